Background: an optimization exercise with open tools, aiming at small area. Do not read the settings as production practice. The RTL was checked by simulation tests, not by an equivalence proof against the original design. Runs are listed by start time; runs that overlapped did not see each other's results, and the first one shown may already differ from the original design. The series may have gaps, and a smaller design here may also do less where the tests do not look. In runs 17 to 25 the design's own scripts or RTL, not TritonCTS, make the clock network. The clock input has no modelled driver; a real chip could not lean on it and would need a root buffer or a full tree.

==> flow/run.sh <==
#!/bin/bash
# synth_recipe.tcl (not shown) runs the flow's synth.tcl, then flattens the netlist and writes it again
# the make line also repeats each setting of config.mk as NAME=value (left out here)
make -C /OpenROAD-flow-scripts/flow DESIGN_CONFIG=/design/flow/config.mk WORK_HOME=/design/flow/orfs CLKGATE_MAP_FILE= SYNTH_SCRIPT=/design/flow/synth_recipe.tcl finish
==> flow/config.mk <==
export PLATFORM = sky130hd
export DESIGN_NAME = calendar_time_add_minutes
export DESIGN_NICKNAME = calendar_time_add_minutes
export VERILOG_FILES = /design/flow/design.v
export SDC_FILE = /design/flow/constraint.sdc
export NUM_CORES = 4
export LEC_CHECK = 0
export CAP_MARGIN = 20
export CORE_MARGIN = 2
export CORE_UTILIZATION = 40
export SLEW_MARGIN = 20
==> flow/constraint.sdc <==
create_clock -name core_clock -period 10.0 [get_ports {clk}]
set_input_delay 2.0000 -clock core_clock [delete_from_list [all_inputs] [get_ports {clk}]]
set_output_delay 2.0000 -clock core_clock [all_outputs]
set_load 0.01 [all_outputs]
==> flow/design.v <==
`default_nettype none
package cta_pkg;
    localparam int DAY_W    = 5;
    localparam int MONTH_W  = 4;
    localparam int YEAR_W   = 16;
    localparam int HOUR_W   = 5;
    localparam int MINUTE_W = 6;
    localparam int ADD_W    = 16;
    localparam int DAYS_W   = 7;    
    localparam int DIV_W     = 17;
    localparam int DIVISOR_W = 6;
    localparam int                 RECIP_W     = 19;
    localparam int                 RECIP_SHIFT = 23;
    localparam logic [RECIP_W-1:0] RECIP_60    = 19'd139811;
    localparam logic [RECIP_W-1:0] RECIP_24    = 19'd349526;
    localparam logic [RECIP_W-1:0] RECIP_25    = 19'd335545;
    localparam logic [DIVISOR_W-1:0] MIN_PER_HOUR = 6'd60;
    localparam logic [DIVISOR_W-1:0] HOUR_PER_DAY = 6'd24;
    localparam logic [DIVISOR_W-1:0] LEAP_DIVISOR = 6'd25;
    localparam logic [HOUR_W-1:0]   HOUR_MAX   = 5'd23;
    localparam logic [MINUTE_W-1:0] MINUTE_MAX = 6'd59;
    localparam logic [MONTH_W-1:0] MONTH_JAN = 4'd1;
    localparam logic [MONTH_W-1:0] MONTH_FEB = 4'd2;
    localparam logic [MONTH_W-1:0] MONTH_APR = 4'd4;
    localparam logic [MONTH_W-1:0] MONTH_JUN = 4'd6;
    localparam logic [MONTH_W-1:0] MONTH_SEP = 4'd9;
    localparam logic [MONTH_W-1:0] MONTH_NOV = 4'd11;
    localparam logic [MONTH_W-1:0] MONTH_DEC = 4'd12;
    localparam logic [DAY_W-1:0] LEN_SHORT_FEB = 5'd28;
    localparam logic [DAY_W-1:0] LEN_LEAP_FEB  = 5'd29;
    localparam logic [DAY_W-1:0] LEN_30        = 5'd30;
    localparam logic [DAY_W-1:0] LEN_31        = 5'd31;
    localparam logic [DAY_W-1:0] DAY_FIRST     = 5'd1;
    localparam logic [MINUTE_W-1:0] RESET_MINUTE = 6'd0;
    localparam logic [HOUR_W-1:0]   RESET_HOUR   = 5'd0;
    localparam logic [DAY_W-1:0]    RESET_DAY    = 5'd1;
    localparam logic [MONTH_W-1:0]  RESET_MONTH  = 4'd1;
    localparam logic [YEAR_W-1:0]   RESET_YEAR   = 16'd2000;
    localparam logic                RESET_LEAP   = 1'b1;
    localparam logic REQ_LOAD = 1'b0;
    localparam logic REQ_ADD  = 1'b1;
    localparam logic [2:0] ST_IDLE      = 3'd0;
    localparam logic [2:0] ST_LOAD_LEAP = 3'd1;
    localparam logic [2:0] ST_ADD_MIN   = 3'd2;
    localparam logic [2:0] ST_ADD_HOUR  = 3'd3;
    localparam logic [2:0] ST_DAY_STEP  = 3'd4;
    localparam logic [2:0] ST_YEAR_LEAP = 3'd5;
    localparam logic [2:0] ST_DONE      = 3'd6;
endpackage
`default_nettype wire
`default_nettype none
import cta_pkg::*;
module cta_divider (
    input  wire logic              clk,
    input  wire logic              rst_n,
    input  wire logic                 req_start,
    input  wire logic [DIV_W-1:0]     req_dividend,
    input  wire logic [DIVISOR_W-1:0] req_divisor,
    output wire logic                 rsp_done,
    output wire logic [DIV_W-1:0]     rsp_quot,
    output wire logic [DIVISOR_W-1:0] rsp_rem
);
    localparam int PROD_W = DIV_W + RECIP_W;
    logic                 stage_reg, stage_next;
    logic                 done_reg, done_next;
    logic [DIV_W-1:0]     dividend_reg, dividend_next;
    logic [DIVISOR_W-1:0] divisor_reg, divisor_next;
    logic [DIV_W-1:0]     quot_reg, quot_next;
    logic [DIVISOR_W-1:0] rem_reg, rem_next;
    logic [RECIP_W-1:0]   recip;
    logic [PROD_W-1:0]    product;
    logic [DIV_W-1:0]     back;
    always_comb
    begin
        case (req_divisor)
            MIN_PER_HOUR: recip = RECIP_60;
            HOUR_PER_DAY: recip = RECIP_24;
            LEAP_DIVISOR: recip = RECIP_25;
            default:      recip = '0;
        endcase
        product = PROD_W'(req_dividend) * PROD_W'(recip);
        back    = quot_reg * DIV_W'(divisor_reg);
        stage_next    = req_start;
        done_next     = stage_reg;
        dividend_next = dividend_reg;
        divisor_next  = divisor_reg;
        quot_next     = quot_reg;
        rem_next      = rem_reg;
        if (req_start)
        begin
            dividend_next = req_dividend;
            divisor_next  = req_divisor;
            quot_next     = DIV_W'(product >> RECIP_SHIFT);
        end
        if (stage_reg)
        begin
            rem_next = DIVISOR_W'(dividend_reg - back);
        end
    end
    always_ff @(posedge clk or negedge rst_n)
    begin
        if (!rst_n)
        begin
            stage_reg <= 1'b0;
            done_reg  <= 1'b0;
        end
        else
        begin
            stage_reg <= stage_next;
            done_reg  <= done_next;
        end
    end
    always_ff @(posedge clk)
    begin
        dividend_reg <= dividend_next;
        divisor_reg  <= divisor_next;
        quot_reg     <= quot_next;
        rem_reg      <= rem_next;
    end
    assign rsp_done = done_reg;
    assign rsp_quot = quot_reg;
    assign rsp_rem  = rem_reg;
endmodule
`default_nettype wire
`default_nettype none
import cta_pkg::*;
module calendar_time_add_minutes #(
    parameter int MAX_ADD_MINUTES = 65535
) (
    input  wire logic                     clk,
    input  wire logic                     rst_n,
    input  wire logic                     cmd_valid,
    output wire logic                     cmd_ready,
    input  wire logic                     cmd_req_type,
    input  wire logic [cta_pkg::ADD_W-1:0]    cmd_add_minutes,
    input  wire logic [cta_pkg::DAY_W-1:0]    cmd_load_day,
    input  wire logic [cta_pkg::MONTH_W-1:0]  cmd_load_month,
    input  wire logic [cta_pkg::YEAR_W-1:0]   cmd_load_year,
    input  wire logic [cta_pkg::HOUR_W-1:0]   cmd_load_hour,
    input  wire logic [cta_pkg::MINUTE_W-1:0] cmd_load_minute,
    output wire logic                     rsp_valid,
    input  wire logic                     rsp_ready,
    output wire logic [cta_pkg::DAY_W-1:0]    rsp_out_day,
    output wire logic [cta_pkg::MONTH_W-1:0]  rsp_out_month,
    output wire logic [cta_pkg::YEAR_W-1:0]   rsp_out_year,
    output wire logic [cta_pkg::HOUR_W-1:0]   rsp_out_hour,
    output wire logic [cta_pkg::MINUTE_W-1:0] rsp_out_minute,
    output wire logic                     rsp_leap_flag,
    output wire logic [cta_pkg::DAY_W-1:0]    rsp_month_length
);
    localparam int SAT_W = ($clog2(MAX_ADD_MINUTES + 1) > ADD_W) ?
                           $clog2(MAX_ADD_MINUTES + 1) : ADD_W;
    logic [2:0]          state_reg, state_next;
    logic [MINUTE_W-1:0] cur_minute_reg, cur_minute_next;
    logic [HOUR_W-1:0]   cur_hour_reg, cur_hour_next;
    logic [DAY_W-1:0]    cur_day_reg, cur_day_next;
    logic [MONTH_W-1:0]  cur_month_reg, cur_month_next;
    logic [YEAR_W-1:0]   cur_year_reg, cur_year_next;
    logic                leap_reg, leap_next;
    logic [DAYS_W-1:0]   days_reg, days_next;
    logic                rsp_valid_reg, rsp_valid_next;
    logic [DAY_W-1:0]    out_day_reg;
    logic [MONTH_W-1:0]  out_month_reg;
    logic [YEAR_W-1:0]   out_year_reg;
    logic [HOUR_W-1:0]   out_hour_reg;
    logic [MINUTE_W-1:0] out_minute_reg;
    logic                out_leap_reg;
    logic [DAY_W-1:0]    out_len_reg;
    logic                 div_req_start;
    logic [DIV_W-1:0]     div_req_dividend;
    logic [DIVISOR_W-1:0] div_req_divisor;
    logic                 div_rsp_done;
    logic [DIV_W-1:0]     div_rsp_quot;
    logic [DIVISOR_W-1:0] div_rsp_rem;
    logic                cmd_fire;
    logic                out_free;
    logic                out_load;
    logic                leap_calc;
    logic [DAY_W-1:0]    mlen_cur;
    logic [DAY_W-1:0]    mlen_calc;
    logic                day_carry;
    logic [ADD_W-1:0]    add_sat;
    function automatic logic [DAY_W-1:0] month_len(input logic [MONTH_W-1:0] month,
                                                   input logic leap);
        logic [DAY_W-1:0] len;
        case (month)
            MONTH_FEB:                               len = leap ? LEN_LEAP_FEB : LEN_SHORT_FEB;
            MONTH_APR, MONTH_JUN, MONTH_SEP, MONTH_NOV: len = LEN_30;
            default:                                 len = LEN_31;
        endcase
        month_len = len;
    endfunction
    cta_divider u_divider (
        .clk   (clk),
        .rst_n (rst_n),
        .req_start    (div_req_start),
        .req_dividend (div_req_dividend),
        .req_divisor  (div_req_divisor),
        .rsp_done     (div_rsp_done),
        .rsp_quot     (div_rsp_quot),
        .rsp_rem      (div_rsp_rem)
    );
    assign cmd_ready = (state_reg == ST_IDLE);
    assign cmd_fire  = cmd_valid && cmd_ready;
    assign out_free  = !rsp_valid_reg || rsp_ready;
    assign out_load  = (state_reg == ST_DONE) && out_free;
    assign leap_calc = (cur_year_reg[1:0] == 2'd0) &&
                       ((div_rsp_rem != '0) || (cur_year_reg[3:0] == 4'd0));
    assign mlen_cur  = month_len(cur_month_reg, leap_reg);
    assign mlen_calc = month_len(cur_month_reg, leap_calc);
    assign day_carry = (days_reg > DAYS_W'(mlen_cur));
    assign add_sat = (SAT_W'(cmd_add_minutes) > SAT_W'(MAX_ADD_MINUTES)) ?
                     ADD_W'(MAX_ADD_MINUTES) : cmd_add_minutes;
    always_comb
    begin
        state_next = state_reg;
        case (state_reg)
            ST_IDLE:
            begin
                if (cmd_fire)
                begin
                    state_next = (cmd_req_type == REQ_LOAD) ? ST_LOAD_LEAP : ST_ADD_MIN;
                end
            end
            ST_LOAD_LEAP:
            begin
                if (div_rsp_done)
                begin
                    state_next = ST_DONE;
                end
            end
            ST_ADD_MIN:
            begin
                if (div_rsp_done)
                begin
                    state_next = ST_ADD_HOUR;
                end
            end
            ST_ADD_HOUR:
            begin
                if (div_rsp_done)
                begin
                    state_next = ST_DAY_STEP;
                end
            end
            ST_DAY_STEP:
            begin
                if (!day_carry)
                begin
                    state_next = ST_DONE;
                end
                else if (cur_month_reg == MONTH_DEC)
                begin
                    state_next = ST_YEAR_LEAP;
                end
            end
            ST_YEAR_LEAP:
            begin
                if (div_rsp_done)
                begin
                    state_next = ST_DAY_STEP;
                end
            end
            ST_DONE:
            begin
                if (out_free)
                begin
                    state_next = ST_IDLE;
                end
            end
            default:
            begin
                state_next = ST_IDLE;
            end
        endcase
    end
    always_comb
    begin
        cur_minute_next  = cur_minute_reg;
        cur_hour_next    = cur_hour_reg;
        cur_day_next     = cur_day_reg;
        cur_month_next   = cur_month_reg;
        cur_year_next    = cur_year_reg;
        leap_next        = leap_reg;
        days_next        = days_reg;
        div_req_start    = 1'b0;
        div_req_dividend = '0;
        div_req_divisor  = '0;
        case (state_reg)
            ST_IDLE:
            begin
                if (cmd_fire)
                begin
                    if (cmd_req_type == REQ_LOAD)
                    begin
                        if (cmd_load_month < MONTH_JAN)
                        begin
                            cur_month_next = MONTH_JAN;
                        end
                        else if (cmd_load_month > MONTH_DEC)
                        begin
                            cur_month_next = MONTH_DEC;
                        end
                        else
                        begin
                            cur_month_next = cmd_load_month;
                        end
                        cur_hour_next    = (cmd_load_hour > HOUR_MAX) ? HOUR_MAX : cmd_load_hour;
                        cur_minute_next  = (cmd_load_minute > MINUTE_MAX) ?
                                           MINUTE_MAX : cmd_load_minute;
                        cur_year_next    = cmd_load_year;
                        days_next        = DAYS_W'(cmd_load_day);
                        div_req_start    = 1'b1;
                        div_req_dividend = DIV_W'(cmd_load_year);
                        div_req_divisor  = LEAP_DIVISOR;
                    end
                    else
                    begin
                        div_req_start    = 1'b1;
                        div_req_dividend = DIV_W'(cur_minute_reg) + DIV_W'(add_sat);
                        div_req_divisor  = MIN_PER_HOUR;
                    end
                end
            end
            ST_LOAD_LEAP:
            begin
                if (div_rsp_done)
                begin
                    leap_next = leap_calc;
                    if (days_reg == '0)
                    begin
                        cur_day_next = DAY_FIRST;
                    end
                    else if (days_reg > DAYS_W'(mlen_calc))
                    begin
                        cur_day_next = mlen_calc;
                    end
                    else
                    begin
                        cur_day_next = days_reg[DAY_W-1:0];
                    end
                end
            end
            ST_ADD_MIN:
            begin
                if (div_rsp_done)
                begin
                    cur_minute_next  = div_rsp_rem;
                    div_req_start    = 1'b1;
                    div_req_dividend = DIV_W'(cur_hour_reg) + div_rsp_quot;
                    div_req_divisor  = HOUR_PER_DAY;
                end
            end
            ST_ADD_HOUR:
            begin
                if (div_rsp_done)
                begin
                    cur_hour_next = div_rsp_rem[HOUR_W-1:0];
                    days_next     = DAYS_W'(cur_day_reg) + div_rsp_quot[DAYS_W-1:0];
                end
            end
            ST_DAY_STEP:
            begin
                if (day_carry)
                begin
                    days_next = days_reg - DAYS_W'(mlen_cur);
                    if (cur_month_reg == MONTH_DEC)
                    begin
                        cur_month_next   = MONTH_JAN;
                        cur_year_next    = cur_year_reg + 1'b1;
                        div_req_start    = 1'b1;
                        div_req_dividend = DIV_W'(cur_year_next);
                        div_req_divisor  = LEAP_DIVISOR;
                    end
                    else
                    begin
                        cur_month_next = cur_month_reg + 1'b1;
                    end
                end
                else
                begin
                    cur_day_next = days_reg[DAY_W-1:0];
                end
            end
            ST_YEAR_LEAP:
            begin
                if (div_rsp_done)
                begin
                    leap_next = leap_calc;
                end
            end
            ST_DONE:
            begin
            end
            default:
            begin
            end
        endcase
    end
    assign rsp_valid_next = (rsp_valid_reg && !rsp_ready) || out_load;
    always_ff @(posedge clk or negedge rst_n)
    begin
        if (!rst_n)
        begin
            state_reg      <= ST_IDLE;
            cur_minute_reg <= RESET_MINUTE;
            cur_hour_reg   <= RESET_HOUR;
            cur_day_reg    <= RESET_DAY;
            cur_month_reg  <= RESET_MONTH;
            cur_year_reg   <= RESET_YEAR;
            leap_reg       <= RESET_LEAP;
            rsp_valid_reg  <= 1'b0;
        end
        else
        begin
            state_reg      <= state_next;
            cur_minute_reg <= cur_minute_next;
            cur_hour_reg   <= cur_hour_next;
            cur_day_reg    <= cur_day_next;
            cur_month_reg  <= cur_month_next;
            cur_year_reg   <= cur_year_next;
            leap_reg       <= leap_next;
            rsp_valid_reg  <= rsp_valid_next;
        end
    end
    always_ff @(posedge clk)
    begin
        days_reg <= days_next;
        if (out_load)
        begin
            out_day_reg    <= cur_day_reg;
            out_month_reg  <= cur_month_reg;
            out_year_reg   <= cur_year_reg;
            out_hour_reg   <= cur_hour_reg;
            out_minute_reg <= cur_minute_reg;
            out_leap_reg   <= leap_reg;
            out_len_reg    <= mlen_cur;
        end
    end
    assign rsp_valid        = rsp_valid_reg;
    assign rsp_out_day      = out_day_reg;
    assign rsp_out_month    = out_month_reg;
    assign rsp_out_year     = out_year_reg;
    assign rsp_out_hour     = out_hour_reg;
    assign rsp_out_minute   = out_minute_reg;
    assign rsp_leap_flag    = out_leap_reg;
    assign rsp_month_length = out_len_reg;
endmodule
`default_nettype wire
==> qor.yml, run 1 <==
run_status:
  outcome: "no timing/DRC/antenna violations"
worst_hold_path:
  worstHoldPathCells: 0
  hold_path_class: "reg2reg"
  whs_endpoint: "out_minute_reg[1]"
  hp-start: "cur_minute_reg[1]"
layout:
  design_area_um2: 18600
  diodes: 0
  layout.nets: 2274
  drive_gt1_share_pct: 8.02
  layout-area-overhead-vs-synth_pct: 17.3
synthesis:
  netlist_instances: 1628
  avgSynthCellArea_um2: 9.75
  yosysWarnings: 2
  synth_top_area_cell: "fa_1"
  synthTopCellsByCount: "inv_1, fa_1, ha_1"
  synth_top_area_share_pct: 30.3
  synthFlopType: "edfxtp_1"
  synth_area_um2: 15900
  yosysUniqueCellTypes: 73
  synthMostInstantiatedCell: "inv_1"
  netlist_top_cells_area: "fa_1, edfxtp_1, ha_1"
  synth_edf_count: 74
  postSynth.asyncResetShare_pct: 36.8
  ys_ff_latch: 117
  ys_seq_area_share_pct: 20.9
floorplanning:
  rows: 72
  start_util_pct: 40.8
  core_um2: 38900
  chipWidth_um: 203
  chipHeight_um: 203
  die-area_um2: 41300
  boundaryPins: 101
routing:
  ant_nets: 0
  drc: 0
  viasPerCell: 5.10
  drt_iter0_drc: 686
  wirelength_mm: 47.3
  wl_per_cell_um: 20.2
  wl_met1_mm: 21.3
  wl_met3_mm: 2.46
  vias: 11900
  firstDrtPassIters: 5
  wl_met2_mm: 22.6
  routed.top_layer: "met5"
setup_path:
  arrival_ns: 9.75
  cp_max_fo: 4
  end_kind: "register"
  critPathRequiredTime_ns: 10.18
  reg2reg_depth: 31
  reg2reg_from: "cur_month_reg[0]"
  r2r_setup_slack_ns: 0.81
  critical_path_class: "in2reg"
  startpoint_type: "primary input"
  r2r-end: "u_divider.quot_reg[12]"
clocking:
  clkLatencyLatePin_ns: 0.45
  ctsRootBufferMaster: "clkbuf_16"
  cts.htree.levels: 4
  cts_buffers: 17
  post-cts-setup-buffers: 0
  cts_hold_buf: 0
  clkTransAtPathRegs_ns: 0.06
  cts_tree: "built"
  cts_buffer_depth: 2
  cts_num_sinks: 117
flow_run:
  drv_cap: 0
sta:
  rsz0062_at_grt: "false"
  fin_crit_sh_pct: 95.7
  setup_viol: 0
  clock.fmax_ghz: 0.105
  tightest_slew_ns: 0.917
  max_slew_margin_pct: 38.1
  finalClockSkew_ns: 0.0198
  period_needed_ns: 9.57
  hold_violations: 0
  timing.hold.ws_ns: 0.494
  drv_slew: 0
global_routing:
  gr-total-overflow: 0
  grt_use_total_pct: 24.4
  grt_pass1_wl_mm: 75.4
  grt_pass1_vias: 12800
  antenna_found_initial: 1
  grt_max_degree: 44
placed_design:
  place_area_um2: 18000
  gp_congestion: 0.971
  port_buffers: 97
  post-dp-hpwl_mm: 41.2
-- area by class of cell --
cell class	count	area (um^2)
clock buffers	18	450
clock inverters	14	165
fillers	3703	20300
inverters	388	1460
multi-input cells	1114	11100
flip-flops and latches	117	3310
well taps	518	648
repair buffers	170	1520
-- how the worst max path moves through the flow --
stage                              to  slack (ns)          startpoint
6_report       u_divider.quot_reg[12]        0.43  cmd_add_minutes[0]
3_5_place_dp   u_divider.quot_reg[12]       -0.07  cmd_add_minutes[0]
4_1_cts        u_divider.quot_reg[12]        0.33  cmd_add_minutes[0]
2_1_floorplan   u_divider.quot_reg[9]        1.08  cmd_add_minutes[0]
5_1_grt        u_divider.quot_reg[12]       0.003  cmd_add_minutes[0]
3_3_place_gp   u_divider.quot_reg[12]        0.06  cmd_add_minutes[0]
-- layout by cell type, fill, tap and decap left out, drive strengths merged, types with 17 or more instances in the layout --
cell,synthesis,layout
a21o,17,17
a21oi,82,82
and2,19,19
and3,19,19
buf,11,74
clkbuf,19,18
clkdlybuf4s50,0,96
conb,2,23
dfrtp,34,34
edfxtp,74,74
fa,240,240
ha,169,169
inv,388,395
nand2,108,108
nand3,18,18
nor2,105,105
nor3,17,17
o21ai,65,65
xnor2,39,39
xor2,34,34
-- worst max-delay path, cell delays in order --
cell             delay, ns
clkdlybuf4s50_1       0.40
ha_1                  0.21
inv_1                 0.06
fa_1                  0.20
nor2b_1               0.08
o31a_1                0.27
o311ai_0              0.42
xor2_1                0.18
a21oi_1               0.16
o22ai_1               0.49
inv_1                 0.22
fa_1                  0.60
fa_1                  0.42
ha_1                  0.33
fa_1                  0.54
fa_1                  0.57
inv_1                 0.06
fa_1                  0.53
inv_1                 0.04
ha_1                  0.33
a21o_1                0.24
a211oi_1              0.30
o21ai_0               0.23
buf_4                 0.19
a211o_1               0.29
a211oi_1              0.26
xnor2_1               0.10
-- timing repair --
action,CTS,global route
setup endpoints to repair,0,3
resized for setup,0,2
hold endpoints to repair,0,0
-- stage by stage --
stage	setup TNS [ns]	cells	utilization, %	worst slack, ns
after global routing	0	2339	47.8	0.00319
after global placement	0	2307	46.2	0.0571
after detailed placement	-0.0664	2307	46.2	-0.0664
final	0	2339	47.8	0.432
after CTS	0	2339	47.8	0.326
after floorplan	0	1649	-	1.08
-- routing by layer --
| layer | global-route usage (%) | vias to the layer above |
|---|---|---|
| met5 | 0 | - |
| met3 | 3.21 | 64 |
| met1 | 33.9 | 5930 |
| met2 | 40.5 | 362 |
| met4 | 6.31 | 2 |
| li1 | - | 5567 |
-- cells by family (layout without fill, tap and decap cells) --
family	after synthesis	after routing	synth area share, %
fa+ha+maj	410	410	43.7
simple gates	336	336	10.1
other cells	2	23	0.0473
flops	117	117	20.9
compound gates	258	258	10.3
buf+inv	418	590	10.0
xor+xnor	73	73	4.03
mux	14	14	0.915
Power of run 1 is not shown: the default activity estimate is doubtful for this run.
==> run 2, diff against run 1 <==
==> flow/design.v (replaced) <==
`default_nettype none
package cta_pkg;
    localparam int DAY_W    = 5;
    localparam int MONTH_W  = 4;
    localparam int YEAR_W   = 16;
    localparam int HOUR_W   = 5;
    localparam int MINUTE_W = 6;
    localparam int ADD_W    = 16;
    localparam logic [MINUTE_W-1:0] RESET_MINUTE = 6'd0;
    localparam logic [HOUR_W-1:0]   RESET_HOUR   = 5'd0;
    localparam logic [DAY_W-1:0]    RESET_DAY    = 5'd1;
    localparam logic [MONTH_W-1:0]  RESET_MONTH  = 4'd1;
    localparam logic [YEAR_W-1:0]   RESET_YEAR   = 16'd2000;
    localparam logic [4:0]          RESET_YMOD25 = 5'd0;     
    localparam logic REQ_LOAD = 1'b0;
    localparam logic REQ_ADD  = 1'b1;
endpackage
`default_nettype wire
`default_nettype none
import cta_pkg::*;
module calendar_time_add_minutes #(
    parameter int MAX_ADD_MINUTES = 65535
) (
    input  wire logic                     clk,
    input  wire logic                     rst_n,
    input  wire logic                     cmd_valid,
    output wire logic                     cmd_ready,
    input  wire logic                     cmd_req_type,
    input  wire logic [cta_pkg::ADD_W-1:0]    cmd_add_minutes,
    input  wire logic [cta_pkg::DAY_W-1:0]    cmd_load_day,
    input  wire logic [cta_pkg::MONTH_W-1:0]  cmd_load_month,
    input  wire logic [cta_pkg::YEAR_W-1:0]   cmd_load_year,
    input  wire logic [cta_pkg::HOUR_W-1:0]   cmd_load_hour,
    input  wire logic [cta_pkg::MINUTE_W-1:0] cmd_load_minute,
    output wire logic                     rsp_valid,
    input  wire logic                     rsp_ready,
    output wire logic [cta_pkg::DAY_W-1:0]    rsp_out_day,
    output wire logic [cta_pkg::MONTH_W-1:0]  rsp_out_month,
    output wire logic [cta_pkg::YEAR_W-1:0]   rsp_out_year,
    output wire logic [cta_pkg::HOUR_W-1:0]   rsp_out_hour,
    output wire logic [cta_pkg::MINUTE_W-1:0] rsp_out_minute,
    output wire logic                     rsp_leap_flag,
    output wire logic [cta_pkg::DAY_W-1:0]    rsp_month_length
);
    logic [5:0]  min_q;
    logic [4:0]  hour_q;
    logic [4:0]  day_q;
    logic [3:0]  mon_q;
    logic [15:0] year_q;
    logic [4:0]  ymod_q;      
    logic [6:0]  cnt_q;
    logic        rsp_valid_q;
    logic        work, is_add, last;
    logic        leap;
    logic [4:0]  mlen;
    assign leap = (year_q[1:0] == 2'd0) && ((ymod_q != 5'd0) || (year_q[3:2] == 2'd0));
    always_comb
    begin
        case (mon_q)
            4'd2:                      mlen = leap ? 5'd29 : 5'd28;
            4'd4, 4'd6, 4'd9, 4'd11:   mlen = 5'd30;
            default:                   mlen = 5'd31;
        endcase
    end
    assign work   = cmd_valid && !rsp_valid_q;
    assign is_add = (cmd_req_type == REQ_ADD);
    assign last   = is_add ? (cnt_q == 7'd127) : (cnt_q == 7'd16);
    assign cmd_ready = work && last;
    logic [3:0] bi;
    logic [2:0] sub;
    logic [1:0] fld;      
    logic [2:0] sh;
    logic       abit;
    assign bi   = cnt_q[6:3];
    assign sub  = cnt_q[2:0];
    assign abit = cmd_add_minutes[bi];
    always_comb
    begin
        fld = 2'd0;
        sh  = 3'd0;
        case ({bi, sub})
            {4'd0, 3'd0}:  begin fld = 2'd1; sh = 3'd0; end
            {4'd1, 3'd0}:  begin fld = 2'd1; sh = 3'd1; end
            {4'd2, 3'd0}:  begin fld = 2'd1; sh = 3'd2; end
            {4'd3, 3'd0}:  begin fld = 2'd1; sh = 3'd3; end
            {4'd4, 3'd0}:  begin fld = 2'd1; sh = 3'd4; end
            {4'd5, 3'd0}:  begin fld = 2'd1; sh = 3'd5; end
            {4'd6, 3'd0}:  begin fld = 2'd1; sh = 3'd2; end
            {4'd6, 3'd1}:  begin fld = 2'd2; sh = 3'd0; end
            {4'd7, 3'd0}:  begin fld = 2'd1; sh = 3'd3; end
            {4'd7, 3'd1}:  begin fld = 2'd2; sh = 3'd1; end
            {4'd8, 3'd0}:  begin fld = 2'd1; sh = 3'd4; end
            {4'd8, 3'd1}:  begin fld = 2'd2; sh = 3'd2; end
            {4'd9, 3'd0}:  begin fld = 2'd1; sh = 3'd5; end
            {4'd9, 3'd1}:  begin fld = 2'd2; sh = 3'd3; end
            {4'd10, 3'd0}: begin fld = 2'd1; sh = 3'd2; end
            {4'd10, 3'd1}: begin fld = 2'd2; sh = 3'd0; end
            {4'd10, 3'd2}: begin fld = 2'd2; sh = 3'd4; end
            {4'd11, 3'd0}: begin fld = 2'd1; sh = 3'd3; end
            {4'd11, 3'd1}: begin fld = 2'd2; sh = 3'd1; end
            {4'd11, 3'd2}: begin fld = 2'd2; sh = 3'd3; end
            {4'd11, 3'd3}: begin fld = 2'd3; sh = 3'd0; end
            {4'd12, 3'd0}: begin fld = 2'd1; sh = 3'd4; end
            {4'd12, 3'd1}: begin fld = 2'd2; sh = 3'd2; end
            {4'd12, 3'd2}: begin fld = 2'd2; sh = 3'd4; end
            {4'd12, 3'd3}: begin fld = 2'd3; sh = 3'd1; end
            {4'd13, 3'd0}: begin fld = 2'd1; sh = 3'd5; end
            {4'd13, 3'd2}: begin fld = 2'd2; sh = 3'd4; end
            {4'd13, 3'd3}: begin fld = 2'd3; sh = 3'd0; end
            {4'd13, 3'd4}: begin fld = 2'd3; sh = 3'd2; end
            {4'd14, 3'd0}: begin fld = 2'd1; sh = 3'd2; end
            {4'd14, 3'd1}: begin fld = 2'd2; sh = 3'd0; end
            {4'd14, 3'd2}: begin fld = 2'd2; sh = 3'd3; end
            {4'd14, 3'd3}: begin fld = 2'd3; sh = 3'd0; end
            {4'd14, 3'd4}: begin fld = 2'd3; sh = 3'd1; end
            {4'd14, 3'd5}: begin fld = 2'd3; sh = 3'd3; end
            {4'd15, 3'd0}: begin fld = 2'd1; sh = 3'd3; end
            {4'd15, 3'd1}: begin fld = 2'd2; sh = 3'd1; end
            {4'd15, 3'd2}: begin fld = 2'd2; sh = 3'd4; end
            {4'd15, 3'd3}: begin fld = 2'd3; sh = 3'd1; end
            {4'd15, 3'd4}: begin fld = 2'd3; sh = 3'd2; end
            {4'd15, 3'd5}: begin fld = 2'd3; sh = 3'd4; end
            default:       begin fld = 2'd0; sh = 3'd0; end
        endcase
    end
    logic       step;
    logic [6:0] inj;
    assign step = work && is_add && abit;
    assign inj  = 7'd1 << sh;
    logic [6:0] min_s;
    logic       c_h;
    logic [5:0] min_n;
    always_comb
    begin
        min_s = {1'b0, min_q} + ((step && fld == 2'd1) ? inj : 7'd0);
        c_h   = (min_s >= 7'd60);
        min_n = c_h ? 6'(min_s - 7'd60) : min_s[5:0];
    end
    logic [5:0] hour_s;
    logic       c_d;
    logic [4:0] hour_n;
    always_comb
    begin
        hour_s = {1'b0, hour_q} + ((step && fld == 2'd2) ? inj[5:0] : 6'd0) + 6'(c_h);
        c_d    = (hour_s >= 6'd24);
        hour_n = c_d ? 5'(hour_s - 6'd24) : hour_s[4:0];
    end
    logic [5:0] day_s;
    logic       c_m;
    logic [4:0] day_n;
    always_comb
    begin
        day_s = {1'b0, day_q} + ((step && fld == 2'd3) ? inj[5:0] : 6'd0) + 6'(c_d);
        c_m   = (day_s > {1'b0, mlen});
        day_n = c_m ? 5'(day_s - {1'b0, mlen}) : day_s[4:0];
    end
    logic       c_y;
    logic [3:0] mon_n;
    logic [15:0] year_n;
    logic        ywrap;
    logic [4:0]  ymod_n;
    always_comb
    begin
        c_y    = c_m && (mon_q == 4'd12);
        mon_n  = c_y ? 4'd1 : mon_q + 4'(c_m);
        year_n = year_q + 16'(c_y);
        ywrap  = c_y && (year_q == 16'hFFFF);
        if (!c_y)
            ymod_n = ymod_q;
        else if (ywrap || ymod_q == 5'd24)
            ymod_n = 5'd0;
        else
            ymod_n = ymod_q + 5'd1;
    end
    logic        ybit;
    logic [5:0]  r2;
    logic [4:0]  rmod;
    logic [3:0]  lmon;
    logic [4:0]  lday;
    assign ybit = cmd_load_year[~cnt_q[3:0]];
    always_comb
    begin
        r2   = {(cnt_q[3:0] == 4'd0) ? 5'd0 : ymod_q, ybit};
        rmod = (r2 >= 6'd25) ? 5'(r2 - 6'd25) : r2[4:0];
        if (cmd_load_month == 4'd0)
            lmon = 4'd1;
        else if (cmd_load_month > 4'd12)
            lmon = 4'd12;
        else
            lmon = cmd_load_month;
        if (cmd_load_day == 5'd0)
            lday = 5'd1;
        else if (cmd_load_day > mlen)
            lday = mlen;
        else
            lday = cmd_load_day;
    end
    logic load_shift, load_day;
    assign load_shift = work && !is_add && !cnt_q[4];
    assign load_day   = work && !is_add && cnt_q[4];
    always_ff @(posedge clk or negedge rst_n)
    begin
        if (!rst_n)
        begin
            min_q       <= RESET_MINUTE;
            hour_q      <= RESET_HOUR;
            day_q       <= RESET_DAY;
            mon_q       <= RESET_MONTH;
            year_q      <= RESET_YEAR;
            ymod_q      <= RESET_YMOD25;
            cnt_q       <= '0;
            rsp_valid_q <= 1'b0;
        end
        else
        begin
            if (load_shift)
            begin
                min_q  <= (cmd_load_minute > 6'd59) ? 6'd59 : cmd_load_minute;
                hour_q <= (cmd_load_hour > 5'd23) ? 5'd23 : cmd_load_hour;
                mon_q  <= lmon;
                year_q <= {year_q[14:0], ybit};
                ymod_q <= rmod;
            end
            else if (load_day)
            begin
                day_q <= lday;
            end
            else
            begin
                min_q  <= min_n;
                hour_q <= hour_n;
                day_q  <= day_n;
                mon_q  <= mon_n;
                year_q <= year_n;
                ymod_q <= ymod_n;
            end
            if (work)
                cnt_q <= last ? 7'd0 : cnt_q + 7'd1;
            if (cmd_ready)
                rsp_valid_q <= 1'b1;
            else if (rsp_ready)
                rsp_valid_q <= 1'b0;
        end
    end
    assign rsp_valid        = rsp_valid_q;
    assign rsp_out_day      = day_q;
    assign rsp_out_month    = mon_q;
    assign rsp_out_year     = year_q;
    assign rsp_out_hour     = hour_q;
    assign rsp_out_minute   = min_q;
    assign rsp_leap_flag    = leap;
    assign rsp_month_length = mlen;
endmodule
`default_nettype wire
==> run 2 against run 1 <==
Against the previous run:
- largest cell class unchanged
- still clean
- maximum frequency down 0.33%
- highest routed layer is now met4
- via count down 58%
- routed wire length down 70%
- non-clock buffer count down 25
- utilization up 6.9 points
==> qor.yml, run 2 <==
sta:
  setup_ws_ns: 0.400
  period_needed_ns: 9.60
  tightest_slew_ns: 0.833
  finalClockSkew_ns: 0.0103
  setup_viol: 0
  drv_slew: 0
  max_slew_margin_pct: 44.3
  fin_crit_sh_pct: 96.0
  clock.fmax_ghz: 0.104
  final.setup.tns_ns: 0
  timing.hold.ws_ns: 0.489
  hold_violations: 0
setup_path:
  slowest_stage: "or4_4"
  critPathTopFamily: "adder cells"
  crit_buf_inv: 4
  cp_max_fo: 3
  critical_path_class: "in2reg"
  arrival_ns: 9.79
  end_kind: "register"
  crit_top_cell: "fa_2"
  startpoint_type: "primary input"
  max_stage_delay_ns: 0.54
  critPathRequiredTime_ns: 10.19
global_routing:
  use_met2_pct: 39.6
  grt_pass1_wl_mm: 24.1
  grt-busiest-layer: "met2"
  grt_max_degree: 50
  grt_use_total_pct: 22.4
  gr-total-overflow: 0
  grt_use_met3_pct: 2.48
  grt_pass1_vias: 4983
  grt_use_met1_pct: 29.3
  antenna_found_initial: 0
synthesis:
  synth_edf_count: 0
  avgSynthCellArea_um2: 8.33
  ys_ff_latch: 49
  netlist_instances: 591
  netlist_top_cells_area: "dfrtp_1, ha_1, dfstp_2"
  synthMostInstantiatedCell: "nand2_1"
  synth_top_area_share_pct: 20.8
  synth_top_area_cell: "dfrtp_1"
  yosysWarnings: 1
  synthTopCellsByCount: "nand2_1, nor2_1, dfrtp_1"
  postSynth.asyncResetShare_pct: 100
  yosysUniqueCellTypes: 82
  synthFlopType: "dfrtp_1"
  synth_area_um2: 4920
  ys_seq_area_share_pct: 25.1
routing:
  wl_per_cell_um: 16.7
  drt_iter0_drc: 351
  ant_nets: 0
  wirelength_mm: 14.4
  vias: 5017
  firstDrtPassIters: 5
  drc: 0
  viasPerCell: 5.84
layout:
  largest_register_ffs: 16
  regMostFlops: "year_q"
  layout.nets: 809
  diodes: 0
  final_common_cell: "clkdlybuf4s50_1"
  fin_cells: 859
  drive_gt1_share_pct: 16.2
  layout-area-overhead-vs-synth_pct: 33.4
  mostFrequentLayoutCells: "clkdlybuf4s50_1, nand2_1, nor2_1"
floorplanning:
  chipWidth_um: 115
  boundaryPins: 101
  chipHeight_um: 115
  die-area_um2: 13200
  rows: 40
  start_util_pct: 41.0
  core_um2: 12000
run_status:
  outcome: "no timing/DRC/antenna violations"
placed_design:
  post-dp-hpwl_mm: 11.0
  port_buffers: 97
  pre_cts_slack_ns: -0.533
  gp_congestion: 0.892
  dp_cells: 849
clocking:
  cts_buffers: 5
  cts_buffer_depth: 2
  cts_hold_buf: 0
  cts_num_sinks: 49
  clkLatencyLatePin_ns: 0.30
  cts.htree.levels: 2
  ctsRootBufferMaster: "clkbuf_16"
  cts_tree: "built"
  clkTransAtPathRegs_ns: 0.07
flow_run:
  drv_cap: 0
worst_hold_path:
  hold_path_class: "reg2reg"
-- run 2: cell count changes after synthesis, moves of 11 or more --
cell / before / now
inv_1: 384 / 38
xnor2_1: 39 / 10
nor2_1: 102 / 50
xor2_1: 34 / 6
nand2_1: 108 / 52
edfxtp_1: 74 / 0
ha_1: 169 / 35
a21o_1: 17 / 6
fa_1: 240 / 6
a21oi_1: 80 / 34
o21ai_0: 54 / 29
-- run 2: layer usage --
| layer | routed length [um] | part of all wire [%] |
|---|---|---|
| met5 | 0 | 0 |
| met4 | 182 | 1.3 |
| met3 | 613 | 4.3 |
| met2 | 7100 | 49 |
| met1 | 6450 | 45 |
-- run 2: layout make-up --
cell class              count  area, um^2
clock buffers               6         139
inverters                  39         146
flip-flops and latches     49        1240
well taps                 147         184
repair buffers            145        1330
multi-input cells         471        3500
clock inverters             2        37.5
fillers                  1098        5440
-- run 2: cell families after synthesis --
kind of cell / count (synthesis) / share of synthesized area [%]
fa+ha+maj: 41 / 11.3
buf+inv: 73 / 6.35
flops: 49 / 25.1
simple gates: 222 / 23.1
xor+xnor: 16 / 2.85
compound gates: 167 / 24.5
other cells: 1 / 0.0761
mux: 22 / 6.71
-- run 2: path summary, 6_finish.rpt --
| path | startpoint | endpoint | slack (ns) | cells after the start |
|---|---|---|---|---|
| max | cmd_add_minutes[1] | year_q[14] | 0.40 | 38 |
| min | year_q[6] | year_q[6] | 0.49 | 2 |
| max reg2reg | cnt_q[5] | year_q[14] | 1.24 | 38 |
| min reg2reg | year_q[6] | year_q[6] | 0.49 | 2 |
| max in group asynchronous | rst_n | min_q[2] | 7.75 | 2 |
| min in group asynchronous | rst_n | rsp_valid_q | 1.80 | 2 |
-- run 2: timing repair --
action,4_1_cts,5_1_grt
setup buffers,2,0
resized for setup,5,18
endpoints found under the setup margin,5,21
pin swaps,5,14
-- run 2: per-stage QoR --
stage,area [um^2],util [%]
6_report,6570,54.7
5_1_grt,6570,54.7
4_1_cts,6490,54.1
3_5_place_dp,6290,52.4
3_3_place_gp,6290,52.4
2_1_floorplan,4960,-
-- run 2: tightest hold or removal path, delay by kind of cell (launching register included) --
family / cells / cell delay [ns]
buffers and inverters: 1 / 0.05
flip-flops: 1 / 0.39
AO/OA/AOI/OAI: 1 / 0.05
Power of run 2 is not shown: the default activity estimate is doubtful for this run.
==> run 3, diff against run 2 <==
==> flow/design.v (replaced) <==
`default_nettype none
package cta_pkg;
    localparam int DAY_W    = 5;
    localparam int MONTH_W  = 4;
    localparam int YEAR_W   = 16;
    localparam int HOUR_W   = 5;
    localparam int MINUTE_W = 6;
    localparam int ADD_W    = 16;
    localparam logic [MINUTE_W-1:0] RESET_MINUTE = 6'd0;
    localparam logic [HOUR_W-1:0]   RESET_HOUR   = 5'd0;
    localparam logic [DAY_W-1:0]    RESET_DAY    = 5'd1;
    localparam logic [MONTH_W-1:0]  RESET_MONTH  = 4'd1;
    localparam logic [YEAR_W-1:0]   RESET_YEAR   = 16'd2000;
    localparam logic [4:0]          RESET_YRES   = 5'd0;     
    localparam logic REQ_LOAD = 1'b0;
    localparam logic REQ_ADD  = 1'b1;
endpackage
`default_nettype wire
`default_nettype none
import cta_pkg::*;
module calendar_time_add_minutes #(
    parameter int MAX_ADD_MINUTES = 65535
) (
    input  wire logic                     clk,
    input  wire logic                     rst_n,
    input  wire logic                     cmd_valid,
    output wire logic                     cmd_ready,
    input  wire logic                     cmd_req_type,
    input  wire logic [cta_pkg::ADD_W-1:0]    cmd_add_minutes,
    input  wire logic [cta_pkg::DAY_W-1:0]    cmd_load_day,
    input  wire logic [cta_pkg::MONTH_W-1:0]  cmd_load_month,
    input  wire logic [cta_pkg::YEAR_W-1:0]   cmd_load_year,
    input  wire logic [cta_pkg::HOUR_W-1:0]   cmd_load_hour,
    input  wire logic [cta_pkg::MINUTE_W-1:0] cmd_load_minute,
    output wire logic                     rsp_valid,
    input  wire logic                     rsp_ready,
    output wire logic [cta_pkg::DAY_W-1:0]    rsp_out_day,
    output wire logic [cta_pkg::MONTH_W-1:0]  rsp_out_month,
    output wire logic [cta_pkg::YEAR_W-1:0]   rsp_out_year,
    output wire logic [cta_pkg::HOUR_W-1:0]   rsp_out_hour,
    output wire logic [cta_pkg::MINUTE_W-1:0] rsp_out_minute,
    output wire logic                     rsp_leap_flag,
    output wire logic [cta_pkg::DAY_W-1:0]    rsp_month_length
);
    logic [5:0]  min_q;
    logic [4:0]  hour_q;
    logic [4:0]  day_q;
    logic [3:0]  mon_q;
    logic [15:0] year_q;
    logic [4:0]  yres_q;      
    logic        yc_q;        
    logic [5:0]  slot_q;
    logic [4:0]  rep_q;
    logic        rsp_valid_q;
    logic        work, is_add;
    logic        leap;
    logic [4:0]  mlen;
    assign leap = (year_q[1:0] == 2'd0) && ((yres_q != 5'd0) || (year_q[3:2] == 2'd0));
    always_comb
    begin
        case (mon_q)
            4'd2:                      mlen = leap ? 5'd29 : 5'd28;
            4'd4, 4'd6, 4'd9, 4'd11:   mlen = 5'd30;
            default:                   mlen = 5'd31;
        endcase
    end
    logic [3:0] bi;
    logic [1:0] fld;
    logic       ok;           
    logic [4:0] lastrep;      
    logic       rot, fin, op, slot_end;
    assign work   = cmd_valid && !rsp_valid_q;
    assign is_add = (cmd_req_type == REQ_ADD);
    assign bi     = slot_q[5:2];
    assign fld    = slot_q[1:0];
    always_comb
    begin
        ok      = 1'b0;
        lastrep = 5'd16;
        case (slot_q)
            {4'd0, 2'd0}: begin ok = 1'b1; lastrep = 5'd0; end
            {4'd1, 2'd0}: begin ok = 1'b1; lastrep = 5'd1; end
            {4'd2, 2'd0}: begin ok = 1'b1; lastrep = 5'd3; end
            {4'd3, 2'd0}: begin ok = 1'b1; lastrep = 5'd7; end
            {4'd4, 2'd0}: begin ok = 1'b1; lastrep = 5'd15; end
            {4'd5, 2'd0}: begin ok = 1'b1; lastrep = 5'd31; end
            {4'd6, 2'd0}: begin ok = 1'b1; lastrep = 5'd3; end
            {4'd6, 2'd1}: begin ok = 1'b1; lastrep = 5'd0; end
            {4'd7, 2'd0}: begin ok = 1'b1; lastrep = 5'd7; end
            {4'd7, 2'd1}: begin ok = 1'b1; lastrep = 5'd1; end
            {4'd8, 2'd0}: begin ok = 1'b1; lastrep = 5'd15; end
            {4'd8, 2'd1}: begin ok = 1'b1; lastrep = 5'd3; end
            {4'd9, 2'd0}: begin ok = 1'b1; lastrep = 5'd31; end
            {4'd9, 2'd1}: begin ok = 1'b1; lastrep = 5'd7; end
            {4'd10, 2'd0}: begin ok = 1'b1; lastrep = 5'd3; end
            {4'd10, 2'd1}: begin ok = 1'b1; lastrep = 5'd16; end
            {4'd11, 2'd0}: begin ok = 1'b1; lastrep = 5'd7; end
            {4'd11, 2'd1}: begin ok = 1'b1; lastrep = 5'd9; end
            {4'd11, 2'd2}: begin ok = 1'b1; lastrep = 5'd0; end
            {4'd12, 2'd0}: begin ok = 1'b1; lastrep = 5'd15; end
            {4'd12, 2'd1}: begin ok = 1'b1; lastrep = 5'd19; end
            {4'd12, 2'd2}: begin ok = 1'b1; lastrep = 5'd1; end
            {4'd13, 2'd0}: begin ok = 1'b1; lastrep = 5'd31; end
            {4'd13, 2'd1}: begin ok = 1'b1; lastrep = 5'd15; end
            {4'd13, 2'd2}: begin ok = 1'b1; lastrep = 5'd4; end
            {4'd14, 2'd0}: begin ok = 1'b1; lastrep = 5'd3; end
            {4'd14, 2'd1}: begin ok = 1'b1; lastrep = 5'd8; end
            {4'd14, 2'd2}: begin ok = 1'b1; lastrep = 5'd10; end
            {4'd15, 2'd0}: begin ok = 1'b1; lastrep = 5'd7; end
            {4'd15, 2'd1}: begin ok = 1'b1; lastrep = 5'd17; end
            {4'd15, 2'd2}: begin ok = 1'b1; lastrep = 5'd21; end
            default: begin ok = 1'b0; lastrep = 5'd16; end
        endcase
    end
    assign rot      = (slot_q == 6'd63) && !rep_q[4];
    assign fin      = (slot_q == 6'd63) && rep_q[4];
    assign op       = is_add && ok && cmd_add_minutes[bi];
    assign slot_end = (rep_q == lastrep) || (!op && !(slot_q == 6'd63));
    assign cmd_ready = work && fin;
    logic inc_m, inc_h, inc_d, inc_mo, inc_y;
    assign inc_m  = work && op && (fld == 2'd0);
    assign inc_h  = (work && op && (fld == 2'd1)) || (inc_m && (min_q == 6'd59));
    assign inc_d  = (work && op && (fld == 2'd2)) || (inc_h && (hour_q == 5'd23));
    assign inc_mo = inc_d && (day_q == mlen);
    assign inc_y  = inc_mo && (mon_q == 4'd12);
    logic       sbit;
    logic [4:0] r0, rh;
    logic [4:0] rn;
    assign sbit = is_add ? (year_q[0] ^ yc_q) : cmd_load_year[rep_q[3:0]];
    always_comb
    begin
        r0 = (rep_q[3:0] == 4'd0) ? 5'd0 : yres_q;
        rh = r0[0] ? 5'((6'(r0) + 6'd25) >> 1) : (r0 >> 1);
        rn = (rh == 5'd24 && sbit) ? 5'd0 : rh + 5'(sbit);
    end
    logic [3:0] lmon;
    logic [4:0] lday;
    logic       load;
    assign load = work && !is_add;
    always_comb
    begin
        if (cmd_load_month == 4'd0)
            lmon = 4'd1;
        else if (cmd_load_month > 4'd12)
            lmon = 4'd12;
        else
            lmon = cmd_load_month;
        if (cmd_load_day == 5'd0)
            lday = 5'd1;
        else if (cmd_load_day > mlen)
            lday = mlen;
        else
            lday = cmd_load_day;
    end
    always_ff @(posedge clk or negedge rst_n)
    begin
        if (!rst_n)
        begin
            min_q       <= RESET_MINUTE;
            hour_q      <= RESET_HOUR;
            day_q       <= RESET_DAY;
            mon_q       <= RESET_MONTH;
            year_q      <= RESET_YEAR;
            yres_q      <= RESET_YRES;
            yc_q        <= 1'b0;
            slot_q      <= '0;
            rep_q       <= '0;
            rsp_valid_q <= 1'b0;
        end
        else
        begin
            if (load)
            begin
                min_q  <= (cmd_load_minute > 6'd59) ? 6'd59 : cmd_load_minute;
                hour_q <= (cmd_load_hour > 5'd23) ? 5'd23 : cmd_load_hour;
                mon_q  <= lmon;
                if (fin)
                    day_q <= lday;
            end
            else
            begin
                if (inc_m)
                    min_q <= (min_q == 6'd59) ? 6'd0 : min_q + 6'd1;
                if (inc_h)
                    hour_q <= (hour_q == 5'd23) ? 5'd0 : hour_q + 5'd1;
                if (inc_d)
                    day_q <= (day_q == mlen) ? 5'd1 : day_q + 5'd1;
                if (inc_mo)
                    mon_q <= (mon_q == 4'd12) ? 4'd1 : mon_q + 4'd1;
            end
            if (work && rot)
            begin
                year_q <= {sbit, year_q[15:1]};
                yres_q <= rn;
                yc_q   <= year_q[0] & yc_q;
            end
            else if (inc_y)
            begin
                yc_q <= 1'b1;
            end
            else if (work && fin)
            begin
                yc_q <= 1'b0;
            end
            if (work)
            begin
                if (slot_end)
                begin
                    slot_q <= slot_q + 6'd1;
                    rep_q  <= '0;
                end
                else
                begin
                    rep_q <= rep_q + 5'd1;
                end
            end
            if (cmd_ready)
                rsp_valid_q <= 1'b1;
            else if (rsp_ready)
                rsp_valid_q <= 1'b0;
        end
    end
    assign rsp_valid        = rsp_valid_q;
    assign rsp_out_day      = day_q;
    assign rsp_out_month    = mon_q;
    assign rsp_out_year     = year_q;
    assign rsp_out_hour     = hour_q;
    assign rsp_out_minute   = min_q;
    assign rsp_leap_flag    = leap;
    assign rsp_month_length = mlen;
endmodule
`default_nettype wire
==> run 3 against run 2 <==
Against the previous run:
- maximum frequency up 67%
- routed wire length down 29%
- setup slack improved by 3.8 ns
- critical endpoint is now cmd_ready
- largest cell class unchanged
==> qor.yml, run 3 <==
layout:
  mostFrequentLayoutCells: "clkdlybuf4s50_1, nand2_1, dfrtp_1"
  final_common_cell: "clkdlybuf4s50_1"
  largest_register_ffs: 16
  layout.nets: 623
  layout-area-overhead-vs-synth_pct: 28.4
  drive_gt1_share_pct: 8.27
  final.fill_count: 943
  diodes: 0
  regMostFlops: "year_q"
synthesis:
  netlist_top_cells_area: "dfrtp_1, nand2_1, ha_1"
  yosysWarnings: 1
  synth_xor_area_share_pct: 3.92
  synth_area_um2: 4020
  synthFlopType: "dfrtp_1"
  synth_top_area_cell: "dfrtp_1"
  synth_top_area_share_pct: 28.7
  synth_edf_count: 0
  ys_ff_latch: 54
  synth_comb_area_leader: "simple AND/OR/NAND/NOR gates"
  avgSynthCellArea_um2: 8.79
  synthSimpleGateAreaFrac_pct: 22.0
  postSynth.asyncResetShare_pct: 100
  yosysUniqueCellTypes: 77
  synthTopCellsByCount: "nand2_1, dfrtp_1, o21ai_0"
  netlist_instances: 457
  ys_seq_area_share_pct: 33.9
  synthMostInstantiatedCell: "nand2_1"
  synth-compound-area-share_pct: 19.0
  yosys.area_share.adder_pct: 7.41
  synthMuxAreaShare_pct: 7.79
sta:
  finalClockSkew_ns: 0.0168
  period_needed_ns: 5.76
  final.setup.tns_ns: 0
  rsz0062_at_grt: "false"
  hold_violations: 0
  fin_crit_sh_pct: 57.6
  drv_slew: 0
  tightest_slew_ns: 0.853
  clock.fmax_ghz: 0.174
  setup_viol: 0
  max_slew_margin_pct: 43.1
setup_path:
  worstPathCellList: "clkdlybuf4s50_1 -> nand2_1 -> nor2_1 -> nand2_1 -> inv_1 -> clkdlybuf4s50_1"
  critPathRequiredTime_ns: 8.00
  arrival_ns: 3.76
  crit_buf_inv: 3
  cp_max_fo: 13
  critPathTopFamily: "buffers and inverters"
  slowest_stage: "clkdlybuf4s50_1"
  max_stage_delay_ns: 0.52
  startpoint_type: "primary input"
  critical_path_class: "in2out"
  end_kind: "output pin"
routing:
  viasPerCell: 5.34
  vias: 3617
  firstDrtPassIters: 4
  wl_met3_um: 574
  wl_met2_mm: 4.65
  drc: 0
  drt_iter0_drc: 174
  wl_met1_mm: 4.87
  ant_nets: 0
  wl_per_cell_um: 15.0
  routed.top_layer: "met4"
  wirelength_mm: 10.2
placed_design:
  gp_congestion: 0.862
  post-dp-hpwl_mm: 7.52
  port_buffers: 97
global_routing:
  gr-total-overflow: 0
  grt_pass1_wl_mm: 17.3
  grt_pass1_vias: 3487
  grt_max_degree: 55
  grt_use_total_pct: 19.0
  antenna_found_initial: 0
clocking:
  ctsRootBufferMaster: "clkbuf_8"
  clkLatencyLatePin_ns: 0.31
  cts_tree: "built"
  cts_buffers: 5
  ctsResizeCount: 0
  clkTransAtPathRegs_ns: 0.11
  post-cts-setup-buffers: 0
  cts_num_sinks: 54
  cts.htree.levels: 2
  cts_buffer_depth: 2
  cts_hold_buf: 0
floorplanning:
  rows: 36
  boundaryPins: 101
  chipHeight_um: 104
  start_util_pct: 41.1
  die-area_um2: 10900
  core_um2: 9770
  chipWidth_um: 104
worst_hold_path:
  hold_path_class: "reg2reg"
run_status:
  outcome: "no timing/DRC/antenna violations"
flow_run:
  drv_cap: 0
[run 3: cell types whose count changed after synthesis, moves of 9 or more]
cell / change
nand2_1: +33
nor2_1: -27
a21oi_1: -14
inv_1: -14
ha_1: -12
clkbuf_1: -10
nor3_1: -10
nand3_1: -9
[run 3: per-stage QoR]
stage | setup WS, ns | cell area, um^2 | hold slack (ns) | utilization (%) | cells
2_1_floorplan | 5.63 | 4030 | 0.466 | - | 459
3_3_place_gp | 4.28 | 5040 | 0.448 | 51.6 | 668
4_1_cts | 4.23 | 5150 | 0.470 | 52.7 | 676
6_report | 4.24 | 5160 | 0.469 | 52.8 | 677
3_5_place_dp | 4.23 | 5040 | 0.452 | 51.6 | 668
5_1_grt | 4.15 | 5160 | 0.483 | 52.8 | 677
[run 3: layout make-up]
| class | instances | area [um^2] | area share, % |
|---|---|---|---|
| multi-input cells | 356 | 2430 | 47.2 |
| flip-flops and latches | 54 | 1360 | 26.4 |
| repair buffers | 100 | 988 | 19.2 |
| well taps | 133 | 166 | 3.23 |
| inverters | 26 | 97.6 | 1.89 |
| clock buffers | 6 | 72.6 | 1.41 |
| clock inverters | 2 | 38.8 | 0.752 |
[run 3: final timing paths]
check,startpoint,end,slack (ns),cells after the start
hold / removal,year_q[7],year_q[6],0.47,2
hold reg to reg,year_q[7],year_q[6],0.47,2
setup / recovery,cmd_valid,cmd_ready,4.24,6
max in group asynchronous,rst_n,slot_q[5],7.71,2
min in group asynchronous,rst_n,hour_q[2],1.81,2
setup reg to reg,slot_q[1],slot_q[2],6.81,9
[run 3: layer usage]
| metal | GRT usage (%) | up-vias |
|---|---|---|
| li1 | - | 1795 |
| met1 | 26.7 | 1718 |
| met2 | 30.5 | 98 |
| met3 | 4.20 | 6 |
| met4 | 3.28 | 0 |
| met5 | 0 | - |
[run 3: logic make-up after synthesis]
| family | Yosys count |
|---|---|
| AO/OA/AOI/OAI | 109 |
| XOR/XNOR | 18 |
| adder cells (fa/ha/maj) | 24 |
| buffers and inverters | 49 |
| flip-flops | 54 |
| multiplexers | 21 |
| other | 1 |
| AND/OR/NAND/NOR | 181 |
[run 3: tightest hold or removal path: cells and delay by family, from the launching register on]
kind / cells / cell delay [ns]
flops: 1 / 0.39
simple gates: 2 / 0.09
Power of run 3 is not shown: the default activity estimate is doubtful for this run.
==> run 4, diff against run 3 <==
--- a/flow/config.mk
+++ b/flow/config.mk
@@ -6,4 +6,5 @@
 export NUM_CORES = 4
 export LEC_CHECK = 0
+export ABC_AREA = 1
 export CAP_MARGIN = 20
 export CORE_MARGIN = 2
==> run 4 against run 3 <==
Against the previous run:
- clock skew fell by 0.0013 ns
- utilization fell by 0.80 points
- critical path depth fell by 2
- cell count rose by 25%
- setup slack improved by 0.29 ns
- design area rose by 2.2%
- sequential cell count did not move
- global-route usage rose by 0.29 points
==> qor.yml, run 4 <==
clocking:
  cts_num_sinks: 54
  cts_tree: "built"
  cts_buffer_depth: 2
  ctsResizeCount: 0
  ctsRootBufferMaster: "clkbuf_8"
  cts.htree.levels: 2
  clkLatencyLatePin_ns: 0.32
  clkTransAtPathRegs_ns: 0.11
  post-cts-setup-buffers: 0
  cts_hold_buf: 0
  cts_buffers: 5
floorplanning:
  start_util_pct: 40.6
  chipHeight_um: 105
  core_um2: 10100
  rows: 37
  chipWidth_um: 105
  boundaryPins: 101
  die-area_um2: 11100
routing:
  ant_nets: 0
  wl_per_cell_um: 12.6
  viasPerCell: 5.06
  wirelength_mm: 10.7
  vias: 4278
  firstDrtPassIters: 5
  drt_iter0_drc: 213
  drc: 0
synthesis:
  netlist_top_cells_area: "dfrtp_1, nand2_1, nand3_1"
  synthMostInstantiatedCell: "nand2_1"
  synth_top_area_cell: "dfrtp_1"
  synthFlopType: "dfrtp_1"
  ys_ff_latch: 54
  synth_edf_count: 0
  ys_seq_area_share_pct: 33.1
  yosysUniqueCellTypes: 36
  postSynth.asyncResetShare_pct: 100
  avgSynthCellArea_um2: 6.65
  synth_area_um2: 4110
  synthTopCellsByCount: "nand2_1, nand3_1, inv_1"
  netlist_instances: 618
  yosysWarnings: 1
  synth_top_area_share_pct: 28.0
setup_path:
  cp_max_fo: 6
  crit_top_cell: "clkdlybuf4s50_1"
  r2r_setup_slack_ns: 6.97
  startpoint_type: "primary input"
  slowest_stage: "clkdlybuf4s50_1"
  max_stage_delay_ns: 0.58
  arrival_ns: 3.47
  end_kind: "output pin"
  critical_path_class: "in2out"
  critPathRequiredTime_ns: 8.00
  worstPathCellList: "clkdlybuf4s50_1 -> nand2_1 -> nor3_1 -> clkdlybuf4s50_1"
layout:
  fin_cells: 845
  mostFrequentLayoutCells: "nand2_1, clkdlybuf4s50_1, nand3_1"
  final_common_cell: "nand2_1"
  fin_util_pct: 52.0
  layout-area-overhead-vs-synth_pct: 28.2
  regMostFlops: "year_q"
  largest_register_ffs: 16
  drive_gt1_share_pct: 4.65
  layout.nets: 788
  diodes: 0
sta:
  rsz0062_at_grt: "false"
  hold_violations: 0
  drv_slew: 0
  setup_viol: 0
  fin_crit_sh_pct: 54.7
  period_needed_ns: 5.47
  final.setup.tns_ns: 0
  tightest_slew_ns: 0.711
  finalClockSkew_ns: 0.0155
  max_slew_margin_pct: 52.6
  clock.fmax_ghz: 0.183
placed_design:
  post-dp-hpwl_mm: 8.20
  gp_congestion: 0.883
  dp_cells: 837
  port_buffers: 97
global_routing:
  grt_use_total_pct: 19.3
  antenna_found_initial: 0
  grt_pass1_wl_mm: 18.0
  grt_pass1_vias: 3924
  gr-total-overflow: 0
  grt_max_degree: 55
worst_hold_path:
  hold_path_class: "reg2reg"
run_status:
  outcome: "no timing/DRC/antenna violations"
flow_run:
  drv_cap: 0
==> run 4: cell types whose count changed after synthesis, moves of 13 or more <==
| cell | previous run | this run |
|---|---|---|
| nand3_1 | 19 | 63 |
| xor2_1 | 1 | 16 |
| o21ai_0 | 27 | 43 |
| nand2b_1 | 13 | 0 |
| nand2_1 | 85 | 223 |
| inv_1 | 24 | 54 |
| nor2_1 | 23 | 46 |
| xnor2_1 | 17 | 3 |
==> run 4: final cells by class <==
class / instances / area [um^2]
Fill cell: 1073 / 4870
Multi-Input combinational cell: 486 / 2420
Sequential cell: 54 / 1360
Timing Repair Buffer: 100 / 988
Inverter: 61 / 229
Tap cell: 136 / 170
Clock buffer: 5 / 68.8
Clock inverter: 3 / 28.8
==> run 4: stage by stage <==
| stage | cell area (um^2) | hold WS, ns | worst slack, ns |
|---|---|---|---|
| 2_1_floorplan | 4120 | 0.474 | 5.51 |
| 3_3_place_gp | 5170 | 0.459 | 4.56 |
| 3_5_place_dp | 5170 | 0.465 | 4.52 |
| 4_1_cts | 5270 | 0.485 | 4.51 |
| 5_1_grt | 5270 | 0.501 | 4.42 |
| 6_report | 5270 | 0.480 | 4.53 |
==> run 4: final timing paths <==
kind                             from         end  depth (start not counted)
hold / removal             year_q[10]  year_q[10]                          2
setup reg to reg            slot_q[1]   slot_q[0]                         18
setup / recovery            cmd_valid   cmd_ready                          4
min in group asynchronous       rst_n   slot_q[2]                          2
max in group asynchronous       rst_n   year_q[1]                          2
hold reg to reg            year_q[10]  year_q[10]                          2
==> run 4: critical path: cells and delay by family <==
| family | cells | cell delay [ns] |
|---|---|---|
| buffers and inverters | 2 | 1.03 |
| AND/OR/NAND/NOR | 2 | 0.44 |
==> run 4: logic make-up (layout without fill, tap and decap cells) <==
logic type	count (synthesis)	count (layout)	synth area share [%]
AND/OR/NAND/NOR	353	353	35.5
AO/OA/AOI/OAI	87	87	11.8
buffers and inverters	80	169	8.13
flip-flops	54	54	33.1
adder cells (fa/ha/maj)	23	23	7.00
XOR/XNOR	19	19	4.05
other	1	3	0.0912
multiplexers	1	1	0.243
==> run 4: routing by layer <==
layer / track usage [%] / share of wire, %
met1: 25.9 / 48
met2: 32.8 / 46
met3: 2.84 / 4.8
met4: 4.57 / 1.4
met5: 0 / 0
Power of run 4 is not shown: the default activity estimate is doubtful for this run.
==> run 5, diff against run 4 <==
==> flow/flow/run.sh (new file) <==
#!/bin/bash
# The standard layout, with the port buffers made of the smallest buffer cell.
set -euo pipefail
export BUFFER_PORTS_ARGS="-buffer_cell sky130_fd_sc_hd__buf_1"
bash standard.sh > standard.log 2>&1
==> flow/standard.sh (new file) <==
#!/bin/bash
# synth_recipe.tcl (not shown) runs the flow's synth.tcl, then flattens the netlist and writes it again
# the make line also repeats each setting of config.mk as NAME=value (left out here)
make -C /OpenROAD-flow-scripts/flow DESIGN_CONFIG=/design/flow/config.mk WORK_HOME=/design/flow/orfs CLKGATE_MAP_FILE= SYNTH_SCRIPT=/design/flow/synth_recipe.tcl "${@:-finish}"
removed: flow/run.sh
==> run 5 against run 4 <==
Against the previous run:
- still clean
- critical path depth stayed put
- design area is 11% lower
- cell count stayed put
- synthesized cell count stayed put
- maximum frequency is 18% higher
- critical endpoint unchanged
- highest routed layer unchanged
==> qor.yml, run 5 <==
clocking:
  ctsResizeCount: 0
  cts_num_sinks: 54
  cts_tree: "built"
  cts_buffers: 5
  clkTransAtPathRegs_ns: 0.10
  cts_hold_buf: 0
  cts_buffer_depth: 2
  cts.htree.levels: 2
  clkLatencyLatePin_ns: 0.31
  ctsRootBufferMaster: "clkbuf_8"
  post-cts-setup-buffers: 0
layout:
  fin_cells: 845
  regMostFlops: "year_q"
  diodes: 0
  layout.nets: 788
  final_common_cell: "nand2_1"
  final.fill_count: 1119
  layout-area-overhead-vs-synth_pct: 14.2
  mostFrequentLayoutCells: "nand2_1, buf_1, nand3_1"
  largest_register_ffs: 16
  drive_gt1_share_pct: 4.65
  design_area_um2: 4690
  fin_util_pct: 46.3
setup_path:
  startpoint_type: "primary input"
  crit_top_cell: "buf_1"
  critical_path_class: "in2out"
  r2r-end: "slot_q[3]"
  r2r_setup_slack_ns: 7.07
  max_stage_delay_ns: 0.26
  critPathTopFamily: "simple AND/OR/NAND/NOR gates"
  end_kind: "output pin"
  critPathLaunch: "cmd_valid"
  reg2reg_depth: 18
  slowest_stage: "nor3_1"
  reg2reg_from: "slot_q[1]"
  crit_end: "cmd_ready"
  cp_max_fo: 6
  critPathRequiredTime_ns: 8.00
  arrival_ns: 2.65
  worstPathCellList: "buf_1 -> nand2_1 -> nor3_1 -> buf_1"
  crit_buf_inv: 2
  cp.depth: 4
synthesis:
  synth_top_area_cell: "dfrtp_1"
  synth_edf_count: 0
  synth_comb_area_leader: "simple AND/OR/NAND/NOR gates"
  synth_area_um2: 4110
  netlist_top_cells_area: "dfrtp_1, nand2_1, nand3_1"
  ys_ff_latch: 54
  synth-compound-area-share_pct: 11.8
  synth_top_area_share_pct: 28.0
  yosys.area_share.adder_pct: 7.00
  synthTopCellsByCount: "nand2_1, nand3_1, inv_1"
  yosysWarnings: 1
  netlist_instances: 618
  ys_seq_area_share_pct: 33.1
  yosysUniqueCellTypes: 36
  synthMuxAreaShare_pct: 0.243
  synthSimpleGateAreaFrac_pct: 35.5
  postSynth.asyncResetShare_pct: 100
  avgSynthCellArea_um2: 6.65
  synthFlopType: "dfrtp_1"
  synthMostInstantiatedCell: "nand2_1"
  synth_xor_area_share_pct: 4.05
routing:
  wirelength_mm: 10.4
  drc: 0
  ant_nets: 0
  wl_per_cell_um: 12.3
  viasPerCell: 4.98
  vias: 4209
  firstDrtPassIters: 5
  drt_iter0_drc: 227
sta:
  finalClockSkew_ns: 0.0138
  setup_viol: 0
  clock.fmax_ghz: 0.215
  max_slew_margin_pct: 52.7
  tightest_slew_ns: 0.709
  rsz0062_at_grt: "false"
  drv_slew: 0
  period_needed_ns: 4.65
  fin_crit_sh_pct: 46.5
  hold_violations: 0
  final.setup.tns_ns: 0
floorplanning:
  die-area_um2: 11100
  chipHeight_um: 105
  rows: 37
  start_util_pct: 40.6
  boundaryPins: 101
  chipWidth_um: 105
  core_um2: 10100
global_routing:
  antenna_found_initial: 0
  grt_pass1_wl_mm: 18.2
  gr-total-overflow: 0
  grt_max_degree: 55
  grt_pass1_vias: 4022
  grt_use_total_pct: 19.4
worst_hold_path:
  hp-start: "year_q[9]"
  hold_path_class: "reg2reg"
run_status:
  outcome: "no timing/DRC/antenna violations"
placed_design:
  post-dp-hpwl_mm: 7.97
  port_buffers: 97
  place_area_um2: 4570
  dp_cells: 837
  gp_congestion: 0.888
flow_run:
  drv_cap: 0
## run 5: worst min path at each step
| stage | end | cells after the start |
|---|---|---|
| final | year_q[9] | 2 |
| after floorplan | year_q[10] | 2 |
| after CTS | year_q[9] | 2 |
| after global placement | year_q[10] | 2 |
| after detailed placement | year_q[9] | 2 |
| after global routing | year_q[9] | 2 |
## run 5: metal layers
| metal | part of all wire (%) | up-vias | global-route usage, % |
|---|---|---|---|
| li1 | - | 2175 | - |
| met4 | 1.1 | 0 | 4.86 |
| met3 | 4.5 | 8 | 2.72 |
| met1 | 48 | 1924 | 26.0 |
| met5 | 0 | - | 0 |
| met2 | 46 | 102 | 33.0 |
## run 5: metrics by stage
stage	hold slack [ns]	setup slack [ns]
2_1_floorplan	0.474	5.51
3_3_place_gp	0.458	5.36
3_5_place_dp	0.462	5.33
4_1_cts	0.478	5.33
5_1_grt	0.491	5.26
6_report	0.474	5.35
## run 5: area by class of cell
class / count / area (um^2) / area share, %
Clock buffer: 6 / 82.6 / 1.76
Clock inverter: 2 / 38.8 / 0.826
Inverter: 61 / 229 / 4.88
Multi-Input combinational cell: 486 / 2420 / 51.6
Sequential cell: 54 / 1360 / 29.0
Tap cell: 136 / 170 / 3.63
Timing Repair Buffer: 100 / 388 / 8.26
## run 5: logic make-up after synthesis
group,Yosys count
xor+xnor,19
mux,1
flops,54
compound gates,87
fa+ha+maj,23
buf+inv,80
other cells,1
simple gates,353
## run 5: worst min-delay path, stage by stage (launching register included)
cell and delay (ns):
dfstp_2 0.39, nand2_1 0.05, nand2_1 0.04
Power of run 5 is not shown: the default activity estimate is doubtful for this run.
==> run 6, diff against run 5 <==
==> flow/flow/run.sh (replaced) <==
#!/bin/bash
# The standard layout (standard.sh), with three changes:
#  - synthesis maps the logic with an area-oriented ABC script (flow/abc.script,
#    through flow/synth.tcl, which is synth_recipe.tcl plus that one change),
#    without the platform's adder cells and the Kogge-Stone carry map;
#  - the port buffers are the smallest buffer cell.
set -euo pipefail
here=$(pwd)
export MY_ABC_SCRIPT=$here/flow/abc.script
export BUFFER_PORTS_ARGS="-buffer_cell sky130_fd_sc_hd__buf_1"
sed -e "s#SYNTH_SCRIPT=[^ ]*#SYNTH_SCRIPT=$here/flow/synth.tcl ADDER_MAP_FILE= SYNTH_OPERATIONS_ARGS=-nofsm#" standard.sh > own.sh
bash own.sh > own.log 2>&1
==> flow/flow/abc.script (new file) <==
strash
&get -n
&deepsyn -T 20
&put
dch -f
amap -m -F 4 -A 8
==> flow/flow/synth.tcl (new file) <==
# The standard flow's synthesis script (synth_recipe.tcl), with the technology mapping
# done by our own ABC script (flow/abc.script, an area-oriented one).
proc synth {args} { yosys synth -nofsm -noshare {*}$args }
proc abc {args} {
  set i [lsearch -exact $args -script]
  if { $i >= 0 } { set args [lreplace $args $i [expr {$i + 1}] -script $::env(MY_ABC_SCRIPT)] }
  yosys abc {*}$args
}
source $::env(SCRIPTS_DIR)/synth.tcl
# left out here: clear keep_hierarchy, flatten, clean up, hide names made inside functions, write 1_2_yosys.v
--- a/flow/config.mk
+++ b/flow/config.mk
@@ -6,5 +6,4 @@
 export NUM_CORES = 4
 export LEC_CHECK = 0
-export ABC_AREA = 1
 export CAP_MARGIN = 20
 export CORE_MARGIN = 2
==> run 6 against run 5 <==
Against the previous run:
- still clean on timing, DRC and antenna
- critical path depth increased by 2
- register-to-register slack got worse by 0.97 ns
- global-route usage decreased by 0.32 points
- count of clock-buffer cells in the layout decreased by 1
- setup slack got worse by 0.15 ns
==> qor.yml, run 6 <==
routing:
  drt_iter0_drc: 173
  ant_nets: 0
  drc: 0
  vias: 3152
  viasPerCell: 5.45
  firstDrtPassIters: 7
  wirelength_mm: 7.87
  wl_per_cell_um: 13.6
sta:
  tightest_slew_ns: 0.959
  period_needed_ns: 4.80
  finalClockSkew_ns: 0.0129
  fin_crit_sh_pct: 48.0
  clock.fmax_ghz: 0.208
  setup_viol: 0
  rsz0062_at_grt: "false"
  final.setup.tns_ns: 0
  hold_violations: 0
  drv_slew: 0
  max_slew_margin_pct: 35.8
layout:
  final.fill_count: 769
  final_common_cell: "buf_1"
  multi_input_area_um2: 1460
  layout-area-overhead-vs-synth_pct: 19.1
  regArea_um2: 1360
  drive_gt1_share_pct: 3.97
  fin_util_pct: 50.0
  regMostFlops: "year_q"
  mostFrequentLayoutCells: "buf_1, clkinv_1, nor2_1"
  layout.nets: 535
  largest_register_ffs: 16
  diodes: 0
placed_design:
  gp_congestion: 0.862
  port_buffers: 97
  post-dp-hpwl_mm: 5.97
floorplanning:
  die-area_um2: 8410
  boundaryPins: 101
  chipWidth_um: 91.7
  core_um2: 7330
  rows: 31
  start_util_pct: 42.0
  chipHeight_um: 91.7
synthesis:
  synthMostInstantiatedCell: "clkinv_1"
  netlist_instances: 373
  synth_top_area_share_pct: 37.4
  yosysUniqueCellTypes: 38
  synth_edf_count: 0
  synth_area_um2: 3080
  ys_seq_area_share_pct: 44.3
  postSynth.asyncResetShare_pct: 100
  avgSynthCellArea_um2: 8.25
  synth_top_area_cell: "dfrtp_1"
  netlist_top_cells_area: "dfrtp_1, clkinv_1, dfstp_2"
  yosysWarnings: 1
  synthTopCellsByCount: "clkinv_1, nor2_1, dfrtp_1"
  synthFlopType: "dfrtp_1"
  ys_ff_latch: 54
global_routing:
  grt_pass1_vias: 2903
  gr-total-overflow: 0
  grt_use_total_pct: 19.1
  grt_max_degree: 55
  grt_pass1_wl_mm: 13.3
  antenna_found_initial: 0
worst_hold_path:
  worstHoldPathCells: 1
  hold_path_class: "reg2reg"
setup_path:
  reg2reg_depth: 19
  critical_path_class: "in2out"
  critPathRequiredTime_ns: 8.00
  end_kind: "output pin"
  startpoint_type: "primary input"
  arrival_ns: 2.80
  cp_max_fo: 5
clocking:
  cts_num_sinks: 54
  cts_buffer_depth: 2
  cts_hold_buf: 0
  cts_tree: "built"
  post-cts-setup-buffers: 0
  clkLatencyLatePin_ns: 0.31
  ctsRootBufferMaster: "clkbuf_8"
  cts.htree.levels: 2
  clkTransAtPathRegs_ns: 0.10
  ctsResizeCount: 0
  cts_buffers: 5
flow_run:
  drv_cap: 0
run_status:
  outcome: "no timing/DRC/antenna violations"
-- run 6: cell count changes after synthesis, sizes merged, moves of 7 or more --
| cell | delta |
|---|---|
| ha | -23 |
| inv | -59 |
| o21ai | -17 |
| o22a | +17 |
| clkinv | +61 |
| a222oi | +11 |
| nand3 | -55 |
| xor2 | -16 |
| nand2 | -197 |
| o211ai | -7 |
| buf | -10 |
-- run 6: per-stage QoR --
stage               hold WS [ns]  worst slack [ns]  std cells  cell area, um^2
floorplan                  0.502              5.57        375             3080
CTS                        0.552              5.21        578             3660
detailed placement         0.518              5.13        570             3560
global placement           0.513              5.24        570             3560
finish                     0.543              5.20        578             3660
global route               0.562              5.05        578             3660
-- run 6: path summary, 6_finish.rpt --
kind	end	slack [ns]	start
min in group asynchronous	rep_q[0]	1.80	rst_n
max in group asynchronous	yres_q[1]	7.73	rst_n
max	cmd_ready	5.20	cmd_valid
min reg2reg	hour_q[3]	0.54	hour_q[4]
min	hour_q[3]	0.54	hour_q[4]
max reg2reg	slot_q[5]	6.10	slot_q[3]
-- run 6: metal layers --
metal / share of wire (%) / up-vias / GRT usage, %
li1: - / 1573 / -
met2: 45 / 84 / 29.5
met1: 50 / 1487 / 27.3
met4: 1.1 / 0 / 6.44
met5: 0 / - / 0
met3: 4.4 / 8 / 3.04
-- run 6: cell type report --
class	count	area share, %
sequential	54	37.2
timing repair buffer	99	10.4
clock inverter	3	0.786
clock buffer	5	1.88
inverter	63	6.46
multi-input combinational	255	39.9
tap	99	3.38
-- run 6: critical path, cell delays in order --
cell and delay, ns:
buf_1 0.07, nand2_1 0.13, clkinv_1 0.09, nand2_1 0.06, nor2_1 0.25, buf_1 0.19
-- run 6: cell families (layout without fill, tap and decap cells) --
logic type / Yosys count / count (layout) / share of synthesized area, %
buffers and inverters: 66 / 170 / 8.42
other: 1 / 3 / 0.122
AOI/OAI and AO/OA: 131 / 131 / 30.1
and+or+nand+nor: 121 / 121 / 17.0
DFF: 54 / 54 / 44.3
Power of run 6 is not shown: the default activity estimate is doubtful for this run.
==> run 7, diff against run 6 <==
--- a/flow/design.v
+++ b/flow/design.v
@@ -50,6 +50,5 @@
     logic [4:0]  yres_q;      
     logic        yc_q;        
-    logic [5:0]  slot_q;
-    logic [4:0]  rep_q;
+    logic [9:0]  cnt_q;
     logic        rsp_valid_q;
     logic        work, is_add;
@@ -65,56 +64,80 @@
         endcase
     end
-    logic [3:0] bi;
-    logic [1:0] fld;
+    logic [2:0] pass;
+    logic [2:0] lsb;          
+    logic       pulse;        
     logic       ok;           
-    logic [4:0] lastrep;      
-    logic       rot, fin, op, slot_end;
+    logic [3:0] bi;           
+    logic [1:0] fld;          
+    logic       rot, fin, op;
     assign work   = cmd_valid && !rsp_valid_q;
     assign is_add = (cmd_req_type == REQ_ADD);
-    assign bi     = slot_q[5:2];
-    assign fld    = slot_q[1:0];
-    always_comb
-    begin
-        ok      = 1'b0;
-        lastrep = 5'd16;
-        case (slot_q)
-            {4'd0, 2'd0}: begin ok = 1'b1; lastrep = 5'd0; end
-            {4'd1, 2'd0}: begin ok = 1'b1; lastrep = 5'd1; end
-            {4'd2, 2'd0}: begin ok = 1'b1; lastrep = 5'd3; end
-            {4'd3, 2'd0}: begin ok = 1'b1; lastrep = 5'd7; end
-            {4'd4, 2'd0}: begin ok = 1'b1; lastrep = 5'd15; end
-            {4'd5, 2'd0}: begin ok = 1'b1; lastrep = 5'd31; end
-            {4'd6, 2'd0}: begin ok = 1'b1; lastrep = 5'd3; end
-            {4'd6, 2'd1}: begin ok = 1'b1; lastrep = 5'd0; end
-            {4'd7, 2'd0}: begin ok = 1'b1; lastrep = 5'd7; end
-            {4'd7, 2'd1}: begin ok = 1'b1; lastrep = 5'd1; end
-            {4'd8, 2'd0}: begin ok = 1'b1; lastrep = 5'd15; end
-            {4'd8, 2'd1}: begin ok = 1'b1; lastrep = 5'd3; end
-            {4'd9, 2'd0}: begin ok = 1'b1; lastrep = 5'd31; end
-            {4'd9, 2'd1}: begin ok = 1'b1; lastrep = 5'd7; end
-            {4'd10, 2'd0}: begin ok = 1'b1; lastrep = 5'd3; end
-            {4'd10, 2'd1}: begin ok = 1'b1; lastrep = 5'd16; end
-            {4'd11, 2'd0}: begin ok = 1'b1; lastrep = 5'd7; end
-            {4'd11, 2'd1}: begin ok = 1'b1; lastrep = 5'd9; end
-            {4'd11, 2'd2}: begin ok = 1'b1; lastrep = 5'd0; end
-            {4'd12, 2'd0}: begin ok = 1'b1; lastrep = 5'd15; end
-            {4'd12, 2'd1}: begin ok = 1'b1; lastrep = 5'd19; end
-            {4'd12, 2'd2}: begin ok = 1'b1; lastrep = 5'd1; end
-            {4'd13, 2'd0}: begin ok = 1'b1; lastrep = 5'd31; end
-            {4'd13, 2'd1}: begin ok = 1'b1; lastrep = 5'd15; end
-            {4'd13, 2'd2}: begin ok = 1'b1; lastrep = 5'd4; end
-            {4'd14, 2'd0}: begin ok = 1'b1; lastrep = 5'd3; end
-            {4'd14, 2'd1}: begin ok = 1'b1; lastrep = 5'd8; end
-            {4'd14, 2'd2}: begin ok = 1'b1; lastrep = 5'd10; end
-            {4'd15, 2'd0}: begin ok = 1'b1; lastrep = 5'd7; end
-            {4'd15, 2'd1}: begin ok = 1'b1; lastrep = 5'd17; end
-            {4'd15, 2'd2}: begin ok = 1'b1; lastrep = 5'd21; end
-            default: begin ok = 1'b0; lastrep = 5'd16; end
+    assign pass   = cnt_q[8:6];
+    always_comb
+    begin
+        pulse = 1'b1;
+        if (cnt_q[0])      lsb = 3'd0;
+        else if (cnt_q[1]) lsb = 3'd1;
+        else if (cnt_q[2]) lsb = 3'd2;
+        else if (cnt_q[3]) lsb = 3'd3;
+        else if (cnt_q[4]) lsb = 3'd4;
+        else if (cnt_q[5]) lsb = 3'd5;
+        else
+        begin
+            lsb   = 3'd0;
+            pulse = 1'b0;
+        end
+    end
+    always_comb
+    begin
+        ok  = 1'b0;
+        bi  = 4'd0;
+        fld = 2'd0;
+        case ({pass, lsb})
+            {3'd0, 3'd0}: begin ok = 1'b1; bi = 4'd5; fld = 2'd0; end
+            {3'd0, 3'd1}: begin ok = 1'b1; bi = 4'd4; fld = 2'd0; end
+            {3'd0, 3'd2}: begin ok = 1'b1; bi = 4'd3; fld = 2'd0; end
+            {3'd0, 3'd3}: begin ok = 1'b1; bi = 4'd2; fld = 2'd0; end
+            {3'd0, 3'd4}: begin ok = 1'b1; bi = 4'd1; fld = 2'd0; end
+            {3'd0, 3'd5}: begin ok = 1'b1; bi = 4'd0; fld = 2'd0; end
+            {3'd1, 3'd0}: begin ok = 1'b1; bi = 4'd9; fld = 2'd0; end
+            {3'd1, 3'd1}: begin ok = 1'b1; bi = 4'd8; fld = 2'd0; end
+            {3'd1, 3'd2}: begin ok = 1'b1; bi = 4'd7; fld = 2'd0; end
+            {3'd1, 3'd3}: begin ok = 1'b1; bi = 4'd6; fld = 2'd0; end
+            {3'd1, 3'd4}: begin ok = 1'b1; bi = 4'd7; fld = 2'd1; end
+            {3'd1, 3'd5}: begin ok = 1'b1; bi = 4'd6; fld = 2'd1; end
+            {3'd2, 3'd0}: begin ok = 1'b1; bi = 4'd11; fld = 2'd1; end
+            {3'd2, 3'd1}: begin ok = 1'b1; bi = 4'd10; fld = 2'd1; end
+            {3'd2, 3'd2}: begin ok = 1'b1; bi = 4'd9; fld = 2'd1; end
+            {3'd2, 3'd3}: begin ok = 1'b1; bi = 4'd8; fld = 2'd1; end
+            {3'd2, 3'd4}: begin ok = 1'b1; bi = 4'd11; fld = 2'd1; end
+            {3'd2, 3'd5}: begin ok = 1'b1; bi = 4'd10; fld = 2'd1; end
+            {3'd3, 3'd0}: begin ok = 1'b1; bi = 4'd13; fld = 2'd0; end
+            {3'd3, 3'd1}: begin ok = 1'b1; bi = 4'd12; fld = 2'd0; end
+            {3'd3, 3'd2}: begin ok = 1'b1; bi = 4'd11; fld = 2'd0; end
+            {3'd3, 3'd3}: begin ok = 1'b1; bi = 4'd10; fld = 2'd0; end
+            {3'd3, 3'd4}: begin ok = 1'b1; bi = 4'd12; fld = 2'd2; end
+            {3'd3, 3'd5}: begin ok = 1'b1; bi = 4'd13; fld = 2'd2; end
+            {3'd4, 3'd0}: begin ok = 1'b1; bi = 4'd14; fld = 2'd1; end
+            {3'd4, 3'd1}: begin ok = 1'b1; bi = 4'd12; fld = 2'd1; end
+            {3'd4, 3'd2}: begin ok = 1'b1; bi = 4'd14; fld = 2'd2; end
+            {3'd4, 3'd3}: begin ok = 1'b1; bi = 4'd12; fld = 2'd1; end
+            {3'd4, 3'd4}: begin ok = 1'b1; bi = 4'd14; fld = 2'd2; end
+            {3'd4, 3'd5}: begin ok = 1'b1; bi = 4'd14; fld = 2'd1; end
+            {3'd5, 3'd1}: begin ok = 1'b1; bi = 4'd13; fld = 2'd1; end
+            {3'd5, 3'd2}: begin ok = 1'b1; bi = 4'd15; fld = 2'd0; end
+            {3'd5, 3'd3}: begin ok = 1'b1; bi = 4'd13; fld = 2'd2; end
+            {3'd5, 3'd4}: begin ok = 1'b1; bi = 4'd15; fld = 2'd1; end
+            {3'd6, 3'd1}: begin ok = 1'b1; bi = 4'd15; fld = 2'd1; end
+            {3'd6, 3'd3}: begin ok = 1'b1; bi = 4'd14; fld = 2'd0; end
+            {3'd6, 3'd4}: begin ok = 1'b1; bi = 4'd15; fld = 2'd2; end
+            {3'd7, 3'd1}: begin ok = 1'b1; bi = 4'd15; fld = 2'd2; end
+            {3'd7, 3'd3}: begin ok = 1'b1; bi = 4'd15; fld = 2'd2; end
+            default: begin ok = 1'b0; bi = 4'd0; fld = 2'd0; end
         endcase
     end
-    assign rot      = (slot_q == 6'd63) && !rep_q[4];
-    assign fin      = (slot_q == 6'd63) && rep_q[4];
-    assign op       = is_add && ok && cmd_add_minutes[bi];
-    assign slot_end = (rep_q == lastrep) || (!op && !(slot_q == 6'd63));
+    assign rot       = cnt_q[9] && !cnt_q[4];
+    assign fin       = cnt_q[9] && cnt_q[4];
+    assign op        = is_add && !cnt_q[9] && pulse && ok && cmd_add_minutes[bi];
     assign cmd_ready = work && fin;
     logic inc_m, inc_h, inc_d, inc_mo, inc_y;
@@ -127,8 +150,8 @@
     logic [4:0] r0, rh;
     logic [4:0] rn;
-    assign sbit = is_add ? (year_q[0] ^ yc_q) : cmd_load_year[rep_q[3:0]];
-    always_comb
-    begin
-        r0 = (rep_q[3:0] == 4'd0) ? 5'd0 : yres_q;
+    assign sbit = is_add ? (year_q[0] ^ yc_q) : cmd_load_year[cnt_q[3:0]];
+    always_comb
+    begin
+        r0 = (cnt_q[3:0] == 4'd0) ? 5'd0 : yres_q;
         rh = r0[0] ? 5'((6'(r0) + 6'd25) >> 1) : (r0 >> 1);
         rn = (rh == 5'd24 && sbit) ? 5'd0 : rh + 5'(sbit);
@@ -161,9 +184,4 @@
             day_q       <= RESET_DAY;
             mon_q       <= RESET_MONTH;
-            year_q      <= RESET_YEAR;
-            yres_q      <= RESET_YRES;
-            yc_q        <= 1'b0;
-            slot_q      <= '0;
-            rep_q       <= '0;
             rsp_valid_q <= 1'b0;
         end
@@ -189,34 +207,34 @@
                     mon_q <= (mon_q == 4'd12) ? 4'd1 : mon_q + 4'd1;
             end
-            if (work && rot)
-            begin
-                year_q <= {sbit, year_q[15:1]};
-                yres_q <= rn;
-                yc_q   <= year_q[0] & yc_q;
-            end
-            else if (inc_y)
-            begin
-                yc_q <= 1'b1;
-            end
-            else if (work && fin)
-            begin
-                yc_q <= 1'b0;
-            end
-            if (work)
-            begin
-                if (slot_end)
-                begin
-                    slot_q <= slot_q + 6'd1;
-                    rep_q  <= '0;
-                end
-                else
-                begin
-                    rep_q <= rep_q + 5'd1;
-                end
-            end
             if (cmd_ready)
                 rsp_valid_q <= 1'b1;
             else if (rsp_ready)
                 rsp_valid_q <= 1'b0;
+        end
+    end
+    always_ff @(posedge clk)
+    begin
+        if (!work || fin)
+            cnt_q <= '0;
+        else
+            cnt_q <= cnt_q + 10'd1;
+        if (!work)
+            yc_q <= 1'b0;
+        else if (rot)
+            yc_q <= year_q[0] & yc_q;
+        else if (inc_y)
+            yc_q <= 1'b1;
+    end
+    always_ff @(posedge clk or negedge rst_n)
+    begin
+        if (!rst_n)
+        begin
+            year_q <= RESET_YEAR;
+            yres_q <= RESET_YRES;
+        end
+        else if (work && rot)
+        begin
+            year_q <= {sbit, year_q[15:1]};
+            yres_q <= rn;
         end
     end
==> run 7 against run 6 <==
Against the previous run:
- via count down 1.6%
- global-route usage up 0.22 points
- non-clock buffer count up 1
- first-iteration DRC count down 42%
- utilization down 0.84 points
- die area down 3.7%
- cell count down 2.1%
- critical path depth up 12
- clock skew down 0.0036 ns
- sequential cell count down 1
==> qor.yml, run 7 <==
run_status:
  outcome: "no timing/DRC/antenna violations"
floorplanning:
  die-area_um2: 8090
  chipWidth_um: 90.0
  start_util_pct: 41.0
  rows: 31
  boundaryPins: 101
  chipHeight_um: 90.0
  core_um2: 7210
sta:
  finalClockSkew_ns: 0.00926
  fin_crit_sh_pct: 47.8
  drv_slew: 0
  period_needed_ns: 4.78
  setup_ws_ns: 5.22
  hold_violations: 0
  tightest_slew_ns: 0.698
  clock.fmax_ghz: 0.209
  final.setup.tns_ns: 0
  setup_viol: 0
  max_slew_margin_pct: 52.9
  rsz0062_at_grt: "false"
setup_path:
  critical_path_class: "reg2reg"
  crit_top_cell: "nor2_1"
  critPathRequiredTime_ns: 10.23
  slowest_stage: "or3_1"
  max_stage_delay_ns: 0.45
  end_kind: "register"
  arrival_ns: 5.02
  critPathLaunch: "cnt_q[1]"
  startpoint_type: "register"
  crit_buf_inv: 2
  worstPathCellList: "nor2_1 -> clkinv_1 -> nor2_1 -> clkinv_1 -> nor3_1 -> o21ai_0 -> o22ai_1 -> a221oi_1 -> o32a_1 -> nor2_1 -> o2111ai_1 -> or3_1 -> nor2_1 -> nand2_1 -> a21oi_1 -> and3_1 -> o221ai_1 -> o21ai_0"
  cp_max_fo: 7
  critPathTopFamily: "simple AND/OR/NAND/NOR gates"
  reg2reg_from: "cnt_q[1]"
routing:
  ant_nets: 0
  firstDrtPassIters: 4
  wl_per_cell_um: 13.8
  viasPerCell: 5.48
  drt_iter0_drc: 101
  vias: 3100
  wirelength_mm: 7.83
  drc: 0
placed_design:
  gp_congestion: 0.902
  pre_cts_slack_ns: 5.31
  post-dp-hpwl_mm: 6.00
  port_buffers: 97
layout:
  largest_register_ffs: 16
  mostFrequentLayoutCells: "buf_1, clkinv_1, nor2_1"
  layout.nets: 523
  regMostFlops: "year_q"
  final_common_cell: "buf_1"
  diodes: 0
  layout-area-overhead-vs-synth_pct: 19.9
  drive_gt1_share_pct: 4.28
clocking:
  clkLatencyLatePin_ns: 0.31
  post-cts-setup-buffers: 0
  cts_buffer_depth: 2
  clkTransAtPathRegs_ns: 0.10
  ctsRootBufferMaster: "clkbuf_8"
  ctsResizeCount: 0
  cts_hold_buf: 0
  cts_num_sinks: 53
  cts_buffers: 5
  cts.htree.levels: 2
  cts_tree: "built"
synthesis:
  netlist_top_cells_area: "dfrtp_1, clkinv_1, dfxtp_1"
  synth_edf_count: 0
  synth_top_area_share_pct: 28.8
  netlist_instances: 360
  synthTopCellsByCount: "clkinv_1, nor2_1, dfrtp_1, o21ai_0, o22a_1"
  synth_area_um2: 2960
  synth_top_area_cell: "dfrtp_1"
  postSynth.asyncResetShare_pct: 79.2
  ys_ff_latch: 53
  ys_seq_area_share_pct: 43.4
  yosysWarnings: 1
  synthMostInstantiatedCell: "clkinv_1"
  avgSynthCellArea_um2: 8.21
  yosysUniqueCellTypes: 39
  synthFlopType: "dfrtp_1"
global_routing:
  grt_max_degree: 43
  grt_use_total_pct: 19.3
  grt_pass1_wl_mm: 13.0
  antenna_found_initial: 0
  gr-total-overflow: 0
  grt_pass1_vias: 2843
worst_hold_path:
  hp-start: "cnt_q[0]"
  hold_path_class: "reg2reg"
flow_run:
  drv_cap: 0
## run 7: cell count changes after synthesis, sizes merged, moves of 4 or more
| cell | delta |
|---|---|
| a211oi | +5 |
| dfxtp | +11 |
| clkinv | -4 |
| a222oi | -7 |
| nor2 | -4 |
| and3 | +4 |
| dfrtp | -12 |
| nand2 | -10 |
| a221oi | +7 |
| o22a | +5 |
## run 7: through the flow
stage	util (%)	instances	hold WS, ns	area (um^2)
finish	49.1	566	0.455	3540
CTS	49.1	566	0.458	3540
floorplan	-	362	0.417	2960
global placement	47.9	558	0.434	3460
global route	49.1	566	0.492	3540
detailed placement	47.9	558	0.441	3460
## run 7: per-layer routing
| layer | vias to the layer above | wire length [um] | track usage, % |
|---|---|---|---|
| met5 | - | 0 | 0 |
| met4 | 0 | 185 | 6.92 |
| met3 | 19 | 434 | 3.94 |
| met2 | 102 | 3560 | 31.5 |
| met1 | 1440 | 3650 | 25.6 |
| li1 | 1539 | - | - |
## run 7: final cells by class
cell class	instances	area (um^2)
sequential	53	1280
clock buffer	6	72.6
clock inverter	2	13.8
inverter	59	221
fill	725	3670
multi-input combinational	247	1440
tap	99	124
timing repair buffer	100	388
## run 7: kinds of logic after synthesis
group           after synthesis  synth area share, %
compound gates              137                 32.4
buf+inv                      62                 8.26
flops                        53                 43.4
other cells                   1                0.127
simple gates                107                 15.9
## run 7: worst reg2reg max path, delay by kind of cell (launching register included)
family / cells / cell delay (ns)
and+or+nand+nor: 8 / 2.05
DFF: 1 / 0.36
AOI/OAI and AO/OA: 8 / 1.81
buffers and inverters: 2 / 0.48
## run 7: path summary, 6_finish.rpt
kind	endpoint	slack [ns]	cells past startpoint
max	min_q[5]	5.22	18
min	cnt_q[0]	0.46	1
max reg2reg	min_q[5]	5.22	18
min reg2reg	cnt_q[0]	0.46	1
max in group asynchronous	year_q[4]	7.88	2
min in group asynchronous	hour_q[3]	1.74	2
Power of run 7 is not shown: the default activity estimate is doubtful for this run.
==> run 8, diff against run 7 <==
--- a/flow/design.v
+++ b/flow/design.v
@@ -12,5 +12,5 @@
     localparam logic [MONTH_W-1:0]  RESET_MONTH  = 4'd1;
     localparam logic [YEAR_W-1:0]   RESET_YEAR   = 16'd2000;
-    localparam logic [4:0]          RESET_YRES   = 5'd0;     
+    localparam logic                RESET_Y25    = 1'b1;    
     localparam logic REQ_LOAD = 1'b0;
     localparam logic REQ_ADD  = 1'b1;
@@ -49,11 +49,12 @@
     logic [15:0] year_q;
     logic [4:0]  yres_q;      
+    logic        y25_q;       
     logic        yc_q;        
-    logic [9:0]  cnt_q;
+    logic [8:0]  cnt_q;
     logic        rsp_valid_q;
     logic        work, is_add;
     logic        leap;
     logic [4:0]  mlen;
-    assign leap = (year_q[1:0] == 2'd0) && ((yres_q != 5'd0) || (year_q[3:2] == 2'd0));
+    assign leap = (year_q[1:0] == 2'd0) && (!y25_q || (year_q[3:2] == 2'd0));
     always_comb
     begin
@@ -123,21 +124,23 @@
             {3'd4, 3'd2}: begin ok = 1'b1; bi = 4'd14; fld = 2'd2; end
             {3'd4, 3'd3}: begin ok = 1'b1; bi = 4'd12; fld = 2'd1; end
-            {3'd4, 3'd4}: begin ok = 1'b1; bi = 4'd14; fld = 2'd2; end
+            {3'd4, 3'd4}: begin ok = 1'b1; bi = 4'd13; fld = 2'd2; end
             {3'd4, 3'd5}: begin ok = 1'b1; bi = 4'd14; fld = 2'd1; end
+            {3'd5, 3'd0}: begin ok = 1'b1; bi = 4'd15; fld = 2'd1; end
             {3'd5, 3'd1}: begin ok = 1'b1; bi = 4'd13; fld = 2'd1; end
             {3'd5, 3'd2}: begin ok = 1'b1; bi = 4'd15; fld = 2'd0; end
-            {3'd5, 3'd3}: begin ok = 1'b1; bi = 4'd13; fld = 2'd2; end
-            {3'd5, 3'd4}: begin ok = 1'b1; bi = 4'd15; fld = 2'd1; end
-            {3'd6, 3'd1}: begin ok = 1'b1; bi = 4'd15; fld = 2'd1; end
-            {3'd6, 3'd3}: begin ok = 1'b1; bi = 4'd14; fld = 2'd0; end
-            {3'd6, 3'd4}: begin ok = 1'b1; bi = 4'd15; fld = 2'd2; end
-            {3'd7, 3'd1}: begin ok = 1'b1; bi = 4'd15; fld = 2'd2; end
-            {3'd7, 3'd3}: begin ok = 1'b1; bi = 4'd15; fld = 2'd2; end
+            {3'd5, 3'd3}: begin ok = 1'b1; bi = 4'd14; fld = 2'd0; end
+            {3'd5, 3'd4}: begin ok = 1'b1; bi = 4'd13; fld = 2'd2; end
+            {3'd5, 3'd5}: begin ok = 1'b1; bi = 4'd14; fld = 2'd2; end
+            {3'd6, 3'd0}: begin ok = 1'b1; bi = 4'd15; fld = 2'd1; end
+            {3'd6, 3'd1}: begin ok = 1'b1; bi = 4'd15; fld = 2'd2; end
+            {3'd6, 3'd3}: begin ok = 1'b1; bi = 4'd15; fld = 2'd2; end
+            {3'd6, 3'd4}: begin ok = 1'b1; bi = 4'd15; fld = 2'd1; end
+            {3'd6, 3'd5}: begin ok = 1'b1; bi = 4'd14; fld = 2'd2; end
             default: begin ok = 1'b0; bi = 4'd0; fld = 2'd0; end
         endcase
     end
-    assign rot       = cnt_q[9] && !cnt_q[4];
-    assign fin       = cnt_q[9] && cnt_q[4];
-    assign op        = is_add && !cnt_q[9] && pulse && ok && cmd_add_minutes[bi];
+    assign rot       = (pass == 3'd7) && !cnt_q[4];
+    assign fin       = (pass == 3'd7) && cnt_q[4];
+    assign op        = is_add && pulse && ok && cmd_add_minutes[bi];
     assign cmd_ready = work && fin;
     logic inc_m, inc_h, inc_d, inc_mo, inc_y;
@@ -153,5 +156,5 @@
     always_comb
     begin
-        r0 = (cnt_q[3:0] == 4'd0) ? 5'd0 : yres_q;
+        r0 = yres_q;
         rh = r0[0] ? 5'((6'(r0) + 6'd25) >> 1) : (r0 >> 1);
         rn = (rh == 5'd24 && sbit) ? 5'd0 : rh + 5'(sbit);
@@ -218,5 +221,6 @@
             cnt_q <= '0;
         else
-            cnt_q <= cnt_q + 10'd1;
+            cnt_q <= cnt_q + 9'd1;
+        yres_q <= rot ? rn : 5'd0;
         if (!work)
             yc_q <= 1'b0;
@@ -231,10 +235,11 @@
         begin
             year_q <= RESET_YEAR;
-            yres_q <= RESET_YRES;
+            y25_q  <= RESET_Y25;
         end
         else if (work && rot)
         begin
             year_q <= {sbit, year_q[15:1]};
-            yres_q <= rn;
+            if (cnt_q[3:0] == 4'd15)
+                y25_q <= (rn == 5'd0);
         end
     end
==> flow/flow/abc.script (replaced) <==
strash
&get -n
&deepsyn -T 20 -S @SEED@
&put
dch -f
amap -m -F 4 -A 8
==> flow/flow/synth.tcl (replaced) <==
# The standard flow's synthesis script (synth_recipe.tcl), with one change: the technology
# mapping is done by our own area-oriented ABC script (flow/abc.script), tried
# with a few random seeds of its &deepsyn step, keeping the smallest result.
proc synth {args} { yosys synth -nofsm -noshare {*}$args }
proc abc_area_now {} {
  set lib_args ""
  foreach lib $::env(LIB_FILES) { append lib_args "-liberty $lib " }
  set s [tee -q -s result.string stat {*}$lib_args]
  regexp {Chip area for module[^:]*: *([0-9.]+)} $s -> a
  return $a
}
proc abc {args} {
  set i [lsearch -exact $args -script]
  set fh [open $::env(MY_ABC_SCRIPT) r]
  set tmpl [read $fh]
  close $fh
  yosys design -save pre_abc
  set best -1
  foreach seed {0 1 2 3} {
    yosys design -load pre_abc
    set f $::env(RESULTS_DIR)/abc_seed$seed.script
    set fh [open $f w]
    puts $fh [string map [list @SEED@ $seed] $tmpl]
    close $fh
    set a2 [lreplace $args $i [expr {$i + 1}] -script $f]
    yosys abc {*}$a2
    set area [abc_area_now]
    puts "abc seed $seed: area $area"
    if { $best < 0 || $area < $best } {
      set best $area
      yosys design -save best_abc
    }
  }
  yosys design -load best_abc
  puts "abc: kept area $best"
}
source $::env(SCRIPTS_DIR)/synth.tcl
# left out here: clear keep_hierarchy, flatten, clean up, hide names made inside functions, write 1_2_yosys.v
--- a/flow/config.mk
+++ b/flow/config.mk
@@ -9,3 +9,4 @@
 export CORE_MARGIN = 2
 export CORE_UTILIZATION = 40
+export CTS_BUF_LIST = sky130_fd_sc_hd__clkbuf_4 sky130_fd_sc_hd__clkbuf_8
 export SLEW_MARGIN = 20
==> run 8 against run 7 <==
Against the previous run:
- setup slack got worse by 0.58 ns
- count of clock-buffer cells in the layout rose by 1
- cell count down 2.3%
- synthesized cell count is 2.2% lower
- design area fell by 2.4%
- first-iteration DRC count increased by 60%
- sequential cell count is the same
- sequential share of layout area increased by 0.33 points
- maximum frequency fell by 11%
- routed wire length decreased by 3.1%
- critical path depth rose by 9
==> qor.yml, run 8 <==
layout:
  regMostFlops: "year_q"
  final_common_cell: "buf_1"
  drive_gt1_share_pct: 4.16
  largest_register_ffs: 16
  layout-area-overhead-vs-synth_pct: 20.9
  fin_util_pct: 50.4
  fin_cells: 553
  mostFrequentLayoutCells: "buf_1, clkinv_1, nor2_1"
  diodes: 0
  layout.nets: 513
  design_area_um2: 3460
floorplanning:
  boundaryPins: 101
  core_um2: 6870
  start_util_pct: 41.7
  die-area_um2: 7850
  rows: 30
  chipHeight_um: 88.6
  chipWidth_um: 88.6
synthesis:
  netlist_top_cells_area: "dfrtp_1, dfxtp_1, dfstp_2"
  synthFlopType: "dfrtp_1"
  synth_area_um2: 2860
  ys_seq_area_share_pct: 44.1
  synthMostInstantiatedCell: "clkinv_1"
  yosysWarnings: 1
  postSynth.asyncResetShare_pct: 71.7
  synthTopCellsByCount: "clkinv_1, nor2_1, dfrtp_1"
  synth_top_area_share_pct: 25.4
  yosysUniqueCellTypes: 35
  avgSynthCellArea_um2: 8.13
  synth_top_area_cell: "dfrtp_1"
  synth_edf_count: 0
  netlist_instances: 352
  ys_ff_latch: 53
routing:
  ant_nets: 0
  wl_per_cell_um: 13.7
  viasPerCell: 5.39
  drc: 0
  drt_iter0_drc: 162
  wirelength_mm: 7.59
  vias: 2981
  firstDrtPassIters: 4
setup_path:
  crit_top_cell: "clkinv_1"
  end_kind: "register"
  crit_buf_inv: 6
  slowest_stage: "o32ai_1"
  critPathTopFamily: "compound AO/OA/AOI/OAI gates"
  cp_max_fo: 8
  max_stage_delay_ns: 0.46
  arrival_ns: 5.55
  critical_path_class: "reg2reg"
  startpoint_type: "register"
  critPathRequiredTime_ns: 10.20
flow_run:
  drv_cap: 0
global_routing:
  grt_pass1_vias: 2788
  antenna_found_initial: 0
  grt_pass1_wl_mm: 12.6
  gr-total-overflow: 0
  grt_use_total_pct: 20.2
  grt_max_degree: 39
sta:
  finalClockSkew_ns: 0.0136
  final.setup.tns_ns: 0
  max_slew_margin_pct: 32.7
  tightest_slew_ns: 1.01
  rsz0062_at_grt: "false"
  fin_crit_sh_pct: 53.6
  period_needed_ns: 5.36
  setup_viol: 0
  hold_violations: 0
  drv_slew: 0
  clock.fmax_ghz: 0.187
placed_design:
  port_buffers: 97
  dp_cells: 545
  gp_congestion: 0.899
  place_area_um2: 3340
  post-dp-hpwl_mm: 5.91
worst_hold_path:
  hold_path_class: "reg2reg"
clocking:
  cts_buffers: 5
  clkLatencyLatePin_ns: 0.31
  cts_buffer_depth: 2
  clkTransAtPathRegs_ns: 0.10
  cts_tree: "built"
  cts_hold_buf: 0
  ctsRootBufferMaster: "clkbuf_8"
  post-cts-setup-buffers: 0
  cts.htree.levels: 2
  ctsResizeCount: 0
  cts_num_sinks: 53
run_status:
  outcome: "no timing/DRC/antenna violations"
[run 8: cell types whose count changed after synthesis, sizes merged, moves of 5 or more]
cell and change:
nand2 +5, dfrtp -5, o22ai +6, o21ai -7
[run 8: cells by family (layout without fill, tap and decap cells)]
| family | Yosys count | in the layout | synth area share, % |
|---|---|---|---|
| buf+inv | 60 | 163 | 8.26 |
| flops | 53 | 53 | 44.1 |
| compound gates | 128 | 128 | 30.7 |
| simple gates | 110 | 110 | 16.7 |
| other cells | 1 | 3 | 0.131 |
[run 8: path summary, 6_finish.rpt]
check,cells past startpoint,to,from,slack [ns]
max,27,mon_q[2],cnt_q[1],4.64
min,2,y25_q,y25_q,0.50
max reg2reg,27,mon_q[2],cnt_q[1],4.64
min reg2reg,2,y25_q,y25_q,0.50
max in group asynchronous,1,year_q[0],rst_n,7.65
min in group asynchronous,1,day_q[2],rst_n,1.80
[run 8: area by class of cell]
class                           instances  area (um^2)
Multi-Input combinational cell        241         1370
Inverter                               57          214
Timing Repair Buffer                   98          373
Fill cell                             713         3410
Clock inverter                          1         30.0
Sequential cell                        53         1260
Clock buffer                            7         90.1
Tap cell                               96          120
[run 8: metrics by stage]
step | hold WS [ns] | setup slack [ns]
detailed placement | 0.481 | 4.71
floorplan | 0.438 | 5.65
global placement | 0.473 | 4.73
CTS | 0.495 | 4.66
global route | 0.532 | 3.82
finish | 0.495 | 4.64
[run 8: worst min-delay path: stages (launching register included)]
cell	delay (ns)
dfstp_2	0.38
o21ai_0	0.06
nand2_1	0.06
[run 8: routing by layer]
layer | wire [um] | up-vias | global-route usage (%) | share of wire [%]
li1 | - | 1497 | - | -
met1 | 3500 | 1388 | 27.3 | 46
met2 | 3600 | 86 | 34.0 | 47
met3 | 407 | 10 | 3.64 | 5.4
met4 | 82 | 0 | 4.82 | 1.1
met5 | 0 | - | 0 | 0
Power of run 8 is not shown: the default activity estimate is doubtful for this run.
==> run 9, diff against run 8 <==
--- a/flow/config.mk
+++ b/flow/config.mk
@@ -9,4 +9,3 @@
 export CORE_MARGIN = 2
 export CORE_UTILIZATION = 40
-export CTS_BUF_LIST = sky130_fd_sc_hd__clkbuf_4 sky130_fd_sc_hd__clkbuf_8
 export SLEW_MARGIN = 20
==> run 9 against run 8 <==
Against the previous run:
- largest cell class unchanged
- first-iteration DRC count unchanged
- routed wire length decreased by 0.20%
- critical path depth unchanged
- synthesized cell count stayed put
- critical path type unchanged
- critical endpoint unchanged
==> qor.yml, run 9 <==
sta:
  tightest_slew_ns: 1.00
  max_slew_margin_pct: 32.8
  setup_viol: 0
  period_needed_ns: 5.36
  final.setup.tns_ns: 0
  rsz0062_at_grt: "false"
  fin_crit_sh_pct: 53.6
  hold_violations: 0
  drv_slew: 0
  finalClockSkew_ns: 0.0134
  clock.fmax_ghz: 0.187
floorplanning:
  core_um2: 6870
  boundaryPins: 101
  die-area_um2: 7850
  start_util_pct: 41.7
  chipHeight_um: 88.6
  rows: 30
  chipWidth_um: 88.6
synthesis:
  avgSynthCellArea_um2: 8.13
  synth_edf_count: 0
  ys_seq_area_share_pct: 44.1
  yosysUniqueCellTypes: 35
  synthMostInstantiatedCell: "clkinv_1"
  synthTopCellsByCount: "clkinv_1, nor2_1, dfrtp_1"
  ys_ff_latch: 53
  synth_top_area_share_pct: 25.4
  netlist_instances: 352
  synth_top_area_cell: "dfrtp_1"
  synth_area_um2: 2860
  netlist_top_cells_area: "dfrtp_1, dfxtp_1, dfstp_2"
  yosysWarnings: 1
  postSynth.asyncResetShare_pct: 71.7
  synthFlopType: "dfrtp_1"
clocking:
  ctsRootBufferMaster: "clkbuf_8"
  post-cts-setup-buffers: 0
  cts_hold_buf: 0
  cts_num_sinks: 53
  cts_tree: "built"
  cts_buffers: 5
  cts_buffer_depth: 2
  ctsResizeCount: 0
  cts.htree.levels: 2
  clkLatencyLatePin_ns: 0.31
  clkTransAtPathRegs_ns: 0.10
routing:
  drc: 0
  wl_per_cell_um: 13.7
  viasPerCell: 5.38
  ant_nets: 0
  firstDrtPassIters: 4
  vias: 2975
  drt_iter0_drc: 162
  wirelength_mm: 7.58
setup_path:
  critical_path_class: "reg2reg"
  critPathLaunch: "cnt_q[1]"
  arrival_ns: 5.55
  cp_max_fo: 8
  crit_end: "mon_q[2]"
  slowest_stage: "o32ai_1"
  reg2reg_depth: 27
  max_stage_delay_ns: 0.46
  critPathRequiredTime_ns: 10.20
  r2r-end: "mon_q[2]"
  end_kind: "register"
  crit_top_cell: "clkinv_1"
  reg2reg_from: "cnt_q[1]"
  r2r_setup_slack_ns: 4.64
  startpoint_type: "register"
layout:
  final.fill_count: 714
  regMostFlops: "year_q"
  mostFrequentLayoutCells: "buf_1, clkinv_1, nor2_1"
  final_common_cell: "buf_1"
  drive_gt1_share_pct: 3.94
  layout.nets: 513
  diodes: 0
  design_area_um2: 3460
  largest_register_ffs: 16
  layout-area-overhead-vs-synth_pct: 20.8
global_routing:
  grt_max_degree: 39
  gr-total-overflow: 0
  grt_use_met3_pct: 3.64
  grt_pass1_wl_mm: 12.6
  use_met2_pct: 34.0
  antenna_found_initial: 0
  grt_pass1_vias: 2788
  grt-busiest-layer: "met2"
  grt_use_met1_pct: 27.3
  grt_use_total_pct: 20.2
flow_run:
  drv_cap: 0
run_status:
  outcome: "no timing/DRC/antenna violations"
placed_design:
  post-dp-hpwl_mm: 5.91
  port_buffers: 97
  gp_congestion: 0.899
  place_area_um2: 3340
worst_hold_path:
  worstHoldPathCells: 2
  hold_path_class: "reg2reg"
[run 9: cell types whose count changed in the layout (fill, tap and decap cells not counted)]
| cell | delta |
|---|---|
| clkbuf_1 | +1 |
| clkbuf_4 | -1 |
[run 9: worst min-delay path by stage]
stage	slack, ns	endpoint	startpoint
finish	0.50	y25_q	y25_q
global route	0.53	yres_q[4]	yres_q[4]
CTS	0.50	y25_q	y25_q
detailed placement	0.48	y25_q	y25_q
global placement	0.47	cnt_q[0]	cnt_q[0]
floorplan	0.44	cnt_q[0]	cnt_q[0]
[run 9: cells by family after synthesis]
family,count (synthesis),share of synthesized area (%)
AND/OR/NAND/NOR,110,16.7
other,1,0.131
flip-flops,53,44.1
AO/OA/AOI/OAI,128,30.7
buffers and inverters,60,8.26
[run 9: critical path: cells and delay by family, from the launching register on]
| family | cells | cell delay, ns |
|---|---|---|
| simple gates | 10 | 1.72 |
| flops | 1 | 0.40 |
| compound gates | 11 | 2.28 |
| buf+inv | 6 | 0.84 |
[run 9: layout make-up]
class                           count  area [um^2]  area share [%]
Clock buffer                        7         86.3            2.50
Multi-Input combinational cell    241         1370            39.6
Sequential cell                    53         1260            36.5
Tap cell                           96          120            3.48
Inverter                           57          214            6.19
Timing Repair Buffer               98          373            10.8
Clock inverter                      1         30.0           0.869
[run 9: metal layers]
layer | vias to the layer above | part of all wire [%] | routed length [um]
met2 | 84 | 48 | 3620
li1 | 1497 | - | -
met3 | 6 | 5.7 | 430
met4 | 0 | 0.84 | 64
met5 | - | 0 | 0
met1 | 1388 | 46 | 3460
[run 9: through the flow]
stage | setup slack (ns) | utilization, % | hold WS [ns] | instances
2_1_floorplan | 5.65 | - | 0.438 | 354
3_3_place_gp | 4.73 | 48.6 | 0.473 | 545
3_5_place_dp | 4.71 | 48.6 | 0.481 | 545
4_1_cts | 4.66 | 50.3 | 0.495 | 553
5_1_grt | 3.82 | 50.3 | 0.532 | 553
6_report | 4.64 | 50.3 | 0.495 | 553
Power of run 9 is not shown: the default activity estimate is doubtful for this run.
==> run 10, diff against run 9 <==
--- a/flow/config.mk
+++ b/flow/config.mk
@@ -9,3 +9,6 @@
 export CORE_MARGIN = 2
 export CORE_UTILIZATION = 40
+export CTS_BUF_LIST = sky130_fd_sc_hd__clkbuf_8
+export CTS_CLUSTER_DIAMETER = 200
+export CTS_CLUSTER_SIZE = 30
 export SLEW_MARGIN = 20
==> run 10 against run 9 <==
Against the previous run:
- synthesized cell count unchanged
- via count up 0.30%
- clock skew about the same
- non-clock buffer count unchanged
- global-route usage unchanged
- register-to-register slack worse by 0.02 ns
- utilization unchanged
- cell count unchanged
- sequential share of layout area unchanged
- die area unchanged
- hold slack about the same
- sequential cell count unchanged
- critical endpoint unchanged
==> qor.yml, run 10 <==
synthesis:
  yosysWarnings: 1
  ys_seq_area_share_pct: 44.1
  synth_xor_area_share_pct: 0
  synthSimpleGateAreaFrac_pct: 16.7
  synthFlopType: "dfrtp_1"
  netlist_instances: 352
  synth_top_area_cell: "dfrtp_1"
  avgSynthCellArea_um2: 8.13
  postSynth.asyncResetShare_pct: 71.7
  synth_area_um2: 2860
  synthMuxAreaShare_pct: 0
  synth_top_area_share_pct: 25.4
  synthTopCellsByCount: "clkinv_1, nor2_1, dfrtp_1"
  yosysUniqueCellTypes: 35
  synth_edf_count: 0
  ys_ff_latch: 53
  synthMostInstantiatedCell: "clkinv_1"
  yosys.area_share.adder_pct: 0
  netlist_top_cells_area: "dfrtp_1, dfxtp_1, dfstp_2"
  synth-compound-area-share_pct: 30.7
  synth_comb_area_leader: "compound AO/OA/AOI/OAI gates"
layout:
  layout.nets: 513
  diodes: 0
  layout-area-overhead-vs-synth_pct: 20.8
  regMostFlops: "year_q"
  mostFrequentLayoutCells: "buf_1, clkinv_1, nor2_1"
  drive_gt1_share_pct: 3.94
  final.fill_count: 714
  largest_register_ffs: 16
  final_common_cell: "buf_1"
sta:
  finalClockSkew_ns: 0.0135
  clock.fmax_ghz: 0.186
  tightest_slew_ns: 0.998
  max_slew_margin_pct: 33.2
  setup_viol: 0
  fin_crit_sh_pct: 53.7
  final.setup.tns_ns: 0
  period_needed_ns: 5.37
  rsz0062_at_grt: "false"
  hold_violations: 0
  drv_slew: 0
floorplanning:
  start_util_pct: 41.7
  die-area_um2: 7850
  boundaryPins: 101
  rows: 30
  chipHeight_um: 88.6
  chipWidth_um: 88.6
  core_um2: 6870
run_status:
  outcome: "no timing/DRC/antenna violations"
global_routing:
  gr-total-overflow: 0
  grt_pass1_wl_mm: 12.6
  grt_use_total_pct: 20.2
  antenna_found_initial: 0
  grt_pass1_vias: 2788
  grt_max_degree: 39
clocking:
  ctsResizeCount: 0
  ctsRootBufferMaster: "clkbuf_8"
  post-cts-setup-buffers: 0
  clkLatencyLatePin_ns: 0.30
  cts_buffers: 5
  cts_num_sinks: 53
  cts.htree.levels: 2
  cts_hold_buf: 0
  cts_tree: "built"
  clkTransAtPathRegs_ns: 0.10
  cts_buffer_depth: 2
routing:
  wl_per_cell_um: 13.7
  ant_nets: 0
  firstDrtPassIters: 4
  viasPerCell: 5.40
  drt_iter0_drc: 163
  drc: 0
  vias: 2984
  wirelength_mm: 7.59
setup_path:
  end_kind: "register"
  startpoint_type: "register"
  r2r_setup_slack_ns: 4.63
  cp_max_fo: 8
  critical_path_class: "reg2reg"
  arrival_ns: 5.56
  critPathRequiredTime_ns: 10.19
placed_design:
  gp_congestion: 0.899
  port_buffers: 97
  post-dp-hpwl_mm: 5.91
worst_hold_path:
  hold_path_class: "reg2reg"
flow_run:
  drv_cap: 0
## run 10: changes by cell type in the layout (fill, tap and decap cells not counted), sizes merged
| cell | delta |
|---|---|
| clkbuf | -1 |
| inv | +1 |
## run 10: path summary, 6_finish.rpt
| check | cells after the start | to | from |
|---|---|---|---|
| setup / recovery | 27 | mon_q[2] | cnt_q[1] |
| hold / removal | 2 | y25_q | y25_q |
| setup reg to reg | 27 | mon_q[2] | cnt_q[1] |
| hold reg to reg | 2 | y25_q | y25_q |
| max in group asynchronous | 1 | year_q[0] | rst_n |
| min in group asynchronous | 1 | day_q[2] | rst_n |
## run 10: critical path, stage by stage, from the launching register on
cell and delay (ns):
dfxtp_1 0.40, nor2_1 0.20, clkinv_1 0.23, nor3_1 0.42
clkinv_1 0.20, o21a_1 0.23, a31oi_1 0.22, clkinv_1 0.14
o32ai_1 0.46, nor2_1 0.15, clkinv_1 0.11, a22oi_1 0.09
a21oi_1 0.15, a211oi_1 0.06, o21ai_0 0.17, o211ai_1 0.14
a211oi_1 0.35, and3_1 0.27, nand2_1 0.08, clkinv_1 0.07
nand3_1 0.10, o21ai_0 0.14, nand2_1 0.12, clkinv_1 0.08
nand2_1 0.08, nor2_1 0.22, nor2_1 0.07, a221oi_1 0.29
## run 10: per-stage QoR
step                      hold slack (ns)  cells  cell area [um^2]  setup slack [ns]  utilization (%)
after floorplan                     0.438    354              2870              5.65                -
after global placement              0.473    545              3340              4.73             48.6
after detailed placement            0.481    545              3340              4.71             48.6
after CTS                           0.495    553              3460              4.66             50.3
after global routing                0.532    553              3460              3.82             50.3
final                               0.495    553              3460              4.63             50.3
## run 10: layer usage
| layer | track usage (%) | up-vias | share of wire (%) |
|---|---|---|---|
| met5 | 0 | - | 0 |
| li1 | - | 1499 | - |
| met2 | 34.0 | 94 | 47 |
| met3 | 3.64 | 8 | 5.7 |
| met4 | 4.82 | 0 | 0.79 |
| met1 | 27.3 | 1383 | 46 |
## run 10: layout make-up
cell class	count	area, um^2	share of cell area, %
Timing Repair Buffer	98	373	10.8
Clock inverter	2	33.8	0.978
Clock buffer	6	82.6	2.39
Inverter	57	214	6.19
Tap cell	96	120	3.48
Multi-Input combinational cell	241	1370	39.6
Sequential cell	53	1260	36.5
## run 10: logic make-up after synthesis
logic type      Yosys count
simple gates            110
other cells               1
compound gates          128
buf+inv                  60
flops                    53
Power of run 10 is not shown: the default activity estimate is doubtful for this run.
==> run 11, diff against run 10 <==
--- a/flow/flow/run.sh
+++ b/flow/flow/run.sh
@@ -8,4 +8,5 @@
 here=$(pwd)
 export MY_ABC_SCRIPT=$here/flow/abc.script
+export CTS_ARGS="-sink_clustering_enable -repair_clock_nets -buf_list sky130_fd_sc_hd__clkbuf_8 -dont_use_dummy_load"
 export BUFFER_PORTS_ARGS="-buffer_cell sky130_fd_sc_hd__buf_1"
 sed -e "s#SYNTH_SCRIPT=[^ ]*#SYNTH_SCRIPT=$here/flow/synth.tcl ADDER_MAP_FILE= SYNTH_OPERATIONS_ARGS=-nofsm#" standard.sh > own.sh
--- a/flow/config.mk
+++ b/flow/config.mk
@@ -9,6 +9,3 @@
 export CORE_MARGIN = 2
 export CORE_UTILIZATION = 40
-export CTS_BUF_LIST = sky130_fd_sc_hd__clkbuf_8
-export CTS_CLUSTER_DIAMETER = 200
-export CTS_CLUSTER_SIZE = 30
 export SLEW_MARGIN = 20
==> run 11 against run 10 <==
Against the previous run:
- still clean on timing, DRC and antenna
- synthesized area about the same
- sequential share of layout area up 0.54 points
- maximum frequency up 14%
- sequential cell count unchanged
- die area about the same
- design area down 1.4%
- non-clock buffer count unchanged
- cell count unchanged
- count of clock-buffer cells in the layout down 1
- first-iteration DRC count up 16%
- setup slack better by 0.67 ns
- via count down 1.5%
- largest cell class unchanged
- highest routed layer unchanged
==> qor.yml, run 11 <==
synthesis:
  netlist_instances: 355
  netlist_top_cells_area: "dfrtp_1, dfxtp_1, dfstp_2"
  synthMostInstantiatedCell: "nor2_1"
  yosysUniqueCellTypes: 38
  yosysWarnings: 1
  ys_seq_area_share_pct: 44.2
  synth_top_area_cell: "dfrtp_1"
  avgSynthCellArea_um2: 8.05
  synthTopCellsByCount: "nor2_1, clkinv_1, o21ai_0"
  postSynth.asyncResetShare_pct: 71.7
  synth_edf_count: 0
  synth_area_um2: 2860
  ys_ff_latch: 53
  synth_top_area_share_pct: 25.4
  synthFlopType: "dfrtp_1"
floorplanning:
  core_um2: 6870
  chipWidth_um: 88.5
  chipHeight_um: 88.5
  boundaryPins: 101
  rows: 30
  start_util_pct: 41.6
  die-area_um2: 7840
sta:
  drv_slew: 0
  period_needed_ns: 4.70
  hold_violations: 0
  final.setup.tns_ns: 0
  tightest_slew_ns: 0.934
  max_slew_margin_pct: 37.8
  finalClockSkew_ns: 0.0274
  rsz0062_at_grt: "false"
  setup_viol: 0
  clock.fmax_ghz: 0.213
  fin_crit_sh_pct: 47.0
placed_design:
  gp_congestion: 0.887
  post-dp-hpwl_mm: 5.58
  port_buffers: 97
routing:
  wl_per_cell_um: 13.0
  firstDrtPassIters: 5
  ant_nets: 0
  drt_iter0_drc: 189
  viasPerCell: 5.32
  wirelength_mm: 7.19
  drc: 0
  vias: 2940
setup_path:
  max_stage_delay_ns: 0.70
  slowest_stage: "nor2_1"
  startpoint_type: "primary input"
  worstPathCellList: "buf_1 -> nand2_1 -> nor2_1 -> clkinv_1 -> nor2_1 -> clkinv_1 -> nand2_1 -> nand2_1 -> nor2_1 -> nand2_1 -> nand2_1 -> o21ai_0 -> o22a_1"
  crit_top_cell: "nand2_1"
  cp_max_fo: 13
  arrival_ns: 4.88
  end_kind: "register"
  reg2reg_depth: 21
  r2r_setup_slack_ns: 5.47
  critical_path_class: "in2reg"
  critPathRequiredTime_ns: 10.18
global_routing:
  grt_pass1_wl_mm: 11.4
  grt_use_total_pct: 18.3
  gr-total-overflow: 0
  antenna_found_initial: 0
  grt_pass1_vias: 2522
  grt_max_degree: 39
clocking:
  cts_num_sinks: 53
  clkTransAtPathRegs_ns: 0.10
  cts_buffer_depth: 2
  cts.htree.levels: 2
  post-cts-setup-buffers: 0
  cts_tree: "built"
  ctsRootBufferMaster: "clkbuf_8"
  cts_hold_buf: 0
  ctsResizeCount: 0
  cts_buffers: 5
  clkLatencyLatePin_ns: 0.30
layout:
  layout-area-overhead-vs-synth_pct: 19.1
  regArea_um2: 1260
  final_common_cell: "buf_1"
  diodes: 0
  final.fill_count: 705
  largest_register_ffs: 16
  drive_gt1_share_pct: 3.50
  layout.nets: 516
  regMostFlops: "year_q"
  multi_input_area_um2: 1390
  mostFrequentLayoutCells: "buf_1, nor2_1, clkinv_1"
worst_hold_path:
  worstHoldPathCells: 1
  hold_path_class: "reg2reg"
run_status:
  outcome: "no timing/DRC/antenna violations"
flow_run:
  drv_cap: 0
-- run 11: path summary, 6_finish.rpt --
| path | start | end |
|---|---|---|
| min reg2reg | yres_q[3] | y25_q |
| max | cmd_valid | day_q[4] |
| min in group asynchronous | rst_n | hour_q[0] |
| max in group asynchronous | rst_n | hour_q[4] |
| max reg2reg | cnt_q[0] | mon_q[3] |
| min | yres_q[3] | y25_q |
-- run 11: final cells by class --
cell class                      instances  share of cell area, %
Clock buffer                            5                   2.02
Inverter                               52                   5.73
Multi-Input combinational cell        249                   40.7
Sequential cell                        53                   37.1
Tap cell                               96                   3.53
Timing Repair Buffer                   98                   10.9
-- run 11: critical path, delay by kind of cell --
kind | cells | cell delay, ns
simple gates | 8 | 1.74
compound gates | 2 | 0.23
buf+inv | 3 | 0.90
-- run 11: routing by layer --
layer | vias up | wire, um | global-route usage (%)
li1 | 1497 | - | -
met1 | 1350 | 3540 | 26.0
met2 | 91 | 3150 | 29.3
met3 | 2 | 484 | 3.64
met4 | 0 | 17 | 3.31
met5 | - | 0 | 0
-- run 11: logic make-up after synthesis --
kind of cell | count (synthesis) | share of synthesized area, %
AND/OR/NAND/NOR | 120 | 18.0
flip-flops | 53 | 44.2
other | 1 | 0.131
AO/OA/AOI/OAI | 126 | 30.1
buffers and inverters | 55 | 7.61
-- run 11: per-stage QoR --
| stage | setup WS (ns) | util [%] | instance area, um^2 | std cells | hold slack [ns] |
|---|---|---|---|---|---|
| 2_1_floorplan | 5.72 | - | 2870 | 357 | 0.419 |
| 5_1_grt | 4.92 | 49.6 | 3410 | 553 | 0.512 |
| 4_1_cts | 5.35 | 49.6 | 3410 | 553 | 0.465 |
| 3_5_place_dp | 5.06 | 48.6 | 3340 | 548 | 0.450 |
| 6_report | 5.30 | 49.6 | 3410 | 553 | 0.471 |
| 3_3_place_gp | 5.19 | 48.6 | 3340 | 548 | 0.452 |
Power of run 11 is not shown: the default activity estimate is doubtful for this run.
==> run 12, diff against run 11 <==
--- a/flow/flow/run.sh
+++ b/flow/flow/run.sh
@@ -8,5 +8,5 @@
 here=$(pwd)
 export MY_ABC_SCRIPT=$here/flow/abc.script
-export CTS_ARGS="-sink_clustering_enable -repair_clock_nets -buf_list sky130_fd_sc_hd__clkbuf_8 -dont_use_dummy_load"
+export CTS_ARGS="-repair_clock_nets -buf_list sky130_fd_sc_hd__clkbuf_16 -dont_use_dummy_load"
 export BUFFER_PORTS_ARGS="-buffer_cell sky130_fd_sc_hd__buf_1"
 sed -e "s#SYNTH_SCRIPT=[^ ]*#SYNTH_SCRIPT=$here/flow/synth.tcl ADDER_MAP_FILE= SYNTH_OPERATIONS_ARGS=-nofsm#" standard.sh > own.sh
==> run 12 against run 11 <==
Against the previous run:
- still clean on timing, DRC and antenna
- count of clock-buffer cells in the layout unchanged
- die area is the same
- critical path depth unchanged
- routed wire length decreased by 0.75%
- first-iteration DRC count unchanged
- cell count is the same
- register-to-register slack better by 0.04 ns
- largest cell class unchanged
- critical path type unchanged
- utilization rose by 0.82 points
==> qor.yml, run 12 <==
run_status:
  outcome: "no timing/DRC/antenna violations"
layout:
  mostFrequentLayoutCells: "buf_1, nor2_1, clkinv_1"
  layout-area-overhead-vs-synth_pct: 21.1
  final_common_cell: "buf_1"
  final.fill_count: 705
  largest_register_ffs: 16
  diodes: 0
  layout.nets: 516
  drive_gt1_share_pct: 3.50
  regMostFlops: "year_q"
  fin_util_pct: 50.4
setup_path:
  critical_path_class: "in2reg"
  startpoint_type: "primary input"
  critPathRequiredTime_ns: 10.17
  arrival_ns: 4.84
  max_stage_delay_ns: 0.68
  reg2reg_depth: 21
  reg2reg_from: "cnt_q[0]"
  cp_max_fo: 13
  r2r_setup_slack_ns: 5.51
  critPathLaunch: "cmd_valid"
  crit_buf_inv: 3
  end_kind: "register"
  r2r-end: "mon_q[3]"
  crit_top_cell: "nand2_1"
  slowest_stage: "nor2_1"
  critPathTopFamily: "simple AND/OR/NAND/NOR gates"
  worstPathCellList: "buf_1 -> nand2_1 -> nor2_1 -> clkinv_1 -> nor2_1 -> clkinv_1 -> nand2_1 -> nand2_1 -> nor2_1 -> nand2_1 -> nand2_1 -> o21ai_0 -> o22a_1"
routing:
  ant_nets: 0
  wirelength_mm: 7.14
  drc: 0
  wl_per_cell_um: 12.9
  drt_iter0_drc: 189
  vias: 2905
  firstDrtPassIters: 4
  viasPerCell: 5.25
clocking:
  cts_tree: "built"
  clkTransAtPathRegs_ns: 0.07
  cts_buffers: 5
  ctsRootBufferMaster: "clkbuf_16"
  post-cts-setup-buffers: 0
  cts.htree.levels: 2
  cts_buffer_depth: 2
  clkLatencyLatePin_ns: 0.28
  cts_hold_buf: 0
  cts_num_sinks: 53
  ctsResizeCount: 0
placed_design:
  pre_cts_slack_ns: 5.06
  port_buffers: 97
  gp_congestion: 0.887
  post-dp-hpwl_mm: 5.58
global_routing:
  grt_pass1_wl_mm: 11.4
  antenna_found_initial: 0
  grt_pass1_vias: 2533
  gr-total-overflow: 0
  grt_max_degree: 39
  grt_use_total_pct: 18.3
flow_run:
  drv_cap: 0
synthesis:
  synthMostInstantiatedCell: "nor2_1"
  synth_top_area_cell: "dfrtp_1"
  netlist_instances: 355
  yosysUniqueCellTypes: 38
  avgSynthCellArea_um2: 8.05
  ys_seq_area_share_pct: 44.2
  synthTopCellsByCount: "nor2_1, clkinv_1, o21ai_0"
  synth_top_area_share_pct: 25.4
  synth_edf_count: 0
  yosysWarnings: 1
  postSynth.asyncResetShare_pct: 71.7
  ys_ff_latch: 53
  synthFlopType: "dfrtp_1"
  synth_area_um2: 2860
  netlist_top_cells_area: "dfrtp_1, dfxtp_1, dfstp_2"
sta:
  max_slew_margin_pct: 38.1
  final.setup.tns_ns: 0
  fin_crit_sh_pct: 46.7
  setup_viol: 0
  tightest_slew_ns: 0.928
  rsz0062_at_grt: "false"
  finalClockSkew_ns: 0.0197
  clock.fmax_ghz: 0.214
  timing.hold.ws_ns: 0.460
  setup_ws_ns: 5.33
  hold_violations: 0
  period_needed_ns: 4.67
  drv_slew: 0
floorplanning:
  chipWidth_um: 88.5
  boundaryPins: 101
  rows: 30
  die-area_um2: 7840
  core_um2: 6870
  start_util_pct: 41.6
  chipHeight_um: 88.5
worst_hold_path:
  worstHoldPathCells: 1
  hold_path_class: "reg2reg"
  whs_endpoint: "y25_q"
  hp-start: "yres_q[3]"
run 12: cells by family after synthesis:
logic type | synth area share (%)
AO/OA/AOI/OAI | 30.1
AND/OR/NAND/NOR | 18.0
buffers and inverters | 7.61
flip-flops | 44.2
other | 0.131
run 12: per-layer routing:
| metal | GRT usage, % | up-vias | share of wire [%] |
|---|---|---|---|
| li1 | - | 1501 | - |
| met1 | 25.7 | 1322 | 49 |
| met2 | 29.7 | 80 | 45 |
| met3 | 3.92 | 2 | 6.0 |
| met4 | 2.89 | 0 | 0.24 |
| met5 | 0 | - | 0 |
run 12: layout make-up:
class                      count  area [um^2]  area share [%]
inverter                      52          195            5.64
timing repair buffer          98          373            10.8
multi-input combinational    249         1390            40.0
clock buffer                   5          125            3.61
tap                           96          120            3.47
sequential                    53         1260            36.5
run 12: how the worst max path moves through the flow:
stage / to / slack, ns / depth (start not counted)
6_report: day_q[4] / 5.33 / 13
5_1_grt: mon_q[3] / 4.90 / 22
4_1_cts: day_q[4] / 5.33 / 13
3_5_place_dp: day_q[4] / 5.06 / 13
3_3_place_gp: day_q[4] / 5.19 / 13
2_1_floorplan: cmd_ready / 5.72 / 2
run 12: through the flow:
step           cell area, um^2  std cells
4_1_cts                   3460        553
3_3_place_gp              3340        548
6_report                  3460        553
5_1_grt                   3460        553
3_5_place_dp              3340        548
2_1_floorplan             2870        357
Power of run 12 is not shown: the default activity estimate is doubtful for this run.
==> run 13, diff against run 12 <==
--- a/flow/design.v
+++ b/flow/design.v
@@ -251,5 +251,5 @@
     assign rsp_out_minute   = min_q;
     assign rsp_leap_flag    = leap;
-    assign rsp_month_length = mlen;
+    assign rsp_month_length = {{3{rsp_valid_q}}, mlen[1:0]};
 endmodule
 `default_nettype wire
==> flow/flow/run.sh (replaced) <==
#!/bin/bash
# The standard layout (standard.sh), with these changes:
#  - synthesis maps the logic with an area-oriented ABC script (flow/abc.script,
#    run with a few seeds of its &deepsyn step, keeping the smallest result;
#    flow/synth.tcl is synth_recipe.tcl plus that one change), without the
#    platform's adder cells and the Kogge-Stone carry map;
#  - the port buffers are the smallest buffer cell;
#  - clock tree synthesis inserts no dummy loads.
set -euo pipefail
here=$(pwd)
export MY_ABC_SCRIPT=$here/flow/abc.script
export CTS_ARGS="-sink_clustering_enable -repair_clock_nets -buf_list sky130_fd_sc_hd__clkbuf_8 -dont_use_dummy_load"
export BUFFER_PORTS_ARGS="-buffer_cell sky130_fd_sc_hd__buf_1"
sed -e "s#SYNTH_SCRIPT=[^ ]*#SYNTH_SCRIPT=$here/flow/synth.tcl ADDER_MAP_FILE= SYNTH_OPERATIONS_ARGS=-nofsm#" standard.sh > own.sh
bash own.sh > own.log 2>&1
==> run 13 against run 12 <==
Against the previous run:
- synthesized cell count is 1.1% lower
- sequential share of layout area up 0.58 points
- first-iteration DRC count is 17% lower
- non-clock buffer count rose by 3
- register-to-register slack worse by 1.1 ns
- via count rose by 0.48%
- count of clock-buffer cells in the layout did not move
- maximum frequency decreased by 16%
- largest cell class unchanged
==> qor.yml, run 13 <==
global_routing:
  grt_pass1_wl_mm: 12.1
  antenna_found_initial: 0
  gr-total-overflow: 0
  grt_pass1_vias: 2714
  grt_max_degree: 39
  grt_use_total_pct: 19.5
synthesis:
  synthFlopType: "dfrtp_1"
  yosysWarnings: 1
  synth_top_area_cell: "dfrtp_1"
  synth_top_area_share_pct: 25.4
  synthMostInstantiatedCell: "clkinv_1"
  yosysUniqueCellTypes: 34
  postSynth.asyncResetShare_pct: 71.7
  synth_edf_count: 0
  netlist_top_cells_area: "dfrtp_1, dfxtp_1, dfstp_2"
  ys_seq_area_share_pct: 44.2
  ys_ff_latch: 53
  synth_area_um2: 2860
  avgSynthCellArea_um2: 8.14
  netlist_instances: 351
  synthTopCellsByCount: "clkinv_1, nor2_1, dfrtp_1"
routing:
  drc: 0
  drt_iter0_drc: 156
  wirelength_mm: 7.40
  ant_nets: 0
  viasPerCell: 5.31
  wl_per_cell_um: 13.5
  firstDrtPassIters: 4
  vias: 2919
setup_path:
  critical_path_class: "reg2reg"
  arrival_ns: 5.76
  cp_max_fo: 8
  critPathRequiredTime_ns: 10.20
  startpoint_type: "register"
  end_kind: "register"
clocking:
  ctsRootBufferMaster: "clkbuf_8"
  cts_num_sinks: 53
  cts_tree: "built"
  ctsResizeCount: 0
  cts_hold_buf: 0
  cts_buffer_depth: 2
  cts_buffers: 5
  clkLatencyLatePin_ns: 0.32
  clkTransAtPathRegs_ns: 0.11
  post-cts-setup-buffers: 0
  cts.htree.levels: 2
layout:
  layout.nets: 513
  diodes: 0
  drive_gt1_share_pct: 3.52
  regMostFlops: "year_q"
  final.fill_count: 730
  final_common_cell: "buf_1"
  mostFrequentLayoutCells: "buf_1, clkinv_1, nor2_1"
  fin_cells: 550
  largest_register_ffs: 16
  layout-area-overhead-vs-synth_pct: 19.3
  design_area_um2: 3410
sta:
  rsz0062_at_grt: "false"
  finalClockSkew_ns: 0.0283
  timing.hold.ws_ns: 0.490
  max_slew_margin_pct: 33.3
  period_needed_ns: 5.56
  clock.fmax_ghz: 0.180
  drv_slew: 0
  setup_viol: 0
  hold_violations: 0
  fin_crit_sh_pct: 55.6
  tightest_slew_ns: 0.996
  final.setup.tns_ns: 0
floorplanning:
  start_util_pct: 41.6
  die-area_um2: 7840
  chipHeight_um: 88.5
  boundaryPins: 101
  core_um2: 6870
  chipWidth_um: 88.5
  rows: 30
placed_design:
  port_buffers: 100
  gp_congestion: 0.880
  post-dp-hpwl_mm: 5.76
  place_area_um2: 3340
  dp_cells: 545
flow_run:
  drv_cap: 0
run_status:
  outcome: "no timing/DRC/antenna violations"
worst_hold_path:
  hold_path_class: "reg2reg"
## run 13: path summary, 6_finish.rpt
| kind | end | cells past startpoint | start | slack, ns |
|---|---|---|---|---|
| max | mon_q[2] | 27 | cnt_q[1] | 4.44 |
| min | y25_q | 2 | y25_q | 0.49 |
| max reg2reg | mon_q[2] | 27 | cnt_q[1] | 4.44 |
| min reg2reg | y25_q | 2 | y25_q | 0.49 |
| max in group asynchronous | year_q[15] | 1 | rst_n | 7.57 |
| min in group asynchronous | year_q[0] | 1 | rst_n | 1.82 |
## run 13: kinds of logic (layout without fill, tap and decap cells)
group,count (synthesis),count (layout),share of synthesized area (%)
buf+inv,60,163,8.28
simple gates,110,110,16.8
flops,53,53,44.2
compound gates,128,128,30.8
## run 13: layout make-up
type | count | area [um^2] | share of cell area (%)
Sequential cell | 53 | 1260 | 37.0
Timing Repair Buffer | 101 | 384 | 11.3
Inverter | 57 | 214 | 6.28
Clock buffer | 5 | 68.8 | 2.02
Tap cell | 96 | 120 | 3.52
Multi-Input combinational cell | 238 | 1360 | 39.9
## run 13: per-stage QoR
step           worst slack (ns)  utilization (%)
2_1_floorplan              5.65                -
3_3_place_gp               4.66             48.6
3_5_place_dp               4.55             48.6
4_1_cts                    4.50             49.6
5_1_grt                    3.72             49.6
6_report                   4.44             49.6
## run 13: layer usage
metal  track usage [%]  vias to the layer above  routed length, um  part of all wire [%]
met1              25.8                     1341               3430                    46
met3              3.82                        8                367                   5.0
met5                 0                        -                  0                     0
met2              33.2                       76               3530                    48
met4              4.55                        0                 65                  0.88
li1                  -                     1494                  -                     -
## run 13: worst max-delay path: stages, from the launching register on
cell and delay, ns:
dfxtp_1 0.39, nor2_1 0.19, clkinv_1 0.24, nor3_1 0.49, clkinv_1 0.24, o21a_1 0.25, a31oi_1 0.22, clkinv_1 0.15
o32ai_1 0.54, nor2_1 0.15, clkinv_1 0.12, a22oi_1 0.09, a21oi_1 0.15, a211oi_1 0.08, o21ai_0 0.16, o211ai_1 0.15
a211oi_1 0.38, and3_1 0.27, nand2_1 0.08, clkinv_1 0.07, nand3_1 0.10, o21ai_0 0.13, nand2_1 0.12, clkinv_1 0.08
nand2_1 0.08, nor2_1 0.22, nor2_1 0.07, a221oi_1 0.26
Power of run 13 is not shown: the default activity estimate is doubtful for this run.
==> run 14, diff against run 13 <==
--- a/flow/design.v
+++ b/flow/design.v
@@ -182,4 +182,13 @@
     begin
         if (!rst_n)
+            rsp_valid_q <= 1'b0;
+        else if (cmd_ready)
+            rsp_valid_q <= 1'b1;
+        else if (rsp_ready)
+            rsp_valid_q <= 1'b0;
+    end
+    always_ff @(posedge clk)
+    begin
+        if (!rst_n)
         begin
             min_q       <= RESET_MINUTE;
@@ -187,5 +196,4 @@
             day_q       <= RESET_DAY;
             mon_q       <= RESET_MONTH;
-            rsp_valid_q <= 1'b0;
         end
         else
@@ -210,8 +218,4 @@
                     mon_q <= (mon_q == 4'd12) ? 4'd1 : mon_q + 4'd1;
             end
-            if (cmd_ready)
-                rsp_valid_q <= 1'b1;
-            else if (rsp_ready)
-                rsp_valid_q <= 1'b0;
         end
     end
@@ -230,5 +234,5 @@
             yc_q <= 1'b1;
     end
-    always_ff @(posedge clk or negedge rst_n)
+    always_ff @(posedge clk)
     begin
         if (!rst_n)
@@ -251,5 +255,5 @@
     assign rsp_out_minute   = min_q;
     assign rsp_leap_flag    = leap;
-    assign rsp_month_length = {{3{rsp_valid_q}}, mlen[1:0]};
+    assign rsp_month_length = mlen;
 endmodule
 `default_nettype wire
--- a/flow/flow/run.sh
+++ b/flow/flow/run.sh
@@ -2,5 +2,5 @@
 # The standard layout (standard.sh), with these changes:
 #  - synthesis maps the logic with an area-oriented ABC script (flow/abc.script,
-#    run with a few seeds of its &deepsyn step, keeping the smallest result;
+#    run with eight seeds of its &deepsyn step, keeping the smallest result;
 #    flow/synth.tcl is synth_recipe.tcl plus that one change), without the
 #    platform's adder cells and the Kogge-Stone carry map;
--- a/flow/flow/synth.tcl
+++ b/flow/flow/synth.tcl
@@ -17,5 +17,5 @@
   yosys design -save pre_abc
   set best -1
-  foreach seed {0 1 2 3} {
+  foreach seed {0 1 2 3 4 5 6 7} {
     yosys design -load pre_abc
     set f $::env(RESULTS_DIR)/abc_seed$seed.script
==> run 14 against run 13 <==
Against the previous run:
- critical path depth shrank 2
- non-clock buffer count shrank 4
- still clean on timing, DRC and antenna
- critical endpoint is now mon_q[2]
- first-iteration DRC count shrank 36%
- die area shrank 3.3%
- critical path type is now in2reg
- global-route usage grew 0.10 points
- register-to-register slack gained 0.21 ns
- sequential cell count is the same
==> qor.yml, run 14 <==
synthesis:
  netlist_instances: 386
  synth_top_area_share_pct: 37.7
  ys_ff_latch: 53
  yosysWarnings: 1
  netlist_top_cells_area: "dfxtp_1, clkinv_1, nor2_1"
  yosysUniqueCellTypes: 39
  synthTopCellsByCount: "clkinv_1, nor2_1, dfxtp_1"
  synth_comb_area_leader: "compound AO/OA/AOI/OAI gates"
  postSynth.asyncResetShare_pct: 1.89
  synthMostInstantiatedCell: "clkinv_1"
  synthFlopType: "dfxtp_1"
  synth_area_um2: 2760
  synth_xor_area_share_pct: 0
  yosys.area_share.adder_pct: 0
  synth-compound-area-share_pct: 29.6
  synth_top_area_cell: "dfxtp_1"
  synth_edf_count: 0
  synthMuxAreaShare_pct: 0
  avgSynthCellArea_um2: 7.14
  synthSimpleGateAreaFrac_pct: 20.3
  ys_seq_area_share_pct: 38.7
clocking:
  ctsRootBufferMaster: "clkbuf_8"
  cts_tree: "built"
  cts.htree.levels: 2
  cts_buffer_depth: 2
  cts_hold_buf: 0
  cts_num_sinks: 53
  ctsResizeCount: 0
  clkTransAtPathRegs_ns: 0.09
  post-cts-setup-buffers: 0
  cts_buffers: 5
  clkLatencyLatePin_ns: 0.30
routing:
  drt_iter0_drc: 100
  vias: 3024
  wl_per_cell_um: 12.9
  viasPerCell: 5.33
  wirelength_mm: 7.32
  firstDrtPassIters: 5
  ant_nets: 0
  drc: 0
layout:
  fin_util_pct: 48.8
  regMostFlops: "year_q"
  multi_input_area_um2: 1390
  diodes: 0
  final_common_cell: "buf_1"
  regArea_um2: 1070
  final.fill_count: 712
  layout-area-overhead-vs-synth_pct: 18.8
  drive_gt1_share_pct: 1.03
  largest_register_ffs: 16
  layout.nets: 546
  mostFrequentLayoutCells: "buf_1, clkinv_1, nor2_1"
setup_path:
  r2r-end: "mon_q[2]"
  critPathLaunch: "cmd_add_minutes[5]"
  cp_max_fo: 4
  startpoint_type: "primary input"
  r2r_setup_slack_ns: 4.65
  max_stage_delay_ns: 0.46
  reg2reg_from: "cnt_q[3]"
  arrival_ns: 6.15
  slowest_stage: "or4_1"
  end_kind: "register"
  critical_path_class: "in2reg"
  reg2reg_depth: 27
  critPathRequiredTime_ns: 10.23
sta:
  tightest_slew_ns: 0.588
  fin_crit_sh_pct: 59.3
  finalClockSkew_ns: 0.0138
  rsz0062_at_grt: "false"
  drv_slew: 0
  period_needed_ns: 5.93
  hold_violations: 0
  timing.hold.ws_ns: 0.482
  final.setup.tns_ns: 0
  clock.fmax_ghz: 0.169
  max_slew_margin_pct: 60.3
  setup_viol: 0
flow_run:
  drv_cap: 0
floorplanning:
  start_util_pct: 41.0
  rows: 30
  core_um2: 6720
  chipHeight_um: 87.0
  chipWidth_um: 87.0
  boundaryPins: 101
  die-area_um2: 7570
global_routing:
  grt_max_degree: 17
  antenna_found_initial: 0
  grt_pass1_wl_mm: 12.1
  grt_use_total_pct: 19.6
  grt_pass1_vias: 2724
  gr-total-overflow: 0
placed_design:
  gp_congestion: 0.879
  post-dp-hpwl_mm: 5.86
  port_buffers: 97
worst_hold_path:
  worstHoldPathCells: 2
  whs_endpoint: "year_q[11]"
  hold_path_class: "reg2reg"
  hp-start: "year_q[12]"
run_status:
  outcome: "no timing/DRC/antenna violations"
run 14: cells by family after synthesis:
logic type             count (synthesis)
AO/OA/AOI/OAI                        122
flip-flops                            53
AND/OR/NAND/NOR                      130
other                                  1
buffers and inverters                 80
run 14: cell type report:
class,count,area share (%)
Inverter,77,8.82
Tap cell,80,3.06
Multi-Input combinational cell,255,42.4
Timing Repair Buffer,97,11.1
Clock buffer,5,2.10
Sequential cell,53,32.5
run 14: stage by stage:
stage	cell area, um^2	setup WS (ns)	std cells
5_1_grt	3280	3.59	567
4_1_cts	3280	4.13	567
3_3_place_gp	3210	4.05	562
2_1_floorplan	2770	4.48	388
6_report	3280	4.07	567
3_5_place_dp	3210	3.85	562
run 14: worst max-delay path, delay by kind of cell:
family | cells | cell delay (ns)
simple gates | 15 | 3.08
buf+inv | 3 | 0.22
compound gates | 7 | 0.87
run 14: worst max-delay path by stage:
stage	to	slack, ns	cells after the start
finish	mon_q[2]	4.07	25
global route	mon_q[2]	3.59	25
CTS	mon_q[2]	4.13	25
detailed placement	mon_q[2]	3.85	25
global placement	mon_q[2]	4.05	25
floorplan	mon_q[2]	4.48	24
run 14: layer usage:
layer	vias to the layer above	track usage, %	wire length [um]
met2	108	32.8	3280
met3	7	3.51	444
li1	1564	-	-
met1	1345	26.1	3510
met5	-	0	0
met4	0	4.97	89
Power of run 14 is not shown: the default activity estimate is doubtful for this run.
==> run 15, diff against run 14 <==
--- a/flow/config.mk
+++ b/flow/config.mk
@@ -8,4 +8,4 @@
 export CAP_MARGIN = 20
 export CORE_MARGIN = 2
-export CORE_UTILIZATION = 40
+export CORE_UTILIZATION = 60
 export SLEW_MARGIN = 20
==> run 15 against run 14 <==
Against the previous run:
- maximum frequency is 3.0% higher
- die area is 32% lower
- cell count is 6.5% lower
- largest cell class unchanged
==> qor.yml, run 15 <==
sta:
  tightest_slew_ns: 0.739
  clock.fmax_ghz: 0.174
  period_needed_ns: 5.75
  setup_ws_ns: 4.25
  setup_viol: 0
  rsz0062_at_grt: "false"
  fin_crit_sh_pct: 57.5
  hold_violations: 0
  drv_slew: 0
  max_slew_margin_pct: 50.3
  final.setup.tns_ns: 0
  finalClockSkew_ns: 0.0199
synthesis:
  synthMostInstantiatedCell: "clkinv_1"
  yosysWarnings: 1
  yosysUniqueCellTypes: 40
  synth_edf_count: 0
  netlist_top_cells_area: "dfxtp_1, clkinv_1, nor2_1"
  postSynth.asyncResetShare_pct: 1.89
  synthTopCellsByCount: "clkinv_1, nor2_1, dfxtp_1"
  avgSynthCellArea_um2: 7.33
  synth_area_um2: 2760
  synth_top_area_share_pct: 37.7
  ys_seq_area_share_pct: 38.6
  synth_top_area_cell: "dfxtp_1"
  synthFlopType: "dfxtp_1"
  netlist_instances: 377
  ys_ff_latch: 53
setup_path:
  critPathLaunch: "cnt_q[0]"
  critical_path_class: "reg2reg"
  end_kind: "register"
  startpoint_type: "register"
  reg2reg_from: "cnt_q[0]"
  cp_max_fo: 9
  critPathRequiredTime_ns: 10.20
  arrival_ns: 5.95
layout:
  largest_register_ffs: 16
  final.fill_count: 396
  layout.nets: 537
  layout-area-overhead-vs-synth_pct: 17.5
  multi_input_area_um2: 1420
  regArea_um2: 1070
  drive_gt1_share_pct: 1.05
  regMostFlops: "year_q"
  final_common_cell: "buf_1"
  diodes: 0
  mostFrequentLayoutCells: "buf_1, clkinv_1, nor2_1"
clocking:
  clkTransAtPathRegs_ns: 0.09
  post-cts-setup-buffers: 0
  ctsResizeCount: 0
  cts_buffers: 5
  clkLatencyLatePin_ns: 0.31
  cts_hold_buf: 0
  cts_num_sinks: 53
  cts.htree.levels: 2
  cts_tree: "built"
  cts_buffer_depth: 2
  ctsRootBufferMaster: "clkbuf_8"
floorplanning:
  start_util_pct: 63.0
  core_um2: 4380
  chipWidth_um: 71.9
  die-area_um2: 5160
  chipHeight_um: 71.9
  boundaryPins: 101
  rows: 24
placed_design:
  port_buffers: 97
  post-dp-hpwl_mm: 5.38
  pre_cts_slack_ns: 4.38
  gp_congestion: 0.967
global_routing:
  gr-total-overflow: 0
  antenna_found_initial: 0
  grt_use_met1_pct: 36.1
  grt_pass1_wl_mm: 11.7
  grt_max_degree: 17
  grt_use_total_pct: 28.3
  grt_pass1_vias: 2774
  grt-busiest-layer: "met2"
  grt_use_met3_pct: 6.33
  use_met2_pct: 45.9
worst_hold_path:
  hold_path_class: "reg2reg"
  hp-start: "year_q[4]"
routing:
  ant_nets: 0
  viasPerCell: 5.82
  firstDrtPassIters: 6
  wl_per_cell_um: 13.1
  drt_iter0_drc: 299
  wirelength_mm: 6.92
  drc: 0
  vias: 3082
flow_run:
  drv_cap: 0
run_status:
  outcome: "no timing/DRC/antenna violations"
run 15: cell types whose count changed after synthesis, sizes merged, moves of 4 or more:
| cell | previous run | this run |
|---|---|---|
| a21oi | 17 | 11 |
| clkinv | 77 | 69 |
| nand2 | 20 | 27 |
| nor2 | 72 | 67 |
| nor2b | 5 | 0 |
| o21a | 2 | 6 |
| o21ai | 32 | 20 |
| o22a | 7 | 12 |
| o22ai | 20 | 24 |
run 15: kinds of logic after synthesis:
family,count (synthesis),synth area share [%]
and+or+nand+nor,132,20.2
AOI/OAI and AO/OA,119,30.9
buffers and inverters,72,10.2
other,1,0.136
DFF,53,38.6
run 15: per-layer routing:
metal	up-vias	part of all wire [%]
met1	1362	43
met5	-	0
li1	1558	-
met4	0	2.0
met2	145	46
met3	17	8.5
run 15: worst max-delay path: stages (launching register included):
cell       delay [ns]
dfxtp_1          0.36
nor2_1           0.26
clkinv_1         0.29
nor3_1           0.52
a221oi_1         0.23
o31ai_1          0.70
clkinv_1         0.33
o21ai_0          0.23
o22ai_1          0.09
o21ai_0          0.10
o2111ai_1        0.12
a31oi_1          0.27
clkinv_1         0.13
nor2_1           0.09
o21ai_0          0.10
nor2_1           0.18
and2_0           0.22
nand2_1          0.09
clkinv_1         0.07
a32oi_1          0.15
nand2b_1         0.24
nor4_1           0.43
o21ai_0          0.18
o32ai_1          0.25
run 15: cell type report:
type,instances,area share [%]
clock buffer,5,2.12
inverter,69,7.98
multi-input combinational,254,43.8
sequential,53,32.8
tap,52,2.00
timing repair buffer,97,11.2
run 15: final timing paths:
check | endpoint | slack [ns] | cells past startpoint
setup / recovery | mon_q[3] | 4.25 | 23
hold / removal | year_q[3] | 0.45 | 2
setup reg to reg | mon_q[3] | 4.25 | 23
hold reg to reg | year_q[3] | 0.45 | 2
max in group asynchronous | rsp_valid_q | 8.05 | 1
min in group asynchronous | rsp_valid_q | 1.62 | 1
run 15: metrics by stage:
step                      utilization [%]  hold WS (ns)  std cells  instance area, um^2
final                                74.0         0.452        530                 3250
after floorplan                         -         0.440        379                 2770
after detailed placement             72.5         0.463        525                 3180
after global routing                 74.0         0.473        530                 3250
after CTS                            74.0         0.460        530                 3250
after global placement               72.5         0.458        525                 3180
Power of run 15 is not shown: the default activity estimate is doubtful for this run.
==> run 16, diff against run 15 <==
--- a/flow/flow/run.sh
+++ b/flow/flow/run.sh
@@ -10,5 +10,5 @@
 here=$(pwd)
 export MY_ABC_SCRIPT=$here/flow/abc.script
-export CTS_ARGS="-sink_clustering_enable -repair_clock_nets -buf_list sky130_fd_sc_hd__clkbuf_8 -dont_use_dummy_load"
+export CTS_ARGS="-sink_clustering_enable -repair_clock_nets -buf_list sky130_fd_sc_hd__clkbuf_16 -root_buf sky130_fd_sc_hd__clkbuf_16 -sink_clustering_size 60 -sink_clustering_max_diameter 400 -sink_buffer_max_cap_derate 1.0 -dont_use_dummy_load"
 export BUFFER_PORTS_ARGS="-buffer_cell sky130_fd_sc_hd__buf_1"
 sed -e "s#SYNTH_SCRIPT=[^ ]*#SYNTH_SCRIPT=$here/flow/synth.tcl ADDER_MAP_FILE= SYNTH_OPERATIONS_ARGS=-nofsm#" standard.sh > own.sh
--- a/flow/config.mk
+++ b/flow/config.mk
@@ -8,4 +8,4 @@
 export CAP_MARGIN = 20
 export CORE_MARGIN = 2
-export CORE_UTILIZATION = 60
+export CORE_UTILIZATION = 40
 export SLEW_MARGIN = 20
==> run 16 against run 15 <==
Against the previous run:
- die area increased by 47%
- synthesized cell count increased by 2.4%
- via count decreased by 1.6%
- global-route usage decreased by 8.5 points
- utilization decreased by 24 points
- clock skew decreased by 0.011 ns
- hold slack improved by 0.026 ns
- cell count increased by 7.0%
- design area increased by 2.7%
- count of clock-buffer cells in the layout unchanged
==> qor.yml, run 16 <==
setup_path:
  startpoint_type: "primary input"
  critical_path_class: "in2reg"
  arrival_ns: 6.17
  cp_max_fo: 4
  max_stage_delay_ns: 0.46
  end_kind: "register"
  r2r-end: "mon_q[2]"
  r2r_setup_slack_ns: 4.63
  slowest_stage: "or4_1"
  reg2reg_depth: 27
  reg2reg_from: "cnt_q[3]"
  critPathRequiredTime_ns: 10.21
worst_hold_path:
  worstHoldPathCells: 2
  hp-start: "year_q[12]"
  whs_endpoint: "year_q[11]"
  hold_path_class: "reg2reg"
sta:
  fin_crit_sh_pct: 59.7
  setup_viol: 0
  drv_slew: 0
  period_needed_ns: 5.97
  tightest_slew_ns: 0.589
  hold_violations: 0
  rsz0062_at_grt: "false"
  clock.fmax_ghz: 0.168
  finalClockSkew_ns: 0.00876
  max_slew_margin_pct: 60.2
  final.setup.tns_ns: 0
synthesis:
  synth_top_area_cell: "dfxtp_1"
  ys_ff_latch: 53
  synthFlopType: "dfxtp_1"
  avgSynthCellArea_um2: 7.14
  yosysWarnings: 1
  netlist_top_cells_area: "dfxtp_1, clkinv_1, nor2_1"
  ys_seq_area_share_pct: 38.7
  postSynth.asyncResetShare_pct: 1.89
  synth_top_area_share_pct: 37.7
  synthTopCellsByCount: "clkinv_1, nor2_1, dfxtp_1"
  synthMostInstantiatedCell: "clkinv_1"
  synth_area_um2: 2760
  synth_edf_count: 0
  netlist_instances: 386
  yosysUniqueCellTypes: 39
flow_run:
  drv_cap: 0
floorplanning:
  chipHeight_um: 87.0
  die-area_um2: 7570
  boundaryPins: 101
  start_util_pct: 41.0
  rows: 30
  core_um2: 6720
  chipWidth_um: 87.0
global_routing:
  grt_use_total_pct: 19.8
  grt_pass1_vias: 2777
  grt_pass1_wl_mm: 12.2
  grt_max_degree: 17
  gr-total-overflow: 0
  antenna_found_initial: 0
layout:
  largest_register_ffs: 16
  final.fill_count: 709
  layout.nets: 546
  layout-area-overhead-vs-synth_pct: 20.8
  regMostFlops: "year_q"
  drive_gt1_share_pct: 1.03
  diodes: 0
  mostFrequentLayoutCells: "buf_1, clkinv_1, nor2_1"
  final_common_cell: "buf_1"
routing:
  wl_per_cell_um: 13.0
  wirelength_mm: 7.40
  firstDrtPassIters: 5
  viasPerCell: 5.35
  drt_iter0_drc: 119
  ant_nets: 0
  vias: 3032
  drc: 0
clocking:
  cts.htree.levels: 2
  clkLatencyLatePin_ns: 0.29
  post-cts-setup-buffers: 0
  cts_buffers: 5
  cts_tree: "built"
  cts_buffer_depth: 2
  cts_num_sinks: 53
  ctsResizeCount: 0
  clkTransAtPathRegs_ns: 0.07
  ctsRootBufferMaster: "clkbuf_16"
  cts_hold_buf: 0
run_status:
  outcome: "no timing/DRC/antenna violations"
placed_design:
  port_buffers: 97
  post-dp-hpwl_mm: 5.86
  gp_congestion: 0.879
[run 16: cell count changes after synthesis, sizes merged, moves of 4 or more]
cell	previous run	this run
a21oi	11	17
clkinv	69	77
nand2	27	20
nor2	67	72
nor2b	0	5
o21a	6	2
o21ai	20	32
o22a	12	7
o22ai	24	20
[run 16: cells by family after synthesis]
group	Yosys count	synth area share [%]
buffers and inverters	80	11.3
flip-flops	53	38.7
AO/OA/AOI/OAI	122	29.6
other	1	0.136
AND/OR/NAND/NOR	130	20.3
[run 16: cell type report]
class | count | area, um^2 | area share (%)
multi-input cells | 255 | 1390 | 41.6
flip-flops and latches | 53 | 1070 | 32.0
repair buffers | 97 | 364 | 10.9
inverters | 77 | 289 | 8.67
clock buffers | 5 | 125 | 3.76
well taps | 80 | 100 | 3.00
[run 16: worst max-delay path: cells and delay by family]
family | cells | cell delay, ns
AOI/OAI and AO/OA | 7 | 0.86
buffers and inverters | 3 | 0.22
and+or+nand+nor | 15 | 3.07
[run 16: worst max path at each step]
stage | start | endpoint
6_report | cmd_add_minutes[5] | mon_q[2]
5_1_grt | cmd_add_minutes[1] | mon_q[3]
4_1_cts | cmd_add_minutes[5] | mon_q[2]
3_5_place_dp | cmd_add_minutes[5] | mon_q[2]
3_3_place_gp | cmd_add_minutes[5] | mon_q[2]
2_1_floorplan | cmd_add_minutes[0] | mon_q[2]
[run 16: per-stage QoR]
stage | hold slack, ns | utilization, % | cells | setup WS (ns) | cell area, um^2
global placement | 0.460 | 47.7 | 562 | 4.05 | 3210
global route | 0.497 | 49.6 | 567 | 3.56 | 3330
CTS | 0.480 | 49.6 | 567 | 4.10 | 3330
floorplan | 0.443 | - | 388 | 4.48 | 2770
finish | 0.478 | 49.6 | 567 | 4.03 | 3330
detailed placement | 0.468 | 47.7 | 562 | 3.85 | 3210
[run 16: per-layer routing]
metal / wire [um] / GRT usage (%) / share of wire (%) / vias to the layer above
li1: - / - / - / 1563
met1: 3550 / 26.4 / 48 / 1351
met2: 3340 / 32.8 / 45 / 109
met3: 421 / 2.65 / 5.7 / 9
met4: 85 / 6.82 / 1.1 / 0
met5: 0 / 0 / 0 / -
Power of run 16 is not shown: the default activity estimate is doubtful for this run.
==> run 17, diff against run 16 <==
==> flow/flow/run.sh (replaced) <==
#!/bin/bash
# The standard layout (standard.sh), with these changes:
#  - synthesis maps the logic with an area-oriented ABC script (flow/abc.script,
#    run with eight seeds of its &deepsyn step, keeping the smallest result;
#    flow/synth.tcl is synth_recipe.tcl plus that one change), without the
#    platform's adder cells and the Kogge-Stone carry map;
#  - the port buffers are the smallest buffer cell;
#  - the clock reaches the flip-flops through one clkbuf_16 (flow/pre_cts.tcl)
#    instead of a clock tree.
set -euo pipefail
here=$(pwd)
export MY_ABC_SCRIPT=$here/flow/abc.script
export PRE_CTS_TCL=$here/flow/pre_cts.tcl
export BUFFER_PORTS_ARGS="-buffer_cell sky130_fd_sc_hd__buf_1"
sed -e "s#SYNTH_SCRIPT=[^ ]*#SYNTH_SCRIPT=$here/flow/synth.tcl ADDER_MAP_FILE= SYNTH_OPERATIONS_ARGS=-nofsm#" standard.sh > own.sh
bash own.sh > own.log 2>&1
==> flow/flow/pre_cts.tcl (new file) <==
# Clock distribution for this small design: the clock port drives 4
# clkbuf_8 buffers directly, each driving the clock pins of one group of
# flip-flops (the flip-flops split by position: halves by x, then by y),
# in place of the clock tree that clock_tree_synthesis would build.
# Sourced by ORFS's cts.tcl (PRE_CTS_TCL) before its clock_tree_synthesis
# call, which it then turns into a no-op; the rest of cts.tcl (placement
# legalisation, timing repair) runs as usual.
set block [ord::get_db_block]
set clk_net [$block findNet clk]
set master [[ord::get_db] findMaster sky130_fd_sc_hd__clkbuf_8]
set pins {}
foreach it [$clk_net getITerms] {
  set loc [[$it getInst] getLocation]
  lappend pins [list $it [lindex $loc 0] [lindex $loc 1]]
}
proc split_by { items idx } {
  set s [lsort -integer -index $idx $items]
  set h [expr {[llength $s] / 2}]
  return [list [lrange $s 0 [expr {$h - 1}]] [lrange $s $h end]]
}
set groups [list $pins]
if { 4 >= 2 } { set groups [split_by $pins 1] }
if { 4 >= 4 } {
  set g {}
  foreach grp $groups { foreach h [split_by $grp 2] { lappend g $h } }
  set groups $g
}
set k 0
foreach grp $groups {
  set buf [odb::dbInst_create $block $master clkbuf_leaf_$k]
  set net [odb::dbNet_create $block clknet_leaf_$k]
  $net setSigType CLOCK
  set xs 0
  set ys 0
  foreach p $grp {
    lassign $p it x y
    incr xs $x
    incr ys $y
    $it disconnect
    $it connect $net
  }
  [$buf findITerm A] connect $clk_net
  [$buf findITerm X] connect $net
  set n [llength $grp]
  $buf setLocation [expr {$xs / $n}] [expr {$ys / $n}]
  $buf setPlacementStatus PLACED
  puts "pre_cts: clkbuf_leaf_$k drives $n clock pins"
  incr k
}
rename clock_tree_synthesis orfs_clock_tree_synthesis
proc clock_tree_synthesis { args } {
  puts "clock_tree_synthesis skipped: clock buffered by pre_cts.tcl"
}
==> run 17 against run 16 <==
Against the previous run:
- setup slack lost 0.12 ns
- die area unchanged
- sequential cell count is the same
- maximum frequency fell by 2.0%
- register-to-register slack barely moved
- still clean on timing, DRC and antenna
- critical endpoint unchanged
- highest routed layer unchanged
- global-route usage shrank 1.1 points
- largest cell class unchanged
==> qor.yml, run 17 <==
global_routing:
  grt_pass1_vias: 2703
  grt_use_total_pct: 18.7
  grt_max_degree: 17
  antenna_found_initial: 0
  grt_pass1_wl_mm: 12.0
  gr-total-overflow: 0
placed_design:
  pre_cts_slack_ns: 3.85
  gp_congestion: 0.879
  post-dp-hpwl_mm: 5.86
  port_buffers: 97
clocking:
  ctsResizeCount: 0
  clkTransAtPathRegs_ns: 0.09
  post-cts-setup-buffers: 0
  cts_hold_buf: 0
  clkLatencyLatePin_ns: 0.15
setup_path:
  reg2reg_from: "cnt_q[3]"
  critPathRequiredTime_ns: 10.07
  reg2reg_depth: 27
  r2r_setup_slack_ns: 4.63
  arrival_ns: 6.16
  r2r-end: "mon_q[2]"
  cp_max_fo: 4
  startpoint_type: "primary input"
  critical_path_class: "in2reg"
  end_kind: "register"
  max_stage_delay_ns: 0.46
  slowest_stage: "or4_1"
layout:
  fin_util_pct: 48.5
  mostFrequentLayoutCells: "buf_1, clkinv_1, nor2_1"
  largest_register_ffs: 16
  layout-area-overhead-vs-synth_pct: 18.3
  layout.nets: 545
  final.fill_count: 715
  drive_gt1_share_pct: 0.823
  regMostFlops: "year_q"
  diodes: 0
  final_common_cell: "buf_1"
synthesis:
  yosysWarnings: 1
  netlist_instances: 386
  synth_area_um2: 2760
  netlist_top_cells_area: "dfxtp_1, clkinv_1, nor2_1"
  synth_comb_area_leader: "compound AO/OA/AOI/OAI gates"
  yosysUniqueCellTypes: 39
  ys_seq_area_share_pct: 38.7
  synthFlopType: "dfxtp_1"
  synthMuxAreaShare_pct: 0
  synthSimpleGateAreaFrac_pct: 20.3
  ys_ff_latch: 53
  postSynth.asyncResetShare_pct: 1.89
  synth_top_area_cell: "dfxtp_1"
  synthMostInstantiatedCell: "clkinv_1"
  synth_edf_count: 0
  synth_xor_area_share_pct: 0
  synthTopCellsByCount: "clkinv_1, nor2_1, dfxtp_1"
  synth_top_area_share_pct: 37.7
  synth-compound-area-share_pct: 29.6
  avgSynthCellArea_um2: 7.14
  yosys.area_share.adder_pct: 0
flow_run:
  drv_cap: 0
routing:
  wirelength_mm: 7.31
  firstDrtPassIters: 5
  ant_nets: 0
  drt_iter0_drc: 103
  viasPerCell: 5.30
  drc: 0
  wl_per_cell_um: 12.9
  vias: 3000
floorplanning:
  start_util_pct: 41.0
  boundaryPins: 101
  chipWidth_um: 87.0
  core_um2: 6720
  die-area_um2: 7570
  chipHeight_um: 87.0
  rows: 30
sta:
  setup_viol: 0
  setup_ws_ns: 3.91
  final.setup.tns_ns: 0
  finalClockSkew_ns: 0.0119
  clock.fmax_ghz: 0.164
  max_slew_margin_pct: 60.5
  rsz0062_at_grt: "false"
  tightest_slew_ns: 0.586
  timing.hold.ws_ns: 0.480
  hold_violations: 0
  drv_slew: 0
  period_needed_ns: 6.09
  fin_crit_sh_pct: 60.9
worst_hold_path:
  worstHoldPathCells: 2
  hold_path_class: "reg2reg"
  hp-start: "year_q[12]"
  whs_endpoint: "year_q[11]"
run_status:
  outcome: "no timing/DRC/antenna violations"
==> run 17: cell counts after synthesis <==
No cell type changed its count.
==> run 17: cell families after synthesis <==
logic type,after synthesis
simple gates,130
compound gates,122
buf+inv,80
flops,53
other cells,1
==> run 17: critical path, delay by kind of cell <==
family | cells | cell delay, ns
compound gates | 7 | 0.87
buf+inv | 3 | 0.22
simple gates | 15 | 3.10
==> run 17: cell type report <==
cell class | count | area, um^2 | share of cell area, %
buffer | 4 | 55.1 | 1.69
sequential | 53 | 1070 | 32.7
inverter | 77 | 289 | 8.86
multi-input combinational | 255 | 1390 | 42.5
timing repair buffer | 97 | 364 | 11.2
tap | 80 | 100 | 3.07
==> run 17: how the worst max path moves through the flow <==
| stage | start | to | slack (ns) | cells past startpoint |
|---|---|---|---|---|
| 2_1_floorplan | cmd_add_minutes[0] | mon_q[2] | 4.48 | 24 |
| 6_report | cmd_add_minutes[5] | mon_q[2] | 3.91 | 25 |
| 3_3_place_gp | cmd_add_minutes[5] | mon_q[2] | 4.05 | 25 |
| 5_1_grt | cmd_add_minutes[1] | mon_q[2] | 3.43 | 25 |
| 4_1_cts | cmd_add_minutes[5] | mon_q[2] | 3.81 | 25 |
| 3_5_place_dp | cmd_add_minutes[5] | mon_q[2] | 3.85 | 25 |
==> run 17: metrics by stage <==
step,instance area (um^2),instances
after floorplan,2770,388
after global placement,3210,562
after detailed placement,3210,562
after CTS,3260,566
after global routing,3260,566
final,3260,566
==> run 17: routing by layer <==
metal | vias up | part of all wire [%] | GRT usage (%)
met5 | - | 0 | 0
met4 | 0 | 0.96 | 1.70
met3 | 5 | 6.7 | 1.61
met2 | 102 | 44 | 32.5
met1 | 1330 | 48 | 26.2
li1 | 1563 | - | -
Power of run 17 is not shown: the default activity estimate is doubtful for this run.
==> run 18, diff against run 17 <==
--- a/flow/flow/pre_cts.tcl
+++ b/flow/flow/pre_cts.tcl
@@ -1,4 +1,4 @@
-# Clock distribution for this small design: the clock port drives 4
-# clkbuf_8 buffers directly, each driving the clock pins of one group of
+# Clock distribution for this small design: the clock port drives 2
+# clkbuf_16 buffers directly, each driving the clock pins of one group of
 # flip-flops (the flip-flops split by position: halves by x, then by y),
 # in place of the clock tree that clock_tree_synthesis would build.
@@ -8,5 +8,5 @@
 set block [ord::get_db_block]
 set clk_net [$block findNet clk]
-set master [[ord::get_db] findMaster sky130_fd_sc_hd__clkbuf_8]
+set master [[ord::get_db] findMaster sky130_fd_sc_hd__clkbuf_16]
 set pins {}
 foreach it [$clk_net getITerms] {
@@ -20,6 +20,6 @@
 }
 set groups [list $pins]
-if { 4 >= 2 } { set groups [split_by $pins 1] }
-if { 4 >= 4 } {
+if { 2 >= 2 } { set groups [split_by $pins 1] }
+if { 2 >= 4 } {
   set g {}
   foreach grp $groups { foreach h [split_by $grp 2] { lappend g $h } }
==> run 18 against run 17 <==
Against the previous run:
- global-route usage decreased by 0.059 points
- setup slack improved by 0.034 ns
- highest routed layer unchanged
- clock skew rose by 0.0010 ns
- synthesized area unchanged
- still clean
==> qor.yml, run 18 <==
setup_path:
  max_stage_delay_ns: 0.46
  end_kind: "register"
  slowest_stage: "or4_1"
  critical_path_class: "in2reg"
  cp_max_fo: 4
  startpoint_type: "primary input"
  critPathRequiredTime_ns: 10.10
  critPathLaunch: "cmd_add_minutes[5]"
  crit_end: "mon_q[2]"
  reg2reg_from: "cnt_q[3]"
  r2r-end: "mon_q[2]"
  reg2reg_depth: 27
  r2r_setup_slack_ns: 4.65
  arrival_ns: 6.15
global_routing:
  grt_use_total_pct: 18.6
  grt_pass1_wl_mm: 12.0
  gr-total-overflow: 0
  grt_max_degree: 28
  grt_pass1_vias: 2693
  antenna_found_initial: 0
clocking:
  clkLatencyLatePin_ns: 0.17
  cts_hold_buf: 0
  ctsResizeCount: 0
  clkTransAtPathRegs_ns: 0.11
  post-cts-setup-buffers: 0
routing:
  ant_nets: 0
  firstDrtPassIters: 4
  drc: 0
  wirelength_mm: 7.27
  viasPerCell: 5.34
  drt_iter0_drc: 108
  vias: 3014
  wl_per_cell_um: 12.9
floorplanning:
  start_util_pct: 41.0
  rows: 30
  die-area_um2: 7570
  boundaryPins: 101
  chipWidth_um: 87.0
  core_um2: 6720
  chipHeight_um: 87.0
worst_hold_path:
  hp-start: "year_q[12]"
  hold_path_class: "reg2reg"
layout:
  final_common_cell: "buf_1"
  layout.nets: 543
  drive_gt1_share_pct: 0.413
  diodes: 0
  regMostFlops: "year_q"
  layout-area-overhead-vs-synth_pct: 18.1
  largest_register_ffs: 16
  mostFrequentLayoutCells: "buf_1, clkinv_1, nor2_1"
synthesis:
  synthMostInstantiatedCell: "clkinv_1"
  synth_top_area_cell: "dfxtp_1"
  synthTopCellsByCount: "clkinv_1, nor2_1, dfxtp_1"
  avgSynthCellArea_um2: 7.14
  netlist_instances: 386
  synth_top_area_share_pct: 37.7
  ys_ff_latch: 53
  synth_area_um2: 2760
  yosysUniqueCellTypes: 39
  postSynth.asyncResetShare_pct: 1.89
  synth_edf_count: 0
  netlist_top_cells_area: "dfxtp_1, clkinv_1, nor2_1"
  synthFlopType: "dfxtp_1"
  yosysWarnings: 1
  ys_seq_area_share_pct: 38.7
placed_design:
  port_buffers: 97
  gp_congestion: 0.879
  post-dp-hpwl_mm: 5.86
run_status:
  outcome: "no timing/DRC/antenna violations"
sta:
  fin_crit_sh_pct: 60.6
  final.setup.tns_ns: 0
  setup_viol: 0
  hold_violations: 0
  max_slew_margin_pct: 60.2
  finalClockSkew_ns: 0.0129
  tightest_slew_ns: 0.589
  rsz0062_at_grt: "false"
  clock.fmax_ghz: 0.165
  drv_slew: 0
  period_needed_ns: 6.06
flow_run:
  drv_cap: 0
run 18: cell counts after synthesis:
Identical to the previous run, type by type.
run 18: worst max-delay path, delay by kind of cell:
| family | cells | cell delay, ns |
|---|---|---|
| simple gates | 15 | 3.06 |
| compound gates | 7 | 0.86 |
| buf+inv | 3 | 0.22 |
run 18: logic make-up (layout without fill, tap and decap cells):
kind of cell	count (synthesis)	count (layout)	synth area share, %
buffers and inverters	80	176	11.3
AOI/OAI and AO/OA	122	122	29.6
other	1	3	0.136
DFF	53	53	38.7
and+or+nand+nor	130	130	20.3
run 18: worst min path at each step:
| stage | end | cells after the start |
|---|---|---|
| after floorplan | cnt_q[5] | 1 |
| after global placement | year_q[11] | 2 |
| after detailed placement | year_q[5] | 2 |
| after CTS | year_q[11] | 2 |
| after global routing | year_q[11] | 2 |
| final | year_q[11] | 2 |
run 18: per-stage QoR:
stage | worst slack, ns | util (%) | cells | instance area [um^2] | hold slack, ns
finish | 3.94 | 48.5 | 564 | 3260 | 0.482
global route | 3.46 | 48.5 | 564 | 3260 | 0.503
CTS | 3.81 | 48.5 | 564 | 3260 | 0.470
detailed placement | 3.85 | 47.7 | 562 | 3210 | 0.468
global placement | 4.05 | 47.7 | 562 | 3210 | 0.460
floorplan | 4.48 | - | 388 | 2770 | 0.443
run 18: final cells by class:
class / instances / area [um^2]
Buffer: 2 / 50.0
Sequential cell: 53 / 1070
Fill cell: 713 / 3460
Tap cell: 80 / 100
Multi-Input combinational cell: 255 / 1390
Timing Repair Buffer: 97 / 364
Inverter: 77 / 289
run 18: routing by layer:
layer	vias to the layer above	part of all wire (%)	track usage [%]
met5	-	0	0
met4	0	1.1	1.42
met3	8	6.0	1.14
met2	109	45	33.1
met1	1339	48	25.9
li1	1558	-	-
Power of run 18 is not shown: the default activity estimate is doubtful for this run.
==> run 19, diff against run 18 <==
--- a/flow/flow/run.sh
+++ b/flow/flow/run.sh
@@ -6,6 +6,7 @@
 #    platform's adder cells and the Kogge-Stone carry map;
 #  - the port buffers are the smallest buffer cell;
-#  - the clock reaches the flip-flops through one clkbuf_16 (flow/pre_cts.tcl)
-#    instead of a clock tree.
+#  - the clock port drives four clkbuf_8, each feeding a quarter of the
+#    flip-flops (flow/pre_cts.tcl), in place of the clock tree synthesis;
+#    the rest of the flow is unchanged.
 set -euo pipefail
 here=$(pwd)
--- a/flow/flow/pre_cts.tcl
+++ b/flow/flow/pre_cts.tcl
@@ -1,4 +1,4 @@
-# Clock distribution for this small design: the clock port drives 2
-# clkbuf_16 buffers directly, each driving the clock pins of one group of
+# Clock distribution for this small design: the clock port drives 4
+# clkbuf_8 buffers directly, each driving the clock pins of one group of
 # flip-flops (the flip-flops split by position: halves by x, then by y),
 # in place of the clock tree that clock_tree_synthesis would build.
@@ -8,5 +8,5 @@
 set block [ord::get_db_block]
 set clk_net [$block findNet clk]
-set master [[ord::get_db] findMaster sky130_fd_sc_hd__clkbuf_16]
+set master [[ord::get_db] findMaster sky130_fd_sc_hd__clkbuf_8]
 set pins {}
 foreach it [$clk_net getITerms] {
@@ -20,6 +20,6 @@
 }
 set groups [list $pins]
-if { 2 >= 2 } { set groups [split_by $pins 1] }
-if { 2 >= 4 } {
+if { 4 >= 2 } { set groups [split_by $pins 1] }
+if { 4 >= 4 } {
   set g {}
   foreach grp $groups { foreach h [split_by $grp 2] { lappend g $h } }
==> run 19 against run 18 <==
Against the previous run:
- hold slack worse by 0.0026 ns
- global-route usage up 0.059 points
- routed wire length grew 0.56%
- first-iteration DRC count is 4.6% lower
- die area is the same
- register-to-register slack got worse by 0.02 ns
- maximum frequency decreased by 0.56%
==> qor.yml, run 19 <==
run_status:
  outcome: "no timing/DRC/antenna violations"
setup_path:
  arrival_ns: 6.16
  critical_path_class: "in2reg"
  startpoint_type: "primary input"
  end_kind: "register"
  cp_max_fo: 4
  critPathRequiredTime_ns: 10.07
sta:
  hold_violations: 0
  drv_slew: 0
  fin_crit_sh_pct: 60.9
  clock.fmax_ghz: 0.164
  max_slew_margin_pct: 60.5
  period_needed_ns: 6.09
  final.setup.tns_ns: 0
  finalClockSkew_ns: 0.0119
  tightest_slew_ns: 0.586
  setup_viol: 0
  rsz0062_at_grt: "false"
floorplanning:
  start_util_pct: 41.0
  core_um2: 6720
  rows: 30
  die-area_um2: 7570
  boundaryPins: 101
  chipHeight_um: 87.0
  chipWidth_um: 87.0
global_routing:
  grt_use_total_pct: 18.7
  grt_pass1_wl_mm: 12.0
  grt_pass1_vias: 2703
  grt_max_degree: 17
  antenna_found_initial: 0
  gr-total-overflow: 0
synthesis:
  synthSimpleGateAreaFrac_pct: 20.3
  synthMostInstantiatedCell: "clkinv_1"
  ys_ff_latch: 53
  synth_top_area_share_pct: 37.7
  netlist_top_cells_area: "dfxtp_1, clkinv_1, nor2_1"
  avgSynthCellArea_um2: 7.14
  postSynth.asyncResetShare_pct: 1.89
  yosys.area_share.adder_pct: 0
  synthMuxAreaShare_pct: 0
  synth_top_area_cell: "dfxtp_1"
  synth-compound-area-share_pct: 29.6
  synth_edf_count: 0
  synth_area_um2: 2760
  yosysUniqueCellTypes: 39
  yosysWarnings: 1
  netlist_instances: 386
  synthFlopType: "dfxtp_1"
  ys_seq_area_share_pct: 38.7
  synth_xor_area_share_pct: 0
  synthTopCellsByCount: "clkinv_1, nor2_1, dfxtp_1"
  synth_comb_area_leader: "compound AO/OA/AOI/OAI gates"
routing:
  drt_iter0_drc: 103
  drc: 0
  firstDrtPassIters: 5
  wl_met1_mm: 3.50
  vias: 3000
  wl_met3_um: 487
  ant_nets: 0
  wl_per_cell_um: 12.9
  routed.top_layer: "met4"
  wirelength_mm: 7.31
  wl_met2_mm: 3.25
  viasPerCell: 5.30
clocking:
  clkTransAtPathRegs_ns: 0.09
  ctsResizeCount: 0
  clkLatencyLatePin_ns: 0.15
  post-cts-setup-buffers: 0
  cts_hold_buf: 0
layout:
  mostFrequentLayoutCells: "buf_1, clkinv_1, nor2_1"
  layout-area-overhead-vs-synth_pct: 18.3
  largest_register_ffs: 16
  layout.nets: 545
  regMostFlops: "year_q"
  final_common_cell: "buf_1"
  diodes: 0
  drive_gt1_share_pct: 0.823
flow_run:
  drv_cap: 0
placed_design:
  port_buffers: 97
  post-dp-hpwl_mm: 5.86
  gp_congestion: 0.879
worst_hold_path:
  hold_path_class: "reg2reg"
[run 19: cell counts after synthesis]
No cell type changed its count.
[run 19: cells by family (layout without fill, tap and decap cells)]
group / Yosys count / in the layout
DFF: 53 / 53
other: 1 / 3
buffers and inverters: 80 / 178
and+or+nand+nor: 130 / 130
AOI/OAI and AO/OA: 122 / 122
[run 19: critical path, stage by stage]
cell	delay, ns
buf_1	0.07
clkinv_1	0.05
o21ai_0	0.16
a211oi_1	0.08
nor3_1	0.20
nor3b_1	0.08
nor4b_1	0.31
o21ai_0	0.18
nor2b_1	0.16
nor2b_1	0.20
clkinv_1	0.10
nor3_1	0.27
nand4_1	0.16
nor2_1	0.11
o21ai_0	0.12
nor2_1	0.18
and2_0	0.24
nand2_1	0.12
nor2_1	0.18
a21oi_1	0.12
nand2b_1	0.19
nor2_1	0.24
a22oi_1	0.13
or4_1	0.46
o21ai_0	0.08
[run 19: metal layers]
layer  vias to the layer above  GRT usage [%]
li1                       1563              -
met1                      1330           26.2
met2                       102           32.5
met3                         5           1.61
met4                         0           1.70
met5                         -              0
[run 19: area by class of cell]
| cell class | count | area [um^2] |
|---|---|---|
| multi-input combinational | 255 | 1390 |
| tap | 80 | 100 |
| timing repair buffer | 97 | 364 |
| buffer | 4 | 55.1 |
| sequential | 53 | 1070 |
| fill | 715 | 3460 |
| inverter | 77 | 289 |
[run 19: path summary, 6_finish.rpt]
kind	end	slack, ns	startpoint	depth (start not counted)
setup reg to reg	mon_q[2]	4.63	cnt_q[3]	27
hold / removal	year_q[11]	0.48	year_q[12]	2
setup / recovery	mon_q[2]	3.91	cmd_add_minutes[5]	25
min in group asynchronous	rsp_valid_q	1.75	rst_n	1
max in group asynchronous	rsp_valid_q	7.97	rst_n	1
hold reg to reg	year_q[11]	0.48	year_q[12]	2
[run 19: through the flow]
stage / hold WS, ns / util (%) / std cells / setup slack [ns] / area [um^2]
2_1_floorplan: 0.443 / - / 388 / 4.48 / 2770
3_3_place_gp: 0.460 / 47.7 / 562 / 4.05 / 3210
3_5_place_dp: 0.468 / 47.7 / 562 / 3.85 / 3210
4_1_cts: 0.470 / 48.5 / 566 / 3.81 / 3260
5_1_grt: 0.500 / 48.5 / 566 / 3.43 / 3260
6_report: 0.480 / 48.5 / 566 / 3.91 / 3260
Power of run 19 is not shown: the default activity estimate is doubtful for this run.
==> run 20, diff against run 19 <==
--- a/flow/design.v
+++ b/flow/design.v
@@ -108,26 +108,26 @@
             {3'd1, 3'd4}: begin ok = 1'b1; bi = 4'd7; fld = 2'd1; end
             {3'd1, 3'd5}: begin ok = 1'b1; bi = 4'd6; fld = 2'd1; end
-            {3'd2, 3'd0}: begin ok = 1'b1; bi = 4'd11; fld = 2'd1; end
-            {3'd2, 3'd1}: begin ok = 1'b1; bi = 4'd10; fld = 2'd1; end
-            {3'd2, 3'd2}: begin ok = 1'b1; bi = 4'd9; fld = 2'd1; end
-            {3'd2, 3'd3}: begin ok = 1'b1; bi = 4'd8; fld = 2'd1; end
+            {3'd2, 3'd0}: begin ok = 1'b1; bi = 4'd13; fld = 2'd0; end
+            {3'd2, 3'd1}: begin ok = 1'b1; bi = 4'd12; fld = 2'd0; end
+            {3'd2, 3'd2}: begin ok = 1'b1; bi = 4'd11; fld = 2'd0; end
+            {3'd2, 3'd3}: begin ok = 1'b1; bi = 4'd10; fld = 2'd0; end
             {3'd2, 3'd4}: begin ok = 1'b1; bi = 4'd11; fld = 2'd1; end
             {3'd2, 3'd5}: begin ok = 1'b1; bi = 4'd10; fld = 2'd1; end
-            {3'd3, 3'd0}: begin ok = 1'b1; bi = 4'd13; fld = 2'd0; end
-            {3'd3, 3'd1}: begin ok = 1'b1; bi = 4'd12; fld = 2'd0; end
-            {3'd3, 3'd2}: begin ok = 1'b1; bi = 4'd11; fld = 2'd0; end
-            {3'd3, 3'd3}: begin ok = 1'b1; bi = 4'd10; fld = 2'd0; end
-            {3'd3, 3'd4}: begin ok = 1'b1; bi = 4'd12; fld = 2'd2; end
-            {3'd3, 3'd5}: begin ok = 1'b1; bi = 4'd13; fld = 2'd2; end
+            {3'd3, 3'd0}: begin ok = 1'b1; bi = 4'd11; fld = 2'd1; end
+            {3'd3, 3'd1}: begin ok = 1'b1; bi = 4'd10; fld = 2'd1; end
+            {3'd3, 3'd2}: begin ok = 1'b1; bi = 4'd15; fld = 2'd0; end
+            {3'd3, 3'd3}: begin ok = 1'b1; bi = 4'd14; fld = 2'd0; end
+            {3'd3, 3'd4}: begin ok = 1'b1; bi = 4'd15; fld = 2'd1; end
+            {3'd3, 3'd5}: begin ok = 1'b1; bi = 4'd14; fld = 2'd1; end
             {3'd4, 3'd0}: begin ok = 1'b1; bi = 4'd14; fld = 2'd1; end
             {3'd4, 3'd1}: begin ok = 1'b1; bi = 4'd12; fld = 2'd1; end
-            {3'd4, 3'd2}: begin ok = 1'b1; bi = 4'd14; fld = 2'd2; end
-            {3'd4, 3'd3}: begin ok = 1'b1; bi = 4'd12; fld = 2'd1; end
-            {3'd4, 3'd4}: begin ok = 1'b1; bi = 4'd13; fld = 2'd2; end
-            {3'd4, 3'd5}: begin ok = 1'b1; bi = 4'd14; fld = 2'd1; end
+            {3'd4, 3'd2}: begin ok = 1'b1; bi = 4'd9; fld = 2'd1; end
+            {3'd4, 3'd3}: begin ok = 1'b1; bi = 4'd8; fld = 2'd1; end
+            {3'd4, 3'd4}: begin ok = 1'b1; bi = 4'd12; fld = 2'd2; end
+            {3'd4, 3'd5}: begin ok = 1'b1; bi = 4'd13; fld = 2'd2; end
             {3'd5, 3'd0}: begin ok = 1'b1; bi = 4'd15; fld = 2'd1; end
             {3'd5, 3'd1}: begin ok = 1'b1; bi = 4'd13; fld = 2'd1; end
-            {3'd5, 3'd2}: begin ok = 1'b1; bi = 4'd15; fld = 2'd0; end
-            {3'd5, 3'd3}: begin ok = 1'b1; bi = 4'd14; fld = 2'd0; end
+            {3'd5, 3'd2}: begin ok = 1'b1; bi = 4'd14; fld = 2'd2; end
+            {3'd5, 3'd3}: begin ok = 1'b1; bi = 4'd12; fld = 2'd1; end
             {3'd5, 3'd4}: begin ok = 1'b1; bi = 4'd13; fld = 2'd2; end
             {3'd5, 3'd5}: begin ok = 1'b1; bi = 4'd14; fld = 2'd2; end
@@ -135,5 +135,5 @@
             {3'd6, 3'd1}: begin ok = 1'b1; bi = 4'd15; fld = 2'd2; end
             {3'd6, 3'd3}: begin ok = 1'b1; bi = 4'd15; fld = 2'd2; end
-            {3'd6, 3'd4}: begin ok = 1'b1; bi = 4'd15; fld = 2'd1; end
+            {3'd6, 3'd4}: begin ok = 1'b1; bi = 4'd13; fld = 2'd2; end
             {3'd6, 3'd5}: begin ok = 1'b1; bi = 4'd14; fld = 2'd2; end
             default: begin ok = 1'b0; bi = 4'd0; fld = 2'd0; end
==> run 20 against run 19 <==
Against the previous run:
- cell count is 2.5% lower
- clock skew increased by 0.0029 ns
- global-route usage down 0.26 points
- critical path depth increased by 5
- critical endpoint is now day_q[4]
- largest cell class unchanged
==> qor.yml, run 20 <==
run_status:
  outcome: "no timing/DRC/antenna violations"
sta:
  finalClockSkew_ns: 0.0148
  max_slew_margin_pct: 44.2
  hold_violations: 0
  rsz0062_at_grt: "false"
  clock.fmax_ghz: 0.161
  fin_crit_sh_pct: 62.0
  final.setup.tns_ns: 0
  drv_slew: 0
  tightest_slew_ns: 0.831
  setup_viol: 0
  period_needed_ns: 6.20
synthesis:
  netlist_instances: 372
  avgSynthCellArea_um2: 7.35
  synth_top_area_cell: "dfxtp_1"
  synth_edf_count: 0
  ys_ff_latch: 53
  ys_seq_area_share_pct: 39.0
  yosysUniqueCellTypes: 41
  synthTopCellsByCount: "clkinv_1, nor2_1, dfxtp_1"
  postSynth.asyncResetShare_pct: 1.89
  synthMostInstantiatedCell: "clkinv_1"
  yosysWarnings: 1
  synth_area_um2: 2730
  synthFlopType: "dfxtp_1"
  synth_top_area_share_pct: 38.1
  netlist_top_cells_area: "dfxtp_1, clkinv_1, nor2_1"
layout:
  drive_gt1_share_pct: 0.847
  diodes: 0
  largest_register_ffs: 16
  fin_cells: 552
  fin_util_pct: 48.2
  mostFrequentLayoutCells: "buf_1, clkinv_1, nor2_1"
  final_common_cell: "buf_1"
  final.fill_count: 704
  layout.nets: 531
  layout-area-overhead-vs-synth_pct: 18.5
  regMostFlops: "year_q"
setup_path:
  max_stage_delay_ns: 0.52
  arrival_ns: 6.28
  r2r-end: "day_q[4]"
  critPathRequiredTime_ns: 10.08
  r2r_setup_slack_ns: 3.80
  reg2reg_depth: 30
  cp_max_fo: 5
  critPathLaunch: "cnt_q[2]"
  startpoint_type: "register"
  slowest_stage: "o32ai_1"
  end_kind: "register"
  crit_top_cell: "clkinv_1"
  reg2reg_from: "cnt_q[2]"
  critical_path_class: "reg2reg"
floorplanning:
  boundaryPins: 101
  chipWidth_um: 86.7
  core_um2: 6720
  die-area_um2: 7510
  chipHeight_um: 86.7
  rows: 30
  start_util_pct: 40.7
routing:
  wirelength_mm: 7.28
  drc: 0
  drt_iter0_drc: 141
  viasPerCell: 5.31
  firstDrtPassIters: 4
  ant_nets: 0
  vias: 2929
  wl_per_cell_um: 13.2
placed_design:
  gp_congestion: 0.881
  post-dp-hpwl_mm: 5.86
  dp_cells: 548
  port_buffers: 97
global_routing:
  antenna_found_initial: 0
  grt_use_total_pct: 18.4
  gr-total-overflow: 0
  grt_max_degree: 17
  grt_pass1_wl_mm: 11.6
  grt_pass1_vias: 2624
flow_run:
  drv_cap: 0
worst_hold_path:
  whs_endpoint: "year_q[11]"
  worstHoldPathCells: 2
  hold_path_class: "reg2reg"
  hp-start: "year_q[11]"
clocking:
  post-cts-setup-buffers: 0
  cts_hold_buf: 0
  clkTransAtPathRegs_ns: 0.09
  ctsResizeCount: 0
  clkLatencyLatePin_ns: 0.15
-- run 20: cell count changes after synthesis, sizes merged, moves of 3 or more --
cell	before	now
nand2	20	23
o21ai	32	23
nor2b	5	2
nor2	72	60
o211ai	3	0
-- run 20: layer usage --
layer  track usage [%]  vias up  share of wire [%]
li1                  -     1531                  -
met1              25.9     1306                 48
met2              31.7       87                 45
met3              2.29        5                6.0
met4              1.56        0               0.96
met5                 0        -                  0
-- run 20: cell families (layout without fill, tap and decap cells) --
logic type | after synthesis | in the layout | share of synthesized area [%]
and+or+nand+nor | 121 | 121 | 19.1
other | 1 | 3 | 0.137
buffers and inverters | 79 | 177 | 11.3
DFF | 53 | 53 | 39.0
AOI/OAI and AO/OA | 118 | 118 | 30.4
-- run 20: area by class of cell --
| type | count | area (um^2) | area share (%) |
|---|---|---|---|
| plain buffers | 4 | 55.1 | 1.70 |
| well taps | 80 | 100 | 3.09 |
| multi-input cells | 242 | 1370 | 42.2 |
| inverters | 76 | 285 | 8.81 |
| flip-flops and latches | 53 | 1070 | 32.9 |
| repair buffers | 97 | 364 | 11.2 |
-- run 20: worst max path at each step --
stage / depth (start not counted) / end
floorplan: 23 / day_q[4]
global placement: 30 / day_q[4]
detailed placement: 30 / day_q[4]
CTS: 30 / day_q[4]
global route: 30 / day_q[4]
finish: 30 / day_q[4]
-- run 20: worst max-delay path, delay by kind of cell, from the launching register on --
family	cells	cell delay, ns
AND/OR/NAND/NOR	11	2.33
AO/OA/AOI/OAI	14	2.62
buffers and inverters	5	0.81
flip-flops	1	0.36
-- run 20: stage by stage --
stage	hold WS (ns)	area, um^2	setup slack (ns)
floorplan	0.451	2740	4.91
global placement	0.460	3180	4.31
detailed placement	0.468	3180	3.96
CTS	0.476	3240	3.94
global route	0.510	3240	3.00
finish	0.481	3240	3.80
Power of run 20 is not shown: the default activity estimate is doubtful for this run.
==> run 21, diff against run 20 <==
--- a/flow/design.v
+++ b/flow/design.v
@@ -222,5 +222,5 @@
     always_ff @(posedge clk)
     begin
-        if (!work || fin)
+        if (!work)
             cnt_q <= '0;
         else
==> run 21 against run 20 <==
Against the previous run:
- maximum frequency is 25% higher
- utilization is 0.14 points higher
- routed wire length is 4.8% lower
- design area is 0.27% lower
- critical path type is now in2out
- critical endpoint is now cmd_ready
- largest cell class unchanged
- highest routed layer unchanged
==> qor.yml, run 21 <==
layout:
  design_area_um2: 3230
  fin_util_pct: 48.3
  layout.nets: 529
  final_common_cell: "buf_1"
  mostFrequentLayoutCells: "buf_1, clkinv_1, nor2_1"
  layout-area-overhead-vs-synth_pct: 18.7
  diodes: 0
  regMostFlops: "year_q"
  drive_gt1_share_pct: 1.06
  largest_register_ffs: 16
global_routing:
  grt_pass1_vias: 2610
  antenna_found_initial: 0
  gr-total-overflow: 0
  grt_pass1_wl_mm: 11.5
  grt_max_degree: 19
  use_met2_pct: 31.0
  grt-busiest-layer: "met2"
  grt_use_met3_pct: 0.762
  grt_use_met1_pct: 25.7
  grt_use_total_pct: 18.0
synthesis:
  synthFlopType: "dfxtp_1"
  synth_top_area_share_pct: 38.3
  synth_comb_area_leader: "compound AO/OA/AOI/OAI gates"
  synthMostInstantiatedCell: "clkinv_1"
  synth_edf_count: 0
  yosys.area_share.adder_pct: 0
  synth_xor_area_share_pct: 0
  synthSimpleGateAreaFrac_pct: 19.5
  synthTopCellsByCount: "clkinv_1, nor2_1, dfxtp_1"
  ys_ff_latch: 53
  synth_top_area_cell: "dfxtp_1"
  avgSynthCellArea_um2: 7.35
  postSynth.asyncResetShare_pct: 1.89
  yosysWarnings: 1
  synthMuxAreaShare_pct: 0
  yosysUniqueCellTypes: 42
  netlist_instances: 370
  synth_area_um2: 2720
  ys_seq_area_share_pct: 39.2
  netlist_top_cells_area: "dfxtp_1, clkinv_1, nor2_1"
  synth-compound-area-share_pct: 30.6
clocking:
  clkLatencyLatePin_ns: 0.15
  cts_hold_buf: 0
  clkTransAtPathRegs_ns: 0.09
  ctsResizeCount: 0
  post-cts-setup-buffers: 0
routing:
  viasPerCell: 5.33
  ant_nets: 0
  drt_iter0_drc: 117
  firstDrtPassIters: 4
  wl_per_cell_um: 12.6
  wirelength_mm: 6.93
  drc: 0
  vias: 2934
floorplanning:
  chipWidth_um: 86.5
  start_util_pct: 40.7
  die-area_um2: 7480
  rows: 30
  core_um2: 6680
  chipHeight_um: 86.5
  boundaryPins: 101
placed_design:
  place_area_um2: 3170
  post-dp-hpwl_mm: 5.39
  port_buffers: 97
  gp_congestion: 0.870
sta:
  fin_crit_sh_pct: 49.7
  setup_viol: 0
  max_slew_margin_pct: 56.5
  hold_violations: 0
  period_needed_ns: 4.97
  clock.fmax_ghz: 0.201
  final.setup.tns_ns: 0
  tightest_slew_ns: 0.652
  finalClockSkew_ns: 0.0136
  drv_slew: 0
  timing.hold.ws_ns: 0.474
  rsz0062_at_grt: "false"
setup_path:
  critical_path_class: "in2out"
  end_kind: "output pin"
  critPathRequiredTime_ns: 8.00
  cp_max_fo: 15
  arrival_ns: 2.97
  startpoint_type: "primary input"
worst_hold_path:
  hold_path_class: "reg2reg"
flow_run:
  drv_cap: 0
run_status:
  outcome: "no timing/DRC/antenna violations"
==> run 21: worst paths after layout <==
path	start	endpoint	slack [ns]	cells after the start
worst max-delay path	cmd_valid	cmd_ready	5.03	4
worst min-delay path	cnt_q[5]	cnt_q[5]	0.47	2
worst max register to register	cnt_q[0]	day_q[3]	5.21	21
worst min register to register	cnt_q[5]	cnt_q[5]	0.47	2
max in group asynchronous	rst_n	rsp_valid_q	8.00	1
min in group asynchronous	rst_n	rsp_valid_q	1.73	1
==> run 21: kinds of logic after synthesis <==
family                 count (synthesis)
and+or+nand+nor                      122
AOI/OAI and AO/OA                    120
buffers and inverters                 74
other                                  1
DFF                                   53
==> run 21: per-layer routing <==
layer	wire length, um	part of all wire [%]
met2	3130	45
met3	357	5.2
met4	77	1.1
met1	3370	49
met5	0	0
==> run 21: area by class of cell <==
| cell class | count | area (um^2) |
|---|---|---|
| Multi-Input combinational cell | 245 | 1380 |
| Inverter | 71 | 267 |
| Timing Repair Buffer | 97 | 364 |
| Sequential cell | 53 | 1070 |
| Buffer | 4 | 55.1 |
| Fill cell | 704 | 3450 |
| Tap cell | 80 | 100 |
==> run 21: critical path: stages <==
cell,delay [ns]
buf_1,0.06
nand2_1,0.31
nor3_1,0.40
buf_1,0.19
==> run 21: through the flow <==
step | setup WS [ns] | cells
floorplan | 5.42 | 372
finish | 5.03 | 550
global route | 4.43 | 550
CTS | 4.96 | 550
global placement | 5.07 | 546
detailed placement | 4.96 | 546
Power of run 21 is not shown: the default activity estimate is doubtful for this run.
==> run 22, diff against run 21 <==
--- a/flow/flow/run.sh
+++ b/flow/flow/run.sh
@@ -2,5 +2,5 @@
 # The standard layout (standard.sh), with these changes:
 #  - synthesis maps the logic with an area-oriented ABC script (flow/abc.script,
-#    run with eight seeds of its &deepsyn step, keeping the smallest result;
+#    run with sixteen seeds of its &deepsyn step, keeping the smallest result;
 #    flow/synth.tcl is synth_recipe.tcl plus that one change), without the
 #    platform's adder cells and the Kogge-Stone carry map;
--- a/flow/flow/synth.tcl
+++ b/flow/flow/synth.tcl
@@ -1,5 +1,5 @@
 # The standard flow's synthesis script (synth_recipe.tcl), with one change: the technology
 # mapping is done by our own area-oriented ABC script (flow/abc.script), tried
-# with a few random seeds of its &deepsyn step, keeping the smallest result.
+# with sixteen random seeds of its &deepsyn step, keeping the smallest result.
 proc synth {args} { yosys synth -nofsm -noshare {*}$args }
 proc abc_area_now {} {
@@ -17,5 +17,5 @@
   yosys design -save pre_abc
   set best -1
-  foreach seed {0 1 2 3 4 5 6 7} {
+  foreach seed {0 1 2 3 4 5 6 7 8 9 10 11 12 13 14 15} {
     yosys design -load pre_abc
     set f $::env(RESULTS_DIR)/abc_seed$seed.script
==> run 22 against run 21 <==
Against the previous run:
- synthesized area unchanged
- setup slack stayed put
- register-to-register slack about the same
- synthesized cell count unchanged
- still clean on timing, DRC and antenna
- clock skew is the same
- design area unchanged
- maximum frequency unchanged
- global-route usage unchanged
- via count unchanged
==> qor.yml, run 22 <==
run_status:
  outcome: "no timing/DRC/antenna violations"
routing:
  drt_iter0_drc: 117
  ant_nets: 0
  firstDrtPassIters: 4
  vias: 2934
  wl_per_cell_um: 12.6
  viasPerCell: 5.33
  drc: 0
  wirelength_mm: 6.93
synthesis:
  avgSynthCellArea_um2: 7.35
  synthTopCellsByCount: "clkinv_1, nor2_1, dfxtp_1"
  synth_top_area_cell: "dfxtp_1"
  netlist_top_cells_area: "dfxtp_1, clkinv_1, nor2_1"
  synthFlopType: "dfxtp_1"
  yosysWarnings: 1
  yosysUniqueCellTypes: 42
  ys_ff_latch: 53
  synth_top_area_share_pct: 38.3
  postSynth.asyncResetShare_pct: 1.89
  synth_area_um2: 2720
  synth_edf_count: 0
  ys_seq_area_share_pct: 39.2
  synthMostInstantiatedCell: "clkinv_1"
  netlist_instances: 370
global_routing:
  grt_use_total_pct: 18.0
  grt_pass1_vias: 2610
  grt_use_met3_pct: 0.762
  grt-busiest-layer: "met2"
  use_met2_pct: 31.0
  gr-total-overflow: 0
  antenna_found_initial: 0
  grt_max_degree: 19
  grt_use_met1_pct: 25.7
  grt_pass1_wl_mm: 11.5
setup_path:
  critPathRequiredTime_ns: 8.00
  startpoint_type: "primary input"
  crit_top_cell: "buf_1"
  arrival_ns: 2.97
  cp_max_fo: 15
  reg2reg_depth: 21
  slowest_stage: "nor3_1"
  r2r-end: "day_q[3]"
  r2r_setup_slack_ns: 5.21
  critical_path_class: "in2out"
  crit_buf_inv: 2
  reg2reg_from: "cnt_q[0]"
  max_stage_delay_ns: 0.40
  critPathTopFamily: "simple AND/OR/NAND/NOR gates"
  worstPathCellList: "buf_1 -> nand2_1 -> nor3_1 -> buf_1"
  end_kind: "output pin"
  cp.depth: 4
floorplanning:
  start_util_pct: 40.7
  rows: 30
  core_um2: 6680
  chipWidth_um: 86.5
  die-area_um2: 7480
  chipHeight_um: 86.5
  boundaryPins: 101
sta:
  final.setup.tns_ns: 0
  rsz0062_at_grt: "false"
  fin_crit_sh_pct: 49.7
  tightest_slew_ns: 0.652
  period_needed_ns: 4.97
  drv_slew: 0
  setup_viol: 0
  finalClockSkew_ns: 0.0136
  hold_violations: 0
  max_slew_margin_pct: 56.5
  clock.fmax_ghz: 0.201
layout:
  mostFrequentLayoutCells: "buf_1, clkinv_1, nor2_1"
  drive_gt1_share_pct: 1.06
  layout.nets: 529
  final_common_cell: "buf_1"
  regMostFlops: "year_q"
  diodes: 0
  regArea_um2: 1070
  multi_input_area_um2: 1380
  final.fill_count: 704
  layout-area-overhead-vs-synth_pct: 18.7
  largest_register_ffs: 16
flow_run:
  drv_cap: 0
worst_hold_path:
  hp-start: "cnt_q[5]"
  hold_path_class: "reg2reg"
  worstHoldPathCells: 2
  whs_endpoint: "cnt_q[5]"
clocking:
  clkTransAtPathRegs_ns: 0.09
  clkLatencyLatePin_ns: 0.15
  post-cts-setup-buffers: 0
  ctsResizeCount: 0
  cts_hold_buf: 0
placed_design:
  gp_congestion: 0.870
  post-dp-hpwl_mm: 5.39
  port_buffers: 97
[run 22: cell counts in the layout (fill, tap and decap cells not counted)]
No cell type changed its count.
[run 22: worst max-delay path by stage]
stage          startpoint        end
6_report        cmd_valid  cmd_ready
5_1_grt          cnt_q[6]   day_q[4]
4_1_cts         cmd_valid   day_q[3]
3_5_place_dp    cmd_valid   day_q[3]
3_3_place_gp    cmd_valid  cmd_ready
2_1_floorplan   cmd_valid  cmd_ready
[run 22: per-layer routing]
layer	share of wire (%)	vias to the layer above
met5	0	-
met4	1.1	0
met3	5.2	6
met2	45	88
met1	49	1306
li1	-	1534
[run 22: cell families (layout without fill, tap and decap cells)]
| group | Yosys count | count (layout) | synth area share, % |
|---|---|---|---|
| AOI/OAI and AO/OA | 120 | 120 | 30.6 |
| DFF | 53 | 53 | 39.2 |
| and+or+nand+nor | 122 | 122 | 19.5 |
| other | 1 | 3 | 0.138 |
| buffers and inverters | 74 | 172 | 10.6 |
[run 22: metrics by stage]
| stage | cells | instance area [um^2] | setup slack, ns | util, % | hold slack [ns] |
|---|---|---|---|---|---|
| finish | 550 | 3230 | 5.03 | 48.3 | 0.474 |
| global route | 550 | 3230 | 4.43 | 48.3 | 0.498 |
| CTS | 550 | 3220 | 4.96 | 48.3 | 0.469 |
| detailed placement | 546 | 3170 | 4.96 | 47.4 | 0.464 |
| global placement | 546 | 3170 | 5.07 | 47.4 | 0.457 |
| floorplan | 372 | 2730 | 5.42 | - | 0.443 |
[run 22: final cells by class]
type	instances	area share, %
Sequential cell	53	33.0
Tap cell	80	3.10
Multi-Input combinational cell	245	42.6
Timing Repair Buffer	97	11.3
Buffer	4	1.71
Inverter	71	8.26
[run 22: worst register-to-register path, delay by kind of cell (launching register included)]
kind,cells,cell delay [ns]
buffers and inverters,2,0.45
DFF,1,0.37
and+or+nand+nor,7,1.65
AOI/OAI and AO/OA,12,2.26
Power of run 22 is not shown: the default activity estimate is doubtful for this run.
==> run 23, diff against run 22 <==
--- a/flow/flow/run.sh
+++ b/flow/flow/run.sh
@@ -2,5 +2,5 @@
 # The standard layout (standard.sh), with these changes:
 #  - synthesis maps the logic with an area-oriented ABC script (flow/abc.script,
-#    run with sixteen seeds of its &deepsyn step, keeping the smallest result;
+#    run with eight seeds of its &deepsyn step, keeping the smallest result;
 #    flow/synth.tcl is synth_recipe.tcl plus that one change), without the
 #    platform's adder cells and the Kogge-Stone carry map;
--- a/flow/flow/pre_cts.tcl
+++ b/flow/flow/pre_cts.tcl
@@ -1,5 +1,5 @@
-# Clock distribution for this small design: the clock port drives 4
+# Clock distribution for this small design: the clock port drives 3
 # clkbuf_8 buffers directly, each driving the clock pins of one group of
-# flip-flops (the flip-flops split by position: halves by x, then by y),
+# flip-flops (the flip-flops split by position into thirds by x),
 # in place of the clock tree that clock_tree_synthesis would build.
 # Sourced by ORFS's cts.tcl (PRE_CTS_TCL) before its clock_tree_synthesis
@@ -19,11 +19,8 @@
   return [list [lrange $s 0 [expr {$h - 1}]] [lrange $s $h end]]
 }
-set groups [list $pins]
-if { 4 >= 2 } { set groups [split_by $pins 1] }
-if { 4 >= 4 } {
-  set g {}
-  foreach grp $groups { foreach h [split_by $grp 2] { lappend g $h } }
-  set groups $g
-}
+# three groups: thirds by x
+set s [lsort -integer -index 1 $pins]
+set n3 [expr {([llength $s] + 2) / 3}]
+set groups [list [lrange $s 0 [expr {$n3 - 1}]] [lrange $s $n3 [expr {2 * $n3 - 1}]] [lrange $s [expr {2 * $n3}] end]]
 set k 0
 foreach grp $groups {
--- a/flow/flow/synth.tcl
+++ b/flow/flow/synth.tcl
@@ -1,5 +1,5 @@
 # The standard flow's synthesis script (synth_recipe.tcl), with one change: the technology
 # mapping is done by our own area-oriented ABC script (flow/abc.script), tried
-# with sixteen random seeds of its &deepsyn step, keeping the smallest result.
+# with a few random seeds of its &deepsyn step, keeping the smallest result.
 proc synth {args} { yosys synth -nofsm -noshare {*}$args }
 proc abc_area_now {} {
@@ -17,5 +17,5 @@
   yosys design -save pre_abc
   set best -1
-  foreach seed {0 1 2 3 4 5 6 7 8 9 10 11 12 13 14 15} {
+  foreach seed {0 1 2 3 4 5 6 7} {
     yosys design -load pre_abc
     set f $::env(RESULTS_DIR)/abc_seed$seed.script
==> run 23 against run 22 <==
Against the previous run:
- die area fell by 0.58%
- global-route usage barely moved
- setup slack got worse by 0.18 ns
- sequential cell count did not move
- hold slack improved by 0.0063 ns
- synthesized area fell by 0.60%
- sequential share of layout area rose by 0.39 points
- first-iteration DRC count fell by 38%
- register-to-register slack got worse by 0.27 ns
- clock skew fell by 0.0032 ns
- routed wire length fell by 1.1%
- critical endpoint is now day_q[1]
==> qor.yml, run 23 <==
sta:
  clock.fmax_ghz: 0.194
  timing.hold.ws_ns: 0.481
  max_slew_margin_pct: 55.8
  setup_viol: 0
  final.setup.tns_ns: 0
  setup_ws_ns: 4.84
  period_needed_ns: 5.16
  tightest_slew_ns: 0.647
  fin_crit_sh_pct: 51.6
  finalClockSkew_ns: 0.0104
  drv_slew: 0
  rsz0062_at_grt: "false"
  hold_violations: 0
clocking:
  cts_hold_buf: 0
  clkTransAtPathRegs_ns: 0.12
  clkLatencyLatePin_ns: 0.17
  ctsResizeCount: 0
  post-cts-setup-buffers: 0
placed_design:
  pre_cts_slack_ns: 4.70
  gp_congestion: 0.809
  post-dp-hpwl_mm: 5.47
  port_buffers: 97
  dp_cells: 538
floorplanning:
  die-area_um2: 7430
  start_util_pct: 41.9
  core_um2: 6460
  chipWidth_um: 86.2
  boundaryPins: 101
  chipHeight_um: 86.2
  rows: 29
synthesis:
  ys_ff_latch: 53
  yosysWarnings: 1
  synth_top_area_share_pct: 38.5
  ys_seq_area_share_pct: 39.4
  netlist_top_cells_area: "dfxtp_1, clkinv_1, nor2_1"
  synthFlopType: "dfxtp_1"
  synthMostInstantiatedCell: "clkinv_1"
  synth_area_um2: 2700
  postSynth.asyncResetShare_pct: 1.89
  yosysUniqueCellTypes: 43
  netlist_instances: 365
  synth_edf_count: 0
  synthTopCellsByCount: "clkinv_1, nor2_1, dfxtp_1"
  avgSynthCellArea_um2: 7.41
  synth_top_area_cell: "dfxtp_1"
setup_path:
  cp_max_fo: 13
  startpoint_type: "primary input"
  critical_path_class: "in2reg"
  critPathRequiredTime_ns: 10.12
  arrival_ns: 5.28
  end_kind: "register"
global_routing:
  grt_pass1_wl_mm: 11.4
  grt_pass1_vias: 2509
  gr-total-overflow: 0
  grt_max_degree: 19
  antenna_found_initial: 0
  grt_use_total_pct: 17.9
routing:
  wl_per_cell_um: 12.7
  vias: 2913
  wirelength_mm: 6.86
  firstDrtPassIters: 4
  ant_nets: 0
  drc: 0
  viasPerCell: 5.38
  drt_iter0_drc: 73
layout:
  diodes: 0
  regArea_um2: 1070
  final.fill_count: 696
  multi_input_area_um2: 1360
  layout.nets: 523
  final_common_cell: "buf_1"
  layout-area-overhead-vs-synth_pct: 18.0
  regMostFlops: "year_q"
  mostFrequentLayoutCells: "buf_1, clkinv_1, nor2_1"
  drive_gt1_share_pct: 0.647
  largest_register_ffs: 16
  fin_cells: 541
run_status:
  outcome: "no timing/DRC/antenna violations"
worst_hold_path:
  hold_path_class: "reg2reg"
flow_run:
  drv_cap: 0
[run 23: logic make-up after synthesis]
group                  synth area share, %
AOI/OAI and AO/OA                     30.8
buffers and inverters                 10.4
DFF                                   39.4
other                                0.139
and+or+nand+nor                       19.2
[run 23: cell type report]
class                           instances  area share [%]
Multi-Input combinational cell        242            42.7
Buffer                                  3            1.29
Inverter                               69            8.12
Sequential cell                        53            33.4
Tap cell                               77            3.02
Timing Repair Buffer                   97            11.4
[run 23: path summary, 6_finish.rpt]
kind                            startpoint     endpoint  slack [ns]  cells past startpoint
worst max-delay path             cmd_valid     day_q[1]        4.84                     17
worst min-delay path             year_q[6]    year_q[5]        0.48                      2
worst max register to register    cnt_q[0]     day_q[1]        4.94                     22
worst min register to register   year_q[6]    year_q[5]        0.48                      2
max in group asynchronous            rst_n  rsp_valid_q        8.08                      1
min in group asynchronous            rst_n  rsp_valid_q        1.69                      1
[run 23: metal layers]
layer	global-route usage (%)	wire [um]
met5	0	0
met4	1.28	45
met3	1.24	386
met2	30.1	3040
met1	26.6	3380
[run 23: per-stage QoR]
stage | utilization, % | cell area [um^2]
CTS | 49.4 | 3190
finish | 49.4 | 3190
global route | 49.4 | 3190
global placement | 48.8 | 3150
floorplan | - | 2710
detailed placement | 48.8 | 3150
[run 23: critical path, stage by stage]
cell and delay, ns:
buf_1 0.08, nand2_1 0.28, clkinv_1 0.14, o2111ai_1 0.11, nor4_1 0.47, clkinv_1 0.16
nor3_1 0.26, and3_1 0.25, nand2_1 0.08, clkinv_1 0.09, a32oi_1 0.13, o21ai_0 0.15
clkinv_1 0.12, nor3_1 0.39, clkinv_1 0.17, a221oi_1 0.26, a221o_1 0.15
Power of run 23 is not shown: the default activity estimate is doubtful for this run.
==> run 24, diff against run 23 <==
--- a/flow/flow/run.sh
+++ b/flow/flow/run.sh
@@ -1,8 +1,9 @@
 #!/bin/bash
 # The standard layout (standard.sh), with these changes:
-#  - synthesis maps the logic with an area-oriented ABC script (flow/abc.script,
-#    run with eight seeds of its &deepsyn step, keeping the smallest result;
-#    flow/synth.tcl is synth_recipe.tcl plus that one change), without the
-#    platform's adder cells and the Kogge-Stone carry map;
+#  - synthesis maps the logic with area-oriented ABC scripts (flow/abc.script
+#    and flow/abc_nf.script, each run with twelve seeds of its &deepsyn step,
+#    keeping the smallest result; flow/synth.tcl is synth_recipe.tcl plus that
+#    one change), without the platform's adder cells and the Kogge-Stone
+#    carry map;
 #  - the port buffers are the smallest buffer cell;
 #  - the clock port drives four clkbuf_8, each feeding a quarter of the
==> flow/flow/abc_nf.script (new file) <==
strash
&get -n
&deepsyn -T 20 -S @SEED@
&nf -p -R 1000
&put
--- a/flow/flow/pre_cts.tcl
+++ b/flow/flow/pre_cts.tcl
@@ -1,5 +1,5 @@
-# Clock distribution for this small design: the clock port drives 3
+# Clock distribution for this small design: the clock port drives 4
 # clkbuf_8 buffers directly, each driving the clock pins of one group of
-# flip-flops (the flip-flops split by position into thirds by x),
+# flip-flops (the flip-flops split by position: halves by x, then by y),
 # in place of the clock tree that clock_tree_synthesis would build.
 # Sourced by ORFS's cts.tcl (PRE_CTS_TCL) before its clock_tree_synthesis
@@ -19,8 +19,11 @@
   return [list [lrange $s 0 [expr {$h - 1}]] [lrange $s $h end]]
 }
-# three groups: thirds by x
-set s [lsort -integer -index 1 $pins]
-set n3 [expr {([llength $s] + 2) / 3}]
-set groups [list [lrange $s 0 [expr {$n3 - 1}]] [lrange $s $n3 [expr {2 * $n3 - 1}]] [lrange $s [expr {2 * $n3}] end]]
+set groups [list $pins]
+if { 4 >= 2 } { set groups [split_by $pins 1] }
+if { 4 >= 4 } {
+  set g {}
+  foreach grp $groups { foreach h [split_by $grp 2] { lappend g $h } }
+  set groups $g
+}
 set k 0
 foreach grp $groups {
==> flow/flow/synth.tcl (replaced) <==
# The standard flow's synthesis script (synth_recipe.tcl), with one change: the technology
# mapping is done by our own area-oriented ABC scripts (flow/abc.script, which
# maps with amap, and flow/abc_nf.script, which maps with &nf), each tried with
# twelve random seeds of its &deepsyn step, keeping the smallest result.
proc synth {args} { yosys synth -nofsm -noshare {*}$args }
proc abc_area_now {} {
  set lib_args ""
  foreach lib $::env(LIB_FILES) { append lib_args "-liberty $lib " }
  set s [tee -q -s result.string stat {*}$lib_args]
  regexp {Chip area for module[^:]*: *([0-9.]+)} $s -> a
  return $a
}
proc abc {args} {
  set i [lsearch -exact $args -script]
  set tmpls {}
  foreach name {abc.script abc_nf.script} {
    set fh [open [file join [file dirname $::env(MY_ABC_SCRIPT)] $name] r]
    lappend tmpls [read $fh]
    close $fh
  }
  yosys design -save pre_abc
  set best -1
  foreach seed {0 1 2 3 4 5 6 7 8 9 10 11} {
    foreach tmpl $tmpls k {0 1} {
      yosys design -load pre_abc
      set f $::env(RESULTS_DIR)/abc_seed${seed}_$k.script
      set fh [open $f w]
      puts $fh [string map [list @SEED@ $seed] $tmpl]
      close $fh
      set a2 [lreplace $args $i [expr {$i + 1}] -script $f]
      yosys abc {*}$a2
      set area [abc_area_now]
      puts "abc seed $seed script $k: area $area"
      if { $best < 0 || $area < $best } {
        set best $area
        yosys design -save best_abc
      }
    }
  }
  yosys design -load best_abc
  puts "abc: kept area $best"
}
source $::env(SCRIPTS_DIR)/synth.tcl
# left out here: clear keep_hierarchy, flatten, clean up, hide names made inside functions, write 1_2_yosys.v
==> run 24 against run 23 <==
Against the previous run:
- routed wire length is 0.38% lower
- sequential cell count stayed put
- still clean on timing, DRC and antenna
- first-iteration DRC count is 74% higher
- largest cell class unchanged
==> qor.yml, run 24 <==
sta:
  timing.hold.ws_ns: 0.492
  hold_violations: 0
  finalClockSkew_ns: 0.0123
  fin_crit_sh_pct: 47.0
  tightest_slew_ns: 0.868
  max_slew_margin_pct: 42.0
  setup_ws_ns: 5.30
  rsz0062_at_grt: "false"
  final.setup.tns_ns: 0
  period_needed_ns: 4.70
  drv_slew: 0
  setup_viol: 0
  clock.fmax_ghz: 0.213
setup_path:
  arrival_ns: 2.70
  crit_buf_inv: 3
  critPathTopFamily: "simple AND/OR/NAND/NOR gates"
  startpoint_type: "primary input"
  critical_path_class: "in2out"
  crit_top_cell: "buf_1"
  worstPathCellList: "buf_1 -> nor2b_1 -> nand3b_1 -> clkinv_1 -> buf_1"
  critPathRequiredTime_ns: 8.00
  cp_max_fo: 4
  max_stage_delay_ns: 0.24
  slowest_stage: "nor2b_1"
  end_kind: "output pin"
layout:
  mostFrequentLayoutCells: "buf_1, dfxtp_1, nand2_1"
  final.fill_count: 698
  regMostFlops: "year_q"
  drive_gt1_share_pct: 0.924
  diodes: 0
  layout.nets: 492
  largest_register_ffs: 16
  layout-area-overhead-vs-synth_pct: 18.6
  final_common_cell: "buf_1"
placed_design:
  post-dp-hpwl_mm: 5.33
  pre_cts_slack_ns: 5.28
  gp_congestion: 0.818
  port_buffers: 97
routing:
  wl_per_cell_um: 13.3
  viasPerCell: 5.45
  wirelength_mm: 6.83
  firstDrtPassIters: 4
  ant_nets: 0
  vias: 2797
  drc: 0
  drt_iter0_drc: 127
synthesis:
  synthMostInstantiatedCell: "dfxtp_1"
  ys_ff_latch: 53
  synthFlopType: "dfxtp_1"
  synth_top_area_share_pct: 38.4
  synth_comb_area_leader: "compound AO/OA/AOI/OAI gates"
  synthMuxAreaShare_pct: 0.369
  avgSynthCellArea_um2: 8.14
  synthTopCellsByCount: "dfxtp_1, nand2_1, nor2_1"
  netlist_instances: 333
  synth-compound-area-share_pct: 28.3
  synth_edf_count: 0
  ys_seq_area_share_pct: 39.3
  synth_top_area_cell: "dfxtp_1"
  netlist_top_cells_area: "dfxtp_1, nand2_1, nor2_1"
  yosysWarnings: 1
  postSynth.asyncResetShare_pct: 1.89
  synth_area_um2: 2710
  synthSimpleGateAreaFrac_pct: 27.1
  synth_xor_area_share_pct: 3.23
  yosys.area_share.adder_pct: 0
  yosysUniqueCellTypes: 44
floorplanning:
  boundaryPins: 101
  rows: 30
  start_util_pct: 40.6
  die-area_um2: 7450
  chipWidth_um: 86.3
  chipHeight_um: 86.3
  core_um2: 6680
clocking:
  clkTransAtPathRegs_ns: 0.08
  post-cts-setup-buffers: 0
  cts_hold_buf: 0
  ctsResizeCount: 0
  clkLatencyLatePin_ns: 0.15
flow_run:
  drv_cap: 0
global_routing:
  grt_max_degree: 15
  grt_pass1_wl_mm: 11.1
  gr-total-overflow: 0
  grt_use_total_pct: 17.3
  antenna_found_initial: 0
  grt_pass1_vias: 2434
worst_hold_path:
  hold_path_class: "reg2reg"
run_status:
  outcome: "no timing/DRC/antenna violations"
-- run 24: worst paths after layout --
kind                       slack, ns     endpoint      start  cells past startpoint
max                             5.30    cmd_ready  cmd_valid                      5
min                             0.49        y25_q      y25_q                      2
max reg2reg                     6.05     mon_q[3]   cnt_q[0]                     16
min reg2reg                     0.49        y25_q      y25_q                      2
max in group asynchronous       7.87  rsp_valid_q      rst_n                      1
min in group asynchronous       1.79  rsp_valid_q      rst_n                      1
-- run 24: worst register-to-register path, cell delays in order (launching register included) --
cell and delay, ns:
dfxtp_1 0.36, or2_0 0.29, and2_0 0.19, a211oi_1 0.40
o21ai_0 0.21, o21a_1 0.16, nor2_1 0.24, a222oi_1 0.15
a32o_1 0.29, a211oi_1 0.23, o21ai_0 0.19, o21bai_1 0.25
nor2_1 0.26, and3_1 0.24, and2_0 0.20, o21ai_0 0.11
a21oi_1 0.13
-- run 24: final cells by class --
cell class,count,area (um^2),share of cell area [%]
multi-input combinational,274,1610,50.1
timing repair buffer,97,364,11.3
sequential,53,1070,33.2
buffer,4,55.1,1.71
tap,80,100,3.11
inverter,5,18.8,0.584
-- run 24: stage by stage --
| stage | utilization, % | instance area, um^2 | cells |
|---|---|---|---|
| after global routing | 48.1 | 3220 | 513 |
| after floorplan | - | 2720 | 335 |
| after detailed placement | 47.3 | 3160 | 509 |
| final | 48.1 | 3220 | 513 |
| after CTS | 48.1 | 3220 | 513 |
| after global placement | 47.3 | 3160 | 509 |
-- run 24: kinds of logic (layout without fill, tap and decap cells) --
family          Yosys count  count (layout)
other cells               1               3
xor+xnor                 10              10
flops                    53              53
simple gates            152             152
mux                       1               1
compound gates          108             108
buf+inv                   8             106
-- run 24: routing by layer --
metal  part of all wire, %  vias up  track usage [%]
met4                  0.89        0             1.56
met1                    51     1275             26.0
met2                    44       65             28.6
met3                   3.9        6            0.952
li1                      -     1451                -
met5                     0        -                0
Power of run 24 is not shown: the default activity estimate is doubtful for this run.
==> run 25, diff against run 24 <==
--- a/flow/flow/run.sh
+++ b/flow/flow/run.sh
@@ -1,9 +1,8 @@
 #!/bin/bash
 # The standard layout (standard.sh), with these changes:
-#  - synthesis maps the logic with area-oriented ABC scripts (flow/abc.script
-#    and flow/abc_nf.script, each run with twelve seeds of its &deepsyn step,
-#    keeping the smallest result; flow/synth.tcl is synth_recipe.tcl plus that
-#    one change), without the platform's adder cells and the Kogge-Stone
-#    carry map;
+#  - synthesis maps the logic with area-oriented ABC scripts (flow/abc*.script,
+#    each run with ten seeds of its &deepsyn step, keeping the smallest
+#    result; flow/synth.tcl is synth_recipe.tcl plus that one change), without
+#    the platform's adder cells and the Kogge-Stone carry map;
 #  - the port buffers are the smallest buffer cell;
 #  - the clock port drives four clkbuf_8, each feeding a quarter of the
==> flow/flow/abc_am.script (new file) <==
strash
&get -n
&deepsyn -T 20 -S @SEED@
&put
amap -m -F 4 -A 8
==> flow/flow/abc_dnf.script (new file) <==
strash
&get -n
&deepsyn -T 20 -S @SEED@
&dch -f
&nf -p -R 1000
&put
--- a/flow/flow/synth.tcl
+++ b/flow/flow/synth.tcl
@@ -1,6 +1,6 @@
 # The standard flow's synthesis script (synth_recipe.tcl), with one change: the technology
-# mapping is done by our own area-oriented ABC scripts (flow/abc.script, which
-# maps with amap, and flow/abc_nf.script, which maps with &nf), each tried with
-# twelve random seeds of its &deepsyn step, keeping the smallest result.
+# mapping is done by our own area-oriented ABC scripts (flow/abc*.script, which
+# map with amap or &nf, with or without structural choices), each tried with
+# ten random seeds of its &deepsyn step, keeping the smallest result.
 proc synth {args} { yosys synth -nofsm -noshare {*}$args }
 proc abc_area_now {} {
@@ -14,5 +14,5 @@
   set i [lsearch -exact $args -script]
   set tmpls {}
-  foreach name {abc.script abc_nf.script} {
+  foreach name {abc.script abc_nf.script abc_dnf.script abc_am.script} {
     set fh [open [file join [file dirname $::env(MY_ABC_SCRIPT)] $name] r]
     lappend tmpls [read $fh]
@@ -21,6 +21,6 @@
   yosys design -save pre_abc
   set best -1
-  foreach seed {0 1 2 3 4 5 6 7 8 9 10 11} {
-    foreach tmpl $tmpls k {0 1} {
+  foreach seed {0 1 2 3 4 5 6 7 8 9} {
+    foreach tmpl $tmpls k {0 1 2 3} {
       yosys design -load pre_abc
       set f $::env(RESULTS_DIR)/abc_seed${seed}_$k.script
==> run 25 against run 24 <==
Against the previous run:
- cell count is the same
- setup slack gained 0.23 ns
- critical path depth shrank 1
- sequential share of layout area grew 0.25 points
- critical endpoint unchanged
- design area shrank 0.74%
- synthesized area shrank 0.74%
- largest cell class unchanged
- maximum frequency grew 5.2%
==> qor.yml, run 25 <==
synthesis:
  avgSynthCellArea_um2: 8.01
  postSynth.asyncResetShare_pct: 1.89
  ys_seq_area_share_pct: 39.6
  synthMostInstantiatedCell: "dfxtp_1"
  netlist_instances: 336
  yosysUniqueCellTypes: 45
  synthFlopType: "dfxtp_1"
  netlist_top_cells_area: "dfxtp_1, nand2_1, nor2_1"
  synth_top_area_share_pct: 38.7
  synth_edf_count: 0
  synthTopCellsByCount: "dfxtp_1, nand2_1, nor2_1"
  synth_top_area_cell: "dfxtp_1"
  synth_area_um2: 2690
  ys_ff_latch: 53
  yosysWarnings: 1
setup_path:
  arrival_ns: 2.47
  reg2reg_from: "cnt_q[0]"
  critical_path_class: "in2out"
  reg2reg_depth: 16
  cp_max_fo: 3
  r2r_setup_slack_ns: 5.75
  r2r-end: "hour_q[4]"
  critPathRequiredTime_ns: 8.00
  critPathLaunch: "cmd_valid"
  startpoint_type: "primary input"
  end_kind: "output pin"
  crit_end: "cmd_ready"
clocking:
  cts_hold_buf: 0
  post-cts-setup-buffers: 0
  clkLatencyLatePin_ns: 0.15
  ctsResizeCount: 0
  clkTransAtPathRegs_ns: 0.08
placed_design:
  port_buffers: 97
  dp_cells: 509
  post-dp-hpwl_mm: 5.36
  gp_congestion: 0.797
routing:
  drc: 0
  wirelength_mm: 6.86
  ant_nets: 0
  vias: 2808
  viasPerCell: 5.47
  wl_per_cell_um: 13.4
  firstDrtPassIters: 4
  drt_iter0_drc: 127
sta:
  period_needed_ns: 4.47
  drv_slew: 0
  finalClockSkew_ns: 0.00525
  max_slew_margin_pct: 44.4
  fin_crit_sh_pct: 44.7
  tightest_slew_ns: 0.826
  final.setup.tns_ns: 0
  timing.hold.ws_ns: 0.498
  setup_viol: 0
  clock.fmax_ghz: 0.224
  hold_violations: 0
  rsz0062_at_grt: "false"
floorplanning:
  die-area_um2: 7400
  start_util_pct: 41.9
  rows: 29
  boundaryPins: 101
  core_um2: 6420
  chipHeight_um: 86.0
  chipWidth_um: 86.0
run_status:
  outcome: "no timing/DRC/antenna violations"
layout:
  regMostFlops: "year_q"
  drive_gt1_share_pct: 0.917
  fin_cells: 513
  largest_register_ffs: 16
  layout-area-overhead-vs-synth_pct: 18.6
  diodes: 0
  fin_util_pct: 49.7
  mostFrequentLayoutCells: "buf_1, dfxtp_1, nand2_1"
  final_common_cell: "buf_1"
  layout.nets: 495
global_routing:
  grt_use_total_pct: 17.8
  antenna_found_initial: 0
  grt_max_degree: 16
  grt_pass1_vias: 2446
  gr-total-overflow: 0
  grt_pass1_wl_mm: 11.3
worst_hold_path:
  hold_path_class: "reg2reg"
flow_run:
  drv_cap: 0
## run 25: cell types whose count changed in the layout (fill, tap and decap cells not counted), moves of 3 or more
cell | before | now
a21oi_1 | 19 | 25
nor2_1 | 33 | 38
a22o_1 | 13 | 9
nor2b_1 | 11 | 7
a22oi_1 | 3 | 6
xor2_1 | 3 | 0
## run 25: kinds of logic (layout without fill, tap and decap cells)
group	Yosys count	after routing	share of synthesized area, %
compound gates	110	110	28.7
xor+xnor	9	9	2.93
buf+inv	10	108	1.81
flops	53	53	39.6
mux	1	1	0.372
other cells	1	3	0.139
simple gates	152	152	26.4
## run 25: final cells by class
class	count	area [um^2]
plain buffers	4	55.1
fillers	657	3230
repair buffers	97	364
inverters	7	26.3
well taps	77	96.3
multi-input cells	275	1580
flip-flops and latches	53	1070
## run 25: critical path, cell delays in order
cell      delay [ns]
buf_1           0.10
nand4_1         0.14
clkinv_1        0.09
buf_1           0.15
## run 25: how the worst min path moves through the flow
stage,startpoint,to,slack (ns),cells past startpoint
finish,year_q[15],year_q[15],0.50,2
detailed placement,year_q[9],year_q[9],0.48,1
global route,year_q[9],year_q[9],0.52,1
floorplan,y25_q,y25_q,0.45,2
CTS,year_q[9],year_q[9],0.48,1
global placement,year_q[9],year_q[9],0.47,1
## run 25: metrics by stage
step,setup WS [ns],cell area [um^2]
3_5_place_dp,5.41,3140
2_1_floorplan,5.79,2700
6_report,5.53,3190
4_1_cts,5.41,3190
3_3_place_gp,5.53,3140
5_1_grt,5.29,3190
## run 25: routing by layer
metal | wire, um | share of wire, % | GRT usage, %
met1 | 3340 | 49 | 26.1
met2 | 3050 | 44 | 29.2
met3 | 351 | 5.1 | 1.25
met4 | 115 | 1.7 | 2.74
met5 | 0 | 0 | 0
Power of run 25 is not shown: the default activity estimate is doubtful for this run.

-- what the ideal ports hide --
In the flow no input, the clock included, has a driving cell. The finished layouts below were timed again as built, in two steps.
Step 1, drivers: a clkbuf_16 drives clk and a buf_2 each remaining input, both assumed.
Step 2 also shifts input and output timing later by t, the mid clock arrival at the registers, as if the neighbouring blocks saw the same clock.
a / b / c = ideal ports / drivers / drivers and shift; a / b = the first two.
run	t, ns	setup slack, ns	worst setup path after step 2	slew at the worst register clock pin (ns)	worst data-port slew with drivers (ns)
run 1	0.493	0.432 / 0.463 / -0.030	input to register	0.08 / 0.08	0.06
run 2	0.336	0.400 / 0.409 / 0.073	input to register	0.08 / 0.08	0.05
run 3	0.338	4.243 / 4.215 / 4.215	input to output	0.11 / 0.11	0.04
run 4	0.342	4.533 / 4.503 / 4.503	input to output	0.11 / 0.11	0.04
run 5	0.336	5.352 / 5.329 / 5.329	input to output	0.10 / 0.10	0.03
run 6	0.340	5.201 / 5.176 / 5.130	input to register	0.11 / 0.11	0.04
run 7	0.335	5.218 / 5.218 / 5.218	register to register	0.10 / 0.10	0.05
run 8	0.326	4.642 / 4.642 / 4.642	register to register	0.10 / 0.10	0.04
run 9	0.327	4.645 / 4.645 / 4.645	register to register	0.10 / 0.10	0.04
run 10	0.326	4.629 / 4.629 / 4.629	register to register	0.10 / 0.10	0.04
run 11	0.315	5.301 / 5.306 / 4.991	input to register	0.10 / 0.10	0.03
run 12	0.307	5.328 / 5.338 / 5.031	input to register	0.07 / 0.07	0.04
run 13	0.328	4.442 / 4.442 / 4.442	register to register	0.11 / 0.11	0.04
run 14	0.325	4.075 / 4.081 / 3.756	input to register	0.09 / 0.09	0.03
run 15	0.327	4.247 / 4.247 / 4.247	register to register	0.09 / 0.09	0.03
run 16	0.314	4.034 / 4.045 / 3.732	input to register	0.07 / 0.07	0.03
run 17	0.205	3.910 / 3.946 / 3.741	input to register	0.09 / 0.09	0.04
run 18	0.210	3.944 / 3.969 / 3.759	input to register	0.11 / 0.11	0.03
run 19	0.205	3.910 / 3.946 / 3.741	input to register	0.09 / 0.09	0.04
run 20	0.199	3.796 / 3.796 / 3.796	register to register	0.09 / 0.09	0.04
run 21	0.199	5.025 / 5.000 / 4.913	input to register	0.09 / 0.09	0.04
run 22	0.199	5.025 / 5.000 / 4.913	input to register	0.09 / 0.09	0.04
run 23	0.213	4.842 / 4.869 / 4.655	input to register	0.12 / 0.12	0.04
run 24	0.199	5.296 / 5.274 / 5.274	input to output	0.09 / 0.09	0.03
run 25	0.200	5.529 / 5.488 / 5.353	input to register	0.09 / 0.09	0.04
Met with ideal ports but missed after step 2: setup timing in run 1. For run 1, which loses most, drivers alone change the setup slack by +0.031 ns; drivers and shift together by -0.462 ns.
